What follows belongs to an exercise in optimizing a design on an open flow for small area, a short achievable clock period and few clock cycles per item; a production flow would make more cautious choices. Function was checked by simulation only, so behaviour that the tests miss may differ from the original. Order is by start time. A run may have started before the one above it ended, and the first run may already hold edits. Some runs may be left out. An edit can pass the tests and still lose a function that they never use. Power figures rest on the tool's default switching activity, not on a simulated workload.

[constraint.sdc]
create_clock -name core_clock -period 12.0 [get_ports {clk_i}]
set_input_delay 2.4000 -clock core_clock [delete_from_list [all_inputs] [get_ports {clk_i}]]
set_output_delay 2.4000 -clock core_clock [all_outputs]
set_load 0.01 [all_outputs]
[config.mk]
export PLATFORM = sky130hd
export DESIGN_NAME = surround_downmix_to_pcm16
export DESIGN_NICKNAME = surround_downmix_to_pcm16
export VERILOG_FILES = /design/flow/design.v
export SDC_FILE = /design/flow/constraint.sdc
export NUM_CORES = 4
export LEC_CHECK = 0
export CAP_MARGIN = 20
export CORE_MARGIN = 2
export CORE_UTILIZATION = 40
export SLEW_MARGIN = 20
[run.sh]
#!/bin/bash
# synth_recipe.tcl (not shown) runs the flow's synth.tcl, then flattens the netlist and writes it again
# the make line also repeats each setting of config.mk as NAME=value (left out here)
make -C /OpenROAD-flow-scripts/flow DESIGN_CONFIG=/design/flow/config.mk WORK_HOME=/design/flow/orfs CLKGATE_MAP_FILE= SYNTH_SCRIPT=/design/flow/synth_recipe.tcl finish
[design.v]
package sdm_pkg;
  localparam int MAX_CHANNELS = 8;
  localparam int CH_LIMIT     = (MAX_CHANNELS < 8) ? MAX_CHANNELS : 8;
  localparam int SAMPLE_W   = 32;
  localparam int CH_W       = 3;
  localparam int COUNT_W    = 4;
  localparam int ROLE_W     = 4;
  localparam int ROLES_W    = 32;
  localparam int ACC_W      = 40;
  localparam int WGT_W      = 17;
  localparam int PROD_W     = 50;
  localparam int ADD_W      = 33;
  localparam int WSUM_W     = 20;
  localparam int NUM_W      = 48;
  localparam int QUO_W      = 16;
  localparam int STEP_W     = 4;
  localparam int BIG_W      = 24;
  localparam int PCM_W      = 16;
  localparam int CFG_IDX_W  = 2;
  localparam int CFG_DATA_W = 32;
  localparam logic [WGT_W-1:0] W_ONE        = 17'd65536;
  localparam logic [WGT_W-1:0] W_HALF_POWER = 17'd46341;
  localparam logic [WGT_W-1:0] W_HALF       = 17'd32768;
  localparam logic SIDE_LEFT  = 1'b0;
  localparam logic SIDE_RIGHT = 1'b1;
  typedef enum logic [ROLE_W-1:0] {
    ROLE_NONE    = 4'd0,
    ROLE_LEFT    = 4'd1,
    ROLE_RIGHT   = 4'd2,
    ROLE_CENTER  = 4'd3,
    ROLE_SURR_L  = 4'd4,
    ROLE_SURR_R  = 4'd5,
    ROLE_BACK_C  = 4'd6,
    ROLE_UNNAMED = 4'd7
  } role_e;
  typedef enum logic [CFG_IDX_W-1:0] {
    CFG_DOWNMIX_EN    = 2'd0,
    CFG_CHANNEL_COUNT = 2'd1,
    CFG_CHANNEL_ROLES = 2'd2
  } cfg_idx_e;
  typedef enum logic [2:0] {
    ST_IDLE,
    ST_CHECK,
    ST_ACC,
    ST_SUM,
    ST_DIV_LOAD,
    ST_DIV_STEP,
    ST_EMIT
  } ctrl_state_e;
  typedef struct packed {
    logic               downmix;
    logic [COUNT_W-1:0] count;
    logic [ROLES_W-1:0] roles;
  } cfg_t;
  typedef struct packed {
    logic capture;
    logic mul;
    logic acc;
    logic acc_clear;
    logic sum_clear;
    logic sum_step;
    logic div_load;
    logic div_step;
    logic load_pass;
    logic load_div;
    logic side;
  } dp_cmd_t;
  typedef struct packed {
    logic ch_ok;
    logic is_last;
    logic downmix;
    logic out_free;
    logic sum_done;
    logic div_done;
  } dp_status_t;
endpackage
import sdm_pkg::*;
module sdm_cfg_regs (
  input  logic                  clk_i,
  input  logic                  rst_ni,
  input  logic                  cfg_valid_i,
  output logic                  cfg_ready_o,
  input  logic [CFG_IDX_W-1:0]  cfg_index_i,
  input  logic [CFG_DATA_W-1:0] cfg_data_i,
  output sdm_pkg::cfg_t                  cfg_o
);
  logic               downmix_en_q, downmix_en_d;
  logic [COUNT_W-1:0] count_q, count_d;
  logic [ROLES_W-1:0] roles_q, roles_d;
  logic [COUNT_W-1:0] count_eff;
  assign cfg_ready_o = 1'b1;
  always_comb begin
    downmix_en_d = downmix_en_q;
    count_d      = count_q;
    roles_d      = roles_q;
    if (cfg_valid_i && cfg_ready_o) begin
      case (cfg_index_i)
        CFG_DOWNMIX_EN:    downmix_en_d = cfg_data_i[0];
        CFG_CHANNEL_COUNT: count_d      = cfg_data_i[COUNT_W-1:0];
        CFG_CHANNEL_ROLES: roles_d      = cfg_data_i[ROLES_W-1:0];
        default: ;
      endcase
    end
  end
  always_ff @(posedge clk_i or negedge rst_ni) begin
    if (!rst_ni) begin
      downmix_en_q <= 1'b0;
      count_q      <= COUNT_W'(2);
      roles_q      <= '0;
    end else begin
      downmix_en_q <= downmix_en_d;
      count_q      <= count_d;
      roles_q      <= roles_d;
    end
  end
  always_comb begin
    if (count_q == '0) begin
      count_eff = COUNT_W'(1);
    end else if (count_q > COUNT_W'(CH_LIMIT)) begin
      count_eff = COUNT_W'(CH_LIMIT);
    end else begin
      count_eff = count_q;
    end
  end
  assign cfg_o.downmix = downmix_en_q && (count_eff > COUNT_W'(2));
  assign cfg_o.count   = count_eff;
  assign cfg_o.roles   = roles_q;
endmodule
import sdm_pkg::*;
module sdm_ctrl (
  input  logic       clk_i,
  input  logic       rst_ni,
  input  logic       in_valid_i,
  output logic       in_ready_o,
  input  sdm_pkg::dp_status_t status_i,
  output sdm_pkg::dp_cmd_t    cmd_o
);
  sdm_pkg::ctrl_state_e state_q, state_d;
  logic        side_q, side_d;
  always_ff @(posedge clk_i or negedge rst_ni) begin
    if (!rst_ni) begin
      state_q <= ST_IDLE;
      side_q  <= SIDE_LEFT;
    end else begin
      state_q <= state_d;
      side_q  <= side_d;
    end
  end
  always_comb begin
    state_d    = state_q;
    side_d     = side_q;
    cmd_o      = '0;
    cmd_o.side = side_q;
    in_ready_o = 1'b0;
    case (state_q)
      ST_IDLE: begin
        in_ready_o = 1'b1;
        if (in_valid_i) begin
          cmd_o.capture = 1'b1;
          state_d       = ST_CHECK;
        end
      end
      ST_CHECK: begin
        if (!status_i.ch_ok) begin
          state_d = ST_IDLE;
        end else if (!status_i.downmix) begin
          if (status_i.out_free) begin
            cmd_o.load_pass = 1'b1;
            state_d         = ST_IDLE;
          end
        end else begin
          cmd_o.mul = 1'b1;
          state_d   = ST_ACC;
        end
      end
      ST_ACC: begin
        cmd_o.acc = 1'b1;
        if (status_i.is_last) begin
          cmd_o.sum_clear = 1'b1;
          state_d         = ST_SUM;
        end else begin
          state_d = ST_IDLE;
        end
      end
      ST_SUM: begin
        cmd_o.sum_step = 1'b1;
        if (status_i.sum_done) begin
          side_d  = SIDE_LEFT;
          state_d = ST_DIV_LOAD;
        end
      end
      ST_DIV_LOAD: begin
        cmd_o.div_load = 1'b1;
        state_d        = ST_DIV_STEP;
      end
      ST_DIV_STEP: begin
        cmd_o.div_step = 1'b1;
        if (status_i.div_done) begin
          state_d = ST_EMIT;
        end
      end
      ST_EMIT: begin
        if (status_i.out_free) begin
          cmd_o.load_div = 1'b1;
          if (side_q == SIDE_RIGHT) begin
            cmd_o.acc_clear = 1'b1;
            state_d         = ST_IDLE;
          end else begin
            side_d  = SIDE_RIGHT;
            state_d = ST_DIV_LOAD;
          end
        end
      end
      default: state_d = ST_IDLE;
    endcase
  end
endmodule
import sdm_pkg::*;
module sdm_datapath (
  input  logic                       clk_i,
  input  logic                       rst_ni,
  input  sdm_pkg::cfg_t                       cfg_i,
  input  sdm_pkg::dp_cmd_t                    cmd_i,
  output sdm_pkg::dp_status_t                 status_o,
  input  logic signed [SAMPLE_W-1:0] sample_value_i,
  input  logic        [CH_W-1:0]     channel_index_i,
  input  logic                       out_ready_i,
  output logic                       out_valid_o,
  output logic signed [PCM_W-1:0]    pcm_value_o,
  output logic        [CH_W-1:0]     out_channel_o,
  output logic                       frame_last_o
);
  function automatic logic [WGT_W-1:0] weight_left(logic [ROLE_W-1:0] r);
    logic [WGT_W-1:0] w;
    case (r)
      ROLE_LEFT:               w = W_ONE;
      ROLE_CENTER, ROLE_SURR_L: w = W_HALF_POWER;
      ROLE_BACK_C:             w = W_HALF;
      ROLE_NONE, ROLE_UNNAMED: w = '0;
      default:                 w = '0;
    endcase
    weight_left = w;
  endfunction
  function automatic logic [WGT_W-1:0] weight_right(logic [ROLE_W-1:0] r);
    logic [WGT_W-1:0] w;
    case (r)
      ROLE_RIGHT:               w = W_ONE;
      ROLE_CENTER, ROLE_SURR_R: w = W_HALF_POWER;
      ROLE_BACK_C:              w = W_HALF;
      default:                  w = '0;
    endcase
    weight_right = w;
  endfunction
  function automatic logic signed [ACC_W-1:0] sat_add(logic signed [ACC_W-1:0] a,
                                                      logic signed [ADD_W-1:0] b);
    logic signed [ACC_W:0] s;
    s = {a[ACC_W-1], a} + {{(ACC_W + 1 - ADD_W){b[ADD_W-1]}}, b};
    if (s[ACC_W] != s[ACC_W-1]) begin
      sat_add = s[ACC_W] ? {1'b1, {(ACC_W-1){1'b0}}} : {1'b0, {(ACC_W-1){1'b1}}};
    end else begin
      sat_add = s[ACC_W-1:0];
    end
  endfunction
  function automatic logic [PCM_W-1:0] pcm_clip(logic neg, logic [BIG_W-1:0] big);
    logic [BIG_W-1:0] t;
    t = ~big + BIG_W'(1);
    if (neg) begin
      pcm_clip = (big > BIG_W'(32768)) ? 16'h8000 : t[PCM_W-1:0];
    end else begin
      pcm_clip = (big > BIG_W'(32767)) ? 16'h7fff : big[PCM_W-1:0];
    end
  endfunction
  logic signed [SAMPLE_W-1:0] x_q;
  logic        [CH_W-1:0]     ch_q;
  logic signed [PROD_W-1:0]   prod_l_q, prod_r_q;
  logic signed [ACC_W-1:0]    acc_l_q, acc_r_q;
  logic        [WSUM_W-1:0]   sum_l_q, sum_r_q;
  logic        [CH_W-1:0]     cnt_q;
  logic        [NUM_W-1:0]    rem_q, dsh_q;
  logic        [QUO_W-1:0]    quo_q;
  logic        [STEP_W-1:0]   step_q;
  logic                       ovf_q, neg_q;
  logic                       out_valid_q;
  logic        [PCM_W-1:0]    pcm_q;
  logic        [CH_W-1:0]     och_q;
  logic                       last_q;
  logic [COUNT_W-1:0]       n_m1;
  logic [ROLE_W-1:0]        role_x, role_c;
  logic signed [WGT_W:0]    wl_s, wr_s;
  logic signed [ACC_W-1:0]  acc_sel;
  logic [ACC_W-1:0]         mag;
  logic [WSUM_W-1:0]        d_max;
  logic [WSUM_W:0]          dv;
  logic [NUM_W-1:0]         num, lim, dsh_init;
  logic                     rem_ge;
  logic [SAMPLE_W-1:0]      mag_x;
  logic [SAMPLE_W:0]        pass_sum;
  logic                     out_free;
  assign n_m1   = cfg_i.count - COUNT_W'(1);
  assign role_x = cfg_i.roles[{ch_q, 2'b00} +: ROLE_W];
  assign role_c = cfg_i.roles[{cnt_q, 2'b00} +: ROLE_W];
  assign wl_s   = {1'b0, weight_left(role_x)};
  assign wr_s   = {1'b0, weight_right(role_x)};
  assign out_free = !out_valid_q || out_ready_i;
  assign status_o.ch_ok    = {1'b0, ch_q} < cfg_i.count;
  assign status_o.is_last  = {1'b0, ch_q} == n_m1;
  assign status_o.downmix  = cfg_i.downmix;
  assign status_o.out_free = out_free;
  assign status_o.sum_done = cnt_q == n_m1[CH_W-1:0];
  assign status_o.div_done = step_q == '0;
  always_comb begin
    acc_sel  = (cmd_i.side == SIDE_RIGHT) ? acc_r_q : acc_l_q;
    mag      = acc_sel[ACC_W-1] ? (~acc_sel + ACC_W'(1)) : acc_sel;
    d_max    = WSUM_W'(W_ONE);
    if (sum_l_q > d_max) begin
      d_max = sum_l_q;
    end
    if (sum_r_q > d_max) begin
      d_max = sum_r_q;
    end
    dv       = {d_max, 1'b0};
    num      = {mag, 8'b0} + NUM_W'(d_max);
    lim      = {{(NUM_W - WSUM_W - 1 - QUO_W){1'b0}}, dv, {QUO_W{1'b0}}};
    dsh_init = {{(NUM_W - WSUM_W - QUO_W){1'b0}}, dv, {(QUO_W-1){1'b0}}};
  end
  assign rem_ge   = rem_q >= dsh_q;
  assign mag_x    = x_q[SAMPLE_W-1] ? (~x_q + SAMPLE_W'(1)) : x_q;
  assign pass_sum = {1'b0, mag_x} + (SAMPLE_W + 1)'(256);
  always_ff @(posedge clk_i or negedge rst_ni) begin
    if (!rst_ni) begin
      acc_l_q     <= '0;
      acc_r_q     <= '0;
      out_valid_q <= 1'b0;
      step_q      <= '0;
      cnt_q       <= '0;
    end else begin
      if (cmd_i.acc_clear) begin
        acc_l_q <= '0;
        acc_r_q <= '0;
      end else if (cmd_i.acc) begin
        acc_l_q <= sat_add(acc_l_q, prod_l_q[QUO_W +: ADD_W]);
        acc_r_q <= sat_add(acc_r_q, prod_r_q[QUO_W +: ADD_W]);
      end
      if (cmd_i.load_pass || cmd_i.load_div) begin
        out_valid_q <= 1'b1;
      end else if (out_ready_i) begin
        out_valid_q <= 1'b0;
      end
      if (cmd_i.div_load) begin
        step_q <= STEP_W'(QUO_W - 1);
      end else if (cmd_i.div_step) begin
        step_q <= step_q - STEP_W'(1);
      end
      if (cmd_i.sum_clear) begin
        cnt_q <= '0;
      end else if (cmd_i.sum_step) begin
        cnt_q <= cnt_q + CH_W'(1);
      end
    end
  end
  always_ff @(posedge clk_i) begin
    if (cmd_i.capture) begin
      x_q  <= sample_value_i;
      ch_q <= channel_index_i;
    end
    if (cmd_i.mul) begin
      prod_l_q <= x_q * wl_s;
      prod_r_q <= x_q * wr_s;
    end
    if (cmd_i.sum_clear) begin
      sum_l_q <= '0;
      sum_r_q <= '0;
    end else if (cmd_i.sum_step) begin
      sum_l_q <= sum_l_q + WSUM_W'(weight_left(role_c));
      sum_r_q <= sum_r_q + WSUM_W'(weight_right(role_c));
    end
    if (cmd_i.div_load) begin
      rem_q <= num;
      dsh_q <= dsh_init;
      ovf_q <= num >= lim;
      neg_q <= acc_sel[ACC_W-1];
      quo_q <= '0;
    end else if (cmd_i.div_step) begin
      if (rem_ge) begin
        rem_q <= rem_q - dsh_q;
      end
      quo_q <= {quo_q[QUO_W-2:0], rem_ge};
      dsh_q <= dsh_q >> 1;
    end
    if (cmd_i.load_pass) begin
      pcm_q  <= pcm_clip(x_q[SAMPLE_W-1], pass_sum[SAMPLE_W:9]);
      och_q  <= ch_q;
      last_q <= status_o.is_last;
    end else if (cmd_i.load_div) begin
      pcm_q  <= pcm_clip(neg_q, ovf_q ? {BIG_W{1'b1}} : BIG_W'(quo_q));
      och_q  <= {{(CH_W-1){1'b0}}, cmd_i.side};
      last_q <= cmd_i.side;
    end
  end
  assign out_valid_o   = out_valid_q;
  assign pcm_value_o   = pcm_q;
  assign out_channel_o = och_q;
  assign frame_last_o  = last_q;
endmodule
import sdm_pkg::*;
module surround_downmix_to_pcm16 (
  input  logic                        clk_i,
  input  logic                        rst_ni,
  input  logic                        cfg_valid_i,
  output logic                        cfg_ready_o,
  input  logic [CFG_IDX_W-1:0]        cfg_index_i,
  input  logic [CFG_DATA_W-1:0]       cfg_data_i,
  input  logic                        in_valid_i,
  output logic                        in_ready_o,
  input  logic signed [SAMPLE_W-1:0]  in_sample_value_i,
  input  logic        [CH_W-1:0]      in_channel_index_i,
  output logic                        out_valid_o,
  input  logic                        out_ready_i,
  output logic signed [PCM_W-1:0]     out_pcm_value_o,
  output logic        [CH_W-1:0]      out_channel_o,
  output logic                        out_frame_last_o
);
  sdm_pkg::cfg_t       cfg;
  sdm_pkg::dp_cmd_t    cmd;
  sdm_pkg::dp_status_t status;
  sdm_cfg_regs u_cfg_regs (
    .clk_i       (clk_i),
    .rst_ni      (rst_ni),
    .cfg_valid_i (cfg_valid_i),
    .cfg_ready_o (cfg_ready_o),
    .cfg_index_i (cfg_index_i),
    .cfg_data_i  (cfg_data_i),
    .cfg_o       (cfg)
  );
  sdm_ctrl u_ctrl (
    .clk_i      (clk_i),
    .rst_ni     (rst_ni),
    .in_valid_i (in_valid_i),
    .in_ready_o (in_ready_o),
    .status_i   (status),
    .cmd_o      (cmd)
  );
  sdm_datapath u_datapath (
    .clk_i           (clk_i),
    .rst_ni          (rst_ni),
    .cfg_i           (cfg),
    .cmd_i           (cmd),
    .status_o        (status),
    .sample_value_i  (in_sample_value_i),
    .channel_index_i (in_channel_index_i),
    .out_ready_i     (out_ready_i),
    .out_valid_o     (out_valid_o),
    .pcm_value_o     (out_pcm_value_o),
    .out_channel_o   (out_channel_o),
    .frame_last_o    (out_frame_last_o)
  );
endmodule
==> results.py, run 1 <==
metrics = {
    "sta": {
        "maxSlewHeadroom_pct": 28.0,
        "setup_violations": 0,
        "tns_ns": 0,
        "hold_viol": 0,
        "maxSlewViolCount": 0,
        "rsz0062_at_grt": "no",
        "worst_pin_slew_ns": 1.08,
        "fin_crit_sh_pct": 89.0,
        "max_freq_ghz": 0.0937,
        "skew_ns": 0.0242,
        "min_period_ns": 10.68,
        "fin_ws_ns": 1.32,
    },
    "worst_setup_path": {
        "criticalPathCategory": "reg -> reg",
        "crit_top_cell": "o21ai_0",
        "cp-start-kind": "flip-flop",
        "critPathCaptureType": "flip-flop",
        "cp_max_fo": 32,
        "cp_slowest_stage_delay_ns": 0.81,
        "cp_data_arrival_time_ns": 11.05,
        "critPathRequiredTime_ns": 12.37,
        "crit_slowest_cell": "nand2_1",
    },
    "floorplan": {
        "io_pins": 97,
        "core_sq_um": 120000,
        "die_width_microns": 351,
        "die_area_sq_um": 123000,
        "initial_utilization_pct": 40.3,
        "std_cell_rows": 127,
        "die_h_microns": 351,
    },
    "clock_tree": {
        "htree_levels": 2,
        "cts_tree": "done",
        "clk_latency_ns": 0.65,
        "cts_num_sinks": 392,
        "numCtsBuffers": 48,
        "hold_buffers": 0,
        "cts_root_buffer": "clkbuf_16",
        "cts_resized": 0,
        "clk_path_buf_depth": 3,
        "clk_pin_slew_ns": 0.06,
        "post_cts_buffers": 0,
    },
    "grt": {
        "grt.total_usage_pct": 20.7,
        "grt_pass1_vias": 37011,
        "grt_max_degree": 81,
        "overflow": 0,
        "antenna_found_initial": 5,
        "grt_pass1_wl_microns": 203000,
    },
    "yosys": {
        "ys_dominant_reg_cell": "edfxtp_1",
        "synth_edf_count": 191,
        "postSynthCellCount": 5146,
        "yosysSeqAreaShare_pct": 21.6,
        "synthArstFlopShare_pct": 32.9,
        "ys_types": 100,
        "synth_area_sq_um": 48200,
        "avgSynthCellArea_sq_um": 9.36,
        "synth_warnings": 3,
        "ys_seq_elements": 392,
    },
    "cells_and_area": {
        "drive_above_1_share_pct": 5.62,
        "synthToLayoutAreaGrowth_pct": 9.23,
        "multiInputGateArea_sq_um": 34700,
        "nNetsFinal": 6328,
        "fill_cells": 11496,
        "seqCellArea_sq_um": 10400,
    },
    "detailed_routing": {
        "first_iter_violations": 1963,
        "drtAntennaViolNets": 0,
        "num_vias": 36724,
        "vias_per_cell": 5.39,
        "wl_per_cell_microns": 18.7,
        "first_pass_iters": 7,
        "wirelength_microns": 128000,
        "drc": 0,
    },
    "place": {
        "place_congestion": 0.884,
        "dp.final_hpwl_microns": 104000,
        "port_buffers": 95,
        "dpl_worst_slack_ns": 1.42,
    },
    "run": {
        "maxCapViolCount": 0,
    },
    "hold_path": {
        "min_path_type": "reg -> reg",
    },
    "outcome": {
        "outcome": "timing/DRC/antenna clean",
    },
}
[critical path, delay by kind of cell, from the launching register on]
family          cells  cell delay [ns]
compound gates     16             4.71
xor+xnor            1             0.20
fa+ha+maj           3             0.97
buf+inv             1             0.12
flops               1             0.37
simple gates       12             4.02
[sequential cells by signal, summed over array words and instances (netlist names), 3 cells and up]
register and count:
u_datapath.rem_q 48, u_datapath.acc_l_q 40, u_datapath.acc_r_q 40, u_datapath.dsh_q 36
u_datapath.prod_l_q 33, u_datapath.prod_r_q 33, u_cfg_regs.roles_q 32, u_datapath.x_q 32
u_datapath.sum_l_q 20, u_datapath.sum_r_q 20, u_datapath.pcm_q 16, u_datapath.quo_q 16
u_cfg_regs.count_q 4, u_datapath.step_q 4, u_ctrl.state_q 3, u_datapath.ch_q 3
u_datapath.cnt_q 3, u_datapath.och_q 3
[cells in the final DEF (no fill, tap or decap), drive strengths merged, types with 19 or more instances in the layout]
master         instances
ha                   728
inv                  657
fa                   370
nand2                333
nor2                 304
a21oi                277
edfxtp               191
xnor2                189
o21ai                170
and2                 152
dfrtp                128
a21o                 121
xor2                 112
nor3                 105
clkdlybuf4s50         94
a221o                 79
dfxtp                 72
nand3                 67
clkbuf                66
and3                  65
mux2                  59
mux2i                 59
a31oi                 56
nor2b                 51
buf                   49
nand2b                48
a211oi                44
nand4                 40
o21a                  39
o22ai                 34
nor4                  33
o21bai                32
or2                   31
or3                   29
o31ai                 27
or4                   23
nor3b                 19
[routing by layer]
metal | track usage (%) | share of wire (%) | vias to the layer above
li1 | - | - | 18065
met1 | 26.0 | 44 | 17852
met2 | 37.6 | 50 | 645
met3 | 2.16 | 3.9 | 162
met4 | 5.61 | 2.6 | 0
met5 | 0 | 0 | -
[synth_stat cells (all sizes together), types with 25 or more instances]
cell type,n,area (sq um)
and3,65,412
or3,29,181
clkbuf,158,593
ha,728,9110
mux2i,59,591
nor3,105,531
a21o,121,908
o21ai,170,851
fa,370,7410
o21bai,32,240
a21oi,277,1390
xor2,112,981
dfrtp,128,3200
nand2,333,1260
a211oi,44,335
nand4,40,250
xnor2,189,1660
and2,152,951
a31oi,56,365
o21a,39,293
o31ai,27,213
nor2,304,1140
mux2,59,664
edfxtp,191,5740
buf,25,139
dfxtp,72,1440
nand3,67,335
nand2b,48,300
inv,654,2450
or2,31,194
a221o,79,791
nor4,33,225
o22ai,34,213
nor2b,51,319
[worst paths after layout]
| check | cells after the start | end | slack [ns] | from |
|---|---|---|---|---|
| hold reg to reg | 2 | u_datapath.dsh_q[0] | 0.46 | u_datapath.dsh_q[0] |
| hold / removal | 2 | u_datapath.dsh_q[0] | 0.46 | u_datapath.dsh_q[0] |
| min in group asynchronous | 1 | u_datapath.acc_r_q[5] | 1.76 | rst_ni |
| max in group asynchronous | 2 | u_ctrl.side_q | 8.81 | rst_ni |
| setup / recovery | 33 | u_datapath.ovf_q | 1.32 | u_datapath.sum_l_q[1] |
| setup reg to reg | 33 | u_datapath.ovf_q | 1.32 | u_datapath.sum_l_q[1] |
[layout make-up]
class	instances	share of cell area, %
multi-input cells	3915	65.9
flip-flops and latches	392	19.8
inverters	656	4.68
well taps	1612	3.83
clock buffers	66	2.62
repair buffers	143	2.52
clock inverters	24	0.637
diodes	1	0.00476
[stage by stage]
step           hold WS (ns)  area (sq um)  util [%]  std cells
5_1_grt               0.480         52600      44.0       6808
6_report              0.463         52600      44.0       6809
3_3_place_gp          0.451         50900      42.5       6717
4_1_cts               0.465         52600      44.0       6807
2_1_floorplan         0.440         48200         -       5146
3_5_place_dp          0.455         50900      42.5       6717
[cell families (layout without fill, tap and decap cells)]
logic type | after synthesis | after routing | synth area share, %
flip-flops | 392 | 392 | 21.6
other | 1 | 2 | 0.00778
XOR/XNOR | 301 | 301 | 5.47
AO/OA/AOI/OAI | 1041 | 1041 | 14.6
multiplexers | 134 | 134 | 3.35
AND/OR/NAND/NOR | 1340 | 1340 | 14.1
adder cells (fa/ha/maj) | 1098 | 1098 | 34.3
buffers and inverters | 839 | 889 | 6.63
Testbench counts, summed over its fixed seeds: cycles 84,856, items 8,960.
Power of run 1 is not shown: the default activity estimate is doubtful for this run.
==> inputs of run 2 (changes only) <==
==> design.v (replaced) <==
module surround_downmix_to_pcm16 (
  input  logic               clk_i,
  input  logic               rst_ni,
  input  logic               cfg_valid_i,
  output logic               cfg_ready_o,
  input  logic [1:0]         cfg_index_i,
  input  logic [31:0]        cfg_data_i,
  input  logic               in_valid_i,
  output logic               in_ready_o,
  input  logic signed [31:0] in_sample_value_i,
  input  logic        [2:0]  in_channel_index_i,
  output logic               out_valid_o,
  input  logic               out_ready_i,
  output logic signed [15:0] out_pcm_value_o,
  output logic        [2:0]  out_channel_o,
  output logic               out_frame_last_o
);
  localparam int QB  = 15;        
  localparam int K   = 3;         
  localparam int TC  = QB / K;    
  localparam int CW  = 3;         
  logic        dmen_q;
  logic [3:0]  cnt_q;
  logic [31:0] roles_q;
  assign cfg_ready_o = 1'b1;
  always_ff @(posedge clk_i or negedge rst_ni) begin
    if (!rst_ni) begin
      dmen_q  <= 1'b0;
      cnt_q   <= 4'd2;
      roles_q <= '0;
    end else if (cfg_valid_i) begin
      case (cfg_index_i)
        2'd0: dmen_q  <= cfg_data_i[0];
        2'd1: cnt_q   <= cfg_data_i[3:0];
        2'd2: roles_q <= cfg_data_i;
        default: ;
      endcase
    end
  end
  logic [2:0] nm1;
  logic       dm;
  always_comb begin
    if (cnt_q == 4'd0)      nm1 = 3'd0;
    else if (cnt_q[3])      nm1 = 3'd7;
    else                    nm1 = cnt_q[2:0] - 3'd1;
  end
  assign dm = dmen_q && (nm1 >= 3'd2);
  logic [4:0] kl_c, kr_c, kl_q, kr_q;
  logic [3:0] bl_c, br_c, bl_q, br_q;
  always_comb begin
    kl_c = '0; kr_c = '0; bl_c = '0; br_c = '0;
    for (int c = 0; c < 8; c++) begin
      if (3'(c) <= nm1) begin
        case (roles_q[4*c +: 4])
          4'd1: kl_c = kl_c + 5'd2;
          4'd2: kr_c = kr_c + 5'd2;
          4'd3: begin bl_c = bl_c + 4'd1; br_c = br_c + 4'd1; end
          4'd4: bl_c = bl_c + 4'd1;
          4'd5: br_c = br_c + 4'd1;
          4'd6: begin kl_c = kl_c + 5'd1; kr_c = kr_c + 5'd1; end
          default: ;
        endcase
      end
    end
  end
  logic [19:0] dl, dr, dmax, d_q;
  always_comb begin
    dl   = {kl_q, 15'd0} + 20'(bl_q) * 20'd46341;
    dr   = {kr_q, 15'd0} + 20'(br_q) * 20'd46341;
    dmax = 20'd65536;
    if (dl > dmax) dmax = dl;
    if (dr > dmax) dmax = dr;
  end
  always_ff @(posedge clk_i) begin
    kl_q <= kl_c;
    kr_q <= kr_c;
    bl_q <= bl_c;
    br_q <= br_c;
    d_q  <= dmax;
  end
  logic        r1_v, r1_ok, r1_close;
  logic [31:0] r1_x;
  logic [2:0]  r1_ch;
  logic        s1_v, s1_close;
  logic [1:0]  s1_gl, s1_gr;
  logic [31:0] s1_x, s1_t;
  logic signed [39:0] accl_q, accr_q;
  logic               fd_q;
  logic          dv_busy;
  logic [CW-1:0] dv_cnt;
  logic [18:0]   reml_q, remr_q;
  logic [QB-1:0] shl_q, shr_q;
  logic          ovfl_q, ovfr_q, negl_q, negr_q;
  logic        out_v, outb_v;
  logic [15:0] out_pcm, outb_pcm;
  logic [2:0]  out_ch, outb_ch;
  logic        out_last, outb_last;
  logic close_ok, take, in_take, deq, q_free2, dpush, ppush;
  assign deq     = out_v && out_ready_i;
  assign q_free2 = !outb_v && (!out_v || out_ready_i);
  assign close_ok = !(s1_v && s1_close) && !fd_q && !out_v && !outb_v &&
                    (!dv_busy || (dv_cnt <= CW'(2)));
  always_comb begin
    if (!r1_v || !r1_ok)  take = 1'b1;
    else if (!dm)         take = !outb_v;
    else if (!r1_close)   take = 1'b1;
    else                  take = close_ok;
  end
  assign in_ready_o = take;
  assign in_take    = in_valid_i && take;
  assign ppush      = r1_v && r1_ok && !dm && take;
  always_ff @(posedge clk_i or negedge rst_ni) begin
    if (!rst_ni) r1_v <= 1'b0;
    else if (take) r1_v <= in_valid_i;
  end
  always_ff @(posedge clk_i) begin
    if (in_take) begin
      r1_x     <= in_sample_value_i;
      r1_ch    <= in_channel_index_i;
      r1_ok    <= in_channel_index_i <= nm1;
      r1_close <= in_channel_index_i == nm1;
    end
  end
  logic [3:0]         r1_role;
  logic [1:0]         gl_c, gr_c;    
  logic signed [34:0] x5;
  logic signed [47:0] p46;
  assign r1_role = roles_q[{r1_ch, 2'b00} +: 4];
  always_comb begin
    gl_c = 2'd0;
    gr_c = 2'd0;
    case (r1_role)
      4'd1: gl_c = 2'd1;
      4'd2: gr_c = 2'd1;
      4'd3: begin gl_c = 2'd2; gr_c = 2'd2; end
      4'd4: gl_c = 2'd2;
      4'd5: gr_c = 2'd2;
      4'd6: begin gl_c = 2'd3; gr_c = 2'd3; end
      default: ;
    endcase
  end
  assign x5  = 35'(signed'(r1_x)) + (35'(signed'(r1_x)) <<< 2);
  assign p46 = (48'(x5) <<< 13) + (48'(x5) <<< 10) + (48'(signed'(r1_x)) <<< 8) + 48'(x5);
  logic s1_load;
  assign s1_load = r1_v && r1_ok && dm && take;
  always_ff @(posedge clk_i or negedge rst_ni) begin
    if (!rst_ni) s1_v <= 1'b0;
    else         s1_v <= s1_load;
  end
  always_ff @(posedge clk_i) begin
    if (s1_load) begin
      s1_close <= r1_close;
      s1_gl    <= gl_c;
      s1_gr    <= gr_c;
      s1_x     <= r1_x;
      s1_t     <= p46[47:16];
    end
  end
  function automatic logic signed [39:0] sat_add(logic signed [39:0] a, logic signed [32:0] b);
    logic signed [40:0] s;
    s = 41'(a) + 41'(b);
    if (s[40] != s[39]) sat_add = s[40] ? {1'b1, 39'd0} : {1'b0, {39{1'b1}}};
    else                sat_add = s[39:0];
  endfunction
  function automatic logic signed [32:0] term(logic [1:0] g, logic [31:0] x, logic [31:0] t);
    case (g)
      2'd1:    term = 33'(signed'(x));
      2'd2:    term = 33'(signed'(t));
      2'd3:    term = 33'(signed'(x)) >>> 1;
      default: term = '0;
    endcase
  endfunction
  logic signed [39:0] basel, baser;
  assign basel = fd_q ? '0 : accl_q;
  assign baser = fd_q ? '0 : accr_q;
  always_ff @(posedge clk_i or negedge rst_ni) begin
    if (!rst_ni) begin
      accl_q <= '0;
      accr_q <= '0;
      fd_q   <= 1'b0;
    end else begin
      fd_q <= s1_v && s1_close;
      if (s1_v) begin
        accl_q <= sat_add(basel, term(s1_gl, s1_x, s1_t));
        accr_q <= sat_add(baser, term(s1_gr, s1_x, s1_t));
      end else if (fd_q) begin
        accl_q <= '0;
        accr_q <= '0;
      end
    end
  end
  logic [18:0]   reml_i, remr_i;
  logic [QB-1:0] shl_i, shr_i;
  logic          ovfl_i, ovfr_i;
  function automatic logic [18+QB+2:0] div_init(logic signed [39:0] a, logic [19:0] d);
    logic        neg;
    logic [39:0] m;
    logic [QB+20:0] n;    
    logic        big, ovf;
    neg = a[39];
    m   = neg ? ~a : a;
    big = |m[39:QB+13];
    n   = {m[QB+13:0], 7'd0} + (QB+21)'(d[19:1]) + (QB+21)'({neg, 7'd0});
    ovf = big || (n[QB+20:QB] >= {1'b0, d});
    div_init = {1'b0, ovf, n[QB+18:0]};
  endfunction
  function automatic logic [18+QB:0] div_steps(logic [18+QB:0] st, logic [19:0] d);
    logic [18:0]   rem;
    logic [QB-1:0] sh;
    logic [19:0]   r2;
    rem = st[18+QB:QB];
    sh  = st[QB-1:0];
    for (int i = 0; i < K; i++) begin
      r2 = {rem, sh[QB-1]};
      if (r2 >= d) begin
        rem = 19'(r2 - d);
        sh  = {sh[QB-2:0], 1'b1};
      end else begin
        rem = r2[18:0];
        sh  = {sh[QB-2:0], 1'b0};
      end
    end
    div_steps = {rem, sh};
  endfunction
  function automatic logic [15:0] pcm_of(logic neg, logic ovf, logic [QB-1:0] q);
    logic [15:0] m;
    m = 16'(q);
    if (ovf)      pcm_of = neg ? 16'h8000 : 16'h7fff;
    else if (neg) pcm_of = 16'(-m);
    else          pcm_of = m;
  endfunction
  logic [18+QB+2:0] initl, initr;
  logic [18+QB:0]   stepl, stepr;
  assign initl = div_init(accl_q, d_q);
  assign initr = div_init(accr_q, d_q);
  assign stepl = div_steps({reml_q, shl_q}, d_q);
  assign stepr = div_steps({remr_q, shr_q}, d_q);
  assign dpush = dv_busy && (dv_cnt == '0) && q_free2;
  always_ff @(posedge clk_i or negedge rst_ni) begin
    if (!rst_ni) begin
      dv_busy <= 1'b0;
      dv_cnt  <= '0;
    end else if (fd_q) begin
      dv_busy <= 1'b1;
      dv_cnt  <= CW'(TC);
    end else if (dpush) begin
      dv_busy <= 1'b0;
    end else if (dv_busy && dv_cnt != '0) begin
      dv_cnt <= dv_cnt - CW'(1);
    end
  end
  always_ff @(posedge clk_i) begin
    if (fd_q) begin
      ovfl_q <= initl[18+QB+1];
      ovfr_q <= initr[18+QB+1];
      negl_q <= accl_q[39];
      negr_q <= accr_q[39];
      {reml_q, shl_q} <= initl[18+QB:0];
      {remr_q, shr_q} <= initr[18+QB:0];
    end else if (dv_busy && dv_cnt != '0) begin
      {reml_q, shl_q} <= stepl;
      {remr_q, shr_q} <= stepr;
    end
  end
  logic signed [32:0] pass_s;
  logic signed [23:0] pass_q;
  logic [15:0]        pass_pcm;
  assign pass_s = 33'(signed'(r1_x)) + 33'sd255 + 33'(!r1_x[31]);
  assign pass_q = pass_s[32:9];
  always_comb begin
    if (pass_q > 24'sd32767)       pass_pcm = 16'h7fff;
    else if (pass_q < -24'sd32768) pass_pcm = 16'h8000;
    else                           pass_pcm = pass_q[15:0];
  end
  always_ff @(posedge clk_i or negedge rst_ni) begin
    if (!rst_ni) begin
      out_v  <= 1'b0;
      outb_v <= 1'b0;
    end else if (dpush) begin
      out_v  <= 1'b1;
      outb_v <= 1'b1;
    end else if (ppush) begin
      if (!out_v || out_ready_i) out_v <= 1'b1;
      else                       outb_v <= 1'b1;
    end else if (deq) begin
      out_v  <= outb_v;
      outb_v <= 1'b0;
    end
  end
  always_ff @(posedge clk_i) begin
    if (dpush) begin
      out_pcm   <= pcm_of(negl_q, ovfl_q, shl_q);
      out_ch    <= 3'd0;
      out_last  <= 1'b0;
      outb_pcm  <= pcm_of(negr_q, ovfr_q, shr_q);
      outb_ch   <= 3'd1;
      outb_last <= 1'b1;
    end else if (ppush) begin
      if (!out_v || out_ready_i) begin
        out_pcm  <= pass_pcm;
        out_ch   <= r1_ch;
        out_last <= r1_close;
      end else begin
        outb_pcm  <= pass_pcm;
        outb_ch   <= r1_ch;
        outb_last <= r1_close;
      end
    end else if (deq) begin
      out_pcm  <= outb_pcm;
      out_ch   <= outb_ch;
      out_last <= outb_last;
    end
  end
  assign out_valid_o      = out_v;
  assign out_pcm_value_o  = out_pcm;
  assign out_channel_o    = out_ch;
  assign out_frame_last_o = out_last;
endmodule
==> results.py, run 2 <==
metrics = {
    "yosys": {
        "yosysSeqAreaShare_pct": 25.5,
        "ys_types": 103,
        "avgSynthCellArea_sq_um": 8.86,
        "synth_area_sq_um": 40400,
        "yosys.area.top_type": "edfxtp_1",
        "synthTopCellsByArea": "edfxtp_1 16%, ha_1 14%, dfrtp_1 7.8%",
        "ys_seq_elements": 378,
        "ys_dominant_reg_cell": "edfxtp_1",
        "synth_edf_count": 210,
        "synth_warnings": 1,
        "synth_most_common_cell": "ha_1",
        "synthArstFlopShare_pct": 33.3,
        "postSynthCellCount": 4557,
        "yosys.area.top_type_share_pct": 15.6,
        "synthTopCellsByCount": "467 x ha_1, 345 x a21oi_1, 323 x inv_1",
    },
    "sta": {
        "tns_ns": 0,
        "skew_ns": 0.0307,
        "hold_viol": 0,
        "max_freq_ghz": 0.0960,
        "fin_ws_ns": 1.58,
        "worst_pin_slew_ns": 1.15,
        "maxSlewHeadroom_pct": 23.0,
        "min_period_ns": 10.42,
        "rsz0062_at_grt": "no",
        "fin_crit_sh_pct": 86.8,
        "maxSlewViolCount": 0,
        "setup_violations": 0,
    },
    "worst_setup_path": {
        "cp_slowest_stage_delay_ns": 0.62,
        "criticalPathCategory": "reg -> reg",
        "cp_num_cells": 39,
        "critPathRequiredTime_ns": 12.34,
        "critPathBufInv": 2,
        "regToRegEndpoint": "reml_q[15]",
        "ff2ff_setup_slack_ns": 1.58,
        "rr_worst_depth": 39,
        "cp_data_arrival_time_ns": 10.76,
        "critPathCaptureType": "flip-flop",
        "crit_top_cell": "a21oi_1",
        "crit_slowest_cell": "o21a_1",
        "cp_max_fo": 17,
        "cp-start-kind": "flip-flop",
        "crit_family": "compound AO/OA/AOI/OAI gates",
        "crit-reg2reg-launch": "d_q[9]",
    },
    "place": {
        "place_congestion": 0.932,
        "dp.final_hpwl_microns": 90400,
        "port_buffers": 95,
        "dpl_worst_slack_ns": 1.72,
        "post-place-cells": 5839,
    },
    "cells_and_area": {
        "nNetsFinal": 5219,
        "final_common_cell": "ha_1",
        "synthToLayoutAreaGrowth_pct": 9.58,
        "stdcell_count": 5922,
        "antenna_cells": 0,
        "layout_common_cells": "467 x ha_1, 344 x a21oi_1, 323 x inv_1, 316 x nand2_1, 315 x nor2_1",
        "drive_above_1_share_pct": 8.11,
    },
    "hold_path": {
        "hold_path.startpoint": "outb_ch[1]",
        "min_path_type": "reg -> reg",
        "min_to": "outb_ch[1]",
        "holdPathStages": 2,
    },
    "detailed_routing": {
        "wirelength_microns": 115000,
        "met2WireLength_microns": 51400,
        "first_pass_iters": 7,
        "dr_wl_met3_microns": 5770,
        "drc": 0,
        "num_vias": 33895,
        "wl_per_cell_microns": 19.5,
        "top_layer": "met4",
        "drtAntennaViolNets": 0,
        "first_iter_violations": 2584,
        "vias_per_cell": 5.72,
        "met1_length_microns": 55300,
    },
    "clock_tree": {
        "numCtsBuffers": 45,
        "cts_num_sinks": 378,
        "cts_root_buffer": "clkbuf_16",
        "htree_levels": 2,
        "hold_buffers": 0,
        "clk_path_buf_depth": 3,
        "cts_resized": 0,
        "cts_tree": "done",
        "post_cts_buffers": 0,
        "clk_latency_ns": 0.61,
        "clk_pin_slew_ns": 0.06,
    },
    "grt": {
        "grt_pass1_wl_microns": 182000,
        "grt_max_degree": 86,
        "grt_pass1_vias": 32143,
        "antenna_found_initial": 1,
        "overflow": 0,
        "grt.total_usage_pct": 21.9,
    },
    "floorplan": {
        "initial_utilization_pct": 40.4,
        "core_sq_um": 100000,
        "std_cell_rows": 116,
        "io_pins": 97,
        "die_h_microns": 322,
        "die_area_sq_um": 103000,
        "die_width_microns": 322,
    },
    "outcome": {
        "outcome": "timing/DRC/antenna clean",
    },
    "run": {
        "maxCapViolCount": 0,
    },
}
run 2: changes by cell type in the layout (fill, tap and decap cells not counted), sizes merged, moves of 49 or more:
cell and change:
nor2b +84, a21oi +68, and2 -122, mux2 +108, inv -328, fa -280, a221o -49, xnor2 +69
ha -261, a22o +63, o21ai +99
run 2: cells by family after synthesis:
group                    Yosys count  share of synthesized area, %
AO/OA/AOI/OAI                   1251                          20.3
XOR/XNOR                         400                          8.68
adder cells (fa/ha/maj)          563                          19.1
buffers and inverters            489                          4.58
flip-flops                       378                          25.5
multiplexers                     215                          6.10
other                              1                       0.00929
AND/OR/NAND/NOR                 1260                          15.7
run 2: cell type report:
| type | count | area, sq um |
|---|---|---|
| Timing Repair Buffer | 148 | 1350 |
| Tap cell | 1298 | 1620 |
| Inverter | 325 | 1220 |
| Clock buffer | 58 | 1210 |
| Fill cell | 9691 | 55800 |
| Clock inverter | 25 | 220 |
| Sequential cell | 378 | 10300 |
| Multi-Input combinational cell | 3690 | 28300 |
run 2: worst max-delay path by stage:
stage / start / end / slack, ns
floorplan: d_q[9] / remr_q[15] / 2.40
global placement: d_q[9] / reml_q[15] / 1.85
detailed placement: d_q[9] / reml_q[15] / 1.72
CTS: d_q[9] / reml_q[15] / 1.63
global route: d_q[9] / reml_q[15] / 0.60
finish: d_q[9] / reml_q[15] / 1.58
run 2: metal layers:
layer | global-route usage (%) | up-vias
met5 | 0 | -
met4 | 5.55 | 0
met3 | 2.34 | 155
met2 | 35.1 | 907
met1 | 31.4 | 16157
li1 | - | 16676
run 2: per-stage QoR:
stage          utilization, %  hold WS (ns)  area (sq um)
6_report                 44.2         0.459         44200
5_1_grt                  44.2         0.503         44200
4_1_cts                  44.2         0.461         44200
3_5_place_dp             42.8         0.450         42800
3_3_place_gp             42.8         0.444         42800
2_1_floorplan               -         0.435         40400
run 2: tightest hold or removal path, delay by kind of cell (launching register included):
kind,cells,cell delay [ns]
compound gates,1,0.06
simple gates,1,0.05
flops,1,0.31
Testbench counts for the RTL of run 2, summed over its fixed seeds: cycles 10,992, items 8,960.
Power of run 2 is not shown: default switching activity piles up to over one toggle a cycle in this logic, so the estimate is an artifact.
==> inputs of run 3 (changes only) <==
==> design.v (replaced) <==
module surround_downmix_to_pcm16 (
  input  logic               clk_i,
  input  logic               rst_ni,
  input  logic               cfg_valid_i,
  output logic               cfg_ready_o,
  input  logic [1:0]         cfg_index_i,
  input  logic [31:0]        cfg_data_i,
  input  logic               in_valid_i,
  output logic               in_ready_o,
  input  logic signed [31:0] in_sample_value_i,
  input  logic        [2:0]  in_channel_index_i,
  output logic               out_valid_o,
  input  logic               out_ready_i,
  output logic signed [15:0] out_pcm_value_o,
  output logic        [2:0]  out_channel_o,
  output logic               out_frame_last_o
);
  localparam int NP = 3;    
  localparam int NS = 15;   
  logic        dmen_q, dmen_d;
  logic [3:0]  cnt_q, cnt_d;
  logic [31:0] roles_q;
  assign cfg_ready_o = 1'b1;
  always_comb begin
    dmen_d = dmen_q;
    cnt_d  = cnt_q;
    if (cfg_valid_i && cfg_index_i == 2'd0) dmen_d = cfg_data_i[0];
    if (cfg_valid_i && cfg_index_i == 2'd1) cnt_d  = cfg_data_i[3:0];
  end
  always_ff @(posedge clk_i or negedge rst_ni) begin
    if (!rst_ni) begin
      dmen_q  <= 1'b0;
      cnt_q   <= 4'd2;
      roles_q <= '0;
    end else begin
      dmen_q <= dmen_d;
      cnt_q  <= cnt_d;
      if (cfg_valid_i && cfg_index_i == 2'd2) roles_q <= cfg_data_i;
    end
  end
  function automatic logic [2:0] last_ch(logic [3:0] c);
    if (c == 4'd0)  last_ch = 3'd0;
    else if (c[3])  last_ch = 3'd7;
    else            last_ch = c[2:0] - 3'd1;
  endfunction
  logic [2:0] nm1;
  logic       dm, dm_d;
  assign nm1  = last_ch(cnt_q);
  assign dm   = dmen_q && (nm1 >= 3'd2);
  assign dm_d = dmen_d && (last_ch(cnt_d) >= 3'd2);
  function automatic logic [19:0] hp_mul(logic [3:0] b);
    case (b)
      4'd1: hp_mul = 20'd46341;
      4'd2: hp_mul = 20'd92682;
      4'd3: hp_mul = 20'd139023;
      4'd4: hp_mul = 20'd185364;
      4'd5: hp_mul = 20'd231705;
      4'd6: hp_mul = 20'd278046;
      4'd7: hp_mul = 20'd324387;
      4'd8: hp_mul = 20'd370728;
      default: hp_mul = 20'd0;
    endcase
  endfunction
  logic [4:0]  kl_c, kr_c, kl_q, kr_q;
  logic [3:0]  bl_c, br_c, bl_q, br_q;
  logic [19:0] dl, dr, dmax, d_q, dm256_q;
  always_comb begin
    kl_c = '0; kr_c = '0; bl_c = '0; br_c = '0;
    for (int c = 0; c < 8; c++) begin
      if (3'(c) <= nm1) begin
        case (roles_q[4*c +: 4])
          4'd1: kl_c = kl_c + 5'd2;
          4'd2: kr_c = kr_c + 5'd2;
          4'd3: begin bl_c = bl_c + 4'd1; br_c = br_c + 4'd1; end
          4'd4: bl_c = bl_c + 4'd1;
          4'd5: br_c = br_c + 4'd1;
          4'd6: begin kl_c = kl_c + 5'd1; kr_c = kr_c + 5'd1; end
          default: ;
        endcase
      end
    end
  end
  always_comb begin
    dl   = {kl_q, 15'd0} + hp_mul(bl_q);
    dr   = {kr_q, 15'd0} + hp_mul(br_q);
    dmax = 20'd65536;
    if (dl > dmax) dmax = dl;
    if (dr > dmax) dmax = dr;
  end
  always_ff @(posedge clk_i) begin
    kl_q    <= kl_c;
    kr_q    <= kr_c;
    bl_q    <= bl_c;
    br_q    <= br_c;
    d_q     <= dmax;
    dm256_q <= d_q - 20'd256;
  end
  logic        in_ready_q;
  logic        r1_v, r1_ok, r1_close;
  logic        r1_v_d, r1_ok_d, r1_close_d;
  logic [31:0] r1_x;
  logic [2:0]  r1_ch;
  logic               s1_v, s1_c, s1_v_d, s1_c_d;
  logic [1:0]         s1_gl, s1_gr;
  logic signed [34:0] s1_x5;
  logic [31:0]        s1_x;
  logic        s2_v, s2_c;
  logic [1:0]  s2_gl, s2_gr;
  logic [31:0] s2_x, s2_t;
  logic signed [39:0] accl_q, accr_q;
  logic               fd_q;
  logic [NP-1:0] busy_q, busy_d;
  logic [3:0]    pcnt_q [NP];
  logic [3:0]    pcnt_d [NP];
  logic [1:0]    rrl_q, rrl_d, rrp_q, rrp_d;
  logic [18:0] reml_q [NP];
  logic [18:0] remr_q [NP];
  logic [15:0] shl_q [NP];
  logic [15:0] shr_q [NP];
  logic [NP-1:0] negl_q, negr_q, ovfl_q, ovfr_q;
  logic [2:0]  qv_q, qv_d;
  logic [15:0] qpcm_q [3];
  logic [2:0]  qch_q [3];
  logic [2:0]  qlast_q;
  assign in_ready_o = in_ready_q;
  logic rel, ppush, dpush;
  assign rel   = in_ready_q && r1_v && r1_ok;    
  assign ppush = rel && !dm;
  always_comb begin
    if (in_ready_q) begin
      r1_v_d     = in_valid_i;
      r1_ok_d    = in_channel_index_i <= nm1;
      r1_close_d = in_channel_index_i == nm1;
    end else begin
      r1_v_d     = r1_v;
      r1_ok_d    = r1_ok;
      r1_close_d = r1_close;
    end
  end
  always_ff @(posedge clk_i) begin
    if (in_ready_q) begin
      r1_x  <= in_sample_value_i;
      r1_ch <= in_channel_index_i;
    end
  end
  logic [3:0] r1_role;
  logic [1:0] gl_c, gr_c;    
  assign r1_role = roles_q[{r1_ch, 2'b00} +: 4];
  always_comb begin
    gl_c = 2'd0;
    gr_c = 2'd0;
    case (r1_role)
      4'd1: gl_c = 2'd1;
      4'd2: gr_c = 2'd1;
      4'd3: begin gl_c = 2'd2; gr_c = 2'd2; end
      4'd4: gl_c = 2'd2;
      4'd5: gr_c = 2'd2;
      4'd6: begin gl_c = 2'd3; gr_c = 2'd3; end
      default: ;
    endcase
  end
  assign s1_v_d = rel && dm;
  assign s1_c_d = s1_v_d && r1_close;
  always_ff @(posedge clk_i) begin
    s1_gl <= gl_c;
    s1_gr <= gr_c;
    s1_x  <= r1_x;
    s1_x5 <= 35'(signed'(r1_x)) + (35'(signed'(r1_x)) <<< 2);
  end
  logic [47:0] pt1, pt2, pt3, pt4, cs1s, cs1c, cs2s, cs2c, p46;
  assign pt1  = 48'(s1_x5) << 13;
  assign pt2  = 48'(s1_x5) << 10;
  assign pt3  = 48'(signed'(s1_x)) << 8;
  assign pt4  = 48'(s1_x5);
  assign cs1s = pt1 ^ pt2 ^ pt3;
  assign cs1c = ((pt1 & pt2) | (pt1 & pt3) | (pt2 & pt3)) << 1;
  assign cs2s = cs1s ^ cs1c ^ pt4;
  assign cs2c = ((cs1s & cs1c) | (cs1s & pt4) | (cs1c & pt4)) << 1;
  assign p46  = cs2s + cs2c;
  always_ff @(posedge clk_i) begin
    s2_gl <= s1_gl;
    s2_gr <= s1_gr;
    s2_x  <= s1_x;
    s2_t  <= p46[47:16];
  end
  function automatic logic signed [39:0] sat_add(logic signed [39:0] a, logic signed [32:0] b);
    logic signed [40:0] s;
    s = 41'(a) + 41'(b);
    if (s[40] != s[39]) sat_add = s[40] ? {1'b1, 39'd0} : {1'b0, {39{1'b1}}};
    else                sat_add = s[39:0];
  endfunction
  function automatic logic signed [32:0] term(logic [1:0] g, logic [31:0] x, logic [31:0] t);
    case (g)
      2'd1:    term = 33'(signed'(x));
      2'd2:    term = 33'(signed'(t));
      2'd3:    term = 33'(signed'(x)) >>> 1;
      default: term = '0;
    endcase
  endfunction
  logic signed [39:0] basel, baser;
  assign basel = fd_q ? '0 : accl_q;
  assign baser = fd_q ? '0 : accr_q;
  always_ff @(posedge clk_i or negedge rst_ni) begin
    if (!rst_ni) begin
      s1_v   <= 1'b0;
      s1_c   <= 1'b0;
      s2_v   <= 1'b0;
      s2_c   <= 1'b0;
      fd_q   <= 1'b0;
      accl_q <= '0;
      accr_q <= '0;
    end else begin
      s1_v <= s1_v_d;
      s1_c <= s1_c_d;
      s2_v <= s1_v;
      s2_c <= s1_c;
      fd_q <= s2_c;
      if (s2_v) begin
        accl_q <= sat_add(basel, term(s2_gl, s2_x, s2_t));
        accr_q <= sat_add(baser, term(s2_gr, s2_x, s2_t));
      end else if (fd_q) begin
        accl_q <= '0;
        accr_q <= '0;
      end
    end
  end
  function automatic logic [36:0] div_init(logic signed [39:0] a, logic [19:0] d);
    logic [39:0] m;
    logic [20:0] dfo, df1;
    logic        ovf, q;
    logic [18:0] rem;
    m   = a[39] ? ~a : a;
    dfo = {1'b0, m[27:8]} - {1'b0, d};
    ovf = (|m[39:28]) || !dfo[20];
    df1 = {1'b0, m[26:7]} - {1'b0, d};
    q   = !df1[20];
    rem = q ? df1[18:0] : m[25:7];
    div_init = {ovf, rem, m[6:0], 8'd0, q, 1'b0};
  endfunction
  function automatic logic [34:0] div_step(logic [18:0] rem, logic [15:0] sh, logic [19:0] d);
    logic [20:0] df;
    logic        q;
    df = {1'b0, rem, sh[15]} - {1'b0, d};
    q  = !df[20];
    div_step = {q ? df[18:0] : {rem[17:0], sh[15]}, sh[14:0], q};
  endfunction
  logic [36:0] initl, initr;
  assign initl = div_init(accl_q, d_q);
  assign initr = div_init(accr_q, d_q);
  logic       deq;
  logic [1:0] qbase;
  assign deq   = qv_q[0] && out_ready_i;
  assign qbase = 2'(qv_q[0]) + 2'(qv_q[1]) + 2'(qv_q[2]) - 2'(deq);
  logic [NP-1:0] pdone;
  always_comb begin
    for (int p = 0; p < NP; p++) pdone[p] = busy_q[p] && (pcnt_q[p] == 4'd0);
  end
  assign dpush = pdone[rrp_q] && (qbase <= 2'd1);
  function automatic logic [1:0] rr_next(logic [1:0] r);
    rr_next = (r == 2'(NP - 1)) ? 2'd0 : r + 2'd1;
  endfunction
  always_comb begin
    busy_d = busy_q;
    for (int p = 0; p < NP; p++) begin
      pcnt_d[p] = pcnt_q[p];
      if (fd_q && rrl_q == 2'(p)) begin
        busy_d[p] = 1'b1;
        pcnt_d[p] = 4'(NS);
      end else if (dpush && rrp_q == 2'(p)) begin
        busy_d[p] = 1'b0;
      end else if (busy_q[p] && pcnt_q[p] != 4'd0) begin
        pcnt_d[p] = pcnt_q[p] - 4'd1;
      end
    end
    rrl_d = fd_q  ? rr_next(rrl_q) : rrl_q;
    rrp_d = dpush ? rr_next(rrp_q) : rrp_q;
  end
  always_ff @(posedge clk_i or negedge rst_ni) begin
    if (!rst_ni) begin
      busy_q <= '0;
      rrl_q  <= '0;
      rrp_q  <= '0;
      for (int p = 0; p < NP; p++) pcnt_q[p] <= '0;
    end else begin
      busy_q <= busy_d;
      rrl_q  <= rrl_d;
      rrp_q  <= rrp_d;
      for (int p = 0; p < NP; p++) pcnt_q[p] <= pcnt_d[p];
    end
  end
  for (genvar p = 0; p < NP; p++) begin : g_pair
    logic        rlast;
    logic [19:0] dsl, dsr;
    logic [34:0] stl, str;
    assign rlast = pcnt_q[p] == 4'd1;    
    assign dsl   = (rlast && negl_q[p]) ? dm256_q : d_q;
    assign dsr   = (rlast && negr_q[p]) ? dm256_q : d_q;
    assign stl   = div_step(reml_q[p], shl_q[p], dsl);
    assign str   = div_step(remr_q[p], shr_q[p], dsr);
    always_ff @(posedge clk_i) begin
      if (fd_q && rrl_q == 2'(p)) begin
        ovfl_q[p] <= initl[36];
        ovfr_q[p] <= initr[36];
        negl_q[p] <= accl_q[39];
        negr_q[p] <= accr_q[39];
        {reml_q[p], shl_q[p]} <= initl[35:1];
        {remr_q[p], shr_q[p]} <= initr[35:1];
      end else if (busy_q[p] && pcnt_q[p] != 4'd0) begin
        {reml_q[p], shl_q[p]} <= stl;
        {remr_q[p], shr_q[p]} <= str;
      end
    end
  end
  function automatic logic [15:0] pcm_of(logic neg, logic ovf, logic [15:0] q16);
    logic [15:0] v;
    v = ({1'b0, q16[15:1]} ^ {16{neg}}) + 16'(q16[0] ^ neg);
    if (ovf)               pcm_of = neg ? 16'h8000 : 16'h7fff;
    else if (!neg && v[15]) pcm_of = 16'h7fff;
    else                   pcm_of = v;
  endfunction
  logic [15:0] pcml, pcmr;
  assign pcml = pcm_of(negl_q[rrp_q], ovfl_q[rrp_q], shl_q[rrp_q]);
  assign pcmr = pcm_of(negr_q[rrp_q], ovfr_q[rrp_q], shr_q[rrp_q]);
  logic signed [32:0] pass_s;
  logic signed [23:0] pass_q;
  logic [15:0]        pass_pcm;
  assign pass_s = 33'(signed'(r1_x)) + 33'sd255 + 33'(!r1_x[31]);
  assign pass_q = pass_s[32:9];
  always_comb begin
    if (pass_q > 24'sd32767)       pass_pcm = 16'h7fff;
    else if (pass_q < -24'sd32768) pass_pcm = 16'h8000;
    else                           pass_pcm = pass_q[15:0];
  end
  logic [15:0] w0_pcm, w1_pcm;
  logic [2:0]  w0_ch, w1_ch;
  logic        w0_last, w1_last;
  logic [1:0]  npush;
  always_comb begin
    if (dpush) begin
      npush  = 2'd2;
      w0_pcm = pcml;      w0_ch = 3'd0;  w0_last = 1'b0;
      w1_pcm = pcmr;      w1_ch = 3'd1;  w1_last = 1'b1;
    end else begin
      npush  = ppush ? 2'd1 : 2'd0;
      w0_pcm = pass_pcm;  w0_ch = r1_ch; w0_last = r1_close;
      w1_pcm = pcmr;      w1_ch = 3'd1;  w1_last = 1'b1;
    end
  end
  logic [15:0] sv_pcm [4];
  logic [2:0]  sv_ch  [4];
  logic [3:0]  sv_last, sv_v;
  always_comb begin
    for (int i = 0; i < 3; i++) begin
      sv_pcm[i]  = qpcm_q[i];
      sv_ch[i]   = qch_q[i];
      sv_last[i] = qlast_q[i];
      sv_v[i]    = qv_q[i];
    end
    sv_pcm[3] = '0; sv_ch[3] = '0; sv_last[3] = 1'b0; sv_v[3] = 1'b0;
    if (deq) begin
      for (int i = 0; i < 3; i++) begin
        sv_pcm[i]  = sv_pcm[i+1];
        sv_ch[i]   = sv_ch[i+1];
        sv_last[i] = sv_last[i+1];
        sv_v[i]    = sv_v[i+1];
      end
    end
  end
  always_comb begin
    for (int i = 0; i < 3; i++) begin
      if (2'(i) == qbase && npush != 2'd0)                       qv_d[i] = 1'b1;
      else if (2'(i) == qbase + 2'd1 && npush == 2'd2)           qv_d[i] = 1'b1;
      else                                                        qv_d[i] = sv_v[i];
    end
  end
  always_ff @(posedge clk_i or negedge rst_ni) begin
    if (!rst_ni) qv_q <= '0;
    else         qv_q <= qv_d;
  end
  always_ff @(posedge clk_i) begin
    for (int i = 0; i < 3; i++) begin
      if (2'(i) == qbase && npush != 2'd0) begin
        qpcm_q[i]  <= w0_pcm;
        qch_q[i]   <= w0_ch;
        qlast_q[i] <= w0_last;
      end else if (2'(i) == qbase + 2'd1 && npush == 2'd2) begin
        qpcm_q[i]  <= w1_pcm;
        qch_q[i]   <= w1_ch;
        qlast_q[i] <= w1_last;
      end else begin
        qpcm_q[i]  <= sv_pcm[i];
        qch_q[i]   <= sv_ch[i];
        qlast_q[i] <= sv_last[i];
      end
    end
  end
  assign out_valid_o      = qv_q[0];
  assign out_pcm_value_o  = qpcm_q[0];
  assign out_channel_o    = qch_q[0];
  assign out_frame_last_o = qlast_q[0];
  logic [1:0] occ_d;
  logic       take_d, pfree_d;
  assign occ_d   = 2'(qv_d[0]) + 2'(qv_d[1]) + 2'(qv_d[2]);
  assign pfree_d = !busy_d[rrl_d] || (pcnt_d[rrl_d] <= 4'd3 && occ_d <= 2'd1);
  always_comb begin
    if (!r1_v_d || !r1_ok_d)   take_d = 1'b1;
    else if (!dm_d)            take_d = occ_d <= 2'd2;
    else if (!r1_close_d)      take_d = 1'b1;
    else                       take_d = !s1_c_d && !s1_c && !s2_c && pfree_d;
  end
  always_ff @(posedge clk_i or negedge rst_ni) begin
    if (!rst_ni) begin
      in_ready_q <= 1'b1;
      r1_v       <= 1'b0;
      r1_ok      <= 1'b0;
      r1_close   <= 1'b0;
    end else begin
      in_ready_q <= take_d;
      r1_v       <= r1_v_d;
      r1_ok      <= r1_ok_d;
      r1_close   <= r1_close_d;
    end
  end
endmodule
==> results.py, run 3 <==
metrics = {
    "worst_setup_path": {
        "regToRegEndpoint": "kr_q[2]",
        "critPathRequiredTime_ns": 12.52,
        "cp_num_cells": 32,
        "cp-start-kind": "flip-flop",
        "cp_max_fo": 7,
        "crit-reg2reg-launch": "cnt_q[0]",
        "crit_slowest_cell": "or4b_4",
        "critPathBufInv": 4,
        "rr_worst_depth": 32,
        "critPathCaptureType": "flip-flop",
        "ff2ff_setup_slack_ns": 4.97,
        "criticalPathCategory": "reg -> reg",
        "cp_slowest_stage_delay_ns": 0.51,
        "crit_top_cell": "ha_1",
        "crit_family": "simple AND/OR/NAND/NOR gates",
        "cp_data_arrival_time_ns": 7.55,
        "startpoint": "cnt_q[0]",
    },
    "sta": {
        "hold_viol": 0,
        "maxSlewHeadroom_pct": 24.9,
        "setup_violations": 0,
        "maxSlewViolCount": 0,
        "rsz0062_at_grt": "no",
        "fin_ws_ns": 4.97,
        "max_freq_ghz": 0.142,
        "skew_ns": 0.0443,
        "holdWs_ns": 0.336,
        "fin_crit_sh_pct": 58.6,
        "worst_pin_slew_ns": 1.11,
        "min_period_ns": 7.03,
        "tns_ns": 0,
    },
    "detailed_routing": {
        "top_layer": "met5",
        "first_pass_iters": 7,
        "met2WireLength_microns": 64300,
        "first_iter_violations": 3075,
        "num_vias": 39989,
        "wl_per_cell_microns": 19.7,
        "drc": 0,
        "vias_per_cell": 5.67,
        "wirelength_microns": 139000,
        "dr_wl_met3_microns": 7760,
        "met1_length_microns": 63700,
        "drtAntennaViolNets": 0,
    },
    "yosys": {
        "synth_warnings": 11,
        "synth_edf_count": 269,
        "ys_seq_elements": 669,
        "yosys.area.top_type_share_pct": 16.3,
        "synthArstFlopShare_pct": 22.1,
        "synth_most_common_cell": "a21oi_1",
        "avgSynthCellArea_sq_um": 9.24,
        "synthTopCellsByCount": "450 x a21oi_1, 444 x nand2_1, 438 x ha_1",
        "synthTopCellsByArea": "edfxtp_1 16%, ha_1 11%, dfxtp_1 10%",
        "yosys.area.top_type": "edfxtp_1",
        "ys_dominant_reg_cell": "edfxtp_1",
        "postSynthCellCount": 5356,
        "ys_types": 110,
        "synth_area_sq_um": 49500,
        "yosysSeqAreaShare_pct": 34.0,
    },
    "grt": {
        "grt_pass1_vias": 38802,
        "grt.total_usage_pct": 21.7,
        "overflow": 0,
        "antenna_found_initial": 5,
        "grt_max_degree": 89,
        "grt_pass1_wl_microns": 220000,
    },
    "floorplan": {
        "io_pins": 97,
        "std_cell_rows": 129,
        "die_h_microns": 356,
        "initial_utilization_pct": 40.2,
        "core_sq_um": 123000,
        "die_area_sq_um": 127000,
        "die_width_microns": 356,
    },
    "cells_and_area": {
        "seqCellArea_sq_um": 16800,
        "final_common_cell": "a21oi_1",
        "drive_above_1_share_pct": 7.53,
        "multiInputGateArea_sq_um": 30900,
        "synthToLayoutAreaGrowth_pct": 11.1,
        "post-route-util_pct": 44.6,
        "fill_cells": 11836,
        "layout_common_cells": "446 x a21oi_1, 442 x nand2_1, 438 x ha_1, 368 x o21ai_0, 320 x nor2_1",
        "nNetsFinal": 5938,
    },
    "clock_tree": {
        "cts_num_sinks": 669,
        "post_cts_buffers": 0,
        "hold_buffers": 0,
        "clk_path_buf_depth": 3,
        "cts_tree": "done",
        "cts_resized": 0,
        "clk_pin_slew_ns": 0.06,
        "clk_latency_ns": 0.67,
        "cts_root_buffer": "clkbuf_16",
        "numCtsBuffers": 79,
        "htree_levels": 3,
    },
    "place": {
        "place_congestion": 0.899,
        "dp.final_hpwl_microns": 105000,
        "port_buffers": 95,
        "dpl_worst_slack_ns": 5.03,
    },
    "hold_path": {
        "min_path_type": "reg -> reg",
        "hold_path.startpoint": "s1_gl[1]",
        "min_to": "s2_gl[1]",
        "holdPathStages": 0,
    },
    "outcome": {
        "outcome": "timing/DRC/antenna clean",
    },
    "run": {
        "maxCapViolCount": 0,
    },
}
[run 3: cell types whose count changed after synthesis, sizes merged, moves of 39 or more]
cell / delta
a211oi: +65
a21oi: +106
clkbuf: +65
dfxtp: +210
edfxtp: +59
inv: -90
mux2: -39
mux2i: +100
nand2: +127
nand3: +49
o21ai: +114
[run 3: final cells by class]
cell class | instances | area share (%)
timing repair buffer | 154 | 2.54
multi-input combinational | 4211 | 56.2
inverter | 237 | 1.62
sequential | 669 | 30.6
clock inverter | 34 | 0.874
clock buffer | 114 | 4.38
antenna | 1 | 0.00455
tap | 1637 | 3.73
[run 3: cells by family (layout without fill, tap and decap cells)]
| kind of cell | after synthesis | after routing | share of synthesized area [%] |
|---|---|---|---|
| compound gates | 1549 | 1549 | 20.1 |
| xor+xnor | 431 | 431 | 7.66 |
| fa+ha+maj | 516 | 516 | 14.2 |
| buf+inv | 476 | 539 | 3.67 |
| flops | 669 | 669 | 34.0 |
| mux | 276 | 276 | 6.11 |
| other cells | 1 | 2 | 0.00758 |
| simple gates | 1438 | 1438 | 14.3 |
[run 3: worst max-delay path by stage]
stage | end | slack, ns
2_1_floorplan | kr_q[2] | 5.58
3_3_place_gp | kr_q[2] | 5.06
3_5_place_dp | kr_q[2] | 5.03
4_1_cts | kr_q[2] | 5.01
5_1_grt | kr_q[2] | 4.49
6_report | kr_q[2] | 4.97
[run 3: worst reg2reg max path: cells and delay by family (launching register included)]
family          cells  cell delay (ns)
simple gates       13             2.50
fa+ha+maj           7             2.20
flops               1             0.48
buf+inv             4             0.39
compound gates      8             1.32
[run 3: layer usage]
layer / track usage (%) / vias to the layer above
li1: - / 19486
met1: 29.7 / 19359
met2: 35.7 / 971
met3: 3.00 / 171
met4: 6.01 / 2
met5: 0 / -
[run 3: metrics by stage]
stage / cell area, sq um / std cells
2_1_floorplan: 49500 / 5356
3_3_place_gp: 52100 / 6908
3_5_place_dp: 52100 / 6908
4_1_cts: 54900 / 7056
5_1_grt: 55000 / 7056
6_report: 55000 / 7057
Testbench counts for the RTL of run 3, summed over its fixed seeds: cycles 11,016, items 8,960.
Power of run 3 is not shown: the default activity estimate is doubtful for this run.
==> inputs of run 4 (changes only) <==
--- a/design.v
+++ b/design.v
@@ -64,21 +64,29 @@
   logic [4:0]  kl_c, kr_c, kl_q, kr_q;
   logic [3:0]  bl_c, br_c, bl_q, br_q;
   logic [19:0] dl, dr, dmax, d_q, dm256_q;
+  logic [1:0] kl_e [8];
+  logic [1:0] kr_e [8];
+  logic       bl_e [8];
+  logic       br_e [8];
   always_comb begin
-    kl_c = '0; kr_c = '0; bl_c = '0; br_c = '0;
     for (int c = 0; c < 8; c++) begin
-      if (3'(c) <= nm1) begin
-        case (roles_q[4*c +: 4])
-          4'd1: kl_c = kl_c + 5'd2;
-          4'd2: kr_c = kr_c + 5'd2;
-          4'd3: begin bl_c = bl_c + 4'd1; br_c = br_c + 4'd1; end
-          4'd4: bl_c = bl_c + 4'd1;
-          4'd5: br_c = br_c + 4'd1;
-          4'd6: begin kl_c = kl_c + 5'd1; kr_c = kr_c + 5'd1; end
-          default: ;
-        endcase
-      end
-    end
+      logic [3:0] r;
+      logic       en;
+      r  = roles_q[4*c +: 4];
+      en = 3'(c) <= nm1;
+      kl_e[c] = !en ? 2'd0 : (r == 4'd1) ? 2'd2 : (r == 4'd6) ? 2'd1 : 2'd0;
+      kr_e[c] = !en ? 2'd0 : (r == 4'd2) ? 2'd2 : (r == 4'd6) ? 2'd1 : 2'd0;
+      bl_e[c] = en && (r == 4'd3 || r == 4'd4);
+      br_e[c] = en && (r == 4'd3 || r == 4'd5);
+    end
+    kl_c = ((5'(kl_e[0]) + 5'(kl_e[1])) + (5'(kl_e[2]) + 5'(kl_e[3]))) +
+           ((5'(kl_e[4]) + 5'(kl_e[5])) + (5'(kl_e[6]) + 5'(kl_e[7])));
+    kr_c = ((5'(kr_e[0]) + 5'(kr_e[1])) + (5'(kr_e[2]) + 5'(kr_e[3]))) +
+           ((5'(kr_e[4]) + 5'(kr_e[5])) + (5'(kr_e[6]) + 5'(kr_e[7])));
+    bl_c = ((4'(bl_e[0]) + 4'(bl_e[1])) + (4'(bl_e[2]) + 4'(bl_e[3]))) +
+           ((4'(bl_e[4]) + 4'(bl_e[5])) + (4'(bl_e[6]) + 4'(bl_e[7])));
+    br_c = ((4'(br_e[0]) + 4'(br_e[1])) + (4'(br_e[2]) + 4'(br_e[3]))) +
+           ((4'(br_e[4]) + 4'(br_e[5])) + (4'(br_e[6]) + 4'(br_e[7])));
   end
   always_comb begin
     dl   = {kl_q, 15'd0} + hp_mul(bl_q);
@@ -197,9 +205,9 @@
       default: term = '0;
     endcase
   endfunction
-  logic signed [39:0] basel, baser;
-  assign basel = fd_q ? '0 : accl_q;
-  assign baser = fd_q ? '0 : accr_q;
+  logic signed [32:0] tl, tr;
+  assign tl = term(s2_gl, s2_x, s2_t);
+  assign tr = term(s2_gr, s2_x, s2_t);
   always_ff @(posedge clk_i or negedge rst_ni) begin
     if (!rst_ni) begin
       s1_v   <= 1'b0;
@@ -215,9 +223,12 @@
       s2_v <= s1_v;
       s2_c <= s1_c;
       fd_q <= s2_c;
-      if (s2_v) begin
-        accl_q <= sat_add(basel, term(s2_gl, s2_x, s2_t));
-        accr_q <= sat_add(baser, term(s2_gr, s2_x, s2_t));
+      if (s2_v && fd_q) begin
+        accl_q <= 40'(tl);
+        accr_q <= 40'(tr);
+      end else if (s2_v) begin
+        accl_q <= sat_add(accl_q, tl);
+        accr_q <= sat_add(accr_q, tr);
       end else if (fd_q) begin
         accl_q <= '0;
         accr_q <= '0;
@@ -244,18 +255,26 @@
     q  = !df[20];
     div_step = {q ? df[18:0] : {rem[17:0], sh[15]}, sh[14:0], q};
   endfunction
+  function automatic logic [15:0] pcm_of(logic neg, logic ovf, logic [15:0] q16);
+    logic [15:0] v;
+    v = ({1'b0, q16[15:1]} ^ {16{neg}}) + 16'(q16[0] ^ neg);
+    if (ovf)                pcm_of = neg ? 16'h8000 : 16'h7fff;
+    else if (!neg && v[15]) pcm_of = 16'h7fff;
+    else                    pcm_of = v;
+  endfunction
   logic [36:0] initl, initr;
   assign initl = div_init(accl_q, d_q);
   assign initr = div_init(accr_q, d_q);
-  logic       deq;
-  logic [1:0] qbase;
+  logic       deq, room2;
+  logic [2:0] sv;
   assign deq   = qv_q[0] && out_ready_i;
-  assign qbase = 2'(qv_q[0]) + 2'(qv_q[1]) + 2'(qv_q[2]) - 2'(deq);
-  logic [NP-1:0] pdone;
+  assign sv    = deq ? {1'b0, qv_q[2:1]} : qv_q;
+  assign room2 = !sv[1];
+  logic [NP-1:0] pdone, rl_q, rl_d;
   always_comb begin
     for (int p = 0; p < NP; p++) pdone[p] = busy_q[p] && (pcnt_q[p] == 4'd0);
   end
-  assign dpush = pdone[rrp_q] && (qbase <= 2'd1);
+  assign dpush = pdone[rrp_q] && room2;
   function automatic logic [1:0] rr_next(logic [1:0] r);
     rr_next = (r == 2'(NP - 1)) ? 2'd0 : r + 2'd1;
   endfunction
@@ -271,6 +290,7 @@
       end else if (busy_q[p] && pcnt_q[p] != 4'd0) begin
         pcnt_d[p] = pcnt_q[p] - 4'd1;
       end
+      rl_d[p] = busy_d[p] && pcnt_d[p] == 4'd1;
     end
     rrl_d = fd_q  ? rr_next(rrl_q) : rrl_q;
     rrp_d = dpush ? rr_next(rrp_q) : rrp_q;
@@ -278,25 +298,25 @@
   always_ff @(posedge clk_i or negedge rst_ni) begin
     if (!rst_ni) begin
       busy_q <= '0;
+      rl_q   <= '0;
       rrl_q  <= '0;
       rrp_q  <= '0;
       for (int p = 0; p < NP; p++) pcnt_q[p] <= '0;
     end else begin
       busy_q <= busy_d;
+      rl_q   <= rl_d;
       rrl_q  <= rrl_d;
       rrp_q  <= rrp_d;
       for (int p = 0; p < NP; p++) pcnt_q[p] <= pcnt_d[p];
     end
   end
   for (genvar p = 0; p < NP; p++) begin : g_pair
-    logic        rlast;
     logic [19:0] dsl, dsr;
     logic [34:0] stl, str;
-    assign rlast = pcnt_q[p] == 4'd1;    
-    assign dsl   = (rlast && negl_q[p]) ? dm256_q : d_q;
-    assign dsr   = (rlast && negr_q[p]) ? dm256_q : d_q;
-    assign stl   = div_step(reml_q[p], shl_q[p], dsl);
-    assign str   = div_step(remr_q[p], shr_q[p], dsr);
+    assign dsl = (rl_q[p] && negl_q[p]) ? dm256_q : d_q;
+    assign dsr = (rl_q[p] && negr_q[p]) ? dm256_q : d_q;
+    assign stl = div_step(reml_q[p], shl_q[p], dsl);
+    assign str = div_step(remr_q[p], shr_q[p], dsr);
     always_ff @(posedge clk_i) begin
       if (fd_q && rrl_q == 2'(p)) begin
         ovfl_q[p] <= initl[36];
@@ -311,21 +331,11 @@
       end
     end
   end
-  function automatic logic [15:0] pcm_of(logic neg, logic ovf, logic [15:0] q16);
-    logic [15:0] v;
-    v = ({1'b0, q16[15:1]} ^ {16{neg}}) + 16'(q16[0] ^ neg);
-    if (ovf)               pcm_of = neg ? 16'h8000 : 16'h7fff;
-    else if (!neg && v[15]) pcm_of = 16'h7fff;
-    else                   pcm_of = v;
-  endfunction
-  logic [15:0] pcml, pcmr;
-  assign pcml = pcm_of(negl_q[rrp_q], ovfl_q[rrp_q], shl_q[rrp_q]);
-  assign pcmr = pcm_of(negr_q[rrp_q], ovfr_q[rrp_q], shr_q[rrp_q]);
-  logic signed [32:0] pass_s;
+  logic signed [24:0] pass_s;
   logic signed [23:0] pass_q;
   logic [15:0]        pass_pcm;
-  assign pass_s = 33'(signed'(r1_x)) + 33'sd255 + 33'(!r1_x[31]);
-  assign pass_q = pass_s[32:9];
+  assign pass_s = 25'(signed'(r1_x[31:8])) + 25'((|r1_x[7:0]) || !r1_x[31]);
+  assign pass_q = pass_s[24:1];
   always_comb begin
     if (pass_q > 24'sd32767)       pass_pcm = 16'h7fff;
     else if (pass_q < -24'sd32768) pass_pcm = 16'h8000;
@@ -334,63 +344,61 @@
   logic [15:0] w0_pcm, w1_pcm;
   logic [2:0]  w0_ch, w1_ch;
   logic        w0_last, w1_last;
-  logic [1:0]  npush;
-  always_comb begin
+  logic        push1, push2;
+  assign push1 = dpush || ppush;
+  assign push2 = dpush;
+  always_comb begin
+    w1_pcm = pcm_of(negr_q[rrp_q], ovfr_q[rrp_q], shr_q[rrp_q]);
+    w1_ch  = 3'd1;
+    w1_last = 1'b1;
     if (dpush) begin
-      npush  = 2'd2;
-      w0_pcm = pcml;      w0_ch = 3'd0;  w0_last = 1'b0;
-      w1_pcm = pcmr;      w1_ch = 3'd1;  w1_last = 1'b1;
+      w0_pcm = pcm_of(negl_q[rrp_q], ovfl_q[rrp_q], shl_q[rrp_q]);
+      w0_ch  = 3'd0;
+      w0_last = 1'b0;
     end else begin
-      npush  = ppush ? 2'd1 : 2'd0;
-      w0_pcm = pass_pcm;  w0_ch = r1_ch; w0_last = r1_close;
-      w1_pcm = pcmr;      w1_ch = 3'd1;  w1_last = 1'b1;
+      w0_pcm = pass_pcm;      w0_ch = r1_ch; w0_last = r1_close;
     end
   end
-  logic [15:0] sv_pcm [4];
-  logic [2:0]  sv_ch  [4];
-  logic [3:0]  sv_last, sv_v;
+  logic [15:0] sh_pcm [3];
+  logic [2:0]  sh_ch  [3];
+  logic [2:0]  sh_last;
   always_comb begin
     for (int i = 0; i < 3; i++) begin
-      sv_pcm[i]  = qpcm_q[i];
-      sv_ch[i]   = qch_q[i];
-      sv_last[i] = qlast_q[i];
-      sv_v[i]    = qv_q[i];
-    end
-    sv_pcm[3] = '0; sv_ch[3] = '0; sv_last[3] = 1'b0; sv_v[3] = 1'b0;
-    if (deq) begin
-      for (int i = 0; i < 3; i++) begin
-        sv_pcm[i]  = sv_pcm[i+1];
-        sv_ch[i]   = sv_ch[i+1];
-        sv_last[i] = sv_last[i+1];
-        sv_v[i]    = sv_v[i+1];
+      if (deq && i < 2) begin
+        sh_pcm[i]  = qpcm_q[i+1];
+        sh_ch[i]   = qch_q[i+1];
+        sh_last[i] = qlast_q[i+1];
+      end else begin
+        sh_pcm[i]  = qpcm_q[i];
+        sh_ch[i]   = qch_q[i];
+        sh_last[i] = qlast_q[i];
       end
     end
   end
-  always_comb begin
-    for (int i = 0; i < 3; i++) begin
-      if (2'(i) == qbase && npush != 2'd0)                       qv_d[i] = 1'b1;
-      else if (2'(i) == qbase + 2'd1 && npush == 2'd2)           qv_d[i] = 1'b1;
-      else                                                        qv_d[i] = sv_v[i];
-    end
-  end
+  logic [2:0] at0, at1;
+  assign at0 = {!sv[2] && sv[1], !sv[1] && sv[0], !sv[0]};
+  assign at1 = {!sv[1] && sv[0], !sv[0], 1'b0};
+  assign qv_d[0] = sv[0] || push1;
+  assign qv_d[1] = sv[1] || (sv[0] && push1) || push2;
+  assign qv_d[2] = sv[2] || (sv[1] && push1) || (sv[0] && push2);
   always_ff @(posedge clk_i or negedge rst_ni) begin
     if (!rst_ni) qv_q <= '0;
     else         qv_q <= qv_d;
   end
   always_ff @(posedge clk_i) begin
     for (int i = 0; i < 3; i++) begin
-      if (2'(i) == qbase && npush != 2'd0) begin
+      if (at0[i] && push1) begin
         qpcm_q[i]  <= w0_pcm;
         qch_q[i]   <= w0_ch;
         qlast_q[i] <= w0_last;
-      end else if (2'(i) == qbase + 2'd1 && npush == 2'd2) begin
+      end else if (at1[i] && push2) begin
         qpcm_q[i]  <= w1_pcm;
         qch_q[i]   <= w1_ch;
         qlast_q[i] <= w1_last;
       end else begin
-        qpcm_q[i]  <= sv_pcm[i];
-        qch_q[i]   <= sv_ch[i];
-        qlast_q[i] <= sv_last[i];
+        qpcm_q[i]  <= sh_pcm[i];
+        qch_q[i]   <= sh_ch[i];
+        qlast_q[i] <= sh_last[i];
       end
     end
   end
@@ -398,13 +406,16 @@
   assign out_pcm_value_o  = qpcm_q[0];
   assign out_channel_o    = qch_q[0];
   assign out_frame_last_o = qlast_q[0];
-  logic [1:0] occ_d;
-  logic       take_d, pfree_d;
-  assign occ_d   = 2'(qv_d[0]) + 2'(qv_d[1]) + 2'(qv_d[2]);
-  assign pfree_d = !busy_d[rrl_d] || (pcnt_d[rrl_d] <= 4'd3 && occ_d <= 2'd1);
+  logic [NP-1:0] pfree_p;
+  logic          take_d, pfree_d;
+  always_comb begin
+    for (int p = 0; p < NP; p++)
+      pfree_p[p] = !busy_d[p] || (pcnt_d[p] <= 4'd3 && !qv_d[1]);
+  end
+  assign pfree_d = pfree_p[rrl_d];
   always_comb begin
     if (!r1_v_d || !r1_ok_d)   take_d = 1'b1;
-    else if (!dm_d)            take_d = occ_d <= 2'd2;
+    else if (!dm_d)            take_d = !qv_d[2];
     else if (!r1_close_d)      take_d = 1'b1;
     else                       take_d = !s1_c_d && !s1_c && !s2_c && pfree_d;
   end
==> results.py, run 4 <==
metrics = {
    "worst_setup_path": {
        "cp_slowest_stage_delay_ns": 0.75,
        "crit_top_cell": "buf_4",
        "crit_slowest_cell": "a2bb2oi_4",
        "startpoint": "s2_gr[1]",
        "critPathCaptureType": "flip-flop",
        "crit_family": "compound AO/OA/AOI/OAI gates",
        "ff2ff_setup_slack_ns": 6.52,
        "criticalPathCategory": "reg -> reg",
        "critPathRequiredTime_ns": 12.58,
        "cp-start-kind": "flip-flop",
        "crit-reg2reg-launch": "s2_gr[1]",
        "regToRegEndpoint": "accr_q[36]",
        "rr_worst_depth": 15,
        "cp_data_arrival_time_ns": 6.06,
        "cp_max_fo": 33,
        "critPathBufInv": 2,
        "path_cells": "buf_4 > nor2b_2 > buf_4 > a22o_1 > ha_1 > a2111oi_2 > o21ai_0 > a41oi_1 > a21oi_1 > o21bai_1 > a21boi_0 > a2111oi_4 > a2bb2oi_4 > nand2b_2 > o211ai_1",
    },
    "detailed_routing": {
        "first_iter_violations": 3284,
        "num_vias": 40602,
        "vias_per_cell": 5.76,
        "drtAntennaViolNets": 0,
        "wirelength_microns": 142000,
        "first_pass_iters": 6,
        "wl_per_cell_microns": 20.1,
        "drc": 0,
    },
    "clock_tree": {
        "clk_latency_ns": 0.68,
        "post_cts_buffers": 0,
        "cts_root_buffer": "clkbuf_16",
        "hold_buffers": 0,
        "numCtsBuffers": 78,
        "clk_path_buf_depth": 3,
        "clk_pin_slew_ns": 0.06,
        "htree_levels": 3,
        "cts_num_sinks": 672,
        "cts_tree": "done",
        "cts_resized": 0,
    },
    "sta": {
        "setup_violations": 0,
        "worst_pin_slew_ns": 1.10,
        "min_period_ns": 5.48,
        "rsz0062_at_grt": "no",
        "skew_ns": 0.0276,
        "tns_ns": 0,
        "fin_crit_sh_pct": 45.7,
        "hold_viol": 0,
        "maxSlewViolCount": 0,
        "max_freq_ghz": 0.182,
        "maxSlewHeadroom_pct": 24.6,
    },
    "run": {
        "maxCapViolCount": 0,
    },
    "grt": {
        "antenna_found_initial": 4,
        "top_usage_layer": "met2",
        "grt_pass1_wl_microns": 223000,
        "overflow": 0,
        "grt.total_usage_pct": 22.1,
        "met1_usage_pct": 30.4,
        "grt_max_degree": 82,
        "use_met2_pct": 36.8,
        "use_met3_pct": 2.44,
        "grt_pass1_vias": 39141,
    },
    "yosys": {
        "synthTopCellsByArea": "edfxtp_1 16%, ha_1 10%, dfxtp_1 10%",
        "yosys.area.top_type_share_pct": 16.3,
        "ys_seq_elements": 672,
        "avgSynthCellArea_sq_um": 9.23,
        "yosys.area.top_type": "edfxtp_1",
        "ys_dominant_reg_cell": "edfxtp_1",
        "ys_types": 105,
        "synth_warnings": 16,
        "synth_edf_count": 269,
        "postSynthCellCount": 5362,
        "synth_area_sq_um": 49500,
        "synth_most_common_cell": "a21oi_1",
        "synthArstFlopShare_pct": 22.5,
        "synthTopCellsByCount": "522 x a21oi_1, 413 x ha_1, 412 x nand2_1",
        "yosysSeqAreaShare_pct": 34.1,
    },
    "floorplan": {
        "io_pins": 97,
        "die_h_microns": 356,
        "initial_utilization_pct": 40.2,
        "std_cell_rows": 129,
        "die_area_sq_um": 127000,
        "core_sq_um": 123000,
        "die_width_microns": 356,
    },
    "hold_path": {
        "hold_path.startpoint": "s1_gl[0]",
        "min_path_type": "reg -> reg",
        "min_to": "s2_gl[0]",
        "holdPathStages": 0,
    },
    "outcome": {
        "outcome": "timing/DRC/antenna clean",
    },
    "cells_and_area": {
        "synthToLayoutAreaGrowth_pct": 10.4,
        "layout_common_cells": "521 x a21oi_1, 412 x ha_1, 408 x nand2_1, 407 x nor2_1, 301 x o21ai_0",
        "antenna_cells": 0,
        "drive_above_1_share_pct": 7.09,
        "final_common_cell": "a21oi_1",
        "nNetsFinal": 5939,
    },
    "place": {
        "port_buffers": 95,
        "place_congestion": 0.922,
        "dp.final_hpwl_microns": 107000,
    },
}
[run 4: final cells by class]
cell class	count	area, sq um
clock buffers	102	2180
repair buffers	154	1400
multi-input cells	4210	30800
fillers	11931	68600
flip-flops and latches	672	16900
inverters	234	878
well taps	1637	2050
clock inverters	43	412
[run 4: cell families (layout without fill, tap and decap cells)]
family,Yosys count,count (layout),share of synthesized area [%]
AOI/OAI and AO/OA,1605,1605,20.8
DFF,672,672,34.1
muxes,281,281,6.18
and+or+nand+nor,1429,1429,13.8
adders and majority gates,516,516,14.6
other,1,1,0.00757
xor gates and xnor gates,378,378,6.69
buffers and inverters,480,533,3.82
[run 4: worst register-to-register path, stage by stage, from the launching register on]
cell and delay (ns):
dfxtp_1 0.32, buf_4 0.38, nor2b_2 0.24, buf_4 0.32
a22o_1 0.23, ha_1 0.29, a2111oi_2 0.40, o21ai_0 0.29
a41oi_1 0.34, a21oi_1 0.16, o21bai_1 0.36, a21boi_0 0.29
a2111oi_4 0.49, a2bb2oi_4 0.75, nand2b_2 0.35, o211ai_1 0.19
[run 4: through the flow]
stage | utilization, % | setup slack (ns) | std cells | instance area (sq um) | hold WS, ns
after detailed placement | 42.2 | 6.20 | 6907 | 52100 | 0.319
after floorplan | - | 6.68 | 5362 | 49500 | 0.310
after CTS | 44.3 | 6.52 | 7052 | 54700 | 0.329
after global placement | 42.2 | 6.26 | 6907 | 52100 | 0.318
after global routing | 44.3 | 6.20 | 7052 | 54700 | 0.341
final | 44.3 | 6.52 | 7052 | 54700 | 0.327
[run 4: worst max path at each step]
| stage | to | depth (start not counted) |
|---|---|---|
| finish | accr_q[36] | 15 |
| global route | accr_q[24] | 15 |
| CTS | accr_q[36] | 15 |
| detailed placement | qpcm_q[0][2] | 7 |
| global placement | qpcm_q[0][2] | 7 |
| floorplan | qch_q[2][0] | 6 |
[run 4: metal layers]
metal / part of all wire [%] / vias up / wire [microns]
met4: 2.2 / 0 / 3110
met3: 5.4 / 158 / 7610
met2: 47 / 1052 / 66900
met1: 45 / 19756 / 64400
met5: 0 / - / 0
li1: - / 19636 / -
Testbench counts for the RTL of run 4, summed over its fixed seeds: cycles 11,016, items 8,960.
Power of run 4 is left out: the tool's default activity adds up to more than one toggle a clock period on the data nets, which glitch-free logic cannot reach.
==> inputs of run 5 (changes only) <==
--- a/config.mk
+++ b/config.mk
@@ -5,7 +5,7 @@
 export SDC_FILE = /design/flow/constraint.sdc
 export NUM_CORES = 4
 export LEC_CHECK = 0
-export CAP_MARGIN = 20
+export CAP_MARGIN = 70
 export CORE_MARGIN = 2
 export CORE_UTILIZATION = 40
-export SLEW_MARGIN = 20
+export SLEW_MARGIN = 70
==> results.py, run 5 <==
metrics = {
    "worst_setup_path": {
        "critPathRequiredTime_ns": 12.55,
        "ff2ff_setup_slack_ns": 6.52,
        "rr_worst_depth": 19,
        "cp_data_arrival_time_ns": 6.03,
        "crit-reg2reg-launch": "cnt_q[1]",
        "cp_max_fo": 7,
        "startpoint": "cnt_q[1]",
        "critPathCaptureType": "flip-flop",
        "regToRegEndpoint": "dr[5]",
        "cp-start-kind": "flip-flop",
        "cp-endpoint": "dr[5]",
        "criticalPathCategory": "reg -> reg",
    },
    "floorplan": {
        "die_width_microns": 356,
        "io_pins": 97,
        "initial_utilization_pct": 40.2,
        "die_h_microns": 356,
        "std_cell_rows": 129,
        "die_area_sq_um": 127000,
        "core_sq_um": 123000,
    },
    "sta": {
        "hold_viol": 0,
        "worst_pin_slew_ns": 0.525,
        "maxSlewHeadroom_pct": 64.7,
        "min_period_ns": 5.48,
        "fin_crit_sh_pct": 45.7,
        "setup_violations": 0,
        "rsz0062_at_grt": "no",
        "skew_ns": 0.0361,
        "max_freq_ghz": 0.182,
        "maxSlewViolCount": 0,
        "tns_ns": 0,
    },
    "clock_tree": {
        "htree_levels": 3,
        "clk_pin_slew_ns": 0.06,
        "numCtsBuffers": 78,
        "post_cts_buffers": 0,
        "hold_buffers": 0,
        "clk_latency_ns": 0.69,
        "clk_path_buf_depth": 3,
        "cts_root_buffer": "clkbuf_16",
        "cts_tree": "done",
        "cts_resized": 0,
        "cts_num_sinks": 672,
    },
    "place": {
        "place_congestion": 0.922,
        "dp.final_hpwl_microns": 109000,
        "port_buffers": 95,
    },
    "yosys": {
        "synth_warnings": 16,
        "yosysSeqAreaShare_pct": 34.1,
        "ys_types": 105,
        "ys_dominant_reg_cell": "edfxtp_1",
        "synthTopCellsByArea": "edfxtp_1 16%, ha_1 10%, dfxtp_1 10%",
        "yosys.area.top_type_share_pct": 16.3,
        "ys_seq_elements": 672,
        "synth_edf_count": 269,
        "postSynthCellCount": 5362,
        "yosys.area.top_type": "edfxtp_1",
        "synth_most_common_cell": "a21oi_1",
        "synth_area_sq_um": 49500,
        "synthTopCellsByCount": "522 x a21oi_1, 413 x ha_1, 412 x nand2_1",
        "synthArstFlopShare_pct": 22.5,
        "avgSynthCellArea_sq_um": 9.23,
    },
    "detailed_routing": {
        "first_iter_violations": 3040,
        "drtAntennaViolNets": 0,
        "first_pass_iters": 6,
        "vias_per_cell": 5.79,
        "num_vias": 41041,
        "drc": 0,
        "wirelength_microns": 143000,
        "wl_per_cell_microns": 20.2,
    },
    "grt": {
        "antenna_found_initial": 0,
        "grt_max_degree": 64,
        "grt_pass1_vias": 39206,
        "grt_pass1_wl_microns": 224000,
        "grt.total_usage_pct": 22.1,
        "overflow": 0,
    },
    "cells_and_area": {
        "antenna_cells": 0,
        "synthToLayoutAreaGrowth_pct": 14.0,
        "nNetsFinal": 5977,
        "layout_common_cells": "480 x a21oi_1, 412 x ha_1, 407 x nand2_1, 403 x nor2_1, 286 x o21ai_0",
        "drive_above_1_share_pct": 10.7,
        "final_common_cell": "a21oi_1",
    },
    "hold_path": {
        "min_path_type": "reg -> reg",
    },
    "outcome": {
        "outcome": "timing/DRC/antenna clean",
    },
    "run": {
        "maxCapViolCount": 0,
    },
}
[run 5: cell counts after synthesis]
Identical to the previous run, type by type.
[run 5: worst min path at each step]
| stage | endpoint | start | slack (ns) | cells past startpoint |
|---|---|---|---|---|
| final | s2_gl[0] | s1_gl[0] | 0.34 | 0 |
| after floorplan | s2_gl[0] | s1_gl[0] | 0.31 | 0 |
| after global placement | s2_gl[0] | s1_gl[0] | 0.32 | 0 |
| after CTS | s2_gl[1] | s1_gl[1] | 0.34 | 0 |
| after global routing | s2_gl[1] | s1_gl[1] | 0.35 | 0 |
| after detailed placement | s2_gl[0] | s1_gl[0] | 0.32 | 0 |
[run 5: critical path: stages (launching register included)]
cell and delay [ns]:
dfstp_2 0.53, inv_1 0.04, ha_1 0.30, maj3_1 0.35, nand2b_1 0.24, nor2_1 0.07, nor2_1 0.32, nand3_1 0.18
fa_1 0.52, fa_1 0.52, fa_1 0.54, inv_1 0.04, ha_1 0.23, inv_1 0.09, fa_2 0.50, ha_1 0.22
and2_1 0.15, nor2b_1 0.15, a31o_2 0.22, a22o_1 0.18
[run 5: kinds of logic (layout without fill, tap and decap cells)]
group                    Yosys count  in the layout  share of synthesized area [%]
AO/OA/AOI/OAI                   1605           1605                           20.8
XOR/XNOR                         378            378                           6.69
adder cells (fa/ha/maj)          516            516                           14.6
buffers and inverters            480            572                           3.82
flip-flops                       672            672                           34.1
multiplexers                     281            281                           6.18
other                              1              1                        0.00757
AND/OR/NAND/NOR                 1429           1429                           13.8
[run 5: metal layers]
| layer | GRT usage (%) | wire length, microns | vias up | share of wire, % |
|---|---|---|---|---|
| met2 | 36.6 | 67400 | 1118 | 47 |
| met5 | 0 | 0 | - | 0 |
| li1 | - | - | 19721 | - |
| met3 | 2.85 | 8230 | 188 | 5.7 |
| met4 | 6.63 | 3680 | 0 | 2.6 |
| met1 | 30.2 | 63900 | 20014 | 45 |
[run 5: layout make-up]
cell class              instances  area (sq um)
inverters                     234           883
clock buffers                 102          2180
well taps                    1637          2050
multi-input cells            4210         31900
clock inverters                44           517
flip-flops and latches        672         16900
fillers                     11693         66900
repair buffers                192          2020
[run 5: through the flow]
| stage | setup WS [ns] | util (%) | hold slack (ns) | cells | instance area (sq um) |
|---|---|---|---|---|---|
| 6_report | 6.52 | 45.8 | 0.337 | 7091 | 56400 |
| 5_1_grt | 6.23 | 45.8 | 0.346 | 7091 | 56400 |
| 4_1_cts | 6.47 | 45.4 | 0.338 | 7082 | 55900 |
| 3_5_place_dp | 6.48 | 43.2 | 0.318 | 6936 | 53200 |
| 3_3_place_gp | 6.26 | 42.2 | 0.318 | 6907 | 52100 |
| 2_1_floorplan | 6.68 | - | 0.310 | 5362 | 49500 |
Power of run 5 is left out for the same reason.
==> inputs of run 6 (changes only) <==
==> design.v (replaced) <==
module surround_downmix_to_pcm16 (
  input  logic               clk_i,
  input  logic               rst_ni,
  input  logic               cfg_valid_i,
  output logic               cfg_ready_o,
  input  logic [1:0]         cfg_index_i,
  input  logic [31:0]        cfg_data_i,
  input  logic               in_valid_i,
  output logic               in_ready_o,
  input  logic signed [31:0] in_sample_value_i,
  input  logic        [2:0]  in_channel_index_i,
  output logic               out_valid_o,
  input  logic               out_ready_i,
  output logic signed [15:0] out_pcm_value_o,
  output logic        [2:0]  out_channel_o,
  output logic               out_frame_last_o
);
  localparam int NP = 3;    
  localparam int NS = 17;   
  logic        dmen_q, dmen_d;
  logic [3:0]  cnt_q, cnt_d;
  logic [31:0] roles_q;
  assign cfg_ready_o = 1'b1;
  always_comb begin
    dmen_d = dmen_q;
    cnt_d  = cnt_q;
    if (cfg_valid_i && cfg_index_i == 2'd0) dmen_d = cfg_data_i[0];
    if (cfg_valid_i && cfg_index_i == 2'd1) cnt_d  = cfg_data_i[3:0];
  end
  always_ff @(posedge clk_i or negedge rst_ni) begin
    if (!rst_ni) begin
      dmen_q  <= 1'b0;
      cnt_q   <= 4'd2;
      roles_q <= '0;
    end else begin
      dmen_q <= dmen_d;
      cnt_q  <= cnt_d;
      if (cfg_valid_i && cfg_index_i == 2'd2) roles_q <= cfg_data_i;
    end
  end
  function automatic logic [2:0] last_ch(logic [3:0] c);
    if (c == 4'd0)  last_ch = 3'd0;
    else if (c[3])  last_ch = 3'd7;
    else            last_ch = c[2:0] - 3'd1;
  endfunction
  logic [2:0] nm1;
  logic       dm, dm_d;
  assign nm1  = last_ch(cnt_q);
  assign dm   = dmen_q && (nm1 >= 3'd2);
  assign dm_d = dmen_d && (last_ch(cnt_d) >= 3'd2);
  function automatic logic [19:0] hp_mul(logic [3:0] b);
    case (b)
      4'd1: hp_mul = 20'd46341;
      4'd2: hp_mul = 20'd92682;
      4'd3: hp_mul = 20'd139023;
      4'd4: hp_mul = 20'd185364;
      4'd5: hp_mul = 20'd231705;
      4'd6: hp_mul = 20'd278046;
      4'd7: hp_mul = 20'd324387;
      4'd8: hp_mul = 20'd370728;
      default: hp_mul = 20'd0;
    endcase
  endfunction
  logic [4:0]  kl_c, kr_c, kl_q, kr_q;
  logic [3:0]  bl_c, br_c, bl_q, br_q;
  logic [19:0] dl_q, dr_q, d_q;
  logic [1:0] kl_e [8];
  logic [1:0] kr_e [8];
  logic       bl_e [8];
  logic       br_e [8];
  always_comb begin
    for (int c = 0; c < 8; c++) begin
      logic [3:0] r;
      logic       en;
      r  = roles_q[4*c +: 4];
      en = 3'(c) <= nm1;
      kl_e[c] = !en ? 2'd0 : (r == 4'd1) ? 2'd2 : (r == 4'd6) ? 2'd1 : 2'd0;
      kr_e[c] = !en ? 2'd0 : (r == 4'd2) ? 2'd2 : (r == 4'd6) ? 2'd1 : 2'd0;
      bl_e[c] = en && (r == 4'd3 || r == 4'd4);
      br_e[c] = en && (r == 4'd3 || r == 4'd5);
    end
    kl_c = ((5'(kl_e[0]) + 5'(kl_e[1])) + (5'(kl_e[2]) + 5'(kl_e[3]))) +
           ((5'(kl_e[4]) + 5'(kl_e[5])) + (5'(kl_e[6]) + 5'(kl_e[7])));
    kr_c = ((5'(kr_e[0]) + 5'(kr_e[1])) + (5'(kr_e[2]) + 5'(kr_e[3]))) +
           ((5'(kr_e[4]) + 5'(kr_e[5])) + (5'(kr_e[6]) + 5'(kr_e[7])));
    bl_c = ((4'(bl_e[0]) + 4'(bl_e[1])) + (4'(bl_e[2]) + 4'(bl_e[3]))) +
           ((4'(bl_e[4]) + 4'(bl_e[5])) + (4'(bl_e[6]) + 4'(bl_e[7])));
    br_c = ((4'(br_e[0]) + 4'(br_e[1])) + (4'(br_e[2]) + 4'(br_e[3]))) +
           ((4'(br_e[4]) + 4'(br_e[5])) + (4'(br_e[6]) + 4'(br_e[7])));
  end
  always_ff @(posedge clk_i) begin
    kl_q <= kl_c;
    kr_q <= kr_c;
    bl_q <= bl_c;
    br_q <= br_c;
    dl_q <= {kl_q, 15'd0} + hp_mul(bl_q);
    dr_q <= {kr_q, 15'd0} + hp_mul(br_q);
    if (dl_q >= dr_q) d_q <= (dl_q > 20'd65536) ? dl_q : 20'd65536;
    else              d_q <= (dr_q > 20'd65536) ? dr_q : 20'd65536;
  end
  logic        in_ready_q, in_busy_q;
  logic        r1_v, r1_ok, r1_close;
  logic        r1_v_d, r1_ok_d, r1_close_d;
  logic [31:0] r1_x;
  logic [2:0]  r1_ch;
  logic               s1_v, s1_c, s1_v_d, s1_c_d;
  logic [2:0]         s1_gl, s1_gr;      
  logic signed [34:0] s1_x5;
  logic [31:0]        s1_x;
  logic        s2_v, s2_c;
  logic [2:0]  s2_gl, s2_gr;
  logic [31:0] s2_x, s2_t;
  logic signed [40:0] accl_q, accr_q;
  logic               fd_q;
  logic [NP-1:0] busy_q, busy_d;
  logic [4:0]    pcnt_q [NP];
  logic [4:0]    pcnt_d [NP];
  logic [NP-1:0] rrl_q, rrl_d, rrp_q, rrp_d;    
  logic [19:0] reml_q [NP];
  logic [19:0] remr_q [NP];
  logic [15:0] shl_q [NP];
  logic [15:0] shr_q [NP];
  logic [NP-1:0] negl_q, negr_q, ovfl_q, ovfr_q;
  logic [2:0]  qv_q;
  logic        ov_n_q;
  logic [15:0] qpcm_q [3];
  logic [2:0]  qch_q [3];
  logic [2:0]  qlast_q;
  assign in_ready_o = !in_busy_q;
  logic rel, ppush, dpush;
  assign rel   = in_ready_q && r1_v && r1_ok;    
  assign ppush = rel && !dm;
  always_comb begin
    if (in_ready_q) begin
      r1_v_d     = in_valid_i;
      r1_ok_d    = in_channel_index_i <= nm1;
      r1_close_d = in_channel_index_i == nm1;
    end else begin
      r1_v_d     = r1_v;
      r1_ok_d    = r1_ok;
      r1_close_d = r1_close;
    end
  end
  always_ff @(posedge clk_i) begin
    if (in_ready_q) begin
      r1_x  <= in_sample_value_i;
      r1_ch <= in_channel_index_i;
    end
  end
  logic [3:0] r1_role;
  logic [2:0] gl_c, gr_c;
  assign r1_role = roles_q[{r1_ch, 2'b00} +: 4];
  always_comb begin
    gl_c = 3'b000;
    gr_c = 3'b000;
    case (r1_role)
      4'd1: gl_c = 3'b001;
      4'd2: gr_c = 3'b001;
      4'd3: begin gl_c = 3'b010; gr_c = 3'b010; end
      4'd4: gl_c = 3'b010;
      4'd5: gr_c = 3'b010;
      4'd6: begin gl_c = 3'b100; gr_c = 3'b100; end
      default: ;
    endcase
  end
  assign s1_v_d = rel && dm;
  assign s1_c_d = s1_v_d && r1_close;
  always_ff @(posedge clk_i) begin
    s1_gl <= gl_c;
    s1_gr <= gr_c;
    s1_x  <= r1_x;
    s1_x5 <= 35'(signed'(r1_x)) + (35'(signed'(r1_x)) <<< 2);
  end
  logic [47:0] pt1, pt2, pt3, pt4, cs1s, cs1c, cs2s, cs2c, p46;
  assign pt1  = 48'(s1_x5) << 13;
  assign pt2  = 48'(s1_x5) << 10;
  assign pt3  = 48'(signed'(s1_x)) << 8;
  assign pt4  = 48'(s1_x5);
  assign cs1s = pt1 ^ pt2 ^ pt3;
  assign cs1c = ((pt1 & pt2) | (pt1 & pt3) | (pt2 & pt3)) << 1;
  assign cs2s = cs1s ^ cs1c ^ pt4;
  assign cs2c = ((cs1s & cs1c) | (cs1s & pt4) | (cs1c & pt4)) << 1;
  assign p46  = cs2s + cs2c;
  always_ff @(posedge clk_i) begin
    s2_gl <= s1_gl;
    s2_gr <= s1_gr;
    s2_x  <= s1_x;
    s2_t  <= p46[47:16];
  end
  function automatic logic signed [39:0] clamp40(logic signed [40:0] a);
    if (a[40] != a[39]) clamp40 = a[40] ? {1'b1, 39'd0} : {1'b0, {39{1'b1}}};
    else                clamp40 = a[39:0];
  endfunction
  function automatic logic signed [32:0] term(logic [2:0] g, logic [31:0] x, logic [31:0] t);
    logic [32:0] xe, te, xh;
    xe = {x[31], x};
    te = {t[31], t};
    xh = {x[31], x[31], x[31:1]};
    term = ({33{g[0]}} & xe) | ({33{g[1]}} & te) | ({33{g[2]}} & xh);
  endfunction
  logic signed [39:0] effl, effr, basel, baser;
  logic signed [32:0] tl, tr;
  assign effl  = clamp40(accl_q);
  assign effr  = clamp40(accr_q);
  assign basel = fd_q ? '0 : effl;
  assign baser = fd_q ? '0 : effr;
  assign tl    = term(s2_gl, s2_x, s2_t);
  assign tr    = term(s2_gr, s2_x, s2_t);
  always_ff @(posedge clk_i or negedge rst_ni) begin
    if (!rst_ni) begin
      s1_v   <= 1'b0;
      s1_c   <= 1'b0;
      s2_v   <= 1'b0;
      s2_c   <= 1'b0;
      fd_q   <= 1'b0;
      accl_q <= '0;
      accr_q <= '0;
    end else begin
      s1_v <= s1_v_d;
      s1_c <= s1_c_d;
      s2_v <= s1_v;
      s2_c <= s1_c;
      fd_q <= s2_c;
      if (s2_v) begin
        accl_q <= 41'(basel) + 41'(tl);
        accr_q <= 41'(baser) + 41'(tr);
      end else if (fd_q) begin
        accl_q <= '0;
        accr_q <= '0;
      end
    end
  end
  function automatic logic [36:0] div_init(logic signed [39:0] a);
    logic [39:0] m;
    m = a ^ {40{a[39]}};
    div_init = {|m[39:28], 1'b0, m[27:9], m[8:0], 7'd0};
  endfunction
  function automatic logic [35:0] div_step(logic [19:0] rem, logic [15:0] sh, logic [19:0] d,
                                           logic rl, logic neg);
    logic signed [21:0] r2, t;
    logic               q;
    r2 = 22'(signed'({rem, sh[15]}));
    if (rem[19]) t = r2 + 22'(d);
    else         t = r2 - 22'(d);
    q = !t[21] || (rl && neg && (&t[21:8]));
    div_step = {t[19:0], sh[14:0], q};
  endfunction
  function automatic logic [15:0] pcm_of(logic neg, logic ovf, logic [15:0] q16);
    logic [15:0] v;
    v = ({1'b0, q16[15:1]} ^ {16{neg}}) + 16'(q16[0] ^ neg);
    if (ovf)                pcm_of = neg ? 16'h8000 : 16'h7fff;
    else if (!neg && v[15]) pcm_of = 16'h7fff;
    else                    pcm_of = v;
  endfunction
  logic [36:0] initl, initr;
  assign initl = div_init(effl);
  assign initr = div_init(effr);
  logic [NP-1:0] pdone, rl_q, rl_d;
  always_comb begin
    for (int p = 0; p < NP; p++) pdone[p] = busy_q[p] && (pcnt_q[p] == 5'd0);
  end
  assign dpush = |(pdone & rrp_q) && !qv_q[1];
  always_comb begin
    busy_d = busy_q;
    for (int p = 0; p < NP; p++) begin
      pcnt_d[p] = pcnt_q[p];
      if (fd_q && rrl_q[p]) begin
        busy_d[p] = 1'b1;
        pcnt_d[p] = 5'(NS);
      end else if (dpush && rrp_q[p]) begin
        busy_d[p] = 1'b0;
      end else if (busy_q[p] && pcnt_q[p] != 5'd0) begin
        pcnt_d[p] = pcnt_q[p] - 5'd1;
      end
      rl_d[p] = busy_d[p] && pcnt_d[p] == 5'd1;
    end
    rrl_d = fd_q  ? {rrl_q[NP-2:0], rrl_q[NP-1]} : rrl_q;
    rrp_d = dpush ? {rrp_q[NP-2:0], rrp_q[NP-1]} : rrp_q;
  end
  always_ff @(posedge clk_i or negedge rst_ni) begin
    if (!rst_ni) begin
      busy_q <= '0;
      rl_q   <= '0;
      rrl_q  <= NP'(1);
      rrp_q  <= NP'(1);
      for (int p = 0; p < NP; p++) pcnt_q[p] <= '0;
    end else begin
      busy_q <= busy_d;
      rl_q   <= rl_d;
      rrl_q  <= rrl_d;
      rrp_q  <= rrp_d;
      for (int p = 0; p < NP; p++) pcnt_q[p] <= pcnt_d[p];
    end
  end
  for (genvar p = 0; p < NP; p++) begin : g_pair
    logic [35:0] stl, str;
    assign stl = div_step(reml_q[p], shl_q[p], d_q, rl_q[p], negl_q[p]);
    assign str = div_step(remr_q[p], shr_q[p], d_q, rl_q[p], negr_q[p]);
    always_ff @(posedge clk_i) begin
      if (fd_q && rrl_q[p]) begin
        ovfl_q[p] <= initl[36];
        ovfr_q[p] <= initr[36];
        negl_q[p] <= effl[39];
        negr_q[p] <= effr[39];
        {reml_q[p], shl_q[p]} <= initl[35:0];
        {remr_q[p], shr_q[p]} <= initr[35:0];
      end else if (busy_q[p] && pcnt_q[p] != 5'd0) begin
        {reml_q[p], shl_q[p]} <= stl;
        {remr_q[p], shr_q[p]} <= str;
        if (rl_q[p]) begin
          ovfl_q[p] <= ovfl_q[p] || shl_q[p][15];
          ovfr_q[p] <= ovfr_q[p] || shr_q[p][15];
        end
      end
    end
  end
  logic signed [24:0] pass_s;
  logic signed [23:0] pass_q;
  logic [15:0]        pass_pcm;
  assign pass_s = 25'(signed'(r1_x[31:8])) + 25'((|r1_x[7:0]) || !r1_x[31]);
  assign pass_q = pass_s[24:1];
  always_comb begin
    if (pass_q > 24'sd32767)       pass_pcm = 16'h7fff;
    else if (pass_q < -24'sd32768) pass_pcm = 16'h8000;
    else                           pass_pcm = pass_q[15:0];
  end
  logic [15:0] w0_pcm, w1_pcm, pl_sel, pr_sel;
  logic [2:0]  w0_ch;
  logic        w0_last;
  logic        nl, nr, ol, orr;
  logic        push1, push2;
  always_comb begin
    nl = 1'b0; nr = 1'b0; ol = 1'b0; orr = 1'b0;
    pl_sel = '0; pr_sel = '0;
    for (int p = 0; p < NP; p++) begin
      if (rrp_q[p]) begin
        nl = negl_q[p]; nr = negr_q[p]; ol = ovfl_q[p]; orr = ovfr_q[p];
        pl_sel = shl_q[p]; pr_sel = shr_q[p];
      end
    end
  end
  assign push1  = dpush || ppush;
  assign push2  = dpush;
  assign w1_pcm = pcm_of(nr, orr, pr_sel);
  always_comb begin
    if (dpush) begin
      w0_pcm  = pcm_of(nl, ol, pl_sel);
      w0_ch   = 3'd0;
      w0_last = 1'b0;
    end else begin
      w0_pcm  = pass_pcm;
      w0_ch   = r1_ch;
      w0_last = r1_close;
    end
  end
  logic [2:0]  nv [2];
  logic [15:0] npcm [2][3];
  logic [2:0]  nch [2][3];
  logic        nlast [2][3];
  always_comb begin
    for (int dq = 0; dq < 2; dq++) begin
      logic [2:0] sv;
      logic [2:0] at0, at1;
      sv  = (dq == 1) ? {1'b0, qv_q[2:1]} : qv_q;
      at0 = {!sv[2] && sv[1], !sv[1] && sv[0], !sv[0]};
      at1 = {!sv[1] && sv[0], !sv[0], 1'b0};
      nv[dq][0] = sv[0] || push1;
      nv[dq][1] = sv[1] || (sv[0] && push1) || push2;
      nv[dq][2] = sv[2] || (sv[1] && push1) || (sv[0] && push2);
      for (int i = 0; i < 3; i++) begin
        if (at0[i] && push1) begin
          npcm[dq][i]  = w0_pcm;
          nch[dq][i]   = w0_ch;
          nlast[dq][i] = w0_last;
        end else if (at1[i] && push2) begin
          npcm[dq][i]  = w1_pcm;
          nch[dq][i]   = 3'd1;
          nlast[dq][i] = 1'b1;
        end else if (dq == 1 && i < 2) begin
          npcm[dq][i]  = qpcm_q[i+1];
          nch[dq][i]   = qch_q[i+1];
          nlast[dq][i] = qlast_q[i+1];
        end else begin
          npcm[dq][i]  = qpcm_q[i];
          nch[dq][i]   = qch_q[i];
          nlast[dq][i] = qlast_q[i];
        end
      end
    end
  end
  logic deq;
  assign deq = qv_q[0] && out_ready_i;
  always_ff @(posedge clk_i or negedge rst_ni) begin
    if (!rst_ni) begin
      qv_q   <= '0;
      ov_n_q <= 1'b1;
    end else begin
      qv_q   <= deq ? nv[1] : nv[0];
      ov_n_q <= deq ? !nv[1][0] : !nv[0][0];
    end
  end
  always_ff @(posedge clk_i) begin
    for (int i = 0; i < 3; i++) begin
      qpcm_q[i]  <= deq ? npcm[1][i]  : npcm[0][i];
      qch_q[i]   <= deq ? nch[1][i]   : nch[0][i];
      qlast_q[i] <= deq ? nlast[1][i] : nlast[0][i];
    end
  end
  assign out_valid_o      = !ov_n_q;
  assign out_pcm_value_o  = qpcm_q[0];
  assign out_channel_o    = qch_q[0];
  assign out_frame_last_o = qlast_q[0];
  logic [NP-1:0] pbusy_d, pnear_d;
  logic          take_d0, take_d1;
  always_comb begin
    for (int p = 0; p < NP; p++) begin
      pbusy_d[p] = busy_d[p] && rrl_d[p];
      pnear_d[p] = pcnt_d[p] <= 5'd3;
    end
  end
  function automatic logic take_fn(logic v, logic ok, logic close, logic dmx, logic [2:0] qv,
                                   logic cfree, logic pbusy, logic pnear);
    if (!v || !ok)      take_fn = 1'b1;
    else if (!dmx)      take_fn = !qv[2];
    else if (!close)    take_fn = 1'b1;
    else                take_fn = cfree && (!pbusy || (pnear && !qv[1]));
  endfunction
  logic cfree_d, pb_d, pn_d;
  assign cfree_d = !s1_c_d && !s1_c && !s2_c;
  assign pb_d    = |pbusy_d;
  assign pn_d    = |(pbusy_d & pnear_d);
  assign take_d0 = take_fn(r1_v_d, r1_ok_d, r1_close_d, dm_d, nv[0], cfree_d, pb_d, pn_d);
  assign take_d1 = take_fn(r1_v_d, r1_ok_d, r1_close_d, dm_d, nv[1], cfree_d, pb_d, pn_d);
  always_ff @(posedge clk_i or negedge rst_ni) begin
    if (!rst_ni) begin
      in_ready_q <= 1'b1;
      in_busy_q  <= 1'b0;
      r1_v       <= 1'b0;
      r1_ok      <= 1'b0;
      r1_close   <= 1'b0;
    end else begin
      in_ready_q <= deq ? take_d1 : take_d0;
      in_busy_q  <= deq ? !take_d1 : !take_d0;
      r1_v       <= r1_v_d;
      r1_ok      <= r1_ok_d;
      r1_close   <= r1_close_d;
    end
  end
endmodule
--- a/config.mk
+++ b/config.mk
@@ -5,7 +5,7 @@
 export SDC_FILE = /design/flow/constraint.sdc
 export NUM_CORES = 4
 export LEC_CHECK = 0
-export CAP_MARGIN = 70
+export CAP_MARGIN = 20
 export CORE_MARGIN = 2
 export CORE_UTILIZATION = 40
-export SLEW_MARGIN = 70
+export SLEW_MARGIN = 20
==> results.py, run 6 <==
metrics = {
    "detailed_routing": {
        "drc": 0,
        "top_layer": "met5",
        "first_pass_iters": 14,
        "wirelength_microns": 148000,
        "drtAntennaViolNets": 0,
        "met2WireLength_microns": 66300,
        "vias_per_cell": 5.73,
        "met1_length_microns": 67700,
        "wl_per_cell_microns": 20.7,
        "num_vias": 40972,
        "dr_wl_met3_microns": 9460,
        "first_iter_violations": 3777,
    },
    "outcome": {
        "outcome": "timing/DRC/antenna clean",
    },
    "hold_path": {
        "holdPathStages": 0,
        "min_path_type": "reg -> reg",
    },
    "floorplan": {
        "die_width_microns": 353,
        "io_pins": 97,
        "std_cell_rows": 128,
        "die_area_sq_um": 125000,
        "core_sq_um": 121000,
        "die_h_microns": 353,
        "initial_utilization_pct": 40.2,
    },
    "sta": {
        "fin_crit_sh_pct": 44.6,
        "maxSlewViolCount": 0,
        "worst_pin_slew_ns": 1.14,
        "min_period_ns": 5.36,
        "max_freq_ghz": 0.187,
        "tns_ns": 0,
        "rsz0062_at_grt": "no",
        "hold_viol": 0,
        "setup_violations": 0,
        "maxSlewHeadroom_pct": 23.7,
        "skew_ns": 0.0424,
    },
    "yosys": {
        "yosys.area.top_type_share_pct": 16.9,
        "ys_types": 97,
        "synth_simple_gate_area_share_pct": 16.6,
        "synthMuxAreaShare_pct": 2.49,
        "synthXorXnorAreaFrac_pct": 7.63,
        "synth_fa_ha_area_share_pct": 13.2,
        "synth_compound_area_share_pct": 19.8,
        "synth_area_sq_um": 48800,
        "postSynthCellCount": 5479,
        "yosys.area.top_type": "edfxtp_1",
        "ys_seq_elements": 701,
        "synthArstFlopShare_pct": 22.8,
        "yosysSeqAreaShare_pct": 36.1,
        "synth_edf_count": 275,
        "avgSynthCellArea_sq_um": 8.91,
        "synth_comb_area_leader": "compound AO/OA/AOI/OAI gates",
        "ys_dominant_reg_cell": "edfxtp_1",
        "synth_warnings": 17,
        "synthTopCellsByCount": "571 x nand2_1, 495 x nor2_1, 446 x a21oi_1",
        "synthTopCellsByArea": "edfxtp_1 17%, dfxtp_1 11%, ha_1 9.1%",
        "synth_most_common_cell": "nand2_1",
    },
    "cells_and_area": {
        "drive_above_1_share_pct": 6.08,
        "synthToLayoutAreaGrowth_pct": 10.8,
        "antenna_cells": 0,
        "fill_cells": 11866,
        "final_common_cell": "nand2_1",
        "layout_common_cells": "565 x nand2_1, 490 x nor2_1, 446 x a21oi_1, 427 x o21ai_0, 353 x ha_1",
        "nNetsFinal": 5982,
        "seqCellArea_sq_um": 17600,
        "multiInputGateArea_sq_um": 29300,
    },
    "worst_setup_path": {
        "cp_data_arrival_time_ns": 5.97,
        "critPathCaptureType": "flip-flop",
        "cp-start-kind": "flip-flop",
        "critPathRequiredTime_ns": 12.61,
        "rr_worst_depth": 16,
        "criticalPathCategory": "reg -> reg",
        "cp_max_fo": 9,
    },
    "grt": {
        "grt_pass1_vias": 38659,
        "antenna_found_initial": 1,
        "grt_pass1_wl_microns": 230000,
        "overflow": 0,
        "grt_max_degree": 81,
        "grt.total_usage_pct": 23.1,
    },
    "clock_tree": {
        "clk_latency_ns": 0.69,
        "cts_tree": "done",
        "numCtsBuffers": 81,
        "htree_levels": 3,
        "post_cts_buffers": 0,
        "cts_num_sinks": 701,
        "clk_path_buf_depth": 3,
        "cts_root_buffer": "clkbuf_16",
        "clk_pin_slew_ns": 0.06,
        "hold_buffers": 0,
        "cts_resized": 0,
    },
    "run": {
        "maxCapViolCount": 0,
    },
    "place": {
        "port_buffers": 95,
        "dp.final_hpwl_microns": 110000,
        "place_congestion": 0.944,
    },
}
[run 6: worst paths after layout]
check / start / endpoint / slack [ns]
setup / recovery: d_q[8] / shr_q[1][0] / 6.64
hold / removal: flip-flop / dr_q[9] / 0.32
setup reg to reg: d_q[8] / shr_q[1][0] / 6.64
hold reg to reg: flip-flop / dr_q[9] / 0.32
max in group asynchronous: rst_ni / accl_q[25] / 8.92
min in group asynchronous: rst_ni / roles_q[30] / 1.67
[run 6: critical path, stage by stage, from the launching register on]
cell and delay (ns):
dfxtp_1 0.56, inv_2 0.21, ha_1 0.32, nor3b_4 0.22, and2_1 0.29, or2_2 0.36
o21ai_0 0.32, ha_1 0.37, a21o_1 0.21, a21o_1 0.17, a22o_1 0.27, a211o_1 0.28
a31o_2 0.25, a221oi_1 0.49, o21ai_0 0.28, or4_1 0.57, o21ai_1 0.12
[run 6: logic make-up (layout without fill, tap and decap cells)]
logic type | Yosys count | after routing
compound gates | 1534 | 1534
xor+xnor | 425 | 425
buf+inv | 532 | 576
simple gates | 1728 | 1728
flops | 701 | 701
mux | 105 | 105
fa+ha+maj | 453 | 453
other cells | 1 | 1
[run 6: area by class of cell]
cell class / instances / area share, %
Multi-Input combinational cell: 4246 / 54.2
Timing Repair Buffer: 151 / 2.53
Inverter: 274 / 1.90
Sequential cell: 701 / 32.6
Clock buffer: 107 / 4.33
Clock inverter: 44 / 0.741
Tap cell: 1625 / 3.76
[run 6: metrics by stage]
stage | worst slack (ns) | cells | util, % | area [sq um] | hold WS [ns]
after global routing | 6.35 | 7148 | 44.5 | 54100 | 0.331
after floorplan | 7.07 | 5479 | - | 48800 | 0.310
final | 6.64 | 7148 | 44.5 | 54100 | 0.322
after global placement | 6.74 | 6996 | 42.2 | 51300 | 0.311
after detailed placement | 6.32 | 6996 | 42.2 | 51300 | 0.312
after CTS | 6.29 | 7147 | 44.5 | 54000 | 0.326
[run 6: layer usage]
| layer | track usage, % | vias up |
|---|---|---|
| li1 | - | 19709 |
| met1 | 33.0 | 19658 |
| met2 | 36.5 | 1407 |
| met3 | 2.75 | 196 |
| met4 | 7.25 | 2 |
| met5 | 0 | - |
Testbench counts for the RTL of run 6, summed over its fixed seeds: cycles 11,512, items 8,960.
Power of run 6 is not shown: the default activity estimate is doubtful for this run.
==> inputs of run 7 (changes only) <==
--- a/config.mk
+++ b/config.mk
@@ -7,5 +7,5 @@
 export LEC_CHECK = 0
 export CAP_MARGIN = 20
 export CORE_MARGIN = 2
-export CORE_UTILIZATION = 40
+export CORE_UTILIZATION = 60
 export SLEW_MARGIN = 20
==> results.py, run 7 <==
metrics = {
    "outcome": {
        "outcome": "timing/DRC/antenna clean",
    },
    "detailed_routing": {
        "drtAntennaViolNets": 0,
        "drc": 0,
        "wl_per_cell_microns": 21.8,
        "first_iter_violations": 4409,
        "wirelength_microns": 144000,
        "num_vias": 41610,
        "first_pass_iters": 13,
        "vias_per_cell": 6.32,
    },
    "yosys": {
        "synth_simple_gate_area_share_pct": 16.6,
        "yosysSeqAreaShare_pct": 36.1,
        "synth_edf_count": 275,
        "synth_warnings": 17,
        "synthMuxAreaShare_pct": 2.49,
        "yosys.area.top_type_share_pct": 16.9,
        "avgSynthCellArea_sq_um": 8.91,
        "synthArstFlopShare_pct": 22.8,
        "synth_compound_area_share_pct": 19.8,
        "synth_area_sq_um": 48800,
        "synth_most_common_cell": "nand2_1",
        "ys_seq_elements": 701,
        "yosys.area.top_type": "edfxtp_1",
        "synth_fa_ha_area_share_pct": 13.2,
        "synthXorXnorAreaFrac_pct": 7.63,
        "synthTopCellsByArea": "edfxtp_1 17%, dfxtp_1 11%, ha_1 9.1%",
        "postSynthCellCount": 5479,
        "synth_comb_area_leader": "compound AO/OA/AOI/OAI gates",
        "ys_types": 97,
        "synthTopCellsByCount": "571 x nand2_1, 495 x nor2_1, 446 x a21oi_1",
        "ys_dominant_reg_cell": "edfxtp_1",
    },
    "floorplan": {
        "io_pins": 97,
        "die_width_microns": 289,
        "initial_utilization_pct": 60.6,
        "std_cell_rows": 104,
        "core_sq_um": 80500,
        "die_area_sq_um": 83600,
        "die_h_microns": 289,
    },
    "place": {
        "port_buffers": 95,
        "place_congestion": 0.960,
        "placed_area_sq_um": 50500,
        "dp.final_hpwl_microns": 106000,
        "dpl_worst_slack_ns": 6.65,
    },
    "sta": {
        "max_freq_ghz": 0.189,
        "rsz0062_at_grt": "no",
        "tns_ns": 0,
        "maxSlewViolCount": 0,
        "maxSlewHeadroom_pct": 22.3,
        "fin_ws_ns": 6.70,
        "hold_viol": 0,
        "skew_ns": 0.0218,
        "setup_violations": 0,
        "fin_crit_sh_pct": 44.2,
        "worst_pin_slew_ns": 1.16,
        "min_period_ns": 5.30,
    },
    "worst_setup_path": {
        "path_cells": "nand3b_1 > a21o_1 > xnor2_1 > ha_1 > ha_1 > or4b_2 > and2_1 > nor4_1 > a211oi_1 > a31oi_1 > o211ai_1 > o21ai_0 > a32oi_1",
        "cp_max_fo": 36,
        "crit_top_cell": "ha_1",
        "critPathCaptureType": "flip-flop",
        "critPathRequiredTime_ns": 12.33,
        "crit_slowest_cell": "dfstp_2",
        "cp_slowest_stage_delay_ns": 1.06,
        "cp_data_arrival_time_ns": 5.64,
        "cp-start-kind": "flip-flop",
        "criticalPathCategory": "reg -> reg",
    },
    "grt": {
        "grt.total_usage_pct": 34.1,
        "grt_pass1_wl_microns": 223000,
        "overflow": 0,
        "antenna_found_initial": 2,
        "grt_pass1_vias": 38860,
        "grt_max_degree": 87,
    },
    "clock_tree": {
        "hold_buffers": 0,
        "clk_pin_slew_ns": 0.06,
        "htree_levels": 3,
        "cts_tree": "done",
        "numCtsBuffers": 81,
        "post_cts_buffers": 0,
        "cts_resized": 0,
        "clk_latency_ns": 0.65,
        "cts_root_buffer": "clkbuf_16",
        "clk_path_buf_depth": 3,
        "cts_num_sinks": 701,
    },
    "cells_and_area": {
        "final_common_cell": "nand2_1",
        "final_cell_area_sq_um": 53300,
        "antenna_cells": 0,
        "drive_above_1_share_pct": 6.09,
        "post-route-util_pct": 66.2,
        "synthToLayoutAreaGrowth_pct": 9.29,
        "layout_common_cells": "565 x nand2_1, 490 x nor2_1, 446 x a21oi_1, 427 x o21ai_0, 353 x ha_1",
        "nNetsFinal": 5980,
    },
    "run": {
        "maxCapViolCount": 0,
    },
    "hold_path": {
        "min_path_type": "reg -> reg",
    },
}
==> run 7: cell counts after synthesis <==
Identical to the previous run, type by type.
==> run 7: cell families (layout without fill, tap and decap cells) <==
| group | after synthesis | in the layout |
|---|---|---|
| and+or+nand+nor | 1728 | 1728 |
| AOI/OAI and AO/OA | 1534 | 1534 |
| DFF | 701 | 701 |
| buffers and inverters | 532 | 573 |
| adders and majority gates | 453 | 453 |
| xor gates and xnor gates | 425 | 425 |
| muxes | 105 | 105 |
| other | 1 | 1 |
==> run 7: routing by layer <==
metal  global-route usage [%]  up-vias  part of all wire [%]
met5                        0        -                0.0091
met4                     14.5        2                   4.7
met3                     4.39      285                   7.1
met2                     51.4     1693                    43
met1                     49.6    19893                    45
li1                         -    19737                     -
==> run 7: metrics by stage <==
stage	std cells	hold WS, ns
final	6580	0.324
after global routing	6580	0.329
after CTS	6580	0.325
after detailed placement	6430	0.312
after global placement	6430	0.312
after floorplan	5479	0.310
==> run 7: area by class of cell <==
| cell class | count | area, sq um |
|---|---|---|
| sequential | 701 | 17600 |
| clock inverter | 44 | 475 |
| tap | 1060 | 1330 |
| fill | 6805 | 27200 |
| clock buffer | 106 | 2270 |
| multi-input combinational | 4246 | 29300 |
| inverter | 274 | 1030 |
| timing repair buffer | 149 | 1360 |
==> run 7: path summary, 6_finish.rpt <==
kind / from / to / slack, ns / cells after the start
setup / recovery: rrp_q[0] / qpcm_q[1][14] / 6.70 / 13
hold / removal: flip-flop / dr_q[13] / 0.32 / 0
setup reg to reg: rrp_q[0] / qpcm_q[1][14] / 6.70 / 13
hold reg to reg: flip-flop / dr_q[13] / 0.32 / 0
max in group asynchronous: rst_ni / fd_q / 8.52 / 2
min in group asynchronous: rst_ni / accr_q[34] / 1.83 / 1
==> run 7: critical path, delay by kind of cell, from the launching register on <==
family,cells,cell delay [ns]
DFF,1,1.06
xor gates and xnor gates,1,0.36
and+or+nand+nor,4,1.56
AOI/OAI and AO/OA,6,1.47
adders and majority gates,2,0.55
Power of run 7 is not shown: the default activity estimate is doubtful for this run.
==> inputs of run 8 (changes only) <==
--- a/design.v
+++ b/design.v
@@ -35,9 +35,22 @@
     end else begin
       dmen_q <= dmen_d;
       cnt_q  <= cnt_d;
-      if (cfg_valid_i && cfg_index_i == 2'd2) roles_q <= cfg_data_i;
+      if (cfg_valid_i && cfg_index_i == 2'd2) roles_q <= role_codes(cfg_data_i);
     end
   end
+  function automatic logic [31:0] role_codes(logic [31:0] r);
+    for (int c = 0; c < 8; c++) begin
+      case (r[4*c +: 4])
+        4'd1:    role_codes[4*c +: 4] = {2'd1, 2'd0};
+        4'd2:    role_codes[4*c +: 4] = {2'd0, 2'd1};
+        4'd3:    role_codes[4*c +: 4] = {2'd2, 2'd2};
+        4'd4:    role_codes[4*c +: 4] = {2'd2, 2'd0};
+        4'd5:    role_codes[4*c +: 4] = {2'd0, 2'd2};
+        4'd6:    role_codes[4*c +: 4] = {2'd3, 2'd3};
+        default: role_codes[4*c +: 4] = 4'd0;
+      endcase
+    end
+  endfunction
   function automatic logic [2:0] last_ch(logic [3:0] c);
     if (c == 4'd0)  last_ch = 3'd0;
     else if (c[3])  last_ch = 3'd7;
@@ -64,20 +77,23 @@
   logic [4:0]  kl_c, kr_c, kl_q, kr_q;
   logic [3:0]  bl_c, br_c, bl_q, br_q;
   logic [19:0] dl_q, dr_q, d_q;
+  logic [7:0] en_q;
+  always_ff @(posedge clk_i) begin
+    for (int c = 0; c < 8; c++) en_q[c] <= 3'(c) <= nm1;
+  end
   logic [1:0] kl_e [8];
   logic [1:0] kr_e [8];
   logic       bl_e [8];
   logic       br_e [8];
   always_comb begin
     for (int c = 0; c < 8; c++) begin
-      logic [3:0] r;
-      logic       en;
-      r  = roles_q[4*c +: 4];
-      en = 3'(c) <= nm1;
-      kl_e[c] = !en ? 2'd0 : (r == 4'd1) ? 2'd2 : (r == 4'd6) ? 2'd1 : 2'd0;
-      kr_e[c] = !en ? 2'd0 : (r == 4'd2) ? 2'd2 : (r == 4'd6) ? 2'd1 : 2'd0;
-      bl_e[c] = en && (r == 4'd3 || r == 4'd4);
-      br_e[c] = en && (r == 4'd3 || r == 4'd5);
+      logic [1:0] gl, gr;
+      gl = roles_q[4*c+2 +: 2];
+      gr = roles_q[4*c +: 2];
+      kl_e[c] = !en_q[c] ? 2'd0 : (gl == 2'd1) ? 2'd2 : (gl == 2'd3) ? 2'd1 : 2'd0;
+      kr_e[c] = !en_q[c] ? 2'd0 : (gr == 2'd1) ? 2'd2 : (gr == 2'd3) ? 2'd1 : 2'd0;
+      bl_e[c] = en_q[c] && gl == 2'd2;
+      br_e[c] = en_q[c] && gr == 2'd2;
     end
     kl_c = ((5'(kl_e[0]) + 5'(kl_e[1])) + (5'(kl_e[2]) + 5'(kl_e[3]))) +
            ((5'(kl_e[4]) + 5'(kl_e[5])) + (5'(kl_e[6]) + 5'(kl_e[7])));
@@ -116,6 +132,7 @@
   logic [4:0]    pcnt_q [NP];
   logic [4:0]    pcnt_d [NP];
   logic [NP-1:0] rrl_q, rrl_d, rrp_q, rrp_d;    
+  logic [NP-1:0] rrm_q;                         
   logic [19:0] reml_q [NP];
   logic [19:0] remr_q [NP];
   logic [15:0] shl_q [NP];
@@ -150,19 +167,8 @@
   logic [3:0] r1_role;
   logic [2:0] gl_c, gr_c;
   assign r1_role = roles_q[{r1_ch, 2'b00} +: 4];
-  always_comb begin
-    gl_c = 3'b000;
-    gr_c = 3'b000;
-    case (r1_role)
-      4'd1: gl_c = 3'b001;
-      4'd2: gr_c = 3'b001;
-      4'd3: begin gl_c = 3'b010; gr_c = 3'b010; end
-      4'd4: gl_c = 3'b010;
-      4'd5: gr_c = 3'b010;
-      4'd6: begin gl_c = 3'b100; gr_c = 3'b100; end
-      default: ;
-    endcase
-  end
+  assign gl_c = {r1_role[3:2] == 2'd3, r1_role[3:2] == 2'd2, r1_role[3:2] == 2'd1};
+  assign gr_c = {r1_role[1:0] == 2'd3, r1_role[1:0] == 2'd2, r1_role[1:0] == 2'd1};
   assign s1_v_d = rel && dm;
   assign s1_c_d = s1_v_d && r1_close;
   always_ff @(posedge clk_i) begin
@@ -283,12 +289,14 @@
       rl_q   <= '0;
       rrl_q  <= NP'(1);
       rrp_q  <= NP'(1);
+      rrm_q  <= NP'(1);
       for (int p = 0; p < NP; p++) pcnt_q[p] <= '0;
     end else begin
       busy_q <= busy_d;
       rl_q   <= rl_d;
       rrl_q  <= rrl_d;
       rrp_q  <= rrp_d;
+      rrm_q  <= dpush ? {rrm_q[NP-2:0], rrm_q[NP-1]} : rrm_q;
       for (int p = 0; p < NP; p++) pcnt_q[p] <= pcnt_d[p];
     end
   end
@@ -333,7 +341,7 @@
     nl = 1'b0; nr = 1'b0; ol = 1'b0; orr = 1'b0;
     pl_sel = '0; pr_sel = '0;
     for (int p = 0; p < NP; p++) begin
-      if (rrp_q[p]) begin
+      if (rrm_q[p]) begin
         nl = negl_q[p]; nr = negr_q[p]; ol = ovfl_q[p]; orr = ovfr_q[p];
         pl_sel = shl_q[p]; pr_sel = shr_q[p];
       end
--- a/config.mk
+++ b/config.mk
@@ -7,5 +7,5 @@
 export LEC_CHECK = 0
 export CAP_MARGIN = 20
 export CORE_MARGIN = 2
-export CORE_UTILIZATION = 60
+export CORE_UTILIZATION = 40
 export SLEW_MARGIN = 20
==> results.py, run 8 <==
metrics = {
    "hold_path": {
        "min_to": "dl_q[11]",
        "min_path_type": "reg -> reg",
        "holdPathStages": 0,
    },
    "worst_setup_path": {
        "cp_max_fo": 43,
        "cp_data_arrival_time_ns": 5.77,
        "regToRegEndpoint": "accl_q[40]",
        "critPathRequiredTime_ns": 12.57,
        "rr_worst_depth": 19,
        "critPathCaptureType": "flip-flop",
        "criticalPathCategory": "reg -> reg",
        "crit-reg2reg-launch": "accl_q[40]",
        "cp-start-kind": "flip-flop",
        "ff2ff_setup_slack_ns": 6.80,
    },
    "detailed_routing": {
        "wl_per_cell_microns": 20.2,
        "met1_length_microns": 65800,
        "dr_wl_met3_microns": 8520,
        "drc": 0,
        "wirelength_microns": 142000,
        "drtAntennaViolNets": 0,
        "top_layer": "met4",
        "first_iter_violations": 3566,
        "vias_per_cell": 5.66,
        "met2WireLength_microns": 62600,
        "num_vias": 39689,
        "first_pass_iters": 14,
    },
    "place": {
        "port_buffers": 95,
        "place_congestion": 0.935,
        "dp.final_hpwl_microns": 105000,
    },
    "yosys": {
        "synth_simple_gate_area_share_pct": 15.7,
        "ys_types": 110,
        "synthTopCellsByCount": "574 x nand2_1, 443 x a21oi_1, 434 x nor2_1",
        "yosys.area.top_type": "edfxtp_1",
        "synth_area_sq_um": 48400,
        "synthArstFlopShare_pct": 22.9,
        "synth_most_common_cell": "nand2_1",
        "yosys.area.top_type_share_pct": 17.1,
        "synthXorXnorAreaFrac_pct": 8.08,
        "synth_edf_count": 275,
        "avgSynthCellArea_sq_um": 9.06,
        "ys_seq_elements": 712,
        "synth_warnings": 17,
        "yosysSeqAreaShare_pct": 36.9,
        "synth_fa_ha_area_share_pct": 13.3,
        "synth_compound_area_share_pct": 20.0,
        "postSynthCellCount": 5335,
        "synthTopCellsByArea": "edfxtp_1 17%, dfxtp_1 11%, ha_1 9.1%",
        "synth_comb_area_leader": "compound AO/OA/AOI/OAI gates",
        "synthMuxAreaShare_pct": 1.93,
        "ys_dominant_reg_cell": "edfxtp_1",
    },
    "sta": {
        "worst_pin_slew_ns": 1.16,
        "skew_ns": 0.0316,
        "rsz0062_at_grt": "no",
        "setup_violations": 0,
        "min_period_ns": 5.20,
        "tns_ns": 0,
        "hold_viol": 0,
        "maxSlewViolCount": 0,
        "max_freq_ghz": 0.192,
        "fin_crit_sh_pct": 43.3,
        "maxSlewHeadroom_pct": 22.0,
    },
    "clock_tree": {
        "post_cts_buffers": 0,
        "clk_latency_ns": 0.66,
        "clk_pin_slew_ns": 0.05,
        "cts_num_sinks": 712,
        "hold_buffers": 0,
        "clk_path_buf_depth": 3,
        "cts_resized": 0,
        "htree_levels": 3,
        "cts_tree": "done",
        "numCtsBuffers": 82,
        "cts_root_buffer": "clkbuf_16",
    },
    "outcome": {
        "outcome": "timing/DRC/antenna clean",
    },
    "floorplan": {
        "die_area_sq_um": 124000,
        "die_h_microns": 352,
        "die_width_microns": 352,
        "initial_utilization_pct": 40.3,
        "core_sq_um": 120000,
        "io_pins": 97,
        "std_cell_rows": 127,
    },
    "cells_and_area": {
        "layout_common_cells": "568 x nand2_1, 443 x a21oi_1, 428 x nor2_1, 416 x o21ai_0, 353 x ha_1",
        "synthToLayoutAreaGrowth_pct": 11.2,
        "antenna_cells": 0,
        "final_common_cell": "nand2_1",
        "nNetsFinal": 5859,
        "drive_above_1_share_pct": 6.11,
    },
    "grt": {
        "antenna_found_initial": 2,
        "grt_pass1_vias": 37736,
        "grt_pass1_wl_microns": 218000,
        "grt_max_degree": 87,
        "overflow": 0,
        "grt.total_usage_pct": 22.5,
    },
    "run": {
        "maxCapViolCount": 0,
    },
}
## run 8: final cells by class
type	instances	area [sq um]
Clock inverter	39	472
Clock buffer	113	2440
Multi-Input combinational cell	4110	28700
Fill cell	11560	66200
Tap cell	1612	2020
Inverter	282	1060
Timing Repair Buffer	144	1320
Sequential cell	712	17800
## run 8: logic make-up after synthesis
family	count (synthesis)
buf+inv	514
flops	712
mux	79
simple gates	1613
compound gates	1517
other cells	1
fa+ha+maj	453
xor+xnor	446
## run 8: worst max path at each step
| stage | start | depth (start not counted) | to |
|---|---|---|---|
| 6_report | accl_q[40] | 19 | accl_q[40] |
| 5_1_grt | d_q[8] | 16 | shr_q[1][0] |
| 4_1_cts | accl_q[40] | 19 | accl_q[40] |
| 3_5_place_dp | accl_q[40] | 19 | accl_q[40] |
| 3_3_place_gp | d_q[11] | 14 | shr_q[1][0] |
| 2_1_floorplan | out_ready_i | 6 | qch_q[2][0] |
## run 8: critical path, stage by stage (launching register included)
cell	delay [ns]
dfrtp_1	0.43
ha_1	0.30
buf_4	0.44
nor2_2	0.05
buf_4	0.29
a21oi_1	0.28
nor2_1	0.08
ha_1	0.24
inv_1	0.07
fa_1	0.18
nor2b_1	0.07
o31ai_1	0.40
a21boi_1	0.23
a221o_1	0.49
a21oi_1	0.30
a211oi_1	0.17
o31ai_2	0.31
o21ai_1	0.15
a2111oi_0	0.45
a221o_1	0.17
## run 8: metrics by stage
stage / instance area (sq um) / hold slack (ns) / worst slack [ns] / cells / utilization (%)
2_1_floorplan: 48400 / 0.310 / 7.61 / 5336 / -
3_3_place_gp: 50900 / 0.310 / 6.89 / 6859 / 42.4
3_5_place_dp: 50900 / 0.312 / 6.91 / 6859 / 42.4
4_1_cts: 53800 / 0.325 / 6.89 / 7011 / 44.8
5_1_grt: 53800 / 0.329 / 6.51 / 7012 / 44.8
6_report: 53800 / 0.324 / 6.80 / 7012 / 44.8
## run 8: metal layers
| metal | track usage (%) | vias to the layer above |
|---|---|---|
| li1 | - | 19186 |
| met1 | 32.2 | 19015 |
| met2 | 35.0 | 1297 |
| met3 | 2.70 | 191 |
| met4 | 8.07 | 0 |
| met5 | 0 | - |
Testbench counts for the RTL of run 8, summed over its fixed seeds: cycles 11,512, items 8,960.
Power of run 8 is not shown: the default activity estimate is doubtful for this run.
==> inputs of run 9 (changes only) <==
--- a/design.v
+++ b/design.v
@@ -138,11 +138,11 @@
   logic [15:0] shl_q [NP];
   logic [15:0] shr_q [NP];
   logic [NP-1:0] negl_q, negr_q, ovfl_q, ovfr_q;
-  logic [2:0]  qv_q;
+  logic [1:0]  qv_q;
   logic        ov_n_q;
-  logic [15:0] qpcm_q [3];
-  logic [2:0]  qch_q [3];
-  logic [2:0]  qlast_q;
+  logic [15:0] qpcm_q [2];
+  logic [2:0]  qch_q [2];
+  logic [1:0]  qlast_q;
   assign in_ready_o = !in_busy_q;
   logic rel, ppush, dpush;
   assign rel   = in_ready_q && r1_v && r1_ok;    
@@ -246,8 +246,7 @@
     logic signed [21:0] r2, t;
     logic               q;
     r2 = 22'(signed'({rem, sh[15]}));
-    if (rem[19]) t = r2 + 22'(d);
-    else         t = r2 - 22'(d);
+    t = r2 + ({22{!rem[19]}} ^ 22'(d)) + 22'(!rem[19]);
     q = !t[21] || (rl && neg && (&t[21:8]));
     div_step = {t[19:0], sh[14:0], q};
   endfunction
@@ -265,7 +264,7 @@
   always_comb begin
     for (int p = 0; p < NP; p++) pdone[p] = busy_q[p] && (pcnt_q[p] == 5'd0);
   end
-  assign dpush = |(pdone & rrp_q) && !qv_q[1];
+  assign dpush = |(pdone & rrp_q) && !qv_q[0];
   always_comb begin
     busy_d = busy_q;
     for (int p = 0; p < NP; p++) begin
@@ -361,38 +360,33 @@
       w0_last = r1_close;
     end
   end
-  logic [2:0]  nv [2];
-  logic [15:0] npcm [2][3];
-  logic [2:0]  nch [2][3];
-  logic        nlast [2][3];
+  logic [1:0]  nv [2];
+  logic [15:0] npcm [2][2];
+  logic [2:0]  nch [2][2];
+  logic        nlast [2][2];
   always_comb begin
     for (int dq = 0; dq < 2; dq++) begin
-      logic [2:0] sv;
-      logic [2:0] at0, at1;
-      sv  = (dq == 1) ? {1'b0, qv_q[2:1]} : qv_q;
-      at0 = {!sv[2] && sv[1], !sv[1] && sv[0], !sv[0]};
-      at1 = {!sv[1] && sv[0], !sv[0], 1'b0};
-      nv[dq][0] = sv[0] || push1;
-      nv[dq][1] = sv[1] || (sv[0] && push1) || push2;
-      nv[dq][2] = sv[2] || (sv[1] && push1) || (sv[0] && push2);
-      for (int i = 0; i < 3; i++) begin
-        if (at0[i] && push1) begin
-          npcm[dq][i]  = w0_pcm;
-          nch[dq][i]   = w0_ch;
-          nlast[dq][i] = w0_last;
-        end else if (at1[i] && push2) begin
-          npcm[dq][i]  = w1_pcm;
-          nch[dq][i]   = 3'd1;
-          nlast[dq][i] = 1'b1;
-        end else if (dq == 1 && i < 2) begin
-          npcm[dq][i]  = qpcm_q[i+1];
-          nch[dq][i]   = qch_q[i+1];
-          nlast[dq][i] = qlast_q[i+1];
+      logic [1:0] sv;
+      sv = (dq == 1) ? {1'b0, qv_q[1]} : qv_q;
+      npcm[dq][1] = qpcm_q[1];  nch[dq][1] = qch_q[1];  nlast[dq][1] = qlast_q[1];
+      if (dq == 1) begin
+        npcm[dq][0] = qpcm_q[1];  nch[dq][0] = qch_q[1];  nlast[dq][0] = qlast_q[1];
+      end else begin
+        npcm[dq][0] = qpcm_q[0];  nch[dq][0] = qch_q[0];  nlast[dq][0] = qlast_q[0];
+      end
+      if (dpush) begin
+        nv[dq] = 2'b11;
+        npcm[dq][0] = w0_pcm;  nch[dq][0] = w0_ch;  nlast[dq][0] = w0_last;
+        npcm[dq][1] = w1_pcm;  nch[dq][1] = 3'd1;   nlast[dq][1] = 1'b1;
+      end else if (ppush) begin
+        nv[dq] = {sv[0], 1'b1};
+        if (sv[0]) begin
+          npcm[dq][1] = w0_pcm;  nch[dq][1] = w0_ch;  nlast[dq][1] = w0_last;
         end else begin
-          npcm[dq][i]  = qpcm_q[i];
-          nch[dq][i]   = qch_q[i];
-          nlast[dq][i] = qlast_q[i];
+          npcm[dq][0] = w0_pcm;  nch[dq][0] = w0_ch;  nlast[dq][0] = w0_last;
         end
+      end else begin
+        nv[dq] = sv;
       end
     end
   end
@@ -408,7 +402,7 @@
     end
   end
   always_ff @(posedge clk_i) begin
-    for (int i = 0; i < 3; i++) begin
+    for (int i = 0; i < 2; i++) begin
       qpcm_q[i]  <= deq ? npcm[1][i]  : npcm[0][i];
       qch_q[i]   <= deq ? nch[1][i]   : nch[0][i];
       qlast_q[i] <= deq ? nlast[1][i] : nlast[0][i];
@@ -426,12 +420,12 @@
       pnear_d[p] = pcnt_d[p] <= 5'd3;
     end
   end
-  function automatic logic take_fn(logic v, logic ok, logic close, logic dmx, logic [2:0] qv,
+  function automatic logic take_fn(logic v, logic ok, logic close, logic dmx, logic [1:0] qv,
                                    logic cfree, logic pbusy, logic pnear);
     if (!v || !ok)      take_fn = 1'b1;
-    else if (!dmx)      take_fn = !qv[2];
+    else if (!dmx)      take_fn = !qv[1];
     else if (!close)    take_fn = 1'b1;
-    else                take_fn = cfree && (!pbusy || (pnear && !qv[1]));
+    else                take_fn = cfree && (!pbusy || (pnear && !qv[0]));
   endfunction
   logic cfree_d, pb_d, pn_d;
   assign cfree_d = !s1_c_d && !s1_c && !s2_c;
==> results.py, run 9 <==
metrics = {
    "clock_tree": {
        "post_cts_buffers": 0,
        "numCtsBuffers": 79,
        "cts_num_sinks": 691,
        "cts_resized": 0,
        "cts_tree": "done",
        "hold_buffers": 0,
        "clk_pin_slew_ns": 0.07,
        "clk_latency_ns": 0.65,
        "clk_path_buf_depth": 3,
        "cts_root_buffer": "clkbuf_16",
        "htree_levels": 3,
    },
    "worst_setup_path": {
        "cp_data_arrival_time_ns": 5.62,
        "critPathRequiredTime_ns": 12.51,
        "critPathCaptureType": "flip-flop",
        "cp_max_fo": 42,
        "criticalPathCategory": "reg -> reg",
        "cp-start-kind": "flip-flop",
    },
    "floorplan": {
        "core_sq_um": 115000,
        "io_pins": 97,
        "die_width_microns": 344,
        "die_area_sq_um": 118000,
        "die_h_microns": 344,
        "initial_utilization_pct": 40.4,
        "std_cell_rows": 124,
    },
    "grt": {
        "grt_pass1_wl_microns": 208000,
        "grt.total_usage_pct": 22.4,
        "met1_usage_pct": 32.4,
        "use_met2_pct": 34.8,
        "grt_max_degree": 84,
        "top_usage_layer": "met2",
        "use_met3_pct": 2.97,
        "grt_pass1_vias": 35401,
        "antenna_found_initial": 3,
        "overflow": 0,
    },
    "detailed_routing": {
        "wirelength_microns": 135000,
        "first_iter_violations": 3467,
        "vias_per_cell": 5.67,
        "drc": 0,
        "wl_per_cell_microns": 20.3,
        "first_pass_iters": 9,
        "drtAntennaViolNets": 0,
        "num_vias": 37713,
    },
    "cells_and_area": {
        "layout_common_cells": "498 x nand2_1, 410 x a21oi_1, 364 x nor2_1, 353 x o21ai_0, 346 x ha_1",
        "antenna_cells": 0,
        "synthToLayoutAreaGrowth_pct": 11.4,
        "nNetsFinal": 5594,
        "fill_cells": 11079,
        "final_common_cell": "nand2_1",
        "drive_above_1_share_pct": 5.39,
    },
    "yosys": {
        "synthArstFlopShare_pct": 23.4,
        "avgSynthCellArea_sq_um": 9.12,
        "yosysSeqAreaShare_pct": 37.2,
        "ys_dominant_reg_cell": "dfxtp_1",
        "synth_warnings": 17,
        "synth_area_sq_um": 46200,
        "synth_most_common_cell": "nand2_1",
        "synthTopCellsByArea": "edfxtp_1 17%, dfxtp_1 12%, ha_1 9.4%",
        "ys_seq_elements": 691,
        "synth_edf_count": 255,
        "postSynthCellCount": 5067,
        "ys_types": 99,
        "yosys.area.top_type_share_pct": 16.6,
        "yosys.area.top_type": "edfxtp_1",
        "synthTopCellsByCount": "504 x nand2_1, 411 x a21oi_1, 369 x nor2_1",
    },
    "sta": {
        "hold_viol": 0,
        "setup_violations": 0,
        "fin_crit_sh_pct": 42.6,
        "min_period_ns": 5.11,
        "worst_pin_slew_ns": 1.09,
        "rsz0062_at_grt": "no",
        "holdWs_ns": 0.323,
        "skew_ns": 0.0305,
        "maxSlewHeadroom_pct": 26.2,
        "max_freq_ghz": 0.196,
        "tns_ns": 0,
        "maxSlewViolCount": 0,
    },
    "hold_path": {
        "min_path_type": "reg -> reg",
    },
    "run": {
        "maxCapViolCount": 0,
    },
    "place": {
        "port_buffers": 95,
        "dp.final_hpwl_microns": 98600,
        "place_congestion": 0.900,
    },
    "power": {
        "p_leak_nw": 21.4,
        "powerDensity_nw_per_um2": 286,
        "ir_worst_vdd_mv": 0.188,
    },
    "outcome": {
        "outcome": "timing/DRC/antenna clean",
    },
}
-- run 9: kinds of logic after synthesis --
| family | synth area share (%) |
|---|---|
| AO/OA/AOI/OAI | 19.6 |
| XOR/XNOR | 8.23 |
| adder cells (fa/ha/maj) | 13.8 |
| buffers and inverters | 4.38 |
| flip-flops | 37.2 |
| multiplexers | 1.63 |
| other | 0.00812 |
| AND/OR/NAND/NOR | 15.2 |
-- run 9: final timing paths --
kind	from	end	slack, ns	cells after the start
worst min register to register	s1_gr[1]	s2_gr[1]	0.32	0
worst max-delay path	accl_q[40]	accl_q[40]	6.89	16
worst min-delay path	s1_gr[1]	s2_gr[1]	0.32	0
worst max register to register	accl_q[40]	accl_q[40]	6.89	16
min in group asynchronous	rst_ni	accr_q[31]	1.75	1
max in group asynchronous	rst_ni	s2_v	8.22	3
-- run 9: layer usage --
metal  share of wire [%]  wire [microns]
met2                  44           59100
met1                  47           63500
met5               0.020              27
met4                 2.9            3920
met3                 6.2            8330
-- run 9: critical path, stage by stage, from the launching register on --
cell and delay (ns):
dfrtp_1 0.44, ha_1 0.33, buf_4 0.44, a21oi_1 0.21, or2_2 0.35, fa_1 0.41, nor2b_1 0.17, o21a_1 0.15
o21ai_0 0.10, and4bb_2 0.26, o21ai_0 0.46, a21oi_1 0.28, o21a_1 0.26, o21ai_0 0.57, a21oi_1 0.19, o2111ai_1 0.23
a31oi_1 0.11
-- run 9: power by group --
group          switching, mW  internal [mW]
logic                   4.99           3.42
registers              0.572           3.09
clock network           1.05           1.59
-- run 9: cell type report --
class / instances / area [sq um] / share of cell area [%]
Tap cell: 1512 / 1890 / 3.68
Sequential cell: 691 / 17200 / 33.4
Multi-Input combinational cell: 3848 / 27100 / 52.6
Inverter: 315 / 1180 / 2.30
Clock buffer: 112 / 2420 / 4.71
Clock inverter: 34 / 424 / 0.824
Timing Repair Buffer: 139 / 1280 / 2.49
-- run 9: per-stage QoR --
stage | total power, mW | instance area (sq um) | setup WS (ns) | util, % | std cells
2_1_floorplan | 9.64 | 46200 | 7.56 | - | 5068
3_3_place_gp | 11.9 | 48600 | 7.17 | 42.5 | 6505
3_5_place_dp | 12.0 | 48600 | 7.00 | 42.5 | 6505
4_1_cts | 14.7 | 51500 | 6.97 | 45.0 | 6651
5_1_grt | 15.9 | 51500 | 6.53 | 45.0 | 6651
6_report | 14.7 | 51500 | 6.89 | 45.0 | 6651
Testbench counts for the RTL of run 9, summed over its fixed seeds: cycles 11,512, items 8,960.
==> inputs of run 10 (changes only) <==
--- a/config.mk
+++ b/config.mk
@@ -7,5 +7,6 @@
 export LEC_CHECK = 0
 export CAP_MARGIN = 20
 export CORE_MARGIN = 2
-export CORE_UTILIZATION = 40
+export CORE_UTILIZATION = 50
+export PLACE_DENSITY = 0.8
 export SLEW_MARGIN = 20
==> results.py, run 10 <==
metrics = {
    "power": {
        "ir_worst_vdd_mv": 0.248,
        "powerDensity_nw_per_um2": 285,
        "p_leak_nw": 21.2,
    },
    "run": {
        "maxCapViolCount": 0,
    },
    "cells_and_area": {
        "layout_common_cells": "498 x nand2_1, 410 x a21oi_1, 364 x nor2_1, 353 x o21ai_0, 346 x ha_1",
        "drive_above_1_share_pct": 5.11,
        "antenna_cells": 0,
        "stdcell_count": 6309,
        "nNetsFinal": 5584,
        "multiInputGateArea_sq_um": 27100,
        "final_common_cell": "nand2_1",
        "seqCellArea_sq_um": 17200,
        "fill_cells": 7820,
        "synthToLayoutAreaGrowth_pct": 9.76,
    },
    "clock_tree": {
        "clk_latency_ns": 0.64,
        "cts_root_buffer": "clkbuf_16",
        "htree_levels": 3,
        "cts_resized": 0,
        "clk_pin_slew_ns": 0.06,
        "clk_path_buf_depth": 3,
        "post_cts_buffers": 0,
        "cts_num_sinks": 691,
        "cts_tree": "done",
        "numCtsBuffers": 72,
        "hold_buffers": 0,
    },
    "sta": {
        "skew_ns": 0.0225,
        "setup_violations": 0,
        "maxSlewHeadroom_pct": 24.8,
        "rsz0062_at_grt": "no",
        "hold_viol": 0,
        "fin_crit_sh_pct": 42.1,
        "worst_pin_slew_ns": 1.13,
        "max_freq_ghz": 0.198,
        "tns_ns": 0,
        "min_period_ns": 5.06,
        "maxSlewViolCount": 0,
    },
    "floorplan": {
        "std_cell_rows": 111,
        "io_pins": 97,
        "die_area_sq_um": 94900,
        "initial_utilization_pct": 50.4,
        "die_width_microns": 308,
        "core_sq_um": 91700,
        "die_h_microns": 308,
    },
    "yosys": {
        "synthTopCellsByCount": "504 x nand2_1, 411 x a21oi_1, 369 x nor2_1",
        "synth_warnings": 17,
        "yosys.area.top_type_share_pct": 16.6,
        "ys_types": 99,
        "avgSynthCellArea_sq_um": 9.12,
        "synthTopCellsByArea": "edfxtp_1 17%, dfxtp_1 12%, ha_1 9.4%",
        "yosys.area.top_type": "edfxtp_1",
        "ys_seq_elements": 691,
        "synth_edf_count": 255,
        "ys_dominant_reg_cell": "dfxtp_1",
        "synth_most_common_cell": "nand2_1",
        "postSynthCellCount": 5067,
        "synthArstFlopShare_pct": 23.4,
        "yosysSeqAreaShare_pct": 37.2,
        "synth_area_sq_um": 46200,
    },
    "detailed_routing": {
        "drc": 0,
        "met1_length_microns": 52700,
        "met2WireLength_microns": 58200,
        "top_layer": "met5",
        "dr_wl_met3_microns": 11600,
        "num_vias": 38771,
        "wirelength_microns": 129000,
        "wl_per_cell_microns": 20.4,
        "drtAntennaViolNets": 0,
        "first_iter_violations": 4803,
        "first_pass_iters": 15,
        "vias_per_cell": 6.15,
    },
    "worst_setup_path": {
        "crit-reg2reg-launch": "accl_q[40]",
        "ff2ff_setup_slack_ns": 6.94,
        "critPathBufInv": 2,
        "cp_data_arrival_time_ns": 5.60,
        "cp-start-kind": "flip-flop",
        "crit_family": "compound AO/OA/AOI/OAI gates",
        "critPathRequiredTime_ns": 12.55,
        "crit_slowest_cell": "a2111oi_1",
        "criticalPathCategory": "reg -> reg",
        "cp_num_cells": 17,
        "critPathCaptureType": "flip-flop",
        "regToRegEndpoint": "accl_q[39]",
        "cp_max_fo": 42,
        "path_cells": "ha_1 > buf_4 > a21oi_1 > or2_2 > inv_1 > ha_1 > a21o_1 > a21o_1 > a211oi_1 > o21a_1 > o31a_1 > o21ai_1 > a221o_1 > a2111oi_1 > o31ai_1 > xnor2_1 > o21ai_0",
        "cp_slowest_stage_delay_ns": 0.58,
        "rr_worst_depth": 17,
    },
    "place": {
        "post-place-cells": 6176,
        "place_congestion": 0.977,
        "dp.final_hpwl_microns": 93100,
        "port_buffers": 95,
    },
    "grt": {
        "grt.total_usage_pct": 26.6,
        "antenna_found_initial": 4,
        "grt_pass1_vias": 37267,
        "grt_pass1_wl_microns": 202000,
        "overflow": 0,
        "grt_max_degree": 84,
    },
    "hold_path": {
        "min_path_type": "reg -> reg",
        "holdPathStages": 0,
        "min_to": "dr_q[8]",
    },
    "outcome": {
        "outcome": "timing/DRC/antenna clean",
    },
}
[run 10: through the flow]
step	worst slack [ns]	power, mW	cell area (sq um)	hold WS [ns]	utilization [%]
after floorplan	7.56	9.64	46200	0.310	-
after global placement	7.21	11.6	48200	0.312	52.6
after global routing	6.59	15.5	50700	0.330	55.3
final	6.94	14.4	50700	0.320	55.3
after CTS	7.02	14.3	50700	0.320	55.3
after detailed placement	7.07	11.9	48200	0.312	52.6
[run 10: where the power goes]
group          total [mW]  internal (mW)  switching (mW)
sequential           3.66           3.09           0.572
combinational        8.40           3.43            4.96
clock                2.39           1.39           0.997
total                14.4           7.91            6.53
[run 10: worst max path at each step]
stage | from | end
after floorplan | out_ready_i | qch_q[1][0]
after global placement | accl_q[40] | accl_q[39]
after detailed placement | accl_q[40] | accl_q[39]
after CTS | accl_q[40] | accl_q[39]
after global routing | accl_q[40] | accl_q[39]
final | accl_q[40] | accl_q[39]
[run 10: cell type report]
cell class / instances / share of cell area, %
clock buffers: 100 / 4.29
clock inverters: 33 / 0.703
inverters: 315 / 2.33
multi-input cells: 3848 / 53.3
flip-flops and latches: 691 / 33.9
well taps: 1186 / 2.93
repair buffers: 136 / 2.48
[run 10: per-layer routing]
layer	vias to the layer above	global-route usage, %
li1	18148	-
met1	18418	35.1
met2	1840	42.6
met3	363	4.35
met4	2	13.0
met5	-	0
[run 10: worst reg2reg max path: stages, from the launching register on]
cell       delay [ns]
dfrtp_1          0.44
ha_1             0.34
buf_4            0.41
a21oi_1          0.18
or2_2            0.33
inv_1            0.07
ha_1             0.21
a21o_1           0.17
a21o_1           0.21
a211oi_1         0.42
o21a_1           0.28
o31a_1           0.26
o21ai_1          0.15
a221o_1          0.39
a2111oi_1        0.58
o31ai_1          0.20
xnor2_1          0.15
o21ai_0          0.18
[run 10: logic make-up after synthesis]
group / synth area share, %
xor gates and xnor gates: 8.23
other: 0.00812
adders and majority gates: 13.8
buffers and inverters: 4.38
muxes: 1.63
AOI/OAI and AO/OA: 19.6
DFF: 37.2
and+or+nand+nor: 15.2
==> inputs of run 11 (changes only) <==
--- a/design.v
+++ b/design.v
@@ -208,8 +208,8 @@
   logic signed [32:0] tl, tr;
   assign effl  = clamp40(accl_q);
   assign effr  = clamp40(accr_q);
-  assign basel = fd_q ? '0 : effl;
-  assign baser = fd_q ? '0 : effr;
+  assign basel = fd_q ? '0 : accl_q[39:0];
+  assign baser = fd_q ? '0 : accr_q[39:0];
   assign tl    = term(s2_gl, s2_x, s2_t);
   assign tr    = term(s2_gr, s2_x, s2_t);
   always_ff @(posedge clk_i or negedge rst_ni) begin
@@ -233,6 +233,9 @@
       end else if (fd_q) begin
         accl_q <= '0;
         accr_q <= '0;
+      end else begin
+        accl_q <= 41'(effl);
+        accr_q <= 41'(effr);
       end
     end
   end
@@ -420,10 +423,15 @@
       pnear_d[p] = pcnt_d[p] <= 5'd3;
     end
   end
+  logic near, spaced_d;
+  assign near     = !(accl_q[40:38] == 3'b000 || accl_q[40:38] == 3'b111) ||
+                    !(accr_q[40:38] == 3'b000 || accr_q[40:38] == 3'b111);
+  assign spaced_d = !near || (!s1_v_d && !s1_v);
   function automatic logic take_fn(logic v, logic ok, logic close, logic dmx, logic [1:0] qv,
                                    logic cfree, logic pbusy, logic pnear);
     if (!v || !ok)      take_fn = 1'b1;
     else if (!dmx)      take_fn = !qv[1];
+    else if (!spaced_d) take_fn = 1'b0;
     else if (!close)    take_fn = 1'b1;
     else                take_fn = cfree && (!pbusy || (pnear && !qv[0]));
   endfunction
--- a/config.mk
+++ b/config.mk
@@ -7,6 +7,5 @@
 export LEC_CHECK = 0
 export CAP_MARGIN = 20
 export CORE_MARGIN = 2
-export CORE_UTILIZATION = 50
-export PLACE_DENSITY = 0.8
+export CORE_UTILIZATION = 40
 export SLEW_MARGIN = 20
==> results.py, run 11 <==
metrics = {
    "outcome": {
        "outcome": "timing/DRC/antenna clean",
    },
    "hold_path": {
        "hold_path.startpoint": "s1_gr[1]",
        "min_to": "s2_gr[1]",
        "min_path_type": "reg -> reg",
        "holdPathStages": 0,
    },
    "worst_setup_path": {
        "path_cells": "buf_4 > nor2b_1 > ha_1 > a211oi_1 > o21bai_1 > a2111oi_4 > o22ai_1 > a31o_2 > o311ai_1 > o2111ai_1 > a21oi_1 > xor2_1 > o22ai_1",
        "ff2ff_setup_slack_ns": 7.31,
        "crit_family": "compound AO/OA/AOI/OAI gates",
        "cp_max_fo": 68,
        "critPathBufInv": 1,
        "critPathCaptureType": "flip-flop",
        "cp-start-kind": "flip-flop",
        "crit_top_cell": "o22ai_1",
        "cp_slowest_stage_delay_ns": 0.71,
        "crit_slowest_cell": "buf_4",
        "rr_worst_depth": 13,
        "crit-reg2reg-launch": "fd_q",
        "critPathRequiredTime_ns": 12.48,
        "regToRegEndpoint": "accr_q[37]",
        "cp_num_cells": 13,
        "criticalPathCategory": "reg -> reg",
        "cp_data_arrival_time_ns": 5.17,
    },
    "cells_and_area": {
        "final_common_cell": "nand2_1",
        "nNetsFinal": 5614,
        "final_cell_area_sq_um": 51800,
        "antenna_cells": 0,
        "drive_above_1_share_pct": 5.56,
        "post-route-util_pct": 44.6,
        "layout_common_cells": "496 x nand2_1, 399 x a21oi_1, 346 x ha_1, 311 x xnor2_1, 296 x inv_1",
        "fill_cells": 11174,
        "synthToLayoutAreaGrowth_pct": 10.9,
    },
    "floorplan": {
        "io_pins": 97,
        "core_sq_um": 116000,
        "die_h_microns": 346,
        "initial_utilization_pct": 40.3,
        "std_cell_rows": 125,
        "die_area_sq_um": 120000,
        "die_width_microns": 346,
    },
    "clock_tree": {
        "numCtsBuffers": 81,
        "hold_buffers": 0,
        "clk_path_buf_depth": 3,
        "clk_pin_slew_ns": 0.06,
        "htree_levels": 3,
        "clk_latency_ns": 0.67,
        "cts_resized": 0,
        "post_cts_buffers": 0,
        "cts_tree": "done",
        "cts_num_sinks": 691,
        "cts_root_buffer": "clkbuf_16",
    },
    "sta": {
        "max_freq_ghz": 0.213,
        "rsz0062_at_grt": "no",
        "setup_violations": 0,
        "tns_ns": 0,
        "skew_ns": 0.0362,
        "holdWs_ns": 0.325,
        "fin_crit_sh_pct": 39.1,
        "min_period_ns": 4.69,
        "hold_viol": 0,
        "worst_pin_slew_ns": 1.08,
        "maxSlewHeadroom_pct": 27.2,
        "maxSlewViolCount": 0,
    },
    "yosys": {
        "postSynthCellCount": 5090,
        "synth_area_sq_um": 46700,
        "synthTopCellsByArea": "edfxtp_1 16%, dfxtp_1 12%, ha_1 9.3%",
        "yosysSeqAreaShare_pct": 36.8,
        "synth_edf_count": 255,
        "avgSynthCellArea_sq_um": 9.18,
        "synth_most_common_cell": "nand2_1",
        "ys_seq_elements": 691,
        "synth_warnings": 17,
        "yosys.area.top_type": "edfxtp_1",
        "ys_dominant_reg_cell": "dfxtp_1",
        "yosys.area.top_type_share_pct": 16.4,
        "synthArstFlopShare_pct": 23.4,
        "synthTopCellsByCount": "503 x nand2_1, 400 x a21oi_1, 346 x ha_1",
        "ys_types": 104,
    },
    "power": {
        "powerDensity_nw_per_um2": 290,
        "p_seq_share_pct": 25.3,
        "power_frac_clock_pct": 16.5,
        "cellInternalPower_mw": 8.18,
        "switching_share_pct": 45.6,
        "p_leak_nw": 21.1,
        "p_comb_share_pct": 58.2,
        "p_switching_mw": 6.86,
        "ir_worst_vdd_mv": 0.214,
    },
    "detailed_routing": {
        "num_vias": 38193,
        "drtAntennaViolNets": 0,
        "wirelength_microns": 134000,
        "wl_per_cell_microns": 20.1,
        "first_pass_iters": 7,
        "first_iter_violations": 3656,
        "drc": 0,
        "vias_per_cell": 5.72,
    },
    "grt": {
        "grt.total_usage_pct": 22.0,
        "overflow": 0,
        "grt_pass1_vias": 36485,
        "grt_pass1_wl_microns": 211000,
        "antenna_found_initial": 1,
        "grt_max_degree": 88,
    },
    "run": {
        "maxCapViolCount": 0,
    },
    "place": {
        "dp.final_hpwl_microns": 99400,
        "placed_area_sq_um": 49200,
        "port_buffers": 95,
        "place_congestion": 0.911,
    },
}
[run 11: changes by cell type after synthesis, moves of 24 or more]
cell      before  now
nor2_1       369  273
xor2_1        99  124
o22ai_1        7   85
clkbuf_1     141  184
xnor2_1      335  311
nor2b_1       69  154
o21ai_0      354  295
buf_1         51   21
[run 11: worst max path at each step]
stage	to	slack (ns)	from
floorplan	qch_q[1][0]	7.56	out_ready_i
global placement	in_busy_q	7.05	cfg_index_i[1]
detailed placement	in_busy_q	7.08	cfg_index_i[1]
CTS	accr_q[37]	7.31	fd_q
global route	accl_q[38]	6.89	s2_gl[0]
finish	accr_q[37]	7.31	fd_q
[run 11: worst register-to-register path, delay by kind of cell (launching register included)]
family | cells | cell delay (ns)
AOI/OAI and AO/OA | 9 | 2.43
buffers and inverters | 1 | 0.73
xor gates and xnor gates | 1 | 0.17
adders and majority gates | 1 | 0.34
DFF | 1 | 0.66
and+or+nand+nor | 1 | 0.21
[run 11: power groups by stage]
stage | sequential, mW | combinational (mW) | clock (mW)
final | 3.80 | 8.76 | 2.48
after global placement | 3.84 | 8.55 | 0
after CTS | 3.80 | 8.73 | 2.52
after detailed placement | 3.84 | 8.65 | 0
after global routing | 3.88 | 9.75 | 2.61
after floorplan | 3.55 | 6.48 | 0
[run 11: routing by layer]
metal  track usage (%)  vias to the layer above  wire [microns]
met3              2.87                      176            8010
li1                  -                    18437               -
met2              34.0                     1123           58800
met4              7.37                        0            4320
met5                 0                        -               0
met1              31.8                    18457           63300
[run 11: through the flow]
step	setup WS (ns)	std cells	power (mW)
6_report	7.31	6682	15.0
5_1_grt	6.89	6682	16.2
4_1_cts	7.31	6682	15.1
3_5_place_dp	7.08	6535	12.5
3_3_place_gp	7.05	6535	12.4
2_1_floorplan	7.56	5091	10.0
[run 11: final cells by class]
class	count	area, sq um	share of cell area (%)
Tap cell	1524	1910	3.68
Clock buffer	114	2320	4.47
Multi-Input combinational cell	3873	27600	53.3
Inverter	302	1130	2.19
Sequential cell	691	17200	33.2
Clock inverter	33	319	0.616
Timing Repair Buffer	145	1330	2.56
[run 11: kinds of logic after synthesis]
kind of cell	after synthesis	share of synthesized area, %
simple gates	1491	15.6
compound gates	1439	20.1
flops	691	36.8
buf+inv	527	4.31
fa+ha+maj	448	13.6
xor+xnor	435	8.15
mux	58	1.48
other cells	1	0.00803
Testbench counts for the RTL of run 11, summed over its fixed seeds: cycles 11,512, items 8,960.
==> inputs of run 12 (changes only) <==
--- a/config.mk
+++ b/config.mk
@@ -7,5 +7,6 @@
 export LEC_CHECK = 0
 export CAP_MARGIN = 20
 export CORE_MARGIN = 2
-export CORE_UTILIZATION = 40
+export CORE_UTILIZATION = 50
+export PLACE_DENSITY = 0.8
 export SLEW_MARGIN = 20
==> results.py, run 12 <==
metrics = {
    "outcome": {
        "outcome": "timing/DRC/antenna clean",
    },
    "sta": {
        "setup_violations": 0,
        "hold_viol": 0,
        "maxSlewViolCount": 0,
        "skew_ns": 0.0320,
        "tns_ns": 0,
        "max_freq_ghz": 0.207,
        "rsz0062_at_grt": "no",
        "fin_crit_sh_pct": 40.2,
        "worst_pin_slew_ns": 1.15,
        "maxSlewHeadroom_pct": 22.9,
        "min_period_ns": 4.83,
    },
    "grt": {
        "grt.total_usage_pct": 26.5,
        "grt_pass1_wl_microns": 203000,
        "grt_pass1_vias": 37206,
        "grt_max_degree": 94,
        "overflow": 0,
        "antenna_found_initial": 1,
    },
    "yosys": {
        "ys_types": 104,
        "synth_edf_count": 255,
        "synthXorXnorAreaFrac_pct": 8.15,
        "synthTopCellsByCount": "503 x nand2_1, 400 x a21oi_1, 346 x ha_1",
        "postSynthCellCount": 5090,
        "synth_fa_ha_area_share_pct": 13.6,
        "yosys.area.top_type_share_pct": 16.4,
        "synthMuxAreaShare_pct": 1.48,
        "synth_warnings": 17,
        "yosysSeqAreaShare_pct": 36.8,
        "avgSynthCellArea_sq_um": 9.18,
        "synth_area_sq_um": 46700,
        "synthTopCellsByArea": "edfxtp_1 16%, dfxtp_1 12%, ha_1 9.3%",
        "synth_most_common_cell": "nand2_1",
        "ys_seq_elements": 691,
        "yosys.area.top_type": "edfxtp_1",
        "ys_dominant_reg_cell": "dfxtp_1",
        "synth_comb_area_leader": "compound AO/OA/AOI/OAI gates",
        "synthArstFlopShare_pct": 23.4,
        "synth_simple_gate_area_share_pct": 15.6,
        "synth_compound_area_share_pct": 20.1,
    },
    "worst_setup_path": {
        "cp_max_fo": 63,
        "cp-start-kind": "flip-flop",
        "critPathRequiredTime_ns": 12.47,
        "criticalPathCategory": "reg -> reg",
        "cp_data_arrival_time_ns": 5.30,
        "critPathCaptureType": "flip-flop",
    },
    "floorplan": {
        "io_pins": 97,
        "initial_utilization_pct": 50.3,
        "core_sq_um": 92900,
        "die_width_microns": 310,
        "std_cell_rows": 112,
        "die_area_sq_um": 95900,
        "die_h_microns": 310,
    },
    "detailed_routing": {
        "wirelength_microns": 130000,
        "wl_per_cell_microns": 20.3,
        "drtAntennaViolNets": 0,
        "num_vias": 39231,
        "first_pass_iters": 12,
        "vias_per_cell": 6.14,
        "first_iter_violations": 4388,
        "drc": 0,
    },
    "clock_tree": {
        "hold_buffers": 0,
        "cts_root_buffer": "clkbuf_16",
        "clk_latency_ns": 0.64,
        "cts_num_sinks": 691,
        "clk_path_buf_depth": 3,
        "htree_levels": 3,
        "post_cts_buffers": 0,
        "cts_resized": 0,
        "numCtsBuffers": 74,
        "clk_pin_slew_ns": 0.07,
        "cts_tree": "done",
    },
    "place": {
        "port_buffers": 95,
        "placed_area_sq_um": 48800,
        "place_congestion": 0.986,
        "dp.final_hpwl_microns": 94100,
    },
    "hold_path": {
        "min_path_type": "reg -> reg",
    },
    "cells_and_area": {
        "antenna_cells": 0,
        "final_common_cell": "nand2_1",
        "drive_above_1_share_pct": 5.25,
        "fill_cells": 7981,
        "final_cell_area_sq_um": 51300,
        "nNetsFinal": 5602,
        "layout_common_cells": "496 x nand2_1, 399 x a21oi_1, 346 x ha_1, 311 x xnor2_1, 297 x inv_1",
        "synthToLayoutAreaGrowth_pct": 9.76,
    },
    "run": {
        "maxCapViolCount": 0,
    },
    "power": {
        "powerDensity_nw_per_um2": 291,
        "ir_worst_vdd_mv": 0.241,
        "p_leak_nw": 21.0,
    },
}
[run 12: cell counts after synthesis]
Identical to the previous run, type by type.
[run 12: logic make-up after synthesis]
kind of cell	Yosys count
simple gates	1491
compound gates	1439
flops	691
buf+inv	527
fa+ha+maj	448
xor+xnor	435
mux	58
other cells	1
[run 12: worst paths after layout]
check	slack, ns	cells past startpoint	from	endpoint
worst max-delay path	7.17	14	fd_q	accl_q[38]
worst min-delay path	0.32	0	flip-flop	dr_q[4]
worst max register to register	7.17	14	fd_q	accl_q[38]
worst min register to register	0.32	0	flip-flop	dr_q[4]
max in group asynchronous	8.99	2	rst_ni	fd_q
min in group asynchronous	1.73	1	rst_ni	roles_q[29]
[run 12: metal layers]
| metal | routed length (microns) | part of all wire (%) | global-route usage [%] |
|---|---|---|---|
| met5 | 0 | 0 | 0 |
| met4 | 5860 | 4.5 | 11.6 |
| met3 | 11800 | 9.1 | 4.40 |
| met2 | 58000 | 45 | 42.0 |
| met1 | 53900 | 42 | 35.8 |
[run 12: worst max-delay path, stage by stage (launching register included)]
cell and delay, ns:
dfrtp_2 0.75, buf_4 0.67, nor2b_1 0.11, ha_1 0.25, fa_1 0.41, a21o_1 0.17, a21o_1 0.22, a21oi_1 0.22
o21bai_1 0.24, a211oi_1 0.34, nor3_1 0.19, a2111oi_0 0.62, o31ai_1 0.15, xnor2_1 0.17, o22ai_1 0.10
[run 12: report_power, final]
part	internal [mW]	switching [mW]	leakage, nW
combinational	3.58	5.16	13.2
sequential	3.17	0.647	6.51
clock	1.36	1.01	1.24
[run 12: cell type report]
cell class / instances / area (sq um) / area share (%)
clock buffer: 95 / 2100 / 4.09
clock inverter: 38 / 405 / 0.790
inverter: 302 / 1130 / 2.21
multi-input combinational: 3873 / 27600 / 53.8
sequential: 691 / 17200 / 33.5
tap: 1254 / 1570 / 3.06
timing repair buffer: 140 / 1290 / 2.52
[run 12: through the flow]
| step | hold WS, ns | utilization, % | total power [mW] | worst slack (ns) | cells |
|---|---|---|---|---|---|
| after detailed placement | 0.312 | 52.5 | 12.3 | 6.89 | 6259 |
| after floorplan | 0.310 | - | 10.0 | 7.56 | 5091 |
| after CTS | 0.322 | 55.2 | 14.8 | 7.23 | 6392 |
| after global routing | 0.324 | 55.2 | 16.0 | 6.79 | 6393 |
| final | 0.323 | 55.2 | 14.9 | 7.17 | 6393 |
| after global placement | 0.310 | 52.5 | 12.1 | 7.09 | 6259 |
==> inputs of run 13 (changes only) <==
--- a/design.v
+++ b/design.v
@@ -204,12 +204,10 @@
     xh = {x[31], x[31], x[31:1]};
     term = ({33{g[0]}} & xe) | ({33{g[1]}} & te) | ({33{g[2]}} & xh);
   endfunction
-  logic signed [39:0] effl, effr, basel, baser;
+  logic signed [39:0] effl, effr;
   logic signed [32:0] tl, tr;
   assign effl  = clamp40(accl_q);
   assign effr  = clamp40(accr_q);
-  assign basel = fd_q ? '0 : accl_q[39:0];
-  assign baser = fd_q ? '0 : accr_q[39:0];
   assign tl    = term(s2_gl, s2_x, s2_t);
   assign tr    = term(s2_gr, s2_x, s2_t);
   always_ff @(posedge clk_i or negedge rst_ni) begin
@@ -227,9 +225,12 @@
       s2_v <= s1_v;
       s2_c <= s1_c;
       fd_q <= s2_c;
-      if (s2_v) begin
-        accl_q <= 41'(basel) + 41'(tl);
-        accr_q <= 41'(baser) + 41'(tr);
+      if (s2_v && fd_q) begin
+        accl_q <= 41'(tl);
+        accr_q <= 41'(tr);
+      end else if (s2_v) begin
+        accl_q <= {accl_q[39], accl_q[39:0]} + 41'(tl);
+        accr_q <= {accr_q[39], accr_q[39:0]} + 41'(tr);
       end else if (fd_q) begin
         accl_q <= '0;
         accr_q <= '0;
==> results.py, run 13 <==
metrics = {
    "place": {
        "placed_area_sq_um": 48600,
        "port_buffers": 95,
        "post-place-cells": 6294,
        "dpl_worst_slack_ns": 7.31,
        "place_congestion": 0.995,
        "dp.final_hpwl_microns": 95400,
    },
    "clock_tree": {
        "cts_tree": "done",
        "hold_buffers": 0,
        "cts_num_sinks": 691,
        "cts_root_buffer": "clkbuf_16",
        "cts_resized": 0,
        "htree_levels": 3,
        "post_cts_buffers": 0,
        "numCtsBuffers": 76,
        "clk_path_buf_depth": 3,
        "clk_latency_ns": 0.64,
        "clk_pin_slew_ns": 0.07,
    },
    "cells_and_area": {
        "synthToLayoutAreaGrowth_pct": 9.84,
        "seqCellArea_sq_um": 17200,
        "drive_above_1_share_pct": 5.13,
        "final_common_cell": "nand2_1",
        "layout_common_cells": "520 x nand2_1, 430 x a21oi_1, 359 x o21ai_0, 346 x ha_1, 344 x nor2_1",
        "antenna_cells": 0,
        "multiInputGateArea_sq_um": 27500,
        "final_cell_area_sq_um": 51200,
        "stdcell_count": 6435,
        "post-route-util_pct": 55.1,
        "nNetsFinal": 5639,
        "fill_cells": 7950,
    },
    "worst_setup_path": {
        "critPathCaptureType": "flip-flop",
        "critPathRequiredTime_ns": 12.52,
        "cp_slowest_stage_delay_ns": 0.63,
        "cp-start-kind": "flip-flop",
        "cp_data_arrival_time_ns": 5.29,
        "path_cells": "a222oi_1 > inv_1 > ha_1 > fa_1 > a21o_1 > a21oi_1 > o21ai_0 > a32oi_1 > a21oi_1 > o21ai_1 > o21ai_1 > a31o_2 > a21oi_1 > mux2i_1 > a211oi_1",
        "crit_top_cell": "a21oi_1",
        "cp_max_fo": 32,
        "criticalPathCategory": "reg -> reg",
        "crit_slowest_cell": "dfxtp_1",
        "crit_family": "compound AO/OA/AOI/OAI gates",
        "critPathBufInv": 1,
    },
    "sta": {
        "fin_ws_ns": 7.23,
        "maxSlewViolCount": 0,
        "worst_pin_slew_ns": 1.11,
        "skew_ns": 0.0263,
        "min_period_ns": 4.77,
        "fin_crit_sh_pct": 39.8,
        "holdWs_ns": 0.316,
        "setup_violations": 0,
        "rsz0062_at_grt": "no",
        "max_freq_ghz": 0.210,
        "hold_viol": 0,
        "tns_ns": 0,
        "maxSlewHeadroom_pct": 25.5,
    },
    "detailed_routing": {
        "num_vias": 39653,
        "drtAntennaViolNets": 0,
        "wl_per_cell_microns": 20.5,
        "first_iter_violations": 4512,
        "vias_per_cell": 6.16,
        "wirelength_microns": 132000,
        "first_pass_iters": 7,
        "drc": 0,
    },
    "yosys": {
        "ys_dominant_reg_cell": "dfxtp_1",
        "ys_seq_elements": 691,
        "yosysSeqAreaShare_pct": 36.9,
        "synth_edf_count": 255,
        "yosys.area.top_type": "edfxtp_1",
        "synthTopCellsByCount": "526 x nand2_1, 432 x a21oi_1, 360 x o21ai_0",
        "ys_types": 102,
        "avgSynthCellArea_sq_um": 9.09,
        "synth_area_sq_um": 46600,
        "synthArstFlopShare_pct": 23.4,
        "synthTopCellsByArea": "edfxtp_1 16%, dfxtp_1 12%, ha_1 9.3%",
        "postSynthCellCount": 5127,
        "yosys.area.top_type_share_pct": 16.4,
        "synth_warnings": 17,
        "synth_most_common_cell": "nand2_1",
    },
    "power": {
        "ir_worst_vdd_mv": 0.207,
        "p_leak_nw": 21.1,
        "power.total_mw": 14.9,
        "powerDensity_nw_per_um2": 291,
    },
    "grt": {
        "overflow": 0,
        "antenna_found_initial": 0,
        "grt.total_usage_pct": 27.0,
        "grt_pass1_vias": 37556,
        "grt_max_degree": 84,
        "grt_pass1_wl_microns": 206000,
    },
    "floorplan": {
        "core_sq_um": 92900,
        "initial_utilization_pct": 50.2,
        "std_cell_rows": 112,
        "die_area_sq_um": 95700,
        "die_h_microns": 309,
        "die_width_microns": 309,
        "io_pins": 97,
    },
    "outcome": {
        "outcome": "timing/DRC/antenna clean",
    },
    "run": {
        "maxCapViolCount": 0,
    },
    "hold_path": {
        "min_path_type": "reg -> reg",
    },
}
run 13: cell types whose count changed after synthesis, sizes merged, moves of 19 or more:
cell   delta
o22ai    -37
nor2b    -96
nand2    +21
inv      -19
nor2     +73
a21oi    +33
xor2     -19
xnor2    +21
o21ai    +67
run 13: worst reg2reg max path: stages (launching register included):
cell	delay, ns
dfxtp_1	0.63
a222oi_1	0.55
inv_1	0.09
ha_1	0.22
fa_1	0.42
a21o_1	0.21
a21oi_1	0.26
o21ai_0	0.19
a32oi_1	0.30
a21oi_1	0.17
o21ai_1	0.41
o21ai_1	0.26
a31o_2	0.30
a21oi_1	0.29
mux2i_1	0.12
a211oi_1	0.26
run 13: worst paths after layout:
| path | start | to | slack, ns | depth (start not counted) |
|---|---|---|---|---|
| setup / recovery | s2_gr[0] | accr_q[38] | 7.23 | 15 |
| hold / removal | flip-flop | dl_q[12] | 0.32 | 0 |
| setup reg to reg | s2_gr[0] | accr_q[38] | 7.23 | 15 |
| hold reg to reg | flip-flop | dl_q[12] | 0.32 | 0 |
| max in group asynchronous | rst_ni | accl_q[22] | 8.26 | 3 |
| min in group asynchronous | rst_ni | roles_q[31] | 1.69 | 1 |
run 13: kinds of logic after synthesis:
kind of cell / count (synthesis) / synth area share, %
simple gates: 1492 / 15.1
compound gates: 1479 / 20.1
flops: 691 / 36.9
buf+inv: 503 / 4.17
fa+ha+maj: 448 / 13.6
xor+xnor: 437 / 8.21
mux: 76 / 1.89
other cells: 1 / 0.00804
run 13: per-layer routing:
metal  vias up  wire, microns  track usage (%)
met1     18847          54700             37.0
met4         0           6350             12.4
met5         -              0                0
li1      18470              -                -
met3       324          12600             4.63
met2      2012          58000             41.9
run 13: cell type report:
type | count | share of cell area (%)
sequential | 691 | 33.6
inverter | 282 | 2.07
multi-input combinational | 3934 | 53.8
tap | 1254 | 3.06
clock buffer | 102 | 4.29
clock inverter | 38 | 0.750
timing repair buffer | 134 | 2.43
run 13: where the power goes:
group	total [mW]	switching, mW	leakage [nW]	internal, mW
combinational	8.68	5.11	13.3	3.57
clock	2.44	1.03	1.28	1.41
sequential	3.80	0.649	6.48	3.15
total	14.9	6.79	21.1	8.13
Testbench counts for the RTL of run 13, summed over its fixed seeds: cycles 11,512, items 8,960.
==> inputs of run 14 (changes only) <==
--- a/design.v
+++ b/design.v
@@ -125,6 +125,7 @@
   logic [31:0]        s1_x;
   logic        s2_v, s2_c;
   logic [2:0]  s2_gl, s2_gr;
+  logic [2:0]  s2_gln, s2_grn;    
   logic [31:0] s2_x, s2_t;
   logic signed [40:0] accl_q, accr_q;
   logic               fd_q;
@@ -188,8 +189,10 @@
   assign cs2c = ((cs1s & cs1c) | (cs1s & pt4) | (cs1c & pt4)) << 1;
   assign p46  = cs2s + cs2c;
   always_ff @(posedge clk_i) begin
-    s2_gl <= s1_gl;
-    s2_gr <= s1_gr;
+    s2_gl  <= s1_gl;
+    s2_gr  <= s1_gr;
+    s2_gln <= ~s1_gl;
+    s2_grn <= ~s1_gr;
     s2_x  <= s1_x;
     s2_t  <= p46[47:16];
   end
@@ -208,8 +211,13 @@
   logic signed [32:0] tl, tr;
   assign effl  = clamp40(accl_q);
   assign effr  = clamp40(accr_q);
-  assign tl    = term(s2_gl, s2_x, s2_t);
-  assign tr    = term(s2_gr, s2_x, s2_t);
+  logic signed [32:0] tla, tlb, tra, trb;
+  assign tla   = term(s2_gl, s2_x, s2_t);
+  assign tlb   = term(~s2_gln, s2_x, s2_t);
+  assign tra   = term(s2_gr, s2_x, s2_t);
+  assign trb   = term(~s2_grn, s2_x, s2_t);
+  assign tl    = {tlb[32:16], tla[15:0]};
+  assign tr    = {trb[32:16], tra[15:0]};
   always_ff @(posedge clk_i or negedge rst_ni) begin
     if (!rst_ni) begin
       s1_v   <= 1'b0;
==> results.py, run 14 <==
metrics = {
    "outcome": {
        "outcome": "timing/DRC/antenna clean",
    },
    "yosys": {
        "synth_edf_count": 255,
        "postSynthCellCount": 5113,
        "yosysSeqAreaShare_pct": 36.6,
        "ys_dominant_reg_cell": "dfxtp_1",
        "avgSynthCellArea_sq_um": 9.26,
        "synthArstFlopShare_pct": 23.2,
        "synth_most_common_cell": "nand2_1",
        "ys_types": 126,
        "synth_warnings": 17,
        "synthTopCellsByCount": "487 x nand2_1, 364 x a21oi_1, 361 x o21ai_0",
        "yosys.area.top_type": "edfxtp_1",
        "synthTopCellsByArea": "edfxtp_1 16%, dfxtp_1 12%, ha_1 9.1%",
        "ys_seq_elements": 697,
        "yosys.area.top_type_share_pct": 16.2,
        "synth_area_sq_um": 47400,
    },
    "sta": {
        "fin_crit_sh_pct": 38.2,
        "hold_viol": 0,
        "maxSlewViolCount": 0,
        "tns_ns": 0,
        "rsz0062_at_grt": "no",
        "worst_pin_slew_ns": 1.10,
        "holdWs_ns": 0.324,
        "setup_violations": 0,
        "max_freq_ghz": 0.218,
        "maxSlewHeadroom_pct": 26.6,
        "skew_ns": 0.0354,
        "min_period_ns": 4.59,
    },
    "cells_and_area": {
        "nNetsFinal": 5645,
        "final_cell_area_sq_um": 52100,
        "layout_common_cells": "480 x nand2_1, 364 x a21oi_1, 360 x o21ai_0, 346 x ha_1, 321 x xnor2_1",
        "seqCellArea_sq_um": 17300,
        "multiInputGateArea_sq_um": 28100,
        "drive_above_1_share_pct": 6.01,
        "synthToLayoutAreaGrowth_pct": 9.98,
        "final_common_cell": "nand2_1",
        "antenna_cells": 0,
        "fill_cells": 8154,
    },
    "worst_setup_path": {
        "crit_family": "compound AO/OA/AOI/OAI gates",
        "startpoint": "rrm_q[2]",
        "critPathCaptureType": "flip-flop",
        "ff2ff_setup_slack_ns": 7.41,
        "critPathRequiredTime_ns": 12.39,
        "path_cells": "buf_4 > nand2b_1 > o31ai_4 > buf_4 > xnor2_1 > ha_1 > ha_1 > a21boi_1 > nand4_1 > or3_1 > mux2i_1 > a21oi_1 > a31oi_1 > o22ai_1",
        "cp_max_fo": 33,
        "critPathBufInv": 2,
        "cp_data_arrival_time_ns": 4.98,
        "crit-reg2reg-launch": "rrm_q[2]",
        "criticalPathCategory": "reg -> reg",
        "cp-start-kind": "flip-flop",
        "cp_slowest_stage_delay_ns": 0.80,
        "crit_slowest_cell": "dfrtp_1",
    },
    "grt": {
        "grt_max_degree": 89,
        "grt_pass1_vias": 38524,
        "grt.total_usage_pct": 26.6,
        "grt_pass1_wl_microns": 210000,
        "overflow": 0,
        "antenna_found_initial": 1,
    },
    "floorplan": {
        "initial_utilization_pct": 50.6,
        "die_width_microns": 312,
        "core_sq_um": 93600,
        "io_pins": 97,
        "std_cell_rows": 112,
        "die_area_sq_um": 97200,
        "die_h_microns": 312,
    },
    "detailed_routing": {
        "first_pass_iters": 6,
        "met2WireLength_microns": 61600,
        "vias_per_cell": 6.12,
        "met1_length_microns": 53700,
        "drc": 0,
        "wirelength_microns": 132000,
        "wl_per_cell_microns": 20.4,
        "top_layer": "met4",
        "dr_wl_met3_microns": 10400,
        "drtAntennaViolNets": 0,
        "num_vias": 39459,
        "first_iter_violations": 4151,
    },
    "place": {
        "placed_area_sq_um": 49400,
        "dp.final_hpwl_microns": 97100,
        "port_buffers": 95,
        "place_congestion": 0.976,
    },
    "power": {
        "switching_share_pct": 45.1,
        "ir_worst_vdd_mv": 0.420,
        "p_switching_mw": 6.89,
        "power.total_mw": 15.3,
        "cellInternalPower_mw": 8.37,
        "p_leak_nw": 21.1,
        "p_comb_share_pct": 58.6,
        "powerDensity_nw_per_um2": 293,
        "p_seq_share_pct": 24.9,
        "power_frac_clock_pct": 16.5,
    },
    "clock_tree": {
        "cts_tree": "done",
        "cts_resized": 0,
        "htree_levels": 3,
        "numCtsBuffers": 77,
        "clk_path_buf_depth": 3,
        "hold_buffers": 0,
        "clk_pin_slew_ns": 0.06,
        "cts_root_buffer": "clkbuf_16",
        "post_cts_buffers": 0,
        "cts_num_sinks": 697,
        "clk_latency_ns": 0.65,
    },
    "run": {
        "maxCapViolCount": 0,
    },
    "hold_path": {
        "min_path_type": "reg -> reg",
    },
}
run 14: cell count changes after synthesis, sizes merged, moves of 19 or more:
cell | before | now
nor2 | 349 | 307
a21oi | 434 | 367
nand2 | 527 | 488
clkbuf | 172 | 146
a222oi | 48 | 29
o221ai | 16 | 39
run 14: cells by family (layout without fill, tap and decap cells):
kind of cell	Yosys count	in the layout	share of synthesized area (%)
compound gates	1471	1471	20.3
simple gates	1450	1450	14.9
flops	697	697	36.6
buf+inv	507	583	4.28
fa+ha+maj	450	450	13.4
xor+xnor	442	442	8.17
mux	95	95	2.29
other cells	1	2	0.00792
run 14: layout make-up:
type / instances / area share, %
clock buffer: 103 / 4.33
clock inverter: 41 / 0.865
inverter: 297 / 2.14
multi-input combinational: 3910 / 53.9
sequential: 697 / 33.3
tap: 1254 / 3.01
timing repair buffer: 142 / 2.50
run 14: power by group through the flow:
| stage | logic, mW | clock network (mW) | registers [mW] |
|---|---|---|---|
| global placement | 8.56 | 0 | 3.82 |
| detailed placement | 8.73 | 0 | 3.84 |
| CTS | 8.82 | 2.54 | 3.79 |
| floorplan | 6.67 | 0 | 3.57 |
| finish | 8.94 | 2.52 | 3.80 |
| global route | 9.90 | 2.64 | 3.86 |
run 14: per-layer routing:
| metal | vias to the layer above | track usage (%) |
|---|---|---|
| met3 | 299 | 4.35 |
| met2 | 1596 | 44.0 |
| met5 | - | 0 |
| li1 | 18561 | - |
| met4 | 0 | 11.6 |
| met1 | 19003 | 34.4 |
run 14: path summary, 6_finish.rpt:
kind                                  to  cells past startpoint
hold reg to reg                 dr_q[11]                      0
setup / recovery           qpcm_q[0][14]                     14
min in group asynchronous     roles_q[8]                      1
hold / removal                  dr_q[11]                      0
max in group asynchronous       rrm_q[1]                      3
setup reg to reg           qpcm_q[0][14]                     14
run 14: metrics by stage:
step,setup slack (ns),util [%],cells
after floorplan,7.56,-,5114
after global placement,7.41,52.8,6300
after detailed placement,7.40,52.8,6300
after CTS,7.52,55.6,6444
after global routing,7.16,55.7,6444
final,7.41,55.7,6444
Testbench counts for the RTL of run 14, summed over its fixed seeds: cycles 11,512, items 8,960.
==> inputs of run 15 (changes only) <==
--- a/config.mk
+++ b/config.mk
@@ -7,6 +7,5 @@
 export LEC_CHECK = 0
 export CAP_MARGIN = 20
 export CORE_MARGIN = 2
-export CORE_UTILIZATION = 50
-export PLACE_DENSITY = 0.8
+export CORE_UTILIZATION = 40
 export SLEW_MARGIN = 20
==> results.py, run 15 <==
metrics = {
    "outcome": {
        "outcome": "timing/DRC/antenna clean",
    },
    "place": {
        "dp.final_hpwl_microns": 102000,
        "placed_area_sq_um": 49700,
        "place_congestion": 0.921,
        "port_buffers": 95,
    },
    "cells_and_area": {
        "final_cell_area_sq_um": 52700,
        "synthToLayoutAreaGrowth_pct": 11.2,
        "nNetsFinal": 5650,
        "layout_common_cells": "481 x nand2_1, 364 x a21oi_1, 360 x o21ai_0, 346 x ha_1, 321 x xnor2_1",
        "final_common_cell": "nand2_1",
        "drive_above_1_share_pct": 6.13,
    },
    "detailed_routing": {
        "first_pass_iters": 8,
        "drc": 0,
        "wirelength_microns": 138000,
        "drtAntennaViolNets": 0,
        "first_iter_violations": 3142,
        "wl_per_cell_microns": 20.4,
        "num_vias": 38569,
        "vias_per_cell": 5.72,
    },
    "floorplan": {
        "initial_utilization_pct": 40.2,
        "die_h_microns": 348,
        "die_area_sq_um": 121000,
        "std_cell_rows": 126,
        "die_width_microns": 348,
        "io_pins": 97,
        "core_sq_um": 118000,
    },
    "power": {
        "ir_worst_vdd_mv": 0.376,
        "p_comb_share_pct": 58.1,
        "p_leak_nw": 21.2,
        "p_seq_share_pct": 24.5,
        "power_frac_clock_pct": 17.3,
        "powerDensity_nw_per_um2": 295,
        "switching_share_pct": 45.4,
        "p_switching_mw": 7.04,
        "cellInternalPower_mw": 8.48,
    },
    "worst_setup_path": {
        "cp_slowest_stage_delay_ns": 0.53,
        "crit_family": "compound AO/OA/AOI/OAI gates",
        "critPathCaptureType": "flip-flop",
        "critPathRequiredTime_ns": 12.54,
        "criticalPathCategory": "reg -> reg",
        "cp_max_fo": 16,
        "path_cells": "a222oi_1 > inv_1 > ha_1 > fa_1 > a211oi_1 > o21a_1 > o21ai_0 > a311oi_2 > a21oi_1 > o41ai_2 > nor3_1 > o31ai_1 > nand3_1 > and3_1",
        "cp-start-kind": "flip-flop",
        "critPathBufInv": 1,
        "cp_data_arrival_time_ns": 5.17,
        "crit_slowest_cell": "a311oi_2",
    },
    "sta": {
        "worst_pin_slew_ns": 1.17,
        "max_freq_ghz": 0.216,
        "maxSlewHeadroom_pct": 21.4,
        "fin_crit_sh_pct": 38.7,
        "tns_ns": 0,
        "maxSlewViolCount": 0,
        "min_period_ns": 4.64,
        "skew_ns": 0.0440,
        "hold_viol": 0,
        "rsz0062_at_grt": "no",
        "setup_violations": 0,
    },
    "clock_tree": {
        "cts_root_buffer": "clkbuf_16",
        "cts_resized": 0,
        "post_cts_buffers": 0,
        "cts_num_sinks": 697,
        "hold_buffers": 0,
        "clk_path_buf_depth": 3,
        "numCtsBuffers": 82,
        "htree_levels": 3,
        "cts_tree": "done",
        "clk_pin_slew_ns": 0.06,
        "clk_latency_ns": 0.68,
    },
    "grt": {
        "grt_pass1_wl_microns": 213000,
        "antenna_found_initial": 0,
        "grt_pass1_vias": 36983,
        "overflow": 0,
        "grt.total_usage_pct": 22.3,
        "grt_max_degree": 70,
    },
    "hold_path": {
        "min_path_type": "reg -> reg",
    },
    "yosys": {
        "synth_area_sq_um": 47400,
        "avgSynthCellArea_sq_um": 9.26,
        "yosys.area.top_type_share_pct": 16.2,
        "postSynthCellCount": 5113,
        "synthTopCellsByCount": "487 x nand2_1, 364 x a21oi_1, 361 x o21ai_0",
        "synth_warnings": 17,
        "synthTopCellsByArea": "edfxtp_1 16%, dfxtp_1 12%, ha_1 9.1%",
        "ys_dominant_reg_cell": "dfxtp_1",
        "synth_most_common_cell": "nand2_1",
        "yosys.area.top_type": "edfxtp_1",
        "synth_edf_count": 255,
        "yosysSeqAreaShare_pct": 36.6,
        "ys_types": 126,
        "ys_seq_elements": 697,
        "synthArstFlopShare_pct": 23.2,
    },
    "run": {
        "maxCapViolCount": 0,
    },
}
[run 15: cells by family after synthesis]
logic type	synth area share [%]
xor gates and xnor gates	8.17
DFF	36.6
adders and majority gates	13.4
and+or+nand+nor	14.9
AOI/OAI and AO/OA	20.3
other	0.00792
buffers and inverters	4.28
muxes	2.29
[run 15: layout make-up]
class	instances	area, sq um
fillers	11197	65100
multi-input cells	3910	28100
flip-flops and latches	697	17300
clock buffers	114	2440
well taps	1536	1920
repair buffers	142	1310
inverters	297	1110
clock inverters	40	492
diodes	2	5.00
[run 15: power groups by stage]
stage / logic [mW] / registers (mW) / clock network, mW
4_1_cts: 8.96 / 3.82 / 2.75
3_5_place_dp: 8.89 / 3.86 / 0
2_1_floorplan: 6.67 / 3.57 / 0
6_report: 9.02 / 3.81 / 2.69
3_3_place_gp: 8.78 / 3.85 / 0
5_1_grt: 10.0 / 3.87 / 2.83
[run 15: path summary, 6_finish.rpt]
path	startpoint	endpoint	slack [ns]	depth (start not counted)
worst max register to register	s2_gr[0]	accr_q[38]	7.36	14
min in group asynchronous	rst_ni	cnt_q[2]	1.67	1
worst min register to register	flip-flop	dl_q[13]	0.32	0
worst max-delay path	s2_gr[0]	accr_q[38]	7.36	14
worst min-delay path	flip-flop	dl_q[13]	0.32	0
max in group asynchronous	rst_ni	s2_v	8.25	3
[run 15: layer usage]
metal  share of wire (%)  up-vias  track usage (%)
li1                    -    18573                -
met1                  44    18683             29.8
met2                  47     1101             37.5
met3                 5.4      212             2.37
met4                 3.1        0             7.24
met5                   0        -                0
[run 15: metrics by stage]
step | hold slack (ns) | instances | power [mW] | setup slack (ns) | util [%]
CTS | 0.320 | 6735 | 15.5 | 7.38 | 44.7
global placement | 0.312 | 6581 | 12.6 | 7.40 | 42.2
detailed placement | 0.312 | 6581 | 12.8 | 7.42 | 42.2
global route | 0.327 | 6736 | 16.7 | 6.99 | 44.7
floorplan | 0.310 | 5114 | 10.2 | 7.56 | -
finish | 0.322 | 6738 | 15.5 | 7.36 | 44.7

what the ideal ports hide:
The flow's constraints put no driver on any port. The routed layouts listed below were extracted and timed again, unchanged, in two steps.
Step 1 assumes that a clkbuf_16 drives the clock port and a buf_2 every other input.
Step 2, shift: input delay + t, output delay - t, t = (earliest + latest rising clock arrival at the registers) / 2. This alone moves slack from input paths to output paths.
a / b / c = ideal / step 1 / step 2; a / b = the first two.
run | t (ns) | setup WS [ns] | clock arrival spread, ns | pins driven straight from the clock port
run 1 | 0.708 | 1.323 / 1.323 / 1.323 | 0.025 / 0.025 | 1
run 2 | 0.661 | 1.580 / 1.580 / 1.580 | 0.031 / 0.031 | 1
run 3 | 0.719 | 4.967 / 4.967 / 4.967 | 0.049 / 0.050 | 1
run 4 | 0.743 | 6.515 / 6.515 / 6.466 | 0.031 / 0.032 | 1
run 5 | 0.744 | 6.519 / 6.519 / 6.519 | 0.036 / 0.036 | 1
run 6 | 0.738 | 6.642 / 6.642 / 6.642 | 0.046 / 0.047 | 1
run 7 | 0.713 | 6.695 / 6.695 / 6.695 | 0.024 / 0.024 | 1
run 8 | 0.714 | 6.803 / 6.803 / 6.803 | 0.032 / 0.033 | 1
run 9 | 0.699 | 6.891 / 6.891 / 6.891 | 0.033 / 0.033 | 1
run 10 | 0.694 | 6.944 / 6.944 / 6.944 | 0.022 / 0.023 | 1
run 11 | 0.716 | 7.313 / 7.313 / 7.029 | 0.039 / 0.039 | 1
run 12 | 0.690 | 7.170 / 7.170 / 6.813 | 0.033 / 0.033 | 1
run 13 | 0.694 | 7.228 / 7.228 / 7.228 | 0.027 / 0.027 | 1
run 14 | 0.705 | 7.415 / 7.415 / 7.327 | 0.036 / 0.036 | 1
run 15 | 0.729 | 7.362 / 7.362 / 7.362 | 0.044 / 0.044 | 1
After both steps every run listed still meets setup and hold. For run 12, which loses most, drivers alone change the setup slack by 0.000 ns; drivers and shift together by -0.357 ns.
